This is an optimization exercise on Yosys and OpenROAD, whose aim is small area and a short achievable clock period, not a production implementation. RTL that was checked went through simulation tests only; none was proved equivalent to the original. The runs stand in the order in which they began. Some may have run side by side, so a run need not build on the results above it, and the first need not be the original design. The series may have gaps, and a smaller design here may also do less where the tests do not look. No functional check of the RTL was part of runs 3 to 11. Power figures rest on the tool's default switching activity, not on a simulated workload.

## design/flow/config.mk

```make
export PLATFORM = sky130hd
export DESIGN_NAME = spi_wrapper
export DESIGN_NICKNAME = spi_wrapper
export VERILOG_FILES = /design/flow/design.v
export SDC_FILE = /design/flow/constraint.sdc
export NUM_CORES = 4
export LEC_CHECK = 0
export CAP_MARGIN = 20
export CORE_MARGIN = 2
export CORE_UTILIZATION = 40
export SLEW_MARGIN = 20
```

## design/flow/constraint.sdc

```tcl
create_clock -name core_clock -period 5.5 [get_ports {clk}]
set_input_delay 1.1000 -clock core_clock [delete_from_list [all_inputs] [get_ports {clk}]]
set_output_delay 1.1000 -clock core_clock [all_outputs]
set_load 0.01 [all_outputs]
```

## design/flow/design.v

```verilog
`default_nettype none
package spi_wrapper_pkg;
  typedef logic [2:0] spi_state_t;
  typedef logic [1:0] spi_cmd_t;
  localparam logic [2:0] IDLE      = 3'b000;
  localparam logic [2:0] CHK_CMD   = 3'b001;
  localparam logic [2:0] WRITE     = 3'b010;
  localparam logic [2:0] READ_ADD  = 3'b011;
  localparam logic [2:0] READ_DATA = 3'b100;
  localparam logic [1:0] c_CMD_WR_ADDR = 2'b00;
  localparam logic [1:0] c_CMD_WR_DATA = 2'b01;
  localparam logic [1:0] c_CMD_RD_ADDR = 2'b10;
  localparam logic [1:0] c_CMD_RD_DATA = 2'b11;
  localparam int c_FRAME_BITS = 10;
endpackage
`default_nettype wire
`default_nettype none
module spi_slave
(
  input  logic       clk,
  input  logic       rst_n,
  input  logic       MOSI,
  input  logic       SS_n,
  input  logic [7:0] tx_data_i,
  input  logic       tx_valid_i,
  output logic [9:0] rx_data_o,
  output logic       rx_valid_o,
  output logic       MISO
);
  spi_wrapper_pkg::spi_state_t cs;
  spi_wrapper_pkg::spi_state_t cs_d;
  logic [3:0] bit_cnt_q;
  logic [8:0] shift_q;
  logic [9:0] rx_data_q;
  logic       rx_valid_q;
  logic       rd_addr_stored_q;
  logic [6:0] tx_shift_q;
  logic [2:0] tx_cnt_q;
  logic       miso_q;
  logic       w_data_state;
  logic       w_shifting;
  assign w_data_state = (cs == spi_wrapper_pkg::WRITE) || (cs == spi_wrapper_pkg::READ_ADD) || (cs == spi_wrapper_pkg::READ_DATA);
  assign w_shifting   = w_data_state && (bit_cnt_q < 4'(spi_wrapper_pkg::c_FRAME_BITS));
  always_comb begin
    cs_d = cs;
    if (SS_n) begin
      cs_d = spi_wrapper_pkg::IDLE;
    end else begin
      case (cs)
        spi_wrapper_pkg::IDLE:      cs_d = spi_wrapper_pkg::CHK_CMD;
        spi_wrapper_pkg::CHK_CMD:   cs_d = MOSI ? (rd_addr_stored_q ? spi_wrapper_pkg::READ_DATA : spi_wrapper_pkg::READ_ADD) : spi_wrapper_pkg::WRITE;
        spi_wrapper_pkg::WRITE,
        spi_wrapper_pkg::READ_ADD,
        spi_wrapper_pkg::READ_DATA: cs_d = cs;
        default:   cs_d = spi_wrapper_pkg::IDLE;
      endcase
    end
  end
  always_ff @(posedge clk or negedge rst_n) begin
    if (!rst_n) begin
      cs               <= spi_wrapper_pkg::IDLE;
      bit_cnt_q        <= '0;
      shift_q          <= '0;
      rx_data_q        <= '0;
      rx_valid_q       <= 1'b0;
      rd_addr_stored_q <= 1'b0;
      tx_shift_q       <= '0;
      tx_cnt_q         <= '0;
      miso_q           <= 1'b0;
    end else begin
      cs         <= cs_d;
      rx_valid_q <= 1'b0;
      if (SS_n) begin
        bit_cnt_q  <= '0;
        shift_q    <= '0;
        tx_shift_q <= '0;
        tx_cnt_q   <= '0;
        miso_q     <= 1'b0;
      end else begin
        if (w_shifting) begin
          if (bit_cnt_q == 4'(spi_wrapper_pkg::c_FRAME_BITS - 1)) begin
            rx_data_q  <= {shift_q, MOSI};
            rx_valid_q <= 1'b1;
            bit_cnt_q  <= 4'(spi_wrapper_pkg::c_FRAME_BITS);
            if (cs == spi_wrapper_pkg::READ_ADD)  rd_addr_stored_q <= 1'b1;
            if (cs == spi_wrapper_pkg::READ_DATA) rd_addr_stored_q <= 1'b0;
          end else begin
            shift_q   <= {shift_q[7:0], MOSI};
            bit_cnt_q <= bit_cnt_q + 4'd1;
          end
        end
        if (tx_valid_i) begin
          miso_q     <= tx_data_i[7];
          tx_shift_q <= tx_data_i[6:0];
          tx_cnt_q   <= 3'd7;
        end else if (tx_cnt_q != 3'd0) begin
          miso_q     <= tx_shift_q[6];
          tx_shift_q <= {tx_shift_q[5:0], 1'b0};
          tx_cnt_q   <= tx_cnt_q - 3'd1;
        end else begin
          miso_q <= 1'b0;
        end
      end
    end
  end
  assign rx_data_o  = rx_data_q;
  assign rx_valid_o = rx_valid_q;
  assign MISO       = miso_q;
endmodule
`default_nettype wire
`default_nettype none
module spi_ram
#(
  parameter int MEM_DEPTH = 256,
  parameter int ADDR_SIZE = 8
) (
  input  logic       clk,
  input  logic       rst_n,
  input  logic [9:0] rx_data_i,
  input  logic       rx_valid_i,
  output logic [7:0] tx_data_o,
  output logic       tx_valid_o
);
  logic [7:0]           RAM [MEM_DEPTH];
  logic [ADDR_SIZE-1:0] wr_addr;
  logic [ADDR_SIZE-1:0] rd_addr;
  logic [7:0]           tx_data_q;
  logic                 tx_valid_q;
  logic [ADDR_SIZE-1:0] w_addr;
  logic [1:0]           w_cmd;
  logic                 w_mem_wr;
  assign w_addr   = ADDR_SIZE'(rx_data_i[7:0]);
  assign w_cmd    = rx_data_i[9:8];
  assign w_mem_wr = rx_valid_i && (w_cmd == spi_wrapper_pkg::c_CMD_WR_DATA);
  always_ff @(posedge clk or negedge rst_n) begin
    if (!rst_n) begin
      wr_addr    <= '0;
      rd_addr    <= '0;
      tx_data_q  <= '0;
      tx_valid_q <= 1'b0;
    end else begin
      tx_valid_q <= 1'b0;
      if (rx_valid_i) begin
        case (w_cmd)
          spi_wrapper_pkg::c_CMD_WR_ADDR: wr_addr <= w_addr;
          spi_wrapper_pkg::c_CMD_RD_ADDR: rd_addr <= w_addr;
          spi_wrapper_pkg::c_CMD_RD_DATA: begin
            tx_data_q  <= RAM[rd_addr];
            tx_valid_q <= 1'b1;
          end
          default: ;
        endcase
      end
    end
  end
  always_ff @(posedge clk) begin
    if (w_mem_wr) RAM[wr_addr] <= rx_data_i[7:0];
  end
  assign tx_data_o  = tx_data_q;
  assign tx_valid_o = tx_valid_q;
endmodule
`default_nettype wire
`default_nettype none
module spi_wrapper
#(
  parameter int MEM_DEPTH = 256,
  parameter int ADDR_SIZE = 8
) (
  input  logic clk,
  input  logic rst_n,
  input  logic MOSI,
  output logic MISO,
  input  logic SS_n
);
  logic [9:0] rx_data_bus;
  logic       rx_valid;
  logic [7:0] tx_data_bus;
  logic       tx_valid;
  spi_slave SPI_INSATNCE (
    .clk        (clk),
    .rst_n      (rst_n),
    .MOSI       (MOSI),
    .SS_n       (SS_n),
    .tx_data_i  (tx_data_bus),
    .tx_valid_i (tx_valid),
    .rx_data_o  (rx_data_bus),
    .rx_valid_o (rx_valid),
    .MISO       (MISO)
  );
  spi_ram #(
    .MEM_DEPTH (MEM_DEPTH),
    .ADDR_SIZE (ADDR_SIZE)
  ) RAM_INSTANCE (
    .clk        (clk),
    .rst_n      (rst_n),
    .rx_data_i  (rx_data_bus),
    .rx_valid_i (rx_valid),
    .tx_data_o  (tx_data_bus),
    .tx_valid_o (tx_valid)
  );
endmodule
`default_nettype wire
```

## design/flow/run.sh

```bash
#!/bin/bash
# synth_recipe.tcl (not shown) runs the flow's synth.tcl, then flattens the netlist and writes it again
# the make line also repeats each setting of config.mk as NAME=value (left out here)
make -C /OpenROAD-flow-scripts/flow DESIGN_CONFIG=/design/flow/config.mk WORK_HOME=/design/flow/orfs CLKGATE_MAP_FILE= SYNTH_SCRIPT=/design/flow/synth_recipe.tcl finish
```

==> flow_summary_export.csv, run 1 <==
group,metric,value,unit
outcome,status,"finished clean",
logic_synthesis,syn_nets,4059,
logic_synthesis,syn_area_per_cell,20.4,um^2
cells_and_area,fin_cells,7015,
placed_design,place.gp.congestion,0.861,
global_route,grt_max_degree,227,
cts,htreeDepth,4,
logic_synthesis,syn_inst,4051,
setup_path,cp_top_family,"simple AND/OR/NAND/NOR gates",
timing,grt_setup_unrepaired,"false",
logic_synthesis,synth_edf_count,2048,
placed_design,port_buffers,4,
drt,viasPerCell,5.94,
logic_synthesis,synthTopCellsByArea,"edfxtp_1 (74%), mux4_2 (12%), mux2i_1 (2.5%)",
logic_synthesis,async_flop_share,0.0303,
cts,clk-insertion-delay-late,870,ps
setup_path,cp_slowest_cell,"nor4_1",
cts,clockRootBuffer,"clkbuf_16",
logic_synthesis,synth_area,82600,um^2
timing,finalSetupViolCount,0,
setup_path,worstSetupStartpointType,"flop",
cts,cts_resized,0,
placed_design,dp_hpwl,136000,um
logic_synthesis,yosysWarnings,2,
timing,clock_skew,37.7,ps
setup_path,critPathMaxFanout,36,
drt,route.detailed.wl_per_inst,31.3,um
cts,clk_pin_slew,60,ps
logic_synthesis,synth.top_cell.area_share,0.745,
cells_and_area,layout_common_cells,"edfxtp_1 (2048), mux4_2 (443), nor2_1 (334)",
timing,slew-limit-headroom,0.232,
setup_path,critPathArrivalTime,4960,ps
logic_synthesis,synth_seq_cells,2112,
logic_synthesis,synth-seq-area-share,0.764,
floorplan,die_h,458,um
timing,worst_slew_pin_slew,1140,ps
cts,cts_max_path_buffers,3,
cells_and_area,n_fill_cell,17100,
timing,finalCritPeriodShare,0.758,
setup_path,required,6290,ps
drt,route.detailed.drc,0,
floorplan,core,205000,um^2
timing,setup_tns,0,ps
cells_and_area,regArea,63100,um^2
global_route,grt_pass1_vias,41000,
timing,hold_viol_final,0,
setup_path,worstSetupEndpointType,"flop",
timing,fmax,240,MHz
setup_path,path_class,"reg2reg",
drt,drt-total-wl,220000,um
drt,ant_nets,0,
floorplan,start_util,0.403,
global_route,grt_util_all_layers,0.208,
logic_synthesis,synth-main-ff-cell,"edfxtp_1",
floorplan,rows,166,
cts,ctsHoldBuffers,0,
cts,post_cts_buffers,0,
run,drv_cap,0,
logic_synthesis,yosys.area.top_type,"edfxtp_1",
logic_synthesis,synth_cell_types,72,
floorplan,fp.dieW,458,um
worst_hold_path,holdCritPathClass,"in2async",
drt,num_vias,41700,
setup_path,crit_chain,"nand2_2 -> buf_4 -> o221ai_1 -> a21o_1 -> o21ai_0 -> a22o_1 -> nor4_1 -> a221o_1",
cells_and_area,area.growth.synth_to_final,11.7,%
cts,tritoncts,"built",
placed_design,place_inst,6617,
floorplan,dieArea,210000,um^2
global_route,antenna_found_initial,7,
timing,min_period,4170,ps
setup_path,slowest_delay,940,ps
drt,drt_iter0_drc,4929,
cts,cts_buffers,212,
setup_path,worst-path-buf-inv,1,
cts,clock_sinks,2112,
cells_and_area,layout-drive-gt1-share,0.213,
timing,maxSlewViolCount,0,
cells_and_area,fin_util,0.450,
cells_and_area,layout_commonest_cell,"edfxtp_1",
global_route,grt_overflow,0,
floorplan,ios,5,
cells_and_area,multi_input_area,17900,um^2
global_route,grt_pass1_wl,312000,um
drt,drt_first_pass_iters,6,
cells_and_area,fin_nets,4152,
per-layer routing:
layer | track usage | part of all wire | vias to the layer above
met4 | 0.0721 | 0.035 | 6
met1 | 0.293 | 0.41 | 22400
met5 | 0 | 0.00015 | -
met3 | 0.0411 | 0.089 | 345
met2 | 0.324 | 0.47 | 1994
li1 | - | - | 16900
logic make-up (layout without fill, tap and decap cells):
group	after synthesis	in the layout	synth area share
AOI/OAI and AO/OA	365	365	0.0308
xor gates and xnor gates	1	1	0.000106
muxes	676	676	0.151
and+or+nand+nor	634	634	0.0332
buffers and inverters	259	534	0.0205
DFF	2112	2112	0.764
other	0	1	0
adders and majority gates	4	4	0.000606
registers in the layout, summed over array words and instances, names as in the netlist:
register / cells
SPI_INSATNCE.cs: 3
SPI_INSATNCE.tx_shift_q: 7
RAM_INSTANCE.tx_valid_q: 1
SPI_INSATNCE.miso_q: 1
SPI_INSATNCE.rx_valid_q: 1
RAM_INSTANCE.tx_data_q: 8
SPI_INSATNCE.tx_cnt_q: 3
RAM_INSTANCE.rd_addr: 8
RAM_INSTANCE.RAM: 2048
SPI_INSATNCE.rd_addr_stored_q: 1
RAM_INSTANCE.wr_addr: 8
SPI_INSATNCE.rx_data_q: 10
SPI_INSATNCE.bit_cnt_q: 4
SPI_INSATNCE.shift_q: 9
synthesized netlist by cell type (9+ instances only):
master / count
buf_6: 35
or3_1: 12
mux2i_1: 205
o21ai_0: 38
mux4_2: 443
dfrtp_1: 64
nor2_1: 336
mux2_2: 21
inv_1: 13
nor2b_1: 16
buf_12: 10
buf_1: 12
buf_8: 9
nand4_1: 11
o221ai_1: 36
nand3_1: 54
buf_4: 27
a31oi_1: 20
a211oi_1: 13
edfxtp_1: 2048
nor3_1: 19
clkbuf_1: 95
nor4_1: 14
o22ai_1: 66
a21oi_1: 48
buf_2: 52
a22oi_1: 61
a221oi_1: 12
nand2_1: 130
worst paths after layout:
check,from,endpoint,depth (start not counted),slack [ps]
max in group asynchronous,rst_n,RAM_INSTANCE.rd_addr[1]$_DFFE_PN0P_,2,4310
min in group core_clock,SPI_INSATNCE.shift_q[8]$_DFFE_PN0P_,SPI_INSATNCE.rx_data_q[9]$_DFFE_PN0P_,2,500
worst min-delay path,rst_n,SPI_INSATNCE.bit_cnt_q[0]$_DFFE_PN0P_,2,480
worst max-delay path,RAM_INSTANCE.rd_addr[1]$_DFFE_PN0P_,RAM_INSTANCE.tx_data_q[6]$_DFFE_PN0P_,8,1330
worst min register to register,SPI_INSATNCE.shift_q[8]$_DFFE_PN0P_,SPI_INSATNCE.rx_data_q[9]$_DFFE_PN0P_,2,500
worst max register to register,RAM_INSTANCE.rd_addr[1]$_DFFE_PN0P_,RAM_INSTANCE.tx_data_q[6]$_DFFE_PN0P_,8,1330
per-stage QoR:
stage | setup slack, ps | hold slack, ps | instance area [um^2]
4_1_cts | 1450 | 456 | 92200
3_3_place_gp | 1250 | 476 | 85600
2_1_floorplan | 1490 | 438 | 82600
6_report | 1330 | 481 | 92300
5_1_grt | 1310 | 517 | 92300
3_5_place_dp | 1460 | 487 | 85600
area by class of cell:
class / instances / share of cell area
Clock buffer: 280 / 0.0619
Clock inverter: 116 / 0.00990
Sequential cell: 2112 / 0.684
Antenna cell: 1 / 0.0000271
Inverter: 14 / 0.000597
Timing Repair Buffer: 124 / 0.0132
Tap cell: 2688 / 0.0365
Multi-Input combinational cell: 1680 / 0.193
Power of run 1 is not shown: the default activity estimate is doubtful for this run.
==> run 2, diff against run 1 <==
==> design/flow/design.v (replaced) <==
`default_nettype none
package spi_wrapper_pkg;
  typedef logic [2:0] spi_state_t;
  typedef logic [1:0] spi_cmd_t;
  localparam logic [2:0] IDLE      = 3'b000;
  localparam logic [2:0] CHK_CMD   = 3'b001;
  localparam logic [2:0] WRITE     = 3'b010;
  localparam logic [2:0] READ_ADD  = 3'b011;
  localparam logic [2:0] READ_DATA = 3'b100;
  localparam logic [1:0] c_CMD_WR_ADDR = 2'b00;
  localparam logic [1:0] c_CMD_WR_DATA = 2'b01;
  localparam logic [1:0] c_CMD_RD_ADDR = 2'b10;
  localparam logic [1:0] c_CMD_RD_DATA = 2'b11;
  localparam int c_FRAME_BITS = 10;
endpackage
`default_nettype wire
`default_nettype none
module spi_slave
(
  input  logic       clk,
  input  logic       rst_n,
  input  logic       MOSI,
  input  logic       SS_n,
  input  logic [7:0] rd_byte_i,    
  output logic [9:0] frame_o,
  output logic       rx_valid_o,
  output logic       MISO
);
  spi_wrapper_pkg::spi_state_t cs;
  spi_wrapper_pkg::spi_state_t cs_d;
  logic [3:0] bit_cnt_q;
  logic [9:0] shift_q;
  logic       rx_valid_q;
  logic       rd_addr_stored_q;
  logic [7:0] tx_shift_q;
  logic       miso_q;
  logic       w_data_state;
  logic       w_shifting;
  logic       w_tx_load;
  assign w_data_state = (cs == spi_wrapper_pkg::WRITE) || (cs == spi_wrapper_pkg::READ_ADD) || (cs == spi_wrapper_pkg::READ_DATA);
  assign w_shifting   = w_data_state && (bit_cnt_q < 4'(spi_wrapper_pkg::c_FRAME_BITS));
  assign w_tx_load    = rx_valid_q && (shift_q[9:8] == spi_wrapper_pkg::c_CMD_RD_DATA);
  always_comb begin
    cs_d = cs;
    if (SS_n) begin
      cs_d = spi_wrapper_pkg::IDLE;
    end else begin
      case (cs)
        spi_wrapper_pkg::IDLE:      cs_d = spi_wrapper_pkg::CHK_CMD;
        spi_wrapper_pkg::CHK_CMD:   cs_d = MOSI ? (rd_addr_stored_q ? spi_wrapper_pkg::READ_DATA : spi_wrapper_pkg::READ_ADD) : spi_wrapper_pkg::WRITE;
        spi_wrapper_pkg::WRITE,
        spi_wrapper_pkg::READ_ADD,
        spi_wrapper_pkg::READ_DATA: cs_d = cs;
        default:   cs_d = spi_wrapper_pkg::IDLE;
      endcase
    end
  end
  always_ff @(posedge clk) begin
    if (!SS_n && w_shifting) shift_q <= {shift_q[8:0], MOSI};
  end
  always_ff @(posedge clk or negedge rst_n) begin
    if (!rst_n) begin
      cs               <= spi_wrapper_pkg::IDLE;
      bit_cnt_q        <= '0;
      rx_valid_q       <= 1'b0;
      rd_addr_stored_q <= 1'b0;
    end else begin
      cs         <= cs_d;
      rx_valid_q <= 1'b0;
      if (SS_n) begin
        bit_cnt_q <= '0;
      end else if (w_shifting) begin
        if (bit_cnt_q == 4'(spi_wrapper_pkg::c_FRAME_BITS - 1)) begin
          rx_valid_q <= 1'b1;
          if (cs == spi_wrapper_pkg::READ_ADD)  rd_addr_stored_q <= 1'b1;
          if (cs == spi_wrapper_pkg::READ_DATA) rd_addr_stored_q <= 1'b0;
        end
        bit_cnt_q <= bit_cnt_q + 4'd1;
      end
    end
  end
  always_ff @(posedge clk or negedge rst_n) begin
    if (!rst_n) begin
      tx_shift_q <= '0;
      miso_q     <= 1'b0;
    end else begin
      miso_q <= !SS_n && tx_shift_q[7];
      if (w_tx_load)  tx_shift_q <= rd_byte_i;
      else if (SS_n)  tx_shift_q <= '0;
      else            tx_shift_q <= {tx_shift_q[6:0], 1'b0};
    end
  end
  assign frame_o    = shift_q;
  assign rx_valid_o = rx_valid_q;
  assign MISO       = miso_q;
endmodule
`default_nettype wire
`default_nettype none
module spi_ram
#(
  parameter int L  = 8,
  parameter int LW = 3,    
  parameter int NT = 32,
  parameter int TW = 5     
) (
  input  logic       clk,
  input  logic       rst_n,
  input  logic [9:0] frame_i,
  input  logic       rx_valid_i,
  output logic [7:0] rd_byte_o
);
  logic [7:0]    ring_q [NT][L];
  logic [LW-1:0] phase_q;         
  logic [7:0]    wr_addr_q;       
  logic          wr_addr_set_q;   
  logic [7:0]    wr_data_q;
  logic          wr_pend_q;
  logic [7:0]    rd_addr_q;
  logic [7:0]    rd_byte_q;
  logic cmd_wa, cmd_wd, cmd_ra;
  logic w_hit;
  logic w_cap;
  logic [7:0] w_head;
  assign cmd_wa = rx_valid_i && (frame_i[9:8] == spi_wrapper_pkg::c_CMD_WR_ADDR);
  assign cmd_wd = rx_valid_i && (frame_i[9:8] == spi_wrapper_pkg::c_CMD_WR_DATA);
  assign cmd_ra = rx_valid_i && (frame_i[9:8] == spi_wrapper_pkg::c_CMD_RD_ADDR);
  always_ff @(posedge clk) phase_q <= phase_q + 1'b1;
  assign w_hit = wr_pend_q && (wr_addr_q[LW-1:0] == phase_q);
  always_ff @(posedge clk) begin
    wr_pend_q <= cmd_wd || (wr_pend_q && !w_hit);
    if (cmd_wd) wr_data_q <= frame_i[7:0];
    if (cmd_wa) wr_addr_q <= frame_i[7:0];
    else if (cmd_wd && !wr_addr_set_q) wr_addr_q <= '0;
  end
  always_ff @(posedge clk or negedge rst_n) begin
    if (!rst_n) begin
      wr_addr_set_q <= 1'b0;
      rd_addr_q     <= '0;
    end else begin
      if (cmd_wa || cmd_wd) wr_addr_set_q <= 1'b1;
      if (cmd_ra) rd_addr_q <= frame_i[7:0];
    end
  end
  for (genvar t = 0; t < NT; t++) begin : g_ring
    logic w_we;
    assign w_we = w_hit && (wr_addr_q[LW+TW-1:LW] == TW'(t));
    always_ff @(posedge clk) begin
      for (int i = 0; i < L - 1; i++) ring_q[t][i] <= ring_q[t][i+1];
      ring_q[t][L-1] <= w_we ? wr_data_q : ring_q[t][0];
    end
  end
  assign w_head = ring_q[rd_addr_q[LW+TW-1:LW]][0];
  assign w_cap  = (rd_addr_q[LW-1:0] == phase_q);
  always_ff @(posedge clk) begin
    if (w_cap) rd_byte_q <= (w_hit && (wr_addr_q == rd_addr_q)) ? wr_data_q : w_head;
  end
  assign rd_byte_o = rd_byte_q;
endmodule
`default_nettype wire
`default_nettype none
module spi_wrapper
(
  input  logic clk,
  input  logic rst_n,
  input  logic MOSI,
  output logic MISO,
  input  logic SS_n
);
  logic [9:0] frame;
  logic       rx_valid;
  logic [7:0] rd_byte;
  spi_slave SPI_INSATNCE (
    .clk        (clk),
    .rst_n      (rst_n),
    .MOSI       (MOSI),
    .SS_n       (SS_n),
    .rd_byte_i  (rd_byte),
    .frame_o    (frame),
    .rx_valid_o (rx_valid),
    .MISO       (MISO)
  );
  spi_ram RAM_INSTANCE (
    .clk        (clk),
    .rst_n      (rst_n),
    .frame_i    (frame),
    .rx_valid_i (rx_valid),
    .rd_byte_o  (rd_byte)
  );
endmodule
`default_nettype wire
==> flow_summary_export.csv, run 2 <==
group,metric,value,unit
outcome,status,"finished clean",
floorplan,start_util,0.402,
global_route,grt_pass1_wl,141000,um
logic_synthesis,synth_edf_count,34,
setup_path,path_class,"reg2reg",
cells_and_area,layout_common_cells,"dfxtp_1 (2052), mux2_2 (246), clkbuf_16 (189)",
cts,cts_max_path_buffers,3,
global_route,grt_max_degree,38,
cells_and_area,area.growth.synth_to_final,16.1,%
timing,fmax,332,MHz
cells_and_area,largest_register,"RAM_INSTANCE.ring_q",
drt,drt-total-wl,98000,um
logic_synthesis,synth_cell_types,80,
floorplan,fp.dieW,356,um
cts,clk_pin_slew,70,ps
cells_and_area,reg_top3,"RAM_INSTANCE.ring_q x2048, SPI_INSATNCE.shift_q x10",
logic_synthesis,synth.top_cell.area_share,0.831,
drt,num_vias,21100,
logic_synthesis,synth_seq_cells,2113,
logic_synthesis,syn_inst,2957,
logic_synthesis,synth-seq-area-share,0.865,
cts,clock_sinks,2113,
logic_synthesis,yosysMostFrequentCell,"dfxtp_1",
logic_synthesis,synth_area,49500,um^2
setup_path,critPathMaxFanout,19,
floorplan,core,123000,um^2
logic_synthesis,synthTopCellsByArea,"dfxtp_1 (83%), mux2_2 (5.6%), edfxtp_1 (2.1%)",
global_route,grt_util_all_layers,0.156,
logic_synthesis,synth-main-ff-cell,"dfxtp_1",
drt,ant_nets,0,
cts,tritoncts,"built",
drt,viasPerCell,4.34,
drt,route.detailed.wl_per_inst,20.1,um
global_route,antenna_found_initial,4,
logic_synthesis,yosys.area.top_type,"dfxtp_1",
timing,grt_setup_unrepaired,"false",
drt,drt_iter0_drc,1430,
floorplan,die_h,356,um
floorplan,ios,5,
timing,worst_slew_pin_slew,1010,ps
cells_and_area,layout-drive-gt1-share,0.188,
floorplan,dieArea,126000,um^2
placed_design,place.gp.congestion,0.902,
floorplan,rows,129,
logic_synthesis,syn_nets,2964,
global_route,grt_overflow,0,
placed_design,port_buffers,4,
setup_path,worstSetupEndpointType,"flop",
cells_and_area,fin_nets,3095,
setup_path,required,6020,ps
timing,setup_tns,0,ps
cts,clockRootBuffer,"clkbuf_16",
drt,drt_first_pass_iters,5,
timing,min_period,3010,ps
cts,post_cts_buffers,0,
run,drv_cap,0,
logic_synthesis,netlist_top_cells_count,"dfxtp_1 (2052), mux2_2 (246), nand2_1 (66), clkbuf_1 (50), a22oi_1 (38)",
setup_path,worstSetupStartpointType,"flop",
cells_and_area,layout_commonest_cell,"dfxtp_1",
timing,finalSetupViolCount,0,
logic_synthesis,async_flop_share,0.0128,
timing,hold_viol_final,0,
cts,cts_resized,0,
timing,finalCritPeriodShare,0.547,
cts,ctsHoldBuffers,0,
placed_design,dp_hpwl,65100,um
timing,maxSlewViolCount,0,
timing,slew-limit-headroom,0.322,
global_route,grt_pass1_vias,20500,
logic_synthesis,yosysWarnings,3,
drt,route.detailed.drc,0,
cts,clk-insertion-delay-late,770,ps
setup_path,critPathArrivalTime,3530,ps
worst_hold_path,holdCritPathClass,"reg2reg",
logic_synthesis,syn_area_per_cell,16.7,um^2
timing,clock_skew,26.3,ps
cts,htreeDepth,4,
cells_and_area,largest_reg_flops,2048,
cts,cts_buffers,186,
-- run 2: cell count changes after synthesis, moves of 64 or more --
cell      delta
dfxtp_1   +2052
edfxtp_1  -2014
mux2_2     +225
mux2i_1    -194
mux4_2     -443
nand2_1     -64
nor2_1     -301
-- run 2: path summary, 6_finish.rpt --
| check | start | end | slack [ps] | cells after the start |
|---|---|---|---|---|
| setup / recovery | RAM_INSTANCE.rd_addr_q[7]$_DFFE_PN0P_ | RAM_INSTANCE.rd_byte_q[6]$_DFFE_PN_ | 2490 | 8 |
| hold / removal | RAM_INSTANCE.ring_q[121][2]$_DFF_P_ | RAM_INSTANCE.ring_q[120][2]$_DFF_P_ | 300 | 0 |
| setup reg to reg | RAM_INSTANCE.rd_addr_q[7]$_DFFE_PN0P_ | RAM_INSTANCE.rd_byte_q[6]$_DFFE_PN_ | 2490 | 8 |
| hold reg to reg | RAM_INSTANCE.ring_q[121][2]$_DFF_P_ | RAM_INSTANCE.ring_q[120][2]$_DFF_P_ | 300 | 0 |
| max in group asynchronous | rst_n | RAM_INSTANCE.rd_addr_q[6]$_DFFE_PN0P_ | 4440 | 2 |
| min in group asynchronous | rst_n | SPI_INSATNCE.cs[1]$_DFFE_PN0P_ | 730 | 2 |
-- run 2: layer usage --
metal | vias to the layer above | track usage | share of wire
met3 | 184 | 0.0318 | 0.045
met1 | 10400 | 0.227 | 0.50
met2 | 502 | 0.226 | 0.42
met5 | - | 0 | 0
li1 | 10100 | - | -
met4 | 0 | 0.0670 | 0.037
-- run 2: logic make-up (layout without fill, tap and decap cells) --
| logic type | Yosys count | after routing | share of synthesized area |
|---|---|---|---|
| xor gates and xnor gates | 17 | 17 | 0.00347 |
| buffers and inverters | 93 | 368 | 0.00817 |
| adders and majority gates | 3 | 3 | 0.000759 |
| AOI/OAI and AO/OA | 168 | 168 | 0.0244 |
| and+or+nand+nor | 282 | 282 | 0.0332 |
| muxes | 281 | 281 | 0.0649 |
| DFF | 2113 | 2113 | 0.865 |
| other | 0 | 1 | 0 |
-- run 2: layout make-up --
class                   count  area [um^2]
well taps                1637         2050
fillers                 10400        65800
multi-input cells         751         6280
clock inverters            50          515
repair buffers             26          213
diodes                      1         2.50
flip-flops and latches   2113        42800
inverters                  10         37.5
clock buffers             282         5520
-- run 2: critical path, cell delays in order, from the launching register on --
cell and delay, ps:
dfrtp_1 550, buf_4 270, and2_1 310, buf_4 300, and2_0 280, a221oi_1 550, nand4_1 150, nor3_1 250
o21ai_1 100
-- run 2: through the flow --
stage                     hold WS, ps  setup slack, ps  cells  utilization  cell area, um^2
after floorplan                   310             3470   2957            -            49500
after global placement            310             2530   4536        0.417            51300
after detailed placement          312             2450   4537        0.417            51400
after CTS                         298             2510   4869        0.466            57400
after global routing              310             2280   4869        0.466            57400
final                             305             2490   4870        0.466            57400
Power of run 2 is not shown: the default activity estimate is doubtful for this run.
==> run 3, diff against run 2 <==
--- a/design/flow/design.v
+++ b/design/flow/design.v
@@ -99,8 +99,3 @@
 module spi_ram
-#(
-  parameter int L  = 8,
-  parameter int LW = 3,    
-  parameter int NT = 32,
-  parameter int TW = 5     
-) (
+(
   input  logic       clk,
@@ -111,14 +106,27 @@
 );
-  logic [7:0]    ring_q [NT][L];
-  logic [LW-1:0] phase_q;         
-  logic [7:0]    wr_addr_q;       
-  logic          wr_addr_set_q;   
-  logic [7:0]    wr_data_q;
-  logic          wr_pend_q;
-  logic [7:0]    rd_addr_q;
-  logic [7:0]    rd_byte_q;
+  localparam int L  = 12;
+  localparam int NT = 22;
+  logic [7:0] ring_q [NT-1][L];
+  logic [7:0] ring4_q [4];
+  logic [3:0] phase_q;         
+  logic [8:0] wr_loc_q;        
+  logic       wr_loc_set_q;    
+  logic [7:0] wr_data_q;
+  logic       wr_pend_q;
+  logic [3:0]    rd_idx_q;     
+  logic [NT-1:0] rd_ring_q;    
+  logic [7:0] rd_byte_q;
   logic cmd_wa, cmd_wd, cmd_ra;
-  logic w_hit;
+  logic [8:0] w_loc;
+  logic w_hit, w_hit4;
   logic w_cap;
   logic [7:0] w_head;
+  logic [NT-1:0] w_wr_ring;
+  logic [NT-1:0] w_new_ring;
+  function automatic logic [8:0] loc_of(input logic [7:0] a);
+    logic [5:0] hi;
+    hi = a[7:2] - 6'd42;
+    if (a[7:2] < 6'd42) loc_of = {a[7:3], 1'b0, a[2:0]};
+    else                loc_of = {hi[4:0], 2'b10, a[1:0]};
+  endfunction
   assign cmd_wa = rx_valid_i && (frame_i[9:8] == spi_wrapper_pkg::c_CMD_WR_ADDR);
@@ -126,9 +134,11 @@
   assign cmd_ra = rx_valid_i && (frame_i[9:8] == spi_wrapper_pkg::c_CMD_RD_ADDR);
-  always_ff @(posedge clk) phase_q <= phase_q + 1'b1;
-  assign w_hit = wr_pend_q && (wr_addr_q[LW-1:0] == phase_q);
-  always_ff @(posedge clk) begin
-    wr_pend_q <= cmd_wd || (wr_pend_q && !w_hit);
-    if (cmd_wd) wr_data_q <= frame_i[7:0];
-    if (cmd_wa) wr_addr_q <= frame_i[7:0];
-    else if (cmd_wd && !wr_addr_set_q) wr_addr_q <= '0;
+  assign w_loc  = loc_of(frame_i[7:0]);
+  always_ff @(posedge clk) phase_q <= (phase_q == 4'd11) ? 4'd0 : phase_q + 4'd1;
+  assign w_hit4 = wr_pend_q && (wr_loc_q[1:0] == phase_q[1:0]);
+  assign w_hit  = w_hit4 && (wr_loc_q[3:2] == phase_q[3:2]);
+  always_ff @(posedge clk) begin
+    wr_pend_q <= cmd_wd || (wr_pend_q && !(w_wr_ring[NT-1] ? w_hit4 : w_hit));
+    if (rx_valid_i) wr_data_q <= frame_i[7:0];
+    if (cmd_wa) wr_loc_q <= w_loc;
+    else if (cmd_wd && !wr_loc_set_q) wr_loc_q <= '0;
   end
@@ -136,12 +146,20 @@
     if (!rst_n) begin
-      wr_addr_set_q <= 1'b0;
-      rd_addr_q     <= '0;
-    end else begin
-      if (cmd_wa || cmd_wd) wr_addr_set_q <= 1'b1;
-      if (cmd_ra) rd_addr_q <= frame_i[7:0];
-    end
-  end
-  for (genvar t = 0; t < NT; t++) begin : g_ring
+      wr_loc_set_q <= 1'b0;
+      rd_idx_q     <= '0;
+      rd_ring_q    <= NT'(1);
+    end else begin
+      if (cmd_wa || cmd_wd) wr_loc_set_q <= 1'b1;
+      if (cmd_ra) begin
+        rd_idx_q  <= w_loc[3:0];
+        rd_ring_q <= w_new_ring;
+      end
+    end
+  end
+  for (genvar t = 0; t < NT; t++) begin : g_dec
+    assign w_wr_ring[t]  = (wr_loc_q[8:4] == 5'(t));
+    assign w_new_ring[t] = (w_loc[8:4] == 5'(t));
+  end
+  for (genvar t = 0; t < NT - 1; t++) begin : g_ring
     logic w_we;
-    assign w_we = w_hit && (wr_addr_q[LW+TW-1:LW] == TW'(t));
+    assign w_we = w_hit && w_wr_ring[t];
     always_ff @(posedge clk) begin
@@ -151,6 +169,14 @@
   end
-  assign w_head = ring_q[rd_addr_q[LW+TW-1:LW]][0];
-  assign w_cap  = (rd_addr_q[LW-1:0] == phase_q);
-  always_ff @(posedge clk) begin
-    if (w_cap) rd_byte_q <= (w_hit && (wr_addr_q == rd_addr_q)) ? wr_data_q : w_head;
+  always_ff @(posedge clk) begin
+    for (int i = 0; i < 3; i++) ring4_q[i] <= ring4_q[i+1];
+    ring4_q[3] <= (w_hit4 && w_wr_ring[NT-1]) ? wr_data_q : ring4_q[0];
+  end
+  always_comb begin
+    w_head = rd_ring_q[NT-1] ? ring4_q[0] : 8'd0;
+    for (int t = 0; t < NT - 1; t++) w_head |= rd_ring_q[t] ? ring_q[t][0] : 8'd0;
+  end
+  assign w_cap  = (rd_idx_q[1:0] == phase_q[1:0]) &&
+                  (rd_ring_q[NT-1] || rd_idx_q[3:2] == phase_q[3:2]);
+  always_ff @(posedge clk) begin
+    if (w_cap) rd_byte_q <= (wr_pend_q && (wr_loc_q[3:0] == rd_idx_q) && |(w_wr_ring & rd_ring_q)) ? wr_data_q : w_head;
   end
==> flow_summary_export.csv, run 3 <==
group,metric,value,unit
logic_synthesis,yosysWarnings,4,
logic_synthesis,synth_comb_area_leader,"multiplexers",
drt,drt_iter0_drc,1374,
setup_path,cp_slowest_cell,"edfxtp_1",
logic_synthesis,synth-seq-area-share,0.894,
pwr,power,28.4,mW
setup_path,r2r_start,"RAM_INSTANCE.wr_loc_q[8]$_SDFFCE_PN0P_",
setup_path,path_class,"reg2reg",
timing,slew-limit-headroom,0.275,
drt,route.detailed.drc,0,
global_route,grt_max_degree,46,
drt,viasPerCell,4.22,
timing,worst_slew_pin_slew,1080,ps
cells_and_area,layout_commonest_cell,"dfxtp_1",
logic_synthesis,synth_seq_cells,2133,
placed_design,port_buffers,4,
cells_and_area,fin_util,0.471,
cts,htreeDepth,4,
cells_and_area,largest_register,"RAM_INSTANCE.ring_q",
cts,cts_buffers,183,
worst_hold_path,holdCritPathClass,"reg2reg",
global_route,grt_pass1_wl,120000,um
cts,cts_max_path_buffers,3,
timing,min_period,2810,ps
logic_synthesis,synth_area,48400,um^2
global_route,antenna_found_initial,1,
logic_synthesis,synthTopCellsByArea,"dfxtp_1 (85%), mux2_2 (4.1%), dfrtp_1 (2.3%)",
timing,maxSlewViolCount,0,
cells_and_area,reg_top3,"RAM_INSTANCE.ring_q x2016, RAM_INSTANCE.ring4_q x32, RAM_INSTANCE.rd_ring_q x22",
floorplan,dieArea,124000,um^2
cells_and_area,regArea,43300,um^2
floorplan,fp.dieW,352,um
timing,clock_skew,19.4,ps
pwr,leakage,22.5,nW
floorplan,die_h,352,um
cells_and_area,layout_common_cells,"dfxtp_1 (2053), clkbuf_16 (188), mux2_2 (175)",
setup_path,worstSetupStartpointType,"flop",
global_route,grt_util_all_layers,0.130,
logic_synthesis,synth_compound_area_frac,0.0273,
logic_synthesis,synth-simple-area-share,0.0245,
cts,post_cts_buffers,0,
logic_synthesis,synth-main-ff-cell,"dfxtp_1",
cts,clk_pin_slew,60,ps
setup_path,crit_chain,"mux2i_1 -> mux2i_1 -> a32oi_1 -> and3_1 -> a211oi_1",
logic_synthesis,synth_edf_count,35,
setup_path,slowest_delay,890,ps
timing,setup_tns,0,ps
timing,finalCritPeriodShare,0.512,
placed_design,dp_hpwl,49500,um
logic_synthesis,syn_inst,2788,
worst_hold_path,hold_path_startpoint,"RAM_INSTANCE.ring_q[189][6]$_DFF_P_",
setup_path,critPathMaxFanout,20,
global_route,grt_pass1_vias,19100,
logic_synthesis,syn_nets,2796,
timing,grt_setup_unrepaired,"false",
logic_synthesis,synthMuxAreaShare,0.0438,
pwr,power.density,502,nW/um^2
logic_synthesis,netlist_top_cells_count,"dfxtp_1 (2053), mux2_2 (175), nand2_1 (51), dfrtp_1 (44), clkbuf_1 (43)",
setup_path,critPathLaunch,"RAM_INSTANCE.wr_loc_q[8]$_SDFFCE_PN0P_",
logic_synthesis,async_flop_share,0.0211,
floorplan,start_util,0.404,
cts,clockRootBuffer,"clkbuf_16",
cts,cts_resized,0,
cells_and_area,n_fill_cell,10000,
timing,finalSetupViolCount,0,
cells_and_area,largest_reg_flops,2016,
cells_and_area,area.growth.synth_to_final,16.7,%
setup_path,worstSetupEndpointType,"flop",
logic_synthesis,synth_cell_types,71,
run,drv_cap,0,
logic_synthesis,syn_area_per_cell,17.4,um^2
logic_synthesis,yosys.area.top_type,"dfxtp_1",
cts,tritoncts,"built",
floorplan,rows,127,
placed_design,place.gp.congestion,0.914,
setup_path,required,5980,ps
drt,drt-total-wl,80600,um
setup_path,critPathArrivalTime,3300,ps
cts,ctsHoldBuffers,0,
logic_synthesis,synth_fa_ha_area_frac,0.00103,
drt,num_vias,19800,
floorplan,ios,5,
logic_synthesis,yosysMostFrequentCell,"dfxtp_1",
setup_path,cpMostUsedCell,"mux2i_1",
timing,fmax,355,MHz
outcome,status,"finished clean",
logic_synthesis,synth.top_cell.area_share,0.849,
timing,hold_viol_final,0,
drt,drt_first_pass_iters,5,
drt,route.detailed.wl_per_inst,17.2,um
global_route,grt_overflow,0,
logic_synthesis,synth_xor_area_frac,0.00271,
pwr,ir_drop,0.000279,V
cells_and_area,layout-drive-gt1-share,0.170,
drt,ant_nets,0,
cells_and_area,fin_nets,2938,
cts,clock_sinks,2133,
cts,clk-insertion-delay-late,760,ps
cells_and_area,multi_input_area,4820,um^2
floorplan,core,120000,um^2
[run 3: cell types whose count changed after synthesis, sizes merged, moves of 9 or more]
cell	delta
mux2	-92
a22o	+39
a221oi	+20
a32oi	-18
dfrtp	+17
a22oi	-14
nand3	-13
nand2	-12
nor2	-12
nor2b	-12
and3	-10
buf	-10
o21ai	-9
[run 3: final timing paths]
path	to	slack, ps	cells after the start
setup / recovery	RAM_INSTANCE.rd_byte_q[0]$_DFFE_PP_	2690	5
hold / removal	RAM_INSTANCE.ring_q[188][6]$_DFF_P_	310	0
setup reg to reg	RAM_INSTANCE.rd_byte_q[0]$_DFFE_PP_	2690	5
hold reg to reg	RAM_INSTANCE.ring_q[188][6]$_DFF_P_	310	0
max in group asynchronous	RAM_INSTANCE.rd_ring_q[15]$_DFFE_PN0P_	4690	1
min in group asynchronous	SPI_INSATNCE.cs[1]$_DFFE_PN0P_	360	1
[run 3: layout make-up]
cell class              instances  share of cell area
diodes                          1           0.0000443
inverters                      10            0.000664
clock inverters                59              0.0130
multi-input cells             579              0.0852
flip-flops and latches       2133               0.766
well taps                    1612              0.0357
repair buffers                 23             0.00319
clock buffers                 271              0.0967
[run 3: per-stage QoR]
stage / setup slack [ps] / instance area (um^2) / hold WS, ps / std cells
3_3_place_gp: 2630 / 50300 / 309 / 4357
5_1_grt: 2560 / 56500 / 316 / 4687
4_1_cts: 2730 / 56500 / 305 / 4687
2_1_floorplan: 3380 / 48400 / 310 / 2788
3_5_place_dp: 2540 / 50300 / 312 / 4357
6_report: 2690 / 56500 / 314 / 4688
[run 3: where the power goes]
group / switching [mW] / internal [mW] / total [mW]
Sequential: 0.0207 / 15.5 / 15.5
Clock: 5.37 / 7.40 / 12.8
Combinational: 0.0456 / 0.0197 / 0.0653
Total: 5.44 / 22.9 / 28.4
[run 3: cells by family (layout without fill, tap and decap cells)]
kind of cell    Yosys count  after routing
simple gates            202            202
fa+ha+maj                 4              4
other cells               0              1
xor+xnor                 15             15
buf+inv                  76            363
mux                     187            187
flops                  2133           2133
compound gates          171            171
[run 3: routing by layer]
layer  GRT usage  wire [um]  vias up
li1            -          -     9493
met1       0.188      39900     9601
met2       0.185      33300      498
met3      0.0306       4530      198
met4      0.0567       2800        0
met5           0          0        -
[run 3: critical path: cells and delay by family, from the launching register on]
kind / cells / cell delay (ps)
simple gates: 1 / 470
compound gates: 2 / 820
flops: 1 / 890
mux: 2 / 370
==> run 4, diff against run 3 <==
--- a/design/flow/config.mk
+++ b/design/flow/config.mk
@@ -10,2 +10,3 @@
 export CORE_UTILIZATION = 40
+export SETUP_SLACK_MARGIN = 3.3
 export SLEW_MARGIN = 20
==> flow_summary_export.csv, run 4 <==
group,metric,value,unit
cts,clk_pin_slew,60,ps
cells_and_area,fin_cells,4735,
setup_path,critPathMaxFanout,1,
cells_and_area,layout_common_cells,"dfxtp_1 (2050), clkbuf_16 (188), mux2_2 (175)",
setup_path,cp_top_family,"flip-flops",
logic_synthesis,yosys.area.top_type,"dfxtp_1",
cts,cts_max_path_buffers,3,
setup_path,worst-path-buf-inv,1,
floorplan,ios,5,
cells_and_area,regArea,43300,um^2
global_route,antenna_found_initial,1,
setup_path,worstSetupEndpointType,"primary output",
cells_and_area,antenna_cells,0,
timing,finalSetupViolCount,0,
setup_path,critPathArrivalTime,1240,ps
cts,clockRootBuffer,"clkbuf_16",
drt,drt_first_pass_iters,5,
global_route,grt_pass1_wl,121000,um
drt,drt_iter0_drc,1460,
cells_and_area,fin_nets,2986,
cells_and_area,fin_util,0.477,
setup_path,crit_chain,"buf_6",
drt,route.detailed.drc,0,
logic_synthesis,synth-seq-area-share,0.894,
placed_design,placed_area,50300,um^2
floorplan,rows,127,
run,drv_cap,0,
timing,grt_setup_unrepaired,"true",
cells_and_area,largest_register,"RAM_INSTANCE.ring_q",
logic_synthesis,syn_nets,2796,
setup_path,worstSetupStartpointType,"flop",
cts,cts_buffers,183,
cts,tritoncts,"built",
logic_synthesis,synth_edf_count,35,
global_route,grt_util_all_layers,0.131,
drt,route.detailed.wl_per_inst,17.3,um
timing,fin_ws,3160,ps
setup_path,required,4400,ps
global_route,grt_max_degree,46,
logic_synthesis,synthTopCellsByArea,"dfxtp_1 (85%), mux2_2 (4.1%), dfrtp_1 (2.3%)",
placed_design,place_inst,4357,
cells_and_area,n_fill_cell,9969,
setup_path,path_class,"reg2out",
logic_synthesis,yosysWarnings,4,
cts,clk-insertion-delay-late,760,ps
logic_synthesis,synth_seq_cells,2133,
floorplan,dieArea,124000,um^2
placed_design,place.gp.congestion,0.914,
pwr,power.density,495,nW/um^2
pwr,leakage,22.9,nW
timing,setup_tns,0,ps
timing,finalCritPeriodShare,0.426,
logic_synthesis,syn_area_per_cell,17.4,um^2
logic_synthesis,synth_cell_types,71,
cells_and_area,multi_input_area,5100,um^2
setup_path,cp_slowest_cell,"dfrtp_1",
drt,ant_nets,0,
worst_hold_path,holdCritPathClass,"reg2reg",
drt,viasPerCell,4.24,
outcome,status,"finished clean",
global_route,grt_overflow,0,
cells_and_area,area.growth.synth_to_final,18.3,%
logic_synthesis,netlist_top_cells_count,"dfxtp_1 (2053), mux2_2 (175), nand2_1 (51), dfrtp_1 (44), clkbuf_1 (43)",
pwr,ir_drop,0.000286,V
timing,slew-limit-headroom,0.449,
logic_synthesis,syn_inst,2788,
cells_and_area,final_cell_area,57300,um^2
drt,num_vias,20100,
floorplan,core,120000,um^2
cts,clock_sinks,2133,
timing,fmax,427,MHz
timing,worst_slew_pin_slew,827,ps
cells_and_area,largest_reg_flops,2016,
timing,whs,314,ps
timing,clock_skew,19.6,ps
floorplan,fp.dieW,352,um
floorplan,start_util,0.404,
logic_synthesis,synth_area,48400,um^2
drt,drt-total-wl,81800,um
placed_design,dp_hpwl,49500,um
cells_and_area,layout_commonest_cell,"dfxtp_1",
logic_synthesis,synth.top_cell.area_share,0.849,
floorplan,die_h,352,um
timing,hold_viol_final,0,
pwr,power,28.4,mW
cts,htreeDepth,4,
cells_and_area,layout-drive-gt1-share,0.198,
cells_and_area,reg_top3,"RAM_INSTANCE.ring_q x2016, RAM_INSTANCE.ring4_q x32, RAM_INSTANCE.rd_ring_q x22",
logic_synthesis,yosysMostFrequentCell,"dfxtp_1",
timing,maxSlewViolCount,0,
logic_synthesis,async_flop_share,0.0211,
setup_path,slowest_delay,370,ps
logic_synthesis,synth-main-ff-cell,"dfxtp_1",
timing,min_period,2340,ps
placed_design,dp_slack,2540,ps
placed_design,port_buffers,4,
global_route,grt_pass1_vias,19300,
-- run 4: cell counts after synthesis --
Identical to the previous run, type by type.
-- run 4: timing repair --
action / CTS / global route
setup buffers: 27 / 21
endpoints found under the setup margin: 179 / 97
pin swaps: 13 / 11
gates resized for setup: 30 / 45
hold buffers: 0 / 0
-- run 4: area by class of cell --
cell class	instances	share of cell area
clock buffer	271	0.0954
clock inverter	59	0.0128
inverter	10	0.000655
multi-input combinational	579	0.0890
sequential	2133	0.756
tap	1612	0.0352
timing repair buffer	71	0.0111
-- run 4: cells by family (layout without fill, tap and decap cells) --
group	count (synthesis)	after routing	share of synthesized area
mux	187	187	0.0438
fa+ha+maj	4	4	0.00103
buf+inv	76	411	0.00703
flops	2133	2133	0.894
compound gates	171	171	0.0273
xor+xnor	15	15	0.00271
simple gates	202	202	0.0245
-- run 4: worst paths after layout --
kind                       cells past startpoint                              startpoint                                endpoint  slack (ps)
max                                            1           SPI_INSATNCE.miso_q$_DFF_PN0_                                    MISO        3160
min                                            0     RAM_INSTANCE.ring_q[189][6]$_DFF_P_     RAM_INSTANCE.ring_q[188][6]$_DFF_P_         310
max reg2reg                                    8  RAM_INSTANCE.wr_loc_q[2]$_SDFFCE_PN0P_      RAM_INSTANCE.ring_q[71][2]$_DFF_P_        3250
min reg2reg                                    0     RAM_INSTANCE.ring_q[189][6]$_DFF_P_     RAM_INSTANCE.ring_q[188][6]$_DFF_P_         310
max in group asynchronous                      1                                   rst_n  RAM_INSTANCE.rd_ring_q[13]$_DFFE_PN0P_        4640
min in group asynchronous                      1                                   rst_n    SPI_INSATNCE.tx_shift_q[7]$_DFF_PN0_         360
-- run 4: metal layers --
| layer | vias up | part of all wire | track usage |
|---|---|---|---|
| met4 | 0 | 0.039 | 0.0589 |
| met5 | - | 0 | 0 |
| met2 | 527 | 0.41 | 0.186 |
| met1 | 9725 | 0.49 | 0.188 |
| met3 | 213 | 0.054 | 0.0310 |
| li1 | 9593 | - | - |
-- run 4: report_power, final --
part,internal (mW),total (mW),leakage (nW),switching (mW)
Sequential,15.5,15.5,17.5,0.0209
Combinational,0.0207,0.0688,2.33,0.0480
Clock,7.40,12.8,3.07,5.38
Total,22.9,28.4,22.9,5.45
==> run 5, diff against run 4 <==
--- a/design/flow/config.mk
+++ b/design/flow/config.mk
@@ -10,2 +10,3 @@
 export CORE_UTILIZATION = 40
+export CTS_BUF_LIST = sky130_fd_sc_hd__clkbuf_8
 export SETUP_SLACK_MARGIN = 3.3
==> flow_summary_export.csv, run 5 <==
group,metric,value,unit
floorplan,fp.dieW,352,um
cells_and_area,layout-drive-gt1-share,0.221,
cts,ctsHoldBuffers,0,
cts,clk-insertion-delay-late,940,ps
timing,min_period,2460,ps
cts,cts_max_path_buffers,4,
setup_path,slowest_delay,370,ps
cells_and_area,layout_common_cells,"dfxtp_1 (2053), clkbuf_8 (385), mux2_2 (175)",
global_route,grt_pass1_wl,123000,um
placed_design,dp_slack,2540,ps
outcome,status,"finished clean",
logic_synthesis,yosys.area.top_type,"dfxtp_1",
drt,drt-total-wl,82200,um
logic_synthesis,synth_edf_count,35,
timing,finalSetupViolCount,0,
placed_design,dp_hpwl,49500,um
cts,clock_sinks,2133,
cells_and_area,layout_commonest_cell,"dfxtp_1",
global_route,antenna_found_initial,2,
timing,fin_ws,3040,ps
setup_path,worstSetupStartpointType,"flop",
logic_synthesis,synth_area,48400,um^2
timing,fmax,406,MHz
floorplan,dieArea,124000,um^2
drt,drt_iter0_drc,1302,
cells_and_area,fin_cells,4940,
logic_synthesis,synth_cell_types,71,
setup_path,worstSetupEndpointType,"primary output",
placed_design,placed_area,50300,um^2
logic_synthesis,async_flop_share,0.0211,
drt,ant_nets,0,
cells_and_area,reg_top3,"RAM_INSTANCE.ring_q x2016, RAM_INSTANCE.ring4_q x32, RAM_INSTANCE.rd_ring_q x22",
cts,clk_pin_slew,60,ps
drt,viasPerCell,4.19,
timing,hold_viol_final,0,
logic_synthesis,yosysMostFrequentCell,"dfxtp_1",
logic_synthesis,syn_inst,2788,
setup_path,cp_top_family,"flip-flops",
setup_path,path_class,"reg2out",
timing,grt_setup_unrepaired,"true",
timing,clock_skew,89.4,ps
setup_path,r2r_start,"RAM_INSTANCE.wr_loc_q[2]$_SDFFCE_PN0P_",
pwr,power.density,481,nW/um^2
cts,cts_buffers,317,
logic_synthesis,synth_seq_cells,2133,
cells_and_area,largest_reg_flops,2016,
setup_path,critPathArrivalTime,1360,ps
floorplan,rows,127,
global_route,grt_pass1_vias,20400,
setup_path,critPathLaunch,"SPI_INSATNCE.miso_q$_DFF_PN0_",
cts,clockRootBuffer,"clkbuf_8",
timing,worst_slew_pin_slew,880,ps
pwr,ir_drop,0.000248,V
logic_synthesis,yosysWarnings,4,
logic_synthesis,synthTopCellsByArea,"dfxtp_1 (85%), mux2_2 (4.1%), dfrtp_1 (2.3%)",
setup_path,worst-path-buf-inv,1,
drt,drt_first_pass_iters,5,
timing,maxSlewViolCount,0,
cts,htreeDepth,5,
placed_design,port_buffers,4,
drt,route.detailed.drc,0,
run,drv_cap,0,
drt,num_vias,20700,
setup_path,r2r_slack,3280,ps
cells_and_area,final_cell_area,57100,um^2
cells_and_area,fin_nets,3116,
worst_hold_path,holdCritPathClass,"in2async",
global_route,grt_overflow,0,
timing,finalCritPeriodShare,0.448,
global_route,grt_util_all_layers,0.132,
placed_design,place_inst,4357,
floorplan,die_h,352,um
logic_synthesis,synth-main-ff-cell,"dfxtp_1",
placed_design,place.gp.congestion,0.914,
setup_path,cp_slowest_cell,"dfrtp_1",
setup_path,required,4400,ps
cells_and_area,fin_util,0.476,
timing,slew-limit-headroom,0.413,
pwr,power,27.5,mW
floorplan,core,120000,um^2
cells_and_area,n_fill_cell,10100,
timing,setup_tns,0,ps
floorplan,ios,5,
drt,route.detailed.wl_per_inst,16.6,um
logic_synthesis,syn_nets,2796,
logic_synthesis,syn_area_per_cell,17.4,um^2
floorplan,start_util,0.404,
cts,tritoncts,"built",
logic_synthesis,synth-seq-area-share,0.894,
timing,whs,202,ps
logic_synthesis,synth.top_cell.area_share,0.849,
logic_synthesis,netlist_top_cells_count,"dfxtp_1 (2053), mux2_2 (175), nand2_1 (51), dfrtp_1 (44), clkbuf_1 (43)",
global_route,grt_max_degree,46,
pwr,leakage,23.3,nW
cells_and_area,largest_register,"RAM_INSTANCE.ring_q",
setup_path,crit_chain,"buf_6",
cells_and_area,area.growth.synth_to_final,17.9,%
setup_path,critPathMaxFanout,1,
## run 5: changes by cell type in the layout (fill, tap and decap cells not counted), moves of 4 or more
cell and change:
a211oi_1 +4, a211oi_2 -4, clkinvlp_4 +8, clkbuf_16 -188, clkbuf_1 -38, clkinv_16 -4, inv_1 +113, clkinv_2 -11
bufinv_16 -5, buf_4 -7, clkbuf_8 +340, inv_6 -4
## run 5: final cells by class
cell class                 count  area [um^2]  area share
antenna                        3         7.51    0.000131
tap                         1612         2020      0.0353
sequential                  2133        43300       0.758
timing repair buffer          67          621      0.0109
clock inverter               151          781      0.0137
clock buffer                 385         5300      0.0928
inverter                      10         37.5    0.000657
multi-input combinational    579         5060      0.0887
## run 5: cells by family after synthesis
logic type | synth area share
AOI/OAI and AO/OA | 0.0273
xor gates and xnor gates | 0.00271
and+or+nand+nor | 0.0245
muxes | 0.0438
buffers and inverters | 0.00703
adders and majority gates | 0.00103
DFF | 0.894
## run 5: worst paths after layout
check | end | cells past startpoint
worst max register to register | RAM_INSTANCE.ring_q[119][3]$_DFF_P_ | 5
worst min-delay path | SPI_INSATNCE.cs[2]$_DFFE_PN0P_ | 1
min in group core_clock | RAM_INSTANCE.ring_q[181][5]$_DFF_P_ | 0
worst min register to register | RAM_INSTANCE.ring_q[181][5]$_DFF_P_ | 0
max in group asynchronous | RAM_INSTANCE.rd_ring_q[13]$_DFFE_PN0P_ | 1
worst max-delay path | MISO | 1
## run 5: per-layer routing
metal	track usage	share of wire	vias up
met5	0	0	-
met4	0.0710	0.040	0
met3	0.0385	0.059	216
met2	0.181	0.41	615
met1	0.187	0.49	9967
li1	-	-	9908
## run 5: what timing repair did
action                                  CTS  global route
pin swaps                                13             8
endpoints found under the setup margin  179            69
setup buffers                            25            19
gates resized for setup                  29            36
## run 5: power by group
group | internal, mW | switching, mW
clock network | 6.53 | 5.36
logic | 0.0205 | 0.0476
registers | 15.5 | 0.0210
total | 22.1 | 5.43
==> run 6, diff against run 5 <==
--- a/design/flow/config.mk
+++ b/design/flow/config.mk
@@ -10,3 +10,4 @@
 export CORE_UTILIZATION = 40
-export CTS_BUF_LIST = sky130_fd_sc_hd__clkbuf_8
+export CTS_CLUSTER_DIAMETER = 60
+export CTS_CLUSTER_SIZE = 30
 export SETUP_SLACK_MARGIN = 3.3
==> flow_summary_export.csv, run 6 <==
group,metric,value,unit
cells_and_area,fin_nets,2899,
cells_and_area,multi_input_area,5080,um^2
pwr,clockPowerShare,0.365,
drt,num_vias,19300,
logic_synthesis,syn_area_per_cell,17.4,um^2
pwr,ir_drop,0.000314,V
timing,finalCritPeriodShare,0.417,
logic_synthesis,synth-seq-area-share,0.894,
global_route,grt_overflow,0,
timing,finalSetupViolCount,0,
cells_and_area,reg_top3,"RAM_INSTANCE.ring_q x2016, RAM_INSTANCE.ring4_q x32, RAM_INSTANCE.rd_ring_q x22",
cts,clk-insertion-delay-late,710,ps
pwr,netSwitchingPower,5.09,mW
pwr,p_int,19.5,mW
logic_synthesis,yosysWarnings,4,
cells_and_area,n_fill_cell,10200,
placed_design,dp_hpwl,49500,um
logic_synthesis,netlist_top_cells_count,"dfxtp_1 (2053), mux2_2 (175), nand2_1 (51), dfrtp_1 (44), clkbuf_1 (43)",
timing,clock_skew,23.8,ps
pwr,p_seq_frac,0.632,
outcome,status,"finished clean",
global_route,grt_pass1_vias,18100,
setup_path,path_class,"reg2out",
cells_and_area,regArea,43300,um^2
global_route,grt_pass1_wl,116000,um
cts,clk_pin_slew,100,ps
drt,drt-total-wl,78800,um
setup_path,cp_top_family,"flip-flops",
drt,drt_iter0_drc,1481,
logic_synthesis,synth.top_cell.area_share,0.849,
cts,htreeDepth,3,
pwr,leakage,21.5,nW
run,drv_cap,0,
timing,worst_slew_pin_slew,820,ps
setup_path,cp_slowest_cell,"dfrtp_1",
setup_path,critPathMaxFanout,1,
cells_and_area,antenna_cells,0,
floorplan,fp.dieW,352,um
cells_and_area,area.growth.synth_to_final,12.7,%
setup_path,critPathArrivalTime,1190,ps
global_route,grt_max_degree,46,
logic_synthesis,synth_seq_cells,2133,
global_route,busiest_layer,"met1",
timing,min_period,2290,ps
floorplan,dieArea,124000,um^2
floorplan,rows,127,
timing,grt_setup_unrepaired,"true",
logic_synthesis,yosysMostFrequentCell,"dfxtp_1",
drt,drt_first_pass_iters,5,
placed_design,port_buffers,4,
pwr,p_sw_frac,0.207,
logic_synthesis,synth-main-ff-cell,"dfxtp_1",
timing,maxSlewViolCount,0,
cts,clockRootBuffer,"clkbuf_16",
pwr,power,24.6,mW
global_route,grtUsageMet1,0.187,
worst_hold_path,holdCritPathClass,"reg2reg",
cts,clock_sinks,2133,
logic_synthesis,synth_area,48400,um^2
floorplan,ios,5,
timing,fmax,436,MHz
cts,cts_max_path_buffers,3,
global_route,antenna_found_initial,3,
logic_synthesis,synth_cell_types,71,
logic_synthesis,async_flop_share,0.0211,
cells_and_area,largest_reg_flops,2016,
timing,hold_viol_final,0,
logic_synthesis,yosys.area.top_type,"dfxtp_1",
logic_synthesis,syn_inst,2788,
cells_and_area,layout_common_cells,"dfxtp_1 (2051), mux2_2 (175), clkbuf_16 (104)",
timing,slew-limit-headroom,0.450,
setup_path,worstSetupEndpointType,"primary output",
drt,route.detailed.wl_per_inst,17.2,um
drt,route.detailed.drc,0,
drt,ant_nets,0,
cells_and_area,layout_commonest_cell,"dfxtp_1",
pwr,power.density,450,nW/um^2
placed_design,place.gp.congestion,0.914,
setup_path,worst-path-buf-inv,1,
setup_path,slowest_delay,380,ps
logic_synthesis,synth_edf_count,35,
setup_path,crit_chain,"buf_6",
floorplan,core,120000,um^2
floorplan,die_h,352,um
cells_and_area,layout-drive-gt1-share,0.166,
cts,tritoncts,"built",
logic_synthesis,syn_nets,2796,
global_route,use_met3,0.0233,
floorplan,start_util,0.404,
cts,cts_buffers,102,
global_route,grt_util_all_layers,0.125,
cells_and_area,largest_register,"RAM_INSTANCE.ring_q",
timing,whs,316,ps
setup_path,required,4400,ps
drt,viasPerCell,4.22,
setup_path,worstSetupStartpointType,"flop",
pwr,pwr-share-comb,0.003,
logic_synthesis,synthTopCellsByArea,"dfxtp_1 (85%), mux2_2 (4.1%), dfrtp_1 (2.3%)",
timing,setup_tns,0,ps
global_route,grt_use_met2,0.175,
-- run 6: cell counts after synthesis --
Identical to the previous run, type by type.
-- run 6: cell type report --
cell class | instances | area share
Clock buffer | 109 | 0.0480
Tap cell | 1612 | 0.0369
Sequential cell | 2133 | 0.793
Inverter | 10 | 0.000688
Timing Repair Buffer | 65 | 0.0110
Multi-Input combinational cell | 579 | 0.0930
Clock inverter | 73 | 0.0172
-- run 6: stage by stage --
stage	worst slack, ps	cell area (um^2)	instances	util
4_1_cts	3150	54200	4564	0.452
3_3_place_gp	2630	50300	4357	0.419
5_1_grt	3160	54600	4581	0.455
6_report	3210	54600	4581	0.455
3_5_place_dp	2540	50300	4357	0.419
2_1_floorplan	3380	48400	2788	-
-- run 6: routing by layer --
layer  wire length (um)  vias up
met5                  0        -
met3               3730      168
met4               2950        0
met1              40300     9354
li1                   -     9378
met2              31900      415
-- run 6: cell families (layout without fill, tap and decap cells) --
family | after synthesis | after routing | synth area share
AND/OR/NAND/NOR | 202 | 202 | 0.0245
adder cells (fa/ha/maj) | 4 | 4 | 0.00103
multiplexers | 187 | 187 | 0.0438
flip-flops | 2133 | 2133 | 0.894
buffers and inverters | 76 | 257 | 0.00703
XOR/XNOR | 15 | 15 | 0.00271
AO/OA/AOI/OAI | 171 | 171 | 0.0273
-- run 6: final timing paths --
| check | depth (start not counted) | endpoint | start | slack, ps |
|---|---|---|---|---|
| max | 1 | MISO | SPI_INSATNCE.miso_q$_DFF_PN0_ | 3210 |
| min | 0 | RAM_INSTANCE.ring_q[250][3]$_DFF_P_ | RAM_INSTANCE.ring_q[251][3]$_DFF_P_ | 320 |
| max reg2reg | 5 | RAM_INSTANCE.rd_byte_q[2]$_DFFE_PP_ | RAM_INSTANCE.rd_ring_q[20]$_DFFE_PN0P_ | 3260 |
| min reg2reg | 0 | RAM_INSTANCE.ring_q[250][3]$_DFF_P_ | RAM_INSTANCE.ring_q[251][3]$_DFF_P_ | 320 |
| max in group asynchronous | 1 | RAM_INSTANCE.rd_ring_q[13]$_DFFE_PN0P_ | rst_n | 4580 |
| min in group asynchronous | 1 | SPI_INSATNCE.cs[0]$_DFFE_PN0P_ | rst_n | 400 |
-- run 6: what timing repair did --
action / in CTS / in global routing
pin swaps: 12 / 8
cloned: 0 / 0
endpoints found under the setup margin: 188 / 83
setup buffers: 25 / 17
resized for setup: 29 / 42
hold buffers: 0 / 0
-- run 6: power by group through the flow --
stage	logic (mW)	registers, mW	clock network (mW)
2_1_floorplan	0.0444	15.9	0
3_3_place_gp	0.0624	15.9	0
3_5_place_dp	0.0642	15.9	0
4_1_cts	0.0652	15.5	9.25
5_1_grt	0.0743	15.5	9.81
6_report	0.0680	15.5	8.97
==> run 7, diff against run 6 <==
--- a/design/flow/config.mk
+++ b/design/flow/config.mk
@@ -9,3 +9,3 @@
 export CORE_MARGIN = 2
-export CORE_UTILIZATION = 40
+export CORE_UTILIZATION = 65
 export CTS_CLUSTER_DIAMETER = 60
==> flow_summary_export.csv, run 7 <==
group,metric,value,unit
cells_and_area,largest_reg_flops,2016,
global_route,grt_pass1_wl,121000,um
logic_synthesis,syn_area_per_cell,17.4,um^2
floorplan,core,74100,um^2
drt,route.detailed.wl_per_inst,21.1,um
pwr,p_sw_frac,0.198,
floorplan,rows,100,
timing,finalSetupViolCount,0,
global_route,grt_pass1_vias,18900,
drt,drt_iter0_drc,1322,
logic_synthesis,synth-seq-area-share,0.894,
timing,hold_viol_final,0,
placed_design,port_buffers,4,
logic_synthesis,async_flop_share,0.0211,
pwr,netSwitchingPower,4.72,mW
setup_path,critPathMaxFanout,1,
cts,cts_buffers,92,
cells_and_area,largest_register,"RAM_INSTANCE.ring_q",
timing,fmax,440,MHz
global_route,grt_overflow,0,
placed_design,place.gp.congestion,0.901,
setup_path,path_class,"reg2out",
logic_synthesis,synthTopCellsByArea,"dfxtp_1 (85%), mux2_2 (4.1%), dfrtp_1 (2.3%)",
floorplan,dieArea,76700,um^2
setup_path,slowest_delay,370,ps
worst_hold_path,hold_path_startpoint,"RAM_INSTANCE.ring_q[239][4]$_DFF_P_",
pwr,ir_drop,0.000432,V
timing,min_period,2270,ps
cells_and_area,area.growth.synth_to_final,9.67,%
cts,htreeDepth,3,
timing,maxSlewViolCount,0,
cts,clock_sinks,2133,
setup_path,critPathArrivalTime,1170,ps
logic_synthesis,syn_inst,2788,
placed_design,placed_area,49500,um^2
floorplan,start_util,0.654,
drt,wl_met2,34400,um
cells_and_area,fin_nets,2886,
logic_synthesis,synth_area,48400,um^2
setup_path,cp_slowest_cell,"dfrtp_1",
setup_path,critPathLaunch,"SPI_INSATNCE.miso_q$_DFF_PN0_",
placed_design,place_inst,3716,
cts,cts_max_path_buffers,3,
logic_synthesis,synth_cell_types,71,
timing,grt_setup_unrepaired,"true",
setup_path,worst-path-buf-inv,1,
setup_path,required,4400,ps
setup_path,crit_cells,1,
timing,worst_slew_pin_slew,980,ps
drt,viasPerCell,5.00,
timing,setup_tns,0,ps
cells_and_area,layout-drive-gt1-share,0.150,
global_route,grt_max_degree,46,
setup_path,reg2reg_depth,5,
drt,route.met3.wl,3750,um
logic_synthesis,yosysWarnings,4,
logic_synthesis,synth_seq_cells,2133,
pwr,p_seq_frac,0.653,
cells_and_area,fin_cells,3897,
floorplan,ios,5,
logic_synthesis,synth_edf_count,35,
outcome,status,"finished clean",
drt,drt_first_pass_iters,5,
logic_synthesis,netlist_top_cells_count,"dfxtp_1 (2053), mux2_2 (175), nand2_1 (51), dfrtp_1 (44), clkbuf_1 (43)",
logic_synthesis,syn_nets,2796,
timing,clock_skew,21.7,ps
logic_synthesis,yosysMostFrequentCell,"dfxtp_1",
worst_hold_path,holdCritPathClass,"reg2reg",
cts,clk-insertion-delay-late,680,ps
cts,tritoncts,"built",
setup_path,r2r_start,"RAM_INSTANCE.rd_ring_q[6]$_DFFE_PN0P_",
global_route,antenna_found_initial,6,
run,drv_cap,0,
cells_and_area,layout_commonest_cell,"dfxtp_1",
setup_path,worstSetupEndpointType,"primary output",
logic_synthesis,synth-main-ff-cell,"dfxtp_1",
cells_and_area,final_cell_area,53100,um^2
worst_hold_path,min_path_cells,0,
drt,ant_nets,0,
setup_path,worstSetupStartpointType,"flop",
pwr,leakage,21.3,nW
cells_and_area,layout_common_cells,"dfxtp_1 (2053), mux2_2 (175), clkbuf_16 (95)",
logic_synthesis,synth.top_cell.area_share,0.849,
cells_and_area,reg_top3,"RAM_INSTANCE.ring_q x2016, RAM_INSTANCE.ring4_q x32, RAM_INSTANCE.rd_ring_q x22",
timing,slew-limit-headroom,0.347,
floorplan,die_h,277,um
cts,clk_pin_slew,100,ps
cts,clockRootBuffer,"clkbuf_16",
setup_path,cp_top_family,"flip-flops",
drt,num_vias,19500,
floorplan,fp.dieW,277,um
setup_path,crit_chain,"buf_2",
global_route,grt_util_all_layers,0.215,
logic_synthesis,yosys.area.top_type,"dfxtp_1",
pwr,clockPowerShare,0.345,
cells_and_area,fin_util,0.717,
timing,finalCritPeriodShare,0.413,
pwr,power.density,448,nW/um^2
pwr,p_int,19.1,mW
drt,route.detailed.drc,0,
drt,drt-total-wl,82300,um
drt,drt-met1-wl,41300,um
placed_design,dp_hpwl,52700,um
pwr,pwr-share-comb,0.003,
drt,top_layer,"met4",
run 7: changes by cell type in the layout (fill, tap and decap cells not counted), moves of 5 or more:
cell       before  now
inv_6          23    8
clkbuf_16     104   95
inv_12         10    2
clkinv_4        7    0
inv_8          14    7
a221oi_1       22   27
buf_6           6    1
run 7: kinds of logic after synthesis:
kind of cell,Yosys count,share of synthesized area
xor gates and xnor gates,15,0.00271
DFF,2133,0.894
AOI/OAI and AO/OA,171,0.0273
adders and majority gates,4,0.00103
muxes,187,0.0438
and+or+nand+nor,202,0.0245
buffers and inverters,76,0.00703
run 7: cell type report:
class,instances,area [um^2]
Timing Repair Buffer,62,549
Sequential cell,2133,43300
Fill cell,4694,21000
Tap cell,969,1210
Inverter,10,37.5
Antenna cell,2,5.00
Clock inverter,42,588
Clock buffer,100,2430
Multi-Input combinational cell,579,5010
run 7: worst paths after layout:
path	end	slack [ps]
min reg2reg	RAM_INSTANCE.ring_q[238][4]$_DFF_P_	310
max reg2reg	RAM_INSTANCE.rd_byte_q[5]$_DFFE_PP_	3270
max	MISO	3230
min	RAM_INSTANCE.ring_q[238][4]$_DFF_P_	310
min in group asynchronous	SPI_INSATNCE.miso_q$_DFF_PN0_	440
max in group asynchronous	RAM_INSTANCE.rd_ring_q[13]$_DFFE_PN0P_	4600
run 7: power by group through the flow:
| stage | Combinational (mW) | Sequential [mW] | Clock [mW] |
|---|---|---|---|
| 6_report | 0.0708 | 15.5 | 8.19 |
| 5_1_grt | 0.0769 | 15.5 | 8.89 |
| 4_1_cts | 0.0678 | 15.5 | 8.37 |
| 3_5_place_dp | 0.0666 | 15.9 | 0 |
| 3_3_place_gp | 0.0633 | 15.9 | 0 |
| 2_1_floorplan | 0.0444 | 15.9 | 0 |
run 7: what timing repair did:
action,4_1_cts,5_1_grt
hold buffers,0,0
resized for setup,29,23
setup buffers,20,16
endpoints found under the setup margin,179,96
pin swaps,5,5
run 7: stage by stage:
| stage | power, mW | worst slack, ps | hold WS, ps |
|---|---|---|---|
| after floorplan | 15.9 | 3380 | 310 |
| after global placement | 15.9 | 2670 | 310 |
| after detailed placement | 15.9 | 2530 | 312 |
| after CTS | 24.0 | 3180 | 323 |
| after global routing | 24.5 | 3180 | 325 |
| final | 23.8 | 3230 | 312 |
run 7: per-layer routing:
layer,GRT usage,up-vias
met5,0,-
met3,0.0322,162
met4,0.0794,0
met2,0.311,471
li1,-,9312
met1,0.333,9544
==> run 8, diff against run 7 <==
--- a/design/flow/design.v
+++ b/design/flow/design.v
@@ -58,3 +58,3 @@
   always_ff @(posedge clk) begin
-    if (!SS_n && w_shifting) shift_q <= {shift_q[8:0], MOSI};
+    shift_q <= {shift_q[8:0], MOSI};
   end
@@ -115,4 +115,6 @@
   logic       wr_pend_q;
-  logic [3:0]    rd_idx_q;     
-  logic [NT-1:0] rd_ring_q;    
+  logic       wr_hit_q;        
+  logic [3:0] rd_idx_q;        
+  logic [5:0] rd_hi_q;         
+  logic [3:0] rd_lo_q;         
   logic [7:0] rd_byte_q;
@@ -120,7 +122,11 @@
   logic [8:0] w_loc;
-  logic w_hit, w_hit4;
-  logic w_cap;
+  logic [3:0] w_phase_nx;
+  logic [8:0] w_wr_loc_nx;
+  logic       w_wr_pend_nx;
+  logic       w_cap;
+  logic       w_same;
   logic [7:0] w_head;
   logic [NT-1:0] w_wr_ring;
-  logic [NT-1:0] w_new_ring;
+  logic [5:0] w_new_hi;
+  logic [3:0] w_new_lo;
   function automatic logic [8:0] loc_of(input logic [7:0] a);
@@ -131,2 +137,5 @@
   endfunction
+  function automatic logic at_head(input logic [4:0] rng, input logic [3:0] idx, input logic [3:0] ph);
+    at_head = (idx[1:0] == ph[1:0]) && (rng == 5'd21 || idx[3:2] == ph[3:2]);
+  endfunction
   assign cmd_wa = rx_valid_i && (frame_i[9:8] == spi_wrapper_pkg::c_CMD_WR_ADDR);
@@ -135,10 +144,34 @@
   assign w_loc  = loc_of(frame_i[7:0]);
-  always_ff @(posedge clk) phase_q <= (phase_q == 4'd11) ? 4'd0 : phase_q + 4'd1;
-  assign w_hit4 = wr_pend_q && (wr_loc_q[1:0] == phase_q[1:0]);
-  assign w_hit  = w_hit4 && (wr_loc_q[3:2] == phase_q[3:2]);
-  always_ff @(posedge clk) begin
-    wr_pend_q <= cmd_wd || (wr_pend_q && !(w_wr_ring[NT-1] ? w_hit4 : w_hit));
+  assign w_phase_nx = (phase_q == 4'd11) ? 4'd0 : phase_q + 4'd1;
+  always_ff @(posedge clk) phase_q <= w_phase_nx;
+  always_comb begin
+    w_wr_loc_nx = wr_loc_q;
+    if (cmd_wa) w_wr_loc_nx = w_loc;
+    else if (cmd_wd && !wr_loc_set_q) w_wr_loc_nx = '0;
+  end
+  assign w_wr_pend_nx = cmd_wd || (wr_pend_q && !wr_hit_q);
+  always_ff @(posedge clk) begin
+    wr_loc_q  <= w_wr_loc_nx;
+    wr_pend_q <= w_wr_pend_nx;
+    wr_hit_q  <= w_wr_pend_nx && at_head(w_wr_loc_nx[8:4], w_wr_loc_nx[3:0], w_phase_nx);
     if (rx_valid_i) wr_data_q <= frame_i[7:0];
-    if (cmd_wa) wr_loc_q <= w_loc;
-    else if (cmd_wd && !wr_loc_set_q) wr_loc_q <= '0;
+  end
+  for (genvar t = 0; t < NT; t++) begin : g_dec
+    assign w_wr_ring[t] = (wr_loc_q[8:4] == 5'(t));
+  end
+  for (genvar t = 0; t < NT - 1; t++) begin : g_ring
+    always_ff @(posedge clk) begin
+      for (int i = 0; i < L - 1; i++) ring_q[t][i] <= ring_q[t][i+1];
+      ring_q[t][L-1] <= (wr_hit_q && w_wr_ring[t]) ? wr_data_q : ring_q[t][0];
+    end
+  end
+  always_ff @(posedge clk) begin
+    for (int i = 0; i < 3; i++) ring4_q[i] <= ring4_q[i+1];
+    ring4_q[3] <= (wr_hit_q && w_wr_ring[NT-1]) ? wr_data_q : ring4_q[0];
+  end
+  for (genvar h = 0; h < 6; h++) begin : g_hi
+    assign w_new_hi[h] = (w_loc[8:6] == 3'(h));
+  end
+  for (genvar l = 0; l < 4; l++) begin : g_lo
+    assign w_new_lo[l] = (w_loc[5:4] == 2'(l));
   end
@@ -148,3 +181,4 @@
       rd_idx_q     <= '0;
-      rd_ring_q    <= NT'(1);
+      rd_hi_q      <= 6'b000001;
+      rd_lo_q      <= 4'b0001;
     end else begin
@@ -152,4 +186,5 @@
       if (cmd_ra) begin
-        rd_idx_q  <= w_loc[3:0];
-        rd_ring_q <= w_new_ring;
+        rd_idx_q <= w_loc[3:0];
+        rd_hi_q  <= w_new_hi;
+        rd_lo_q  <= w_new_lo;
       end
@@ -157,26 +192,19 @@
   end
-  for (genvar t = 0; t < NT; t++) begin : g_dec
-    assign w_wr_ring[t]  = (wr_loc_q[8:4] == 5'(t));
-    assign w_new_ring[t] = (w_loc[8:4] == 5'(t));
-  end
-  for (genvar t = 0; t < NT - 1; t++) begin : g_ring
-    logic w_we;
-    assign w_we = w_hit && w_wr_ring[t];
-    always_ff @(posedge clk) begin
-      for (int i = 0; i < L - 1; i++) ring_q[t][i] <= ring_q[t][i+1];
-      ring_q[t][L-1] <= w_we ? wr_data_q : ring_q[t][0];
-    end
-  end
-  always_ff @(posedge clk) begin
-    for (int i = 0; i < 3; i++) ring4_q[i] <= ring4_q[i+1];
-    ring4_q[3] <= (w_hit4 && w_wr_ring[NT-1]) ? wr_data_q : ring4_q[0];
-  end
   always_comb begin
-    w_head = rd_ring_q[NT-1] ? ring4_q[0] : 8'd0;
-    for (int t = 0; t < NT - 1; t++) w_head |= rd_ring_q[t] ? ring_q[t][0] : 8'd0;
+    logic [7:0] grp;
+    w_head = '0;
+    for (int h = 0; h < 6; h++) begin
+      grp = '0;
+      for (int l = 0; l < 4; l++) begin
+        if (4 * h + l < NT - 1)       grp |= rd_lo_q[l] ? ring_q[4*h+l][0] : 8'd0;
+        else if (4 * h + l == NT - 1) grp |= rd_lo_q[l] ? ring4_q[0] : 8'd0;
+      end
+      w_head |= rd_hi_q[h] ? grp : 8'd0;
+    end
   end
   assign w_cap  = (rd_idx_q[1:0] == phase_q[1:0]) &&
-                  (rd_ring_q[NT-1] || rd_idx_q[3:2] == phase_q[3:2]);
-  always_ff @(posedge clk) begin
-    if (w_cap) rd_byte_q <= (wr_pend_q && (wr_loc_q[3:0] == rd_idx_q) && |(w_wr_ring & rd_ring_q)) ? wr_data_q : w_head;
+                  ((rd_hi_q[5] && rd_lo_q[1]) || rd_idx_q[3:2] == phase_q[3:2]);
+  assign w_same = wr_hit_q && rd_hi_q[wr_loc_q[8:6]] && rd_lo_q[wr_loc_q[5:4]];
+  always_ff @(posedge clk) begin
+    if (w_cap) rd_byte_q <= w_same ? wr_data_q : w_head;
   end
==> flow_summary_export.csv, run 8 <==
group,metric,value,unit
cells_and_area,fin_cells,3817,
setup_path,reg2reg_depth,6,
timing,finalCritPeriodShare,0.410,
worst_hold_path,holdCritPathClass,"reg2reg",
cts,clk_pin_slew,110,ps
setup_path,path_class,"reg2out",
cells_and_area,regArea,42800,um^2
logic_synthesis,synth-seq-area-share,0.899,
logic_synthesis,synth_seq_cells,2122,
setup_path,crit_end,"MISO",
cts,cts_max_path_buffers,3,
global_route,grt_overflow,0,
timing,grt_setup_unrepaired,"true",
outcome,status,"finished clean",
placed_design,place_inst,3668,
cts,clock_sinks,2122,
timing,clock_skew,20.5,ps
placed_design,place.gp.congestion,0.866,
setup_path,cp_slowest_cell,"dfrtp_1",
drt,viasPerCell,4.78,
cts,htreeDepth,3,
logic_synthesis,synth_comb_area_leader,"multiplexers",
setup_path,required,4400,ps
logic_synthesis,synth.top_cell.area_share,0.872,
timing,hold_viol_final,0,
floorplan,ios,5,
timing,fmax,444,MHz
logic_synthesis,synth_fa_ha_area_frac,0.00105,
cells_and_area,layout-drive-gt1-share,0.143,
placed_design,dp_hpwl,43900,um
setup_path,r2r_slack,3270,ps
setup_path,critPathLaunch,"SPI_INSATNCE.miso_q$_DFF_PN0_",
global_route,grt_util_all_layers,0.190,
logic_synthesis,synth_xor_area_frac,0.00166,
setup_path,r2r_start,"RAM_INSTANCE.rd_lo_q[1]$_DFFE_PN0P_",
logic_synthesis,syn_inst,2755,
placed_design,port_buffers,4,
cells_and_area,antenna_cells,0,
cells_and_area,area.growth.synth_to_final,8.86,%
drt,route.detailed.wl_per_inst,18.5,um
setup_path,worstSetupStartpointType,"flop",
global_route,grt_pass1_vias,17700,
cells_and_area,largest_register,"RAM_INSTANCE.ring_q",
floorplan,die_h,275,um
logic_synthesis,syn_nets,2763,
logic_synthesis,synth-simple-area-share,0.0189,
cts,ctsHoldBuffers,0,
setup_path,cp_top_family,"flip-flops",
global_route,antenna_found_initial,2,
cells_and_area,layout_commonest_cell,"dfxtp_1",
logic_synthesis,syn_area_per_cell,17.3,um^2
logic_synthesis,netlist_top_cells_count,"dfxtp_1 (2073), mux2_2 (184), a22oi_1 (106), nand2_1 (100), clkbuf_1 (53)",
logic_synthesis,synth_edf_count,16,
drt,drt-total-wl,70700,um
logic_synthesis,synth-main-ff-cell,"dfxtp_1",
timing,slew-limit-headroom,0.394,
cells_and_area,n_fill_cell,4625,
logic_synthesis,synth_area,47600,um^2
cells_and_area,multi_input_area,4620,um^2
cells_and_area,largest_reg_flops,2016,
floorplan,core,72700,um^2
logic_synthesis,synth_cell_types,67,
floorplan,dieArea,75400,um^2
setup_path,critPathMaxFanout,1,
setup_path,slowest_delay,360,ps
global_route,grt_pass1_wl,106000,um
logic_synthesis,yosysWarnings,4,
run,drv_cap,0,
worst_hold_path,hold_path_startpoint,"RAM_INSTANCE.ring_q[145][0]$_DFF_P_",
setup_path,crit_cells,1,
timing,min_period,2250,ps
setup_path,worst-path-buf-inv,1,
drt,num_vias,18300,
setup_path,reg2reg_to,"RAM_INSTANCE.rd_byte_q[4]$_DFFE_PP_",
cts,clk-insertion-delay-late,680,ps
cells_and_area,fin_nets,2822,
setup_path,crit_chain,"buf_2",
cts,cts_buffers,90,
drt,ant_nets,0,
logic_synthesis,synthMuxAreaShare,0.0451,
floorplan,start_util,0.655,
setup_path,worstSetupEndpointType,"primary output",
timing,finalSetupViolCount,0,
logic_synthesis,synth_compound_area_frac,0.0273,
logic_synthesis,yosys.area.top_type,"dfxtp_1",
drt,drt_iter0_drc,986,
drt,route.detailed.drc,0,
cells_and_area,reg_top3,"RAM_INSTANCE.ring_q x2016, RAM_INSTANCE.ring4_q x32, SPI_INSATNCE.shift_q x10",
floorplan,rows,99,
logic_synthesis,async_flop_share,0.0156,
cells_and_area,layout_common_cells,"dfxtp_1 (2068), mux2_2 (184), nand2_1 (95)",
logic_synthesis,yosysMostFrequentCell,"dfxtp_1",
floorplan,fp.dieW,275,um
drt,drt_first_pass_iters,5,
cts,clockRootBuffer,"clkbuf_16",
logic_synthesis,synthTopCellsByArea,"dfxtp_1 (87%), mux2_2 (4.4%), a22oi_1 (1.7%)",
timing,setup_tns,0,ps
global_route,grt_max_degree,34,
timing,worst_slew_pin_slew,905,ps
timing,maxSlewViolCount,0,
cts,tritoncts,"built",
setup_path,critPathArrivalTime,1150,ps
[run 8: metrics by stage]
stage | worst slack, ps | area (um^2) | util | hold WS [ps]
6_report | 3250 | 51800 | 0.713 | 319
5_1_grt | 3180 | 51800 | 0.713 | 311
4_1_cts | 3160 | 51700 | 0.711 | 318
3_5_place_dp | 2790 | 48700 | 0.669 | 312
3_3_place_gp | 2870 | 48700 | 0.669 | 310
2_1_floorplan | 3410 | 47600 | - | 310
[run 8: worst min-delay path by stage]
stage	to	cells past startpoint	slack [ps]
floorplan	RAM_INSTANCE.ring4_q[0][0]$_DFF_P_	0	310
global placement	RAM_INSTANCE.ring_q[101][1]$_DFF_P_	0	310
detailed placement	RAM_INSTANCE.ring_q[106][4]$_DFF_P_	0	310
CTS	RAM_INSTANCE.ring_q[144][0]$_DFF_P_	0	320
global route	RAM_INSTANCE.ring_q[144][0]$_DFF_P_	0	310
finish	RAM_INSTANCE.ring_q[144][0]$_DFF_P_	0	320
[run 8: layout make-up]
type / count / area share
Tap cell: 959 / 0.0232
Inverter: 10 / 0.000724
Multi-Input combinational cell: 559 / 0.0891
Sequential cell: 2122 / 0.827
Clock buffer: 96 / 0.0447
Timing Repair Buffer: 31 / 0.00567
Clock inverter: 40 / 0.00990
[run 8: per-layer routing]
metal,wire length [um],track usage
met1,38300,0.309
met2,28100,0.261
met3,2320,0.0297
met4,2030,0.0571
met5,0,0
[run 8: repair_timing]
item                                    CTS  global route
pin swaps                                 1             0
endpoints found under the setup margin  100           102
gates resized for setup                  34            27
setup buffers                             8             5
[run 8: logic make-up after synthesis]
kind of cell,Yosys count
adders and majority gates,4
DFF,2122
AOI/OAI and AO/OA,174
buffers and inverters,74
muxes,189
and+or+nand+nor,183
xor gates and xnor gates,9
Power of run 8 is not shown: the default activity estimate is doubtful for this run.
==> run 9, diff against run 8 <==
--- a/design/flow/config.mk
+++ b/design/flow/config.mk
@@ -9,6 +9,6 @@
 export CORE_MARGIN = 2
-export CORE_UTILIZATION = 65
+export CORE_UTILIZATION = 80
 export CTS_CLUSTER_DIAMETER = 60
 export CTS_CLUSTER_SIZE = 30
-export SETUP_SLACK_MARGIN = 3.3
+export SETUP_SLACK_MARGIN = 3.4
 export SLEW_MARGIN = 20
==> flow_summary_export.csv, run 9 <==
group,metric,value,unit
logic_synthesis,synth-main-ff-cell,"dfxtp_1",
logic_synthesis,syn_inst,2755,
cts,clock_sinks,2122,
outcome,stop_stage,"4_1_cts",
outcome,status,"stopped before the end",
logic_synthesis,synth_area,47600,um^2
logic_synthesis,syn_area_per_cell,17.3,um^2
cts,cts_max_path_buffers,3,
logic_synthesis,netlist_top_cells_count,"dfxtp_1 (2073), mux2_2 (184), a22oi_1 (106), nand2_1 (100), clkbuf_1 (53)",
logic_synthesis,syn_nets,2763,
placed_design,place.gp.congestion,0.902,
logic_synthesis,yosysWarnings,4,
logic_synthesis,synth_seq_cells,2122,
floorplan,rows,89,
floorplan,die_h,248,um
logic_synthesis,synth-seq-area-share,0.899,
floorplan,ios,5,
cts,cts_resized,81,
placed_design,port_buffers,4,
logic_synthesis,yosysMostFrequentCell,"dfxtp_1",
logic_synthesis,synth_edf_count,16,
floorplan,start_util,0.808,
logic_synthesis,yosys.area.top_type,"dfxtp_1",
logic_synthesis,synth_cell_types,67,
placed_design,dp_hpwl,49400,um
cts,clockRootBuffer,"clkbuf_16",
cts,post_cts_buffers,18,
logic_synthesis,synth.top_cell.area_share,0.872,
cts,cts_buffers,81,
outcome,error,"[ERROR DPL-0033] detailed placement checks failed during check placement.",
logic_synthesis,synthTopCellsByArea,"dfxtp_1 (87%), mux2_2 (4.4%), a22oi_1 (1.7%)",
floorplan,fp.dieW,248,um
logic_synthesis,async_flop_share,0.0156,
cts,htreeDepth,3,
cts,ctsHoldBuffers,0,
placed_design,place_inst,3481,
==> run 9: cell counts after synthesis <==
Identical to the previous run, type by type.
==> run 9: power groups by stage <==
stage | Sequential (mW) | Clock, mW | Combinational (mW)
after floorplan | 15.7 | 0 | 0.0328
after global placement | 15.8 | 0 | 0.0397
after detailed placement | 15.8 | 0 | 0.0426
==> run 9: metrics by stage <==
step | utilization | worst slack, ps | instance area, um^2
after global placement | 0.822 | 2980 | 48400
after detailed placement | 0.822 | 2760 | 48400
after floorplan | - | 3410 | 47600
==> run 9: how the worst max path moves through the flow <==
stage               slack [ps]                                        end                           startpoint  cells after the start
floorplan                 3410              RAM_INSTANCE.wr_hit_q$_DFF_P_    SPI_INSATNCE.rx_valid_q$_DFF_PN0_                      5
global placement          2980  SPI_INSATNCE.rd_addr_stored_q$_DFFE_PN0P_                                 SS_n                      5
detailed placement        2760        RAM_INSTANCE.rd_byte_q[1]$_DFFE_PP_  RAM_INSTANCE.rd_lo_q[0]$_DFFE_PN1P_                      5
==> run 9: kinds of logic after synthesis <==
family | share of synthesized area
AND/OR/NAND/NOR | 0.0189
XOR/XNOR | 0.00166
multiplexers | 0.0451
adder cells (fa/ha/maj) | 0.00105
buffers and inverters | 0.00657
flip-flops | 0.899
AO/OA/AOI/OAI | 0.0273
==> run 10, diff against run 9 <==
--- a/design/flow/config.mk
+++ b/design/flow/config.mk
@@ -9,6 +9,6 @@
 export CORE_MARGIN = 2
-export CORE_UTILIZATION = 80
+export CORE_UTILIZATION = 72
 export CTS_CLUSTER_DIAMETER = 60
 export CTS_CLUSTER_SIZE = 30
-export SETUP_SLACK_MARGIN = 3.4
+export SETUP_SLACK_MARGIN = 3.3
 export SLEW_MARGIN = 20
==> flow_summary_export.csv, run 10 <==
group,metric,value,unit
logic_synthesis,async_flop_share,0.0156,
setup_path,cp_top_family,"flip-flops",
floorplan,core,65600,um^2
logic_synthesis,synth_fa_ha_area_frac,0.00105,
floorplan,start_util,0.725,
drt,viasPerCell,5.05,
timing,maxSlewViolCount,0,
timing,finalCritPeriodShare,0.409,
timing,min_period,2250,ps
cells_and_area,largest_register,"RAM_INSTANCE.ring_q",
floorplan,die_h,261,um
logic_synthesis,synth-seq-area-share,0.899,
cts,cts_max_path_buffers,3,
timing,slew-limit-headroom,0.481,
setup_path,reg2reg_to,"RAM_INSTANCE.rd_byte_q[0]$_DFFE_PP_",
logic_synthesis,synth_seq_cells,2122,
cells_and_area,final_cell_area,51400,um^2
logic_synthesis,syn_nets,2763,
logic_synthesis,synth_comb_area_leader,"multiplexers",
run,drv_cap,0,
cells_and_area,regArea,42800,um^2
logic_synthesis,yosysWarnings,4,
cells_and_area,layout_common_cells,"dfxtp_1 (2066), mux2_2 (184), nand2_1 (97)",
setup_path,cp_slowest_cell,"dfrtp_1",
setup_path,required,4400,ps
floorplan,ios,5,
global_route,busiest_layer,"met2",
global_route,grt_pass1_vias,19100,
setup_path,reg2reg_depth,5,
placed_design,place.gp.congestion,0.901,
worst_hold_path,min_path_cells,0,
logic_synthesis,synth-main-ff-cell,"dfxtp_1",
timing,grt_setup_unrepaired,"true",
drt,ant_nets,0,
timing,clock_skew,27.7,ps
timing,finalSetupViolCount,0,
cells_and_area,largest_reg_flops,2016,
placed_design,dp_hpwl,44200,um
cells_and_area,fin_nets,2820,
cts,ctsHoldBuffers,0,
timing,fmax,445,MHz
global_route,grt_max_degree,34,
global_route,grtUsageMet1,0.346,
drt,route.detailed.wl_per_inst,20.8,um
cells_and_area,layout_commonest_cell,"dfxtp_1",
timing,setup_tns,0,ps
logic_synthesis,synthTopCellsByArea,"dfxtp_1 (87%), mux2_2 (4.4%), a22oi_1 (1.7%)",
cts,tritoncts,"built",
logic_synthesis,synth_cell_types,67,
setup_path,path_class,"reg2out",
cts,htreeDepth,3,
drt,route.detailed.drc,0,
cells_and_area,reg_top3,"RAM_INSTANCE.ring_q x2016, RAM_INSTANCE.ring4_q x32, SPI_INSATNCE.shift_q x10",
logic_synthesis,yosys.area.top_type,"dfxtp_1",
cts,clk-insertion-delay-late,660,ps
drt,drt_first_pass_iters,5,
global_route,use_met3,0.0366,
cts,clockRootBuffer,"clkbuf_16",
drt,drt_iter0_drc,1175,
global_route,grt_util_all_layers,0.230,
worst_hold_path,hold_path_startpoint,"RAM_INSTANCE.ring_q[143][4]$_DFF_P_",
logic_synthesis,synth.top_cell.area_share,0.872,
logic_synthesis,synth_compound_area_frac,0.0273,
setup_path,worstSetupStartpointType,"flop",
floorplan,rows,94,
floorplan,fp.dieW,261,um
logic_synthesis,synth-simple-area-share,0.0189,
worst_hold_path,hold_end,"RAM_INSTANCE.ring_q[142][4]$_DFF_P_",
logic_synthesis,synthMuxAreaShare,0.0451,
timing,worst_slew_pin_slew,770,ps
timing,hold_viol_final,0,
cts,clock_sinks,2122,
placed_design,placed_area,48600,um^2
setup_path,critPathArrivalTime,1150,ps
setup_path,worst-path-buf-inv,1,
floorplan,dieArea,68200,um^2
global_route,antenna_found_initial,4,
global_route,grt_use_met2,0.347,
setup_path,slowest_delay,370,ps
logic_synthesis,syn_inst,2755,
cts,clk_pin_slew,110,ps
cells_and_area,multi_input_area,4670,um^2
cells_and_area,n_fill_cell,3446,
worst_hold_path,holdCritPathClass,"reg2reg",
logic_synthesis,synth_area,47600,um^2
logic_synthesis,yosysMostFrequentCell,"dfxtp_1",
global_route,grt_pass1_wl,115000,um
outcome,status,"finished clean",
cts,cts_buffers,84,
logic_synthesis,synth_xor_area_frac,0.00166,
setup_path,critPathMaxFanout,1,
cells_and_area,antenna_cells,0,
setup_path,r2r_slack,3350,ps
setup_path,worstSetupEndpointType,"primary output",
logic_synthesis,synth_edf_count,16,
global_route,grt_overflow,0,
cells_and_area,layout-drive-gt1-share,0.138,
setup_path,r2r_start,"RAM_INSTANCE.rd_lo_q[0]$_DFFE_PN1P_",
logic_synthesis,netlist_top_cells_count,"dfxtp_1 (2073), mux2_2 (184), a22oi_1 (106), nand2_1 (100), clkbuf_1 (53)",
logic_synthesis,syn_area_per_cell,17.3,um^2
drt,num_vias,18700,
setup_path,crit_chain,"buf_2",
cells_and_area,area.growth.synth_to_final,7.95,%
drt,drt-total-wl,77100,um
placed_design,port_buffers,4,
run 10: cells by family (layout without fill, tap and decap cells):
kind of cell	Yosys count	count (layout)
fa+ha+maj	4	4
xor+xnor	9	9
simple gates	183	183
flops	2122	2122
buf+inv	74	154
compound gates	174	174
mux	189	189
run 10: through the flow:
step / hold slack [ps] / setup slack, ps / util / cells
2_1_floorplan: 310 / 3410 / - / 2755
3_3_place_gp: 310 / 2900 / 0.740 / 3573
3_5_place_dp: 312 / 2800 / 0.740 / 3573
4_1_cts: 325 / 3210 / 0.779 / 3691
5_1_grt: 321 / 3190 / 0.783 / 3699
6_report: 323 / 3250 / 0.783 / 3699
run 10: worst max path at each step:
stage	start	end	slack (ps)	cells past startpoint
2_1_floorplan	SPI_INSATNCE.rx_valid_q$_DFF_PN0_	RAM_INSTANCE.wr_hit_q$_DFF_P_	3410	5
5_1_grt	RAM_INSTANCE.wr_loc_q[4]$_DFF_P_	RAM_INSTANCE.ring_q[71][3]$_DFF_P_	3190	4
3_3_place_gp	SS_n	SPI_INSATNCE.rd_addr_stored_q$_DFFE_PN0P_	2900	5
3_5_place_dp	SS_n	SPI_INSATNCE.rd_addr_stored_q$_DFFE_PN0P_	2800	5
6_report	SPI_INSATNCE.miso_q$_DFF_PN0_	MISO	3250	1
4_1_cts	SPI_INSATNCE.miso_q$_DFF_PN0_	MISO	3210	1
run 10: routing by layer:
metal	vias up	wire, um	share of wire
met1	9197	37800	0.49
met2	325	33900	0.44
met4	6	2230	0.029
met5	-	40	0.00052
li1	9006	-	-
met3	147	3070	0.040
run 10: cell type report:
| class | instances | area share |
|---|---|---|
| flip-flops and latches | 2122 | 0.834 |
| well taps | 864 | 0.0210 |
| clock buffers | 93 | 0.0426 |
| inverters | 10 | 0.000730 |
| repair buffers | 35 | 0.00672 |
| clock inverters | 16 | 0.00429 |
| multi-input cells | 559 | 0.0909 |
run 10: timing repair:
action | CTS | global route
setup buffers | 9 | 7
endpoints found under the hold margin | 0 | 0
setup endpoints to repair | 85 | 83
resized for setup | 33 | 39
pin swaps | 1 | 3
gates cloned | 0 | 1
Power of run 10 is not shown: the default activity estimate is doubtful for this run.
==> run 11, diff against run 10 <==
--- a/design/flow/config.mk
+++ b/design/flow/config.mk
@@ -9,4 +9,4 @@
 export CORE_MARGIN = 2
-export CORE_UTILIZATION = 72
-export CTS_CLUSTER_DIAMETER = 60
+export CORE_UTILIZATION = 65
+export CTS_CLUSTER_DIAMETER = 40
 export CTS_CLUSTER_SIZE = 30
==> flow_summary_export.csv, run 11 <==
group,metric,value,unit
cells_and_area,layout-drive-gt1-share,0.186,
logic_synthesis,yosys.area.top_type,"dfxtp_1",
placed_design,dp_hpwl,43900,um
cts,clk_pin_slew,70,ps
cts,htreeDepth,4,
cells_and_area,fin_cells,3959,
timing,finalCritPeriodShare,0.421,
logic_synthesis,synthMuxAreaShare,0.0451,
cells_and_area,reg_top3,"RAM_INSTANCE.ring_q x2016, RAM_INSTANCE.ring4_q x32, SPI_INSATNCE.shift_q x10",
cells_and_area,area.growth.synth_to_final,14.7,%
logic_synthesis,syn_nets,2763,
timing,min_period,2310,ps
drt,route.detailed.drc,0,
setup_path,worst-path-buf-inv,1,
setup_path,crit_chain,"buf_2",
setup_path,path_class,"reg2out",
floorplan,rows,99,
setup_path,cp_top_family,"flip-flops",
worst_hold_path,holdCritPathClass,"reg2reg",
cts,clk-insertion-delay-late,750,ps
timing,whs,311,ps
setup_path,worstSetupEndpointType,"primary output",
drt,drt_iter0_drc,1004,
logic_synthesis,synth_compound_area_frac,0.0273,
floorplan,fp.dieW,275,um
logic_synthesis,synth_cell_types,67,
floorplan,ios,5,
outcome,status,"finished clean",
drt,drt-total-wl,73400,um
global_route,grt_util_all_layers,0.198,
setup_path,critPathMaxFanout,1,
global_route,grt_pass1_vias,18500,
logic_synthesis,synth_comb_area_leader,"multiplexers",
setup_path,slowest_delay,360,ps
placed_design,port_buffers,4,
cells_and_area,largest_register,"RAM_INSTANCE.ring_q",
placed_design,place_inst,3668,
logic_synthesis,async_flop_share,0.0156,
global_route,grt_overflow,0,
floorplan,core,72700,um^2
logic_synthesis,synth_xor_area_frac,0.00166,
setup_path,reg2reg_depth,6,
setup_path,cp_slowest_cell,"dfrtp_1",
drt,ant_nets,0,
timing,hold_viol_final,0,
cts,cts_buffers,149,
logic_synthesis,synth-seq-area-share,0.899,
timing,finalSetupViolCount,0,
timing,clock_skew,40.2,ps
timing,worst_slew_pin_slew,861,ps
logic_synthesis,synth_area,47600,um^2
timing,fmax,432,MHz
logic_synthesis,synth.top_cell.area_share,0.872,
logic_synthesis,synth-main-ff-cell,"dfxtp_1",
drt,route.detailed.wl_per_inst,18.5,um
logic_synthesis,yosysWarnings,4,
logic_synthesis,syn_inst,2755,
logic_synthesis,netlist_top_cells_count,"dfxtp_1 (2073), mux2_2 (184), a22oi_1 (106), nand2_1 (100), clkbuf_1 (53)",
logic_synthesis,synth-simple-area-share,0.0189,
placed_design,place.gp.congestion,0.866,
logic_synthesis,yosysMostFrequentCell,"dfxtp_1",
worst_hold_path,min_path_cells,0,
cts,clockRootBuffer,"clkbuf_16",
setup_path,r2r_slack,3320,ps
cells_and_area,final_cell_area,54600,um^2
global_route,grt_pass1_wl,110000,um
logic_synthesis,synth_edf_count,16,
timing,setup_tns,0,ps
setup_path,r2r_start,"RAM_INSTANCE.rd_lo_q[1]$_DFFE_PN0P_",
worst_hold_path,hold_path_startpoint,"RAM_INSTANCE.ring_q[129][6]$_DFF_P_",
global_route,antenna_found_initial,1,
cells_and_area,antenna_cells,0,
timing,grt_setup_unrepaired,"true",
setup_path,reg2reg_to,"RAM_INSTANCE.rd_byte_q[7]$_DFFE_PP_",
cells_and_area,layout_commonest_cell,"dfxtp_1",
cts,tritoncts,"built",
floorplan,die_h,275,um
cells_and_area,fin_nets,2882,
setup_path,critPathArrivalTime,1210,ps
logic_synthesis,synthTopCellsByArea,"dfxtp_1 (87%), mux2_2 (4.4%), a22oi_1 (1.7%)",
logic_synthesis,syn_area_per_cell,17.3,um^2
logic_synthesis,synth_fa_ha_area_frac,0.00105,
cts,cts_max_path_buffers,3,
global_route,grt_max_degree,34,
timing,slew-limit-headroom,0.420,
placed_design,placed_area,48700,um^2
setup_path,required,4400,ps
cells_and_area,layout_common_cells,"dfxtp_1 (2066), mux2_2 (184), clkbuf_16 (152)",
logic_synthesis,synth_seq_cells,2122,
drt,viasPerCell,4.78,
setup_path,worstSetupStartpointType,"flop",
drt,num_vias,18900,
worst_hold_path,hold_end,"RAM_INSTANCE.ring_q[128][6]$_DFF_P_",
timing,maxSlewViolCount,0,
floorplan,start_util,0.655,
cts,clock_sinks,2122,
cells_and_area,largest_reg_flops,2016,
drt,drt_first_pass_iters,5,
floorplan,dieArea,75400,um^2
cts,ctsHoldBuffers,0,
run,drv_cap,0,
[run 11: cell counts after synthesis]
Identical to the previous run, type by type.
[run 11: stage by stage]
step / setup WS, ps / utilization
after floorplan: 3410 / -
after global placement: 2870 / 0.669
after detailed placement: 2790 / 0.669
after CTS: 3130 / 0.749
after global routing: 3140 / 0.751
final: 3190 / 0.751
[run 11: repair_timing]
action,in CTS,in global routing
setup endpoints to repair,94,85
resized for setup,38,36
pin swaps,1,2
setup buffers,9,5
cloned,0,0
[run 11: kinds of logic after synthesis]
kind of cell	count (synthesis)
flip-flops	2122
multiplexers	189
AND/OR/NAND/NOR	183
AO/OA/AOI/OAI	174
buffers and inverters	74
XOR/XNOR	9
adder cells (fa/ha/maj)	4
[run 11: layout make-up]
type	count	area, um^2
inverter	10	37.5
fill	4298	18100
multi-input combinational	559	4660
tap	959	1200
timing repair buffer	32	307
clock buffer	159	3870
clock inverter	118	1710
sequential	2122	42800
[run 11: how the worst max path moves through the flow]
| stage | cells after the start | start | slack, ps | endpoint |
|---|---|---|---|---|
| after CTS | 1 | SPI_INSATNCE.miso_q$_DFF_PN0_ | 3130 | MISO |
| after floorplan | 5 | SPI_INSATNCE.rx_valid_q$_DFF_PN0_ | 3410 | RAM_INSTANCE.wr_hit_q$_DFF_P_ |
| after detailed placement | 5 | RAM_INSTANCE.rd_lo_q[0]$_DFFE_PN1P_ | 2790 | RAM_INSTANCE.rd_byte_q[1]$_DFFE_PP_ |
| after global placement | 5 | SS_n | 2870 | SPI_INSATNCE.rd_addr_stored_q$_DFFE_PN0P_ |
| after global routing | 1 | SPI_INSATNCE.miso_q$_DFF_PN0_ | 3140 | MISO |
| final | 1 | SPI_INSATNCE.miso_q$_DFF_PN0_ | 3190 | MISO |
[run 11: routing by layer]
metal | up-vias | global-route usage | share of wire | routed length, um
met5 | - | 0 | 0.00015 | 11
met4 | 2 | 0.0868 | 0.032 | 2330
met3 | 145 | 0.0388 | 0.038 | 2770
met2 | 316 | 0.272 | 0.40 | 29600
met1 | 9171 | 0.307 | 0.53 | 38600
li1 | 9278 | - | - | -
Power of run 11 is not shown: the default activity estimate is doubtful for this run.
==> run 12, diff against run 11 <==
--- a/design/flow/design.v
+++ b/design/flow/design.v
@@ -28,5 +28,4 @@
 );
-  spi_wrapper_pkg::spi_state_t cs;
-  spi_wrapper_pkg::spi_state_t cs_d;
-  logic [3:0] bit_cnt_q;
+  logic [3:0] state_q;
+  logic       rd_frame_q;
   logic [9:0] shift_q;
@@ -34,27 +33,15 @@
   logic       rd_addr_stored_q;
-  logic [7:0] tx_shift_q;
+  logic [3:0] tx_left_q;         
   logic       miso_q;
-  logic       w_data_state;
-  logic       w_shifting;
+  logic       w_last_bit;
   logic       w_tx_load;
-  assign w_data_state = (cs == spi_wrapper_pkg::WRITE) || (cs == spi_wrapper_pkg::READ_ADD) || (cs == spi_wrapper_pkg::READ_DATA);
-  assign w_shifting   = w_data_state && (bit_cnt_q < 4'(spi_wrapper_pkg::c_FRAME_BITS));
-  assign w_tx_load    = rx_valid_q && (shift_q[9:8] == spi_wrapper_pkg::c_CMD_RD_DATA);
-  always_comb begin
-    cs_d = cs;
-    if (SS_n) begin
-      cs_d = spi_wrapper_pkg::IDLE;
-    end else begin
-      case (cs)
-        spi_wrapper_pkg::IDLE:      cs_d = spi_wrapper_pkg::CHK_CMD;
-        spi_wrapper_pkg::CHK_CMD:   cs_d = MOSI ? (rd_addr_stored_q ? spi_wrapper_pkg::READ_DATA : spi_wrapper_pkg::READ_ADD) : spi_wrapper_pkg::WRITE;
-        spi_wrapper_pkg::WRITE,
-        spi_wrapper_pkg::READ_ADD,
-        spi_wrapper_pkg::READ_DATA: cs_d = cs;
-        default:   cs_d = spi_wrapper_pkg::IDLE;
-      endcase
-    end
-  end
+  localparam logic [3:0] S_IDLE = 4'd0;
+  localparam logic [3:0] S_CHK  = 4'd1;
+  localparam logic [3:0] S_LAST = 4'd11;    
+  localparam logic [3:0] S_DONE = 4'd12;
+  assign w_last_bit = (state_q == S_LAST);
+  assign w_tx_load  = rx_valid_q && (shift_q[9:8] == spi_wrapper_pkg::c_CMD_RD_DATA);
   always_ff @(posedge clk) begin
     shift_q <= {shift_q[8:0], MOSI};
+    if (state_q == S_CHK) rd_frame_q <= MOSI;
   end
@@ -62,4 +49,3 @@
     if (!rst_n) begin
-      cs               <= spi_wrapper_pkg::IDLE;
-      bit_cnt_q        <= '0;
+      state_q          <= S_IDLE;
       rx_valid_q       <= 1'b0;
@@ -67,14 +53,6 @@
     end else begin
-      cs         <= cs_d;
-      rx_valid_q <= 1'b0;
-      if (SS_n) begin
-        bit_cnt_q <= '0;
-      end else if (w_shifting) begin
-        if (bit_cnt_q == 4'(spi_wrapper_pkg::c_FRAME_BITS - 1)) begin
-          rx_valid_q <= 1'b1;
-          if (cs == spi_wrapper_pkg::READ_ADD)  rd_addr_stored_q <= 1'b1;
-          if (cs == spi_wrapper_pkg::READ_DATA) rd_addr_stored_q <= 1'b0;
-        end
-        bit_cnt_q <= bit_cnt_q + 4'd1;
-      end
+      rx_valid_q <= !SS_n && w_last_bit;
+      if (SS_n)                  state_q <= S_IDLE;
+      else if (state_q != S_DONE) state_q <= state_q + 4'd1;
+      if (!SS_n && w_last_bit && rd_frame_q) rd_addr_stored_q <= !rd_addr_stored_q;
     end
@@ -83,9 +61,9 @@
     if (!rst_n) begin
-      tx_shift_q <= '0;
-      miso_q     <= 1'b0;
+      tx_left_q <= '0;
+      miso_q    <= 1'b0;
     end else begin
-      miso_q <= !SS_n && tx_shift_q[7];
-      if (w_tx_load)  tx_shift_q <= rd_byte_i;
-      else if (SS_n)  tx_shift_q <= '0;
-      else            tx_shift_q <= {tx_shift_q[6:0], 1'b0};
+      miso_q <= !SS_n && (tx_left_q != 4'd0) && rd_byte_i[3'(tx_left_q - 4'd1)];
+      if (w_tx_load)                    tx_left_q <= 4'd8;
+      else if (SS_n)                    tx_left_q <= '0;
+      else if (tx_left_q != 4'd0)       tx_left_q <= tx_left_q - 4'd1;
     end
--- a/design/flow/config.mk
+++ b/design/flow/config.mk
@@ -9,4 +9,4 @@
 export CORE_MARGIN = 2
-export CORE_UTILIZATION = 65
-export CTS_CLUSTER_DIAMETER = 40
+export CORE_UTILIZATION = 72
+export CTS_CLUSTER_DIAMETER = 60
 export CTS_CLUSTER_SIZE = 30
==> flow_summary_export.csv, run 12 <==
group,metric,value,unit
cts,clk_pin_slew,110,ps
pwr,ir_drop,0.000347,V
cells_and_area,layout_common_cells,"dfxtp_1 (2069), mux2_2 (144), a22oi_1 (102)",
floorplan,core,64700,um^2
floorplan,fp.dieW,260,um
cells_and_area,largest_register,"RAM_INSTANCE.ring_q",
timing,fin_ws,3190,ps
global_route,antenna_found_initial,1,
worst_hold_path,hold_end,"RAM_INSTANCE.ring_q[160][7]$_DFF_P_",
timing,hold_viol_final,0,
floorplan,ios,5,
timing,grt_setup_unrepaired,"true",
global_route,grt_max_degree,50,
floorplan,die_h,260,um
pwr,power,22.8,mW
drt,drt-total-wl,79600,um
drt,route.detailed.drc,0,
setup_path,worst-path-buf-inv,1,
logic_synthesis,synth.top_cell.area_share,0.878,
logic_synthesis,synthTopCellsByArea,"dfxtp_1 (88%), mux2_2 (3.4%), a22oi_1 (1.7%)",
setup_path,worstSetupStartpointType,"flop",
setup_path,r2r_start,"RAM_INSTANCE.wr_hit_q$_DFF_P_",
outcome,status,"finished clean",
cells_and_area,fin_util,0.786,
timing,clock_skew,34.4,ps
setup_path,worstSetupEndpointType,"primary output",
placed_design,place.gp.congestion,0.884,
setup_path,required,4400,ps
cells_and_area,fin_nets,2778,
cells_and_area,reg_top3,"RAM_INSTANCE.ring_q x2016, RAM_INSTANCE.ring4_q x32, SPI_INSATNCE.shift_q x10",
run,drv_cap,0,
timing,maxSlewViolCount,0,
pwr,clockPowerShare,0.321,
logic_synthesis,synth_seq_cells,2114,
logic_synthesis,synth_edf_count,16,
worst_hold_path,min_path_cells,0,
cells_and_area,fin_cells,3653,
logic_synthesis,syn_inst,2717,
placed_design,placed_area,48300,um^2
global_route,grt_util_all_layers,0.241,
placed_design,dp_hpwl,48000,um
cts,htreeDepth,3,
floorplan,start_util,0.731,
pwr,pwr-share-comb,0.006,
placed_design,dp_slack,2790,ps
placed_design,port_buffers,4,
logic_synthesis,netlist_top_cells_count,"dfxtp_1 (2073), mux2_2 (144), a22oi_1 (107), nand2_1 (75), clkbuf_1 (56)",
logic_synthesis,synth_area,47300,um^2
worst_hold_path,hold_path_startpoint,"RAM_INSTANCE.ring_q[161][7]$_DFF_P_",
setup_path,critPathMaxFanout,1,
logic_synthesis,yosys.area.top_type,"dfxtp_1",
drt,viasPerCell,5.07,
drt,num_vias,18500,
setup_path,r2r_slack,3340,ps
pwr,p_sw_frac,0.197,
logic_synthesis,synth-seq-area-share,0.901,
pwr,netSwitchingPower,4.50,mW
timing,whs,322,ps
placed_design,place_inst,3529,
timing,min_period,2310,ps
drt,ant_nets,0,
cts,clk-insertion-delay-late,670,ps
logic_synthesis,async_flop_share,0.0118,
worst_hold_path,holdCritPathClass,"reg2reg",
cts,clockRootBuffer,"clkbuf_16",
floorplan,dieArea,67700,um^2
cells_and_area,largest_reg_flops,2016,
pwr,p_seq_frac,0.673,
logic_synthesis,yosysMostFrequentCell,"dfxtp_1",
timing,finalCritPeriodShare,0.419,
drt,route.detailed.wl_per_inst,21.8,um
logic_synthesis,syn_nets,2727,
cts,cts_max_path_buffers,3,
pwr,leakage,20.5,nW
pwr,power.density,449,nW/um^2
cells_and_area,final_cell_area,50800,um^2
logic_synthesis,syn_area_per_cell,17.4,um^2
setup_path,reg2reg_to,"RAM_INSTANCE.ring_q[107][5]$_DFF_P_",
cells_and_area,layout-drive-gt1-share,0.112,
setup_path,path_class,"reg2out",
cts,cts_buffers,83,
logic_synthesis,synth-main-ff-cell,"dfxtp_1",
timing,worst_slew_pin_slew,970,ps
cts,tritoncts,"built",
floorplan,rows,93,
cts,clock_sinks,2114,
timing,slew-limit-headroom,0.352,
global_route,grt_pass1_wl,119000,um
global_route,grt_pass1_vias,19100,
drt,drt_iter0_drc,1263,
logic_synthesis,yosysWarnings,4,
drt,drt_first_pass_iters,8,
cts,ctsHoldBuffers,0,
cells_and_area,layout_commonest_cell,"dfxtp_1",
setup_path,slowest_delay,400,ps
timing,finalSetupViolCount,0,
pwr,p_int,18.4,mW
cells_and_area,area.growth.synth_to_final,7.54,%
timing,fmax,434,MHz
logic_synthesis,synth_cell_types,52,
setup_path,cp_slowest_cell,"dfrtp_1",
setup_path,reg2reg_depth,4,
setup_path,critPathArrivalTime,1210,ps
global_route,grt_overflow,0,
setup_path,crit_chain,"buf_2",
setup_path,cp_top_family,"flip-flops",
timing,setup_tns,0,ps
[run 12: cell count changes after synthesis, moves of 4 or more]
cell	delta
a22o_1	+4
dfrtp_1	-8
inv_1	+4
mux2_1	+43
mux2_2	-40
nand2_1	-25
nand3b_1	-6
or2_2	-4
[run 12: timing repair]
item	4_1_cts	5_1_grt
gates resized for setup	16	24
cloned	0	0
endpoints found under the hold margin	0	0
setup buffers	3	6
pin swaps	0	0
setup endpoints to repair	46	79
[run 12: cell type report]
class | instances | area [um^2]
flip-flops and latches | 2114 | 42600
fillers | 3308 | 13900
multi-input cells | 528 | 4460
clock buffers | 99 | 2210
well taps | 855 | 1070
repair buffers | 27 | 235
clock inverters | 14 | 178
inverters | 14 | 52.6
diodes | 2 | 5.00
[run 12: kinds of logic after synthesis]
| family | synth area share |
|---|---|
| flip-flops | 0.901 |
| AO/OA/AOI/OAI | 0.0263 |
| adder cells (fa/ha/maj) | 0.00159 |
| AND/OR/NAND/NOR | 0.0156 |
| buffers and inverters | 0.00609 |
| multiplexers | 0.0471 |
| XOR/XNOR | 0.00185 |
[run 12: worst max path at each step]
stage / startpoint / endpoint / slack, ps / cells past startpoint
2_1_floorplan: RAM_INSTANCE.rd_hi_q[0]$_DFFE_PN1P_ / RAM_INSTANCE.rd_byte_q[7]$_DFFE_PP_ / 3380 / 5
3_3_place_gp: RAM_INSTANCE.rd_lo_q[1]$_DFFE_PN0P_ / RAM_INSTANCE.rd_byte_q[4]$_DFFE_PP_ / 2890 / 5
3_5_place_dp: RAM_INSTANCE.rd_lo_q[1]$_DFFE_PN0P_ / RAM_INSTANCE.rd_byte_q[3]$_DFFE_PP_ / 2790 / 5
4_1_cts: SPI_INSATNCE.miso_q$_DFF_PN0_ / MISO / 3160 / 1
5_1_grt: SPI_INSATNCE.miso_q$_DFF_PN0_ / MISO / 3160 / 1
6_report: SPI_INSATNCE.miso_q$_DFF_PN0_ / MISO / 3190 / 1
[run 12: power by group through the flow]
stage | Sequential (mW) | Clock [mW] | Combinational, mW
finish | 15.4 | 7.33 | 0.142
floorplan | 15.7 | 0 | 0.0999
CTS | 15.4 | 7.44 | 0.139
detailed placement | 15.7 | 0 | 0.129
global placement | 15.7 | 0 | 0.117
global route | 15.4 | 7.95 | 0.149
[run 12: routing by layer]
layer	up-vias	part of all wire	GRT usage
li1	8877	-	-
met2	401	0.46	0.382
met4	0	0.035	0.0862
met3	145	0.038	0.0357
met1	9115	0.47	0.344
met5	-	0	0
==> run 13, diff against run 12 <==
--- a/design/flow/config.mk
+++ b/design/flow/config.mk
@@ -9,3 +9,3 @@
 export CORE_MARGIN = 2
-export CORE_UTILIZATION = 72
+export CORE_UTILIZATION = 76
 export CTS_CLUSTER_DIAMETER = 60
==> flow_summary_export.csv, run 13 <==
group,metric,value,unit
outcome,status,"finished clean",
cells_and_area,fin_nets,2777,
setup_path,path_class,"reg2out",
worst_hold_path,holdCritPathClass,"reg2reg",
drt,drt-total-wl,85400,um
floorplan,fp.dieW,253,um
logic_synthesis,yosysMostFrequentCell,"dfxtp_1",
logic_synthesis,synth_area,47300,um^2
logic_synthesis,netlist_top_cells_count,"dfxtp_1 (2073), mux2_2 (144), a22oi_1 (107), nand2_1 (75), clkbuf_1 (56)",
timing,hold_viol_final,0,
floorplan,core,61600,um^2
global_route,grt_overflow,0,
setup_path,critPathMaxFanout,1,
cts,clk_pin_slew,110,ps
cells_and_area,layout_commonest_cell,"dfxtp_1",
timing,worst_slew_pin_slew,991,ps
drt,route.detailed.drc,0,
cells_and_area,area.growth.synth_to_final,7.17,%
drt,num_vias,19000,
cells_and_area,final_cell_area,50700,um^2
logic_synthesis,synth-seq-area-share,0.901,
logic_synthesis,synth-main-ff-cell,"dfxtp_1",
logic_synthesis,yosysWarnings,4,
cells_and_area,layout_common_cells,"dfxtp_1 (2069), mux2_2 (144), a22oi_1 (105)",
placed_design,dp_hpwl,46500,um
timing,maxSlewViolCount,0,
logic_synthesis,synth.top_cell.area_share,0.878,
cts,ctsHoldBuffers,0,
cts,clockRootBuffer,"clkbuf_16",
setup_path,required,4400,ps
setup_path,cp_top_family,"flip-flops",
global_route,grt_util_all_layers,0.269,
timing,fmax,433,MHz
floorplan,dieArea,64200,um^2
setup_path,slowest_delay,420,ps
floorplan,rows,91,
timing,finalSetupViolCount,0,
cells_and_area,largest_reg_flops,2016,
logic_synthesis,synthTopCellsByArea,"dfxtp_1 (88%), mux2_2 (3.4%), a22oi_1 (1.7%)",
run,drv_cap,0,
timing,clock_skew,24.9,ps
drt,ant_nets,0,
drt,viasPerCell,5.24,
pwr,power.density,451,nW/um^2
timing,setup_tns,0,ps
logic_synthesis,async_flop_share,0.0118,
logic_synthesis,synth_seq_cells,2114,
logic_synthesis,syn_inst,2717,
cells_and_area,fin_cells,3625,
cells_and_area,antenna_cells,0,
logic_synthesis,syn_nets,2727,
drt,route.detailed.wl_per_inst,23.6,um
setup_path,worst-path-buf-inv,1,
timing,slew-limit-headroom,0.337,
floorplan,ios,5,
pwr,leakage,20.5,nW
cts,cts_buffers,81,
setup_path,cp_slowest_cell,"dfrtp_1",
placed_design,port_buffers,4,
global_route,grt_pass1_vias,20000,
timing,whs,317,ps
timing,finalCritPeriodShare,0.420,
cts,clk-insertion-delay-late,670,ps
pwr,ir_drop,0.000381,V
setup_path,crit_chain,"buf_6",
setup_path,critPathArrivalTime,1210,ps
global_route,antenna_found_initial,3,
setup_path,worstSetupStartpointType,"flop",
logic_synthesis,synth_edf_count,16,
placed_design,place.gp.congestion,0.916,
timing,min_period,2310,ps
placed_design,placed_area,48200,um^2
timing,grt_setup_unrepaired,"true",
cells_and_area,largest_register,"RAM_INSTANCE.ring_q",
setup_path,worstSetupEndpointType,"primary output",
global_route,grt_max_degree,51,
drt,drt_first_pass_iters,7,
floorplan,die_h,253,um
cells_and_area,reg_top3,"RAM_INSTANCE.ring_q x2016, RAM_INSTANCE.ring4_q x32, SPI_INSATNCE.shift_q x10",
placed_design,place_inst,3513,
logic_synthesis,syn_area_per_cell,17.4,um^2
global_route,grt_pass1_wl,126000,um
cts,tritoncts,"built",
floorplan,start_util,0.767,
logic_synthesis,synth_cell_types,52,
cells_and_area,fin_util,0.822,
cts,clock_sinks,2114,
cts,cts_max_path_buffers,3,
drt,drt_iter0_drc,1356,
cells_and_area,layout-drive-gt1-share,0.106,
logic_synthesis,yosys.area.top_type,"dfxtp_1",
cts,htreeDepth,3,
run 13: cell count changes in the layout (fill, tap and decap cells not counted), moves of 3 or more:
| cell | before | now |
|---|---|---|
| a22oi_2 | 5 | 2 |
| buf_4 | 19 | 22 |
| a22oi_1 | 102 | 105 |
| nand2_1 | 70 | 73 |
| clkbuf_16 | 86 | 83 |
| nand2_2 | 5 | 2 |
run 13: power by group:
part / switching [mW] / total [mW] / internal (mW)
clock: 4.44 / 7.32 / 2.87
sequential: 0.0350 / 15.4 / 15.3
combinational: 0.0890 / 0.146 / 0.0573
total: 4.57 / 22.8 / 18.3
run 13: metrics by stage:
step / power (mW) / worst slack, ps
4_1_cts: 22.9 / 3150
3_5_place_dp: 15.9 / 2900
2_1_floorplan: 15.8 / 3380
5_1_grt: 23.4 / 3160
3_3_place_gp: 15.8 / 2970
6_report: 22.8 / 3190
run 13: layer usage:
| layer | vias up | share of wire | wire [um] | GRT usage |
|---|---|---|---|---|
| li1 | 8866 | - | - | - |
| met1 | 9467 | 0.45 | 38700 | 0.376 |
| met2 | 514 | 0.48 | 40900 | 0.443 |
| met3 | 159 | 0.039 | 3370 | 0.0352 |
| met4 | 0 | 0.028 | 2420 | 0.0881 |
| met5 | - | 0 | 0 | 0 |
run 13: worst paths after layout:
path                                                     start                                   to  slack, ps  cells after the start
setup reg to reg                 RAM_INSTANCE.wr_hit_q$_DFF_P_  RAM_INSTANCE.ring_q[131][6]$_DFF_P_       3260                      4
setup / recovery                 SPI_INSATNCE.miso_q$_DFF_PN0_                                 MISO       3190                      1
min in group asynchronous                                rst_n  SPI_INSATNCE.state_q[2]$_DFFE_PN0P_        810                      2
hold / removal             RAM_INSTANCE.ring_q[223][1]$_DFF_P_  RAM_INSTANCE.ring_q[222][1]$_DFF_P_        320                      0
hold reg to reg            RAM_INSTANCE.ring_q[223][1]$_DFF_P_  RAM_INSTANCE.ring_q[222][1]$_DFF_P_        320                      0
max in group asynchronous                                rst_n  RAM_INSTANCE.rd_lo_q[0]$_DFFE_PN1P_       4350                      2
run 13: repair_timing:
item / CTS / global route
gates resized for setup: 16 / 13
setup endpoints to repair: 39 / 64
setup buffers: 1 / 7
run 13: area by class of cell:
type | instances | area, um^2
Clock inverter | 9 | 150
Inverter | 14 | 52.6
Fill cell | 2619 | 10900
Clock buffer | 95 | 2130
Multi-Input combinational cell | 528 | 4420
Tap cell | 837 | 1050
Timing Repair Buffer | 28 | 236
Sequential cell | 2114 | 42600
run 13: cells by family (layout without fill, tap and decap cells):
| kind of cell | count (synthesis) | in the layout | synth area share |
|---|---|---|---|
| DFF | 2114 | 2114 | 0.901 |
| muxes | 194 | 194 | 0.0471 |
| AOI/OAI and AO/OA | 167 | 167 | 0.0263 |
| and+or+nand+nor | 151 | 151 | 0.0156 |
| buffers and inverters | 75 | 146 | 0.00609 |
| xor gates and xnor gates | 10 | 10 | 0.00185 |
| adders and majority gates | 6 | 6 | 0.00159 |
==> run 14, diff against run 13 <==
--- a/design/flow/config.mk
+++ b/design/flow/config.mk
@@ -9,5 +9,5 @@
 export CORE_MARGIN = 2
-export CORE_UTILIZATION = 76
-export CTS_CLUSTER_DIAMETER = 60
-export CTS_CLUSTER_SIZE = 30
+export CORE_UTILIZATION = 72
+export CTS_CLUSTER_DIAMETER = 50
+export CTS_CLUSTER_SIZE = 25
 export SETUP_SLACK_MARGIN = 3.3
==> flow_summary_export.csv, run 14 <==
group,metric,value,unit
outcome,status,"finished clean",
pwr,leakage,21.3,nW
floorplan,dieArea,67700,um^2
setup_path,critPathMaxFanout,1,
logic_synthesis,synth_fa_ha_area_frac,0.00159,
logic_synthesis,synth_edf_count,16,
drt,drt-total-wl,84800,um
logic_synthesis,synth.top_cell.area_share,0.878,
global_route,grt_pass1_vias,20200,
timing,slew-limit-headroom,0.338,
pwr,p_sw_frac,0.209,
logic_synthesis,synth-main-ff-cell,"dfxtp_1",
cts,clk-insertion-delay-late,700,ps
logic_synthesis,synth_seq_cells,2114,
logic_synthesis,synth_xor_area_frac,0.00185,
cells_and_area,fin_nets,2810,
logic_synthesis,syn_inst,2717,
drt,route.detailed.drc,0,
setup_path,cp_top_family,"flip-flops",
global_route,grt_overflow,0,
logic_synthesis,synth_comb_area_leader,"multiplexers",
global_route,antenna_found_initial,0,
cts,tritoncts,"built",
drt,drt_first_pass_iters,6,
pwr,pwr-share-comb,0.006,
setup_path,crit_chain,"buf_2",
logic_synthesis,synth-seq-area-share,0.901,
logic_synthesis,synth_cell_types,52,
drt,drt_iter0_drc,1350,
timing,finalSetupViolCount,0,
logic_synthesis,yosysWarnings,4,
logic_synthesis,syn_nets,2727,
setup_path,critPathArrivalTime,1220,ps
timing,clock_skew,22.1,ps
floorplan,rows,93,
drt,ant_nets,0,
run,drv_cap,0,
setup_path,worstSetupStartpointType,"flop",
setup_path,cp_slowest_cell,"dfrtp_1",
timing,min_period,2320,ps
logic_synthesis,netlist_top_cells_count,"dfxtp_1 (2073), mux2_2 (144), a22oi_1 (107), nand2_1 (75), clkbuf_1 (56)",
pwr,p_seq_frac,0.606,
setup_path,required,4400,ps
placed_design,port_buffers,4,
logic_synthesis,async_flop_share,0.0118,
cts,cts_max_path_buffers,3,
worst_hold_path,hold_path_startpoint,"RAM_INSTANCE.ring_q[140][6]$_DFF_P_",
placed_design,place.gp.congestion,0.884,
cells_and_area,reg_top3,"RAM_INSTANCE.ring_q x2016, RAM_INSTANCE.ring4_q x32, SPI_INSATNCE.shift_q x10",
setup_path,r2r_start,"SPI_INSATNCE.shift_q[6]$_DFF_P_",
setup_path,worstSetupEndpointType,"primary output",
cells_and_area,final_cell_area,52500,um^2
worst_hold_path,holdCritPathClass,"reg2reg",
setup_path,r2r_slack,3270,ps
cts,htreeDepth,3,
pwr,netSwitchingPower,5.29,mW
placed_design,dp_hpwl,48000,um
cts,ctsHoldBuffers,0,
logic_synthesis,yosysMostFrequentCell,"dfxtp_1",
cts,clk_pin_slew,100,ps
floorplan,ios,5,
cts,clock_sinks,2114,
pwr,p_int,20.1,mW
cts,cts_buffers,117,
cells_and_area,layout_common_cells,"dfxtp_1 (2071), mux2_2 (144), clkbuf_16 (119)",
timing,grt_setup_unrepaired,"true",
setup_path,reg2reg_to,"RAM_INSTANCE.wr_hit_q$_DFF_P_",
floorplan,start_util,0.731,
placed_design,placed_area,48300,um^2
timing,maxSlewViolCount,0,
cells_and_area,n_fill_cell,3003,
logic_synthesis,synth_compound_area_frac,0.0263,
timing,hold_viol_final,0,
worst_hold_path,hold_end,"RAM_INSTANCE.ring_q[139][6]$_DFF_P_",
setup_path,path_class,"reg2out",
global_route,grt_pass1_wl,127000,um
setup_path,worst-path-buf-inv,1,
cells_and_area,largest_reg_flops,2016,
floorplan,core,64700,um^2
logic_synthesis,synth_area,47300,um^2
worst_hold_path,min_path_cells,0,
drt,route.detailed.wl_per_inst,22.6,um
timing,fmax,431,MHz
logic_synthesis,yosys.area.top_type,"dfxtp_1",
pwr,power,25.4,mW
floorplan,die_h,260,um
logic_synthesis,synthMuxAreaShare,0.0471,
setup_path,reg2reg_depth,5,
cells_and_area,largest_register,"RAM_INSTANCE.ring_q",
pwr,ir_drop,0.000357,V
cells_and_area,layout-drive-gt1-share,0.141,
logic_synthesis,synth-simple-area-share,0.0156,
floorplan,fp.dieW,260,um
setup_path,slowest_delay,390,ps
cts,clockRootBuffer,"clkbuf_16",
logic_synthesis,synthTopCellsByArea,"dfxtp_1 (88%), mux2_2 (3.4%), a22oi_1 (1.7%)",
pwr,power.density,483,nW/um^2
pwr,clockPowerShare,0.388,
timing,worst_slew_pin_slew,990,ps
timing,setup_tns,0,ps
global_route,grt_max_degree,50,
drt,viasPerCell,5.11,
drt,num_vias,19200,
cells_and_area,area.growth.synth_to_final,11.1,%
global_route,grt_util_all_layers,0.257,
logic_synthesis,syn_area_per_cell,17.4,um^2
timing,finalCritPeriodShare,0.422,
cells_and_area,layout_commonest_cell,"dfxtp_1",
## run 14: cell counts after synthesis
No cell type changed its count.
## run 14: metrics by stage
stage	setup WS, ps	hold WS, ps	instances	util
6_report	3180	320	3747	0.811
2_1_floorplan	3380	310	2717	-
3_3_place_gp	2890	309	3529	0.746
5_1_grt	3140	307	3745	0.811
4_1_cts	3150	309	3740	0.809
3_5_place_dp	2790	312	3529	0.746
## run 14: logic make-up after synthesis
logic type	count (synthesis)
AO/OA/AOI/OAI	167
XOR/XNOR	10
adder cells (fa/ha/maj)	6
buffers and inverters	75
flip-flops	2114
multiplexers	194
AND/OR/NAND/NOR	151
## run 14: worst max path at each step
stage	startpoint	to	slack, ps	cells after the start
after floorplan	RAM_INSTANCE.rd_hi_q[0]$_DFFE_PN1P_	RAM_INSTANCE.rd_byte_q[7]$_DFFE_PP_	3380	5
after global placement	RAM_INSTANCE.rd_lo_q[1]$_DFFE_PN0P_	RAM_INSTANCE.rd_byte_q[4]$_DFFE_PP_	2890	5
after detailed placement	RAM_INSTANCE.rd_lo_q[1]$_DFFE_PN0P_	RAM_INSTANCE.rd_byte_q[3]$_DFFE_PP_	2790	5
after CTS	SPI_INSATNCE.miso_q$_DFF_PN0_	MISO	3150	1
after global routing	SPI_INSATNCE.miso_q$_DFF_PN0_	MISO	3140	1
final	SPI_INSATNCE.miso_q$_DFF_PN0_	MISO	3180	1
## run 14: metal layers
metal,vias up,global-route usage,share of wire
met5,-,0,0
met4,0,0.0844,0.032
met3,158,0.0386,0.042
met2,519,0.418,0.48
met1,9464,0.359,0.45
li1,9016,-,-
## run 14: power by group through the flow
stage | Combinational (mW) | Sequential, mW | Clock, mW
after global routing | 0.165 | 15.4 | 10.5
after global placement | 0.117 | 15.7 | 0
after CTS | 0.148 | 15.4 | 9.97
final | 0.155 | 15.4 | 9.84
after detailed placement | 0.129 | 15.7 | 0
after floorplan | 0.0999 | 15.7 | 0
## run 14: cell type report
cell class / instances / area [um^2] / area share
sequential: 2114 / 42600 / 0.812
clock inverter: 80 / 1030 / 0.0195
timing repair buffer: 25 / 233 / 0.00443
inverter: 14 / 52.6 / 0.00100
antenna: 2 / 5.00 / 0.0000953
clock buffer: 129 / 3040 / 0.0578
multi-input combinational: 528 / 4450 / 0.0848
tap: 855 / 1070 / 0.0204
## run 14: what timing repair did
action / 4_1_cts / 5_1_grt
endpoints found under the setup margin: 44 / 78
setup buffers: 2 / 5
resized for setup: 16 / 22
pin swaps: 0 / 1
==> run 15, diff against run 14 <==
--- a/design/flow/config.mk
+++ b/design/flow/config.mk
@@ -10,5 +10,5 @@
 export CORE_UTILIZATION = 72
-export CTS_CLUSTER_DIAMETER = 50
-export CTS_CLUSTER_SIZE = 25
-export SETUP_SLACK_MARGIN = 3.3
+export CTS_CLUSTER_DIAMETER = 60
+export CTS_CLUSTER_SIZE = 30
+export SETUP_SLACK_MARGIN = 3.6
 export SLEW_MARGIN = 20
==> flow_summary_export.csv, run 15 <==
group,metric,value,unit
logic_synthesis,synth_xor_area_frac,0.00185,
timing,setup_tns,0,ps
timing,clock_skew,32.0,ps
drt,drt_first_pass_iters,6,
pwr,p_int,18.3,mW
drt,route.detailed.wl_per_inst,22.7,um
cts,cts_max_path_buffers,3,
drt,viasPerCell,5.16,
cells_and_area,fin_nets,2800,
placed_design,port_buffers,4,
cells_and_area,layout_common_cells,"dfxtp_1 (2060), mux2_2 (144), clkbuf_16 (90)",
global_route,antenna_found_initial,2,
timing,finalCritPeriodShare,0.418,
setup_path,required,4400,ps
logic_synthesis,syn_area_per_cell,17.4,um^2
setup_path,critPathArrivalTime,1200,ps
worst_hold_path,min_path_cells,0,
logic_synthesis,syn_inst,2717,
pwr,p_sw_frac,0.198,
cells_and_area,multi_input_area,4850,um^2
logic_synthesis,netlist_top_cells_count,"dfxtp_1 (2073), mux2_2 (144), a22oi_1 (107), nand2_1 (75), clkbuf_1 (56)",
logic_synthesis,yosysMostFrequentCell,"dfxtp_1",
outcome,status,"finished clean",
cells_and_area,fin_util,0.797,
cells_and_area,n_fill_cell,3098,
floorplan,fp.dieW,260,um
cells_and_area,reg_top3,"RAM_INSTANCE.ring_q x2016, RAM_INSTANCE.ring4_q x32, SPI_INSATNCE.shift_q x10",
setup_path,slowest_delay,390,ps
drt,ant_nets,0,
cts,cts_buffers,83,
placed_design,place.gp.congestion,0.838,
timing,grt_setup_unrepaired,"true",
timing,hold_viol_final,0,
setup_path,reg2reg_depth,7,
cts,ctsHoldBuffers,0,
cts,htreeDepth,3,
timing,slew-limit-headroom,0.584,
logic_synthesis,synth_compound_area_frac,0.0263,
placed_design,dp_hpwl,44700,um
logic_synthesis,yosysWarnings,4,
placed_design,placed_area,48200,um^2
cells_and_area,largest_reg_flops,2016,
drt,route.detailed.drc,0,
global_route,grt_max_degree,52,
setup_path,worstSetupEndpointType,"primary output",
floorplan,dieArea,67700,um^2
global_route,grt_pass1_wl,122000,um
global_route,grt_util_all_layers,0.248,
cells_and_area,layout-drive-gt1-share,0.153,
cts,clockRootBuffer,"clkbuf_16",
logic_synthesis,synthTopCellsByArea,"dfxtp_1 (88%), mux2_2 (3.4%), a22oi_1 (1.7%)",
logic_synthesis,synth_seq_cells,2114,
timing,maxSlewViolCount,0,
cells_and_area,regArea,42700,um^2
setup_path,crit_chain,"buf_2",
cts,tritoncts,"built",
cts,clk-insertion-delay-late,670,ps
logic_synthesis,synth-main-ff-cell,"dfxtp_1",
timing,finalSetupViolCount,0,
setup_path,critPathMaxFanout,1,
floorplan,ios,5,
setup_path,cp_slowest_cell,"dfrtp_1",
logic_synthesis,yosys.area.top_type,"dfxtp_1",
logic_synthesis,async_flop_share,0.0118,
setup_path,worstSetupStartpointType,"flop",
cells_and_area,largest_register,"RAM_INSTANCE.ring_q",
setup_path,crit_cells,1,
pwr,ir_drop,0.000406,V
pwr,netSwitchingPower,4.53,mW
timing,min_period,2300,ps
logic_synthesis,synth-seq-area-share,0.901,
global_route,grt_pass1_vias,19500,
cells_and_area,final_cell_area,51600,um^2
pwr,leakage,20.7,nW
logic_synthesis,synth_area,47300,um^2
floorplan,core,64700,um^2
setup_path,cp_top_family,"flip-flops",
drt,drt_iter0_drc,1443,
run,drv_cap,0,
timing,worst_slew_pin_slew,622,ps
pwr,p_seq_frac,0.674,
setup_path,worst-path-buf-inv,1,
floorplan,start_util,0.731,
timing,fmax,435,MHz
drt,num_vias,18900,
drt,drt-total-wl,83400,um
floorplan,rows,93,
logic_synthesis,synth_cell_types,52,
pwr,power.density,442,nW/um^2
logic_synthesis,syn_nets,2727,
logic_synthesis,synthMuxAreaShare,0.0471,
logic_synthesis,synth_fa_ha_area_frac,0.00159,
worst_hold_path,holdCritPathClass,"reg2reg",
cells_and_area,area.growth.synth_to_final,9.12,%
logic_synthesis,synth-simple-area-share,0.0156,
setup_path,path_class,"reg2out",
pwr,clockPowerShare,0.319,
global_route,grt_overflow,0,
cells_and_area,layout_commonest_cell,"dfxtp_1",
cts,clock_sinks,2114,
logic_synthesis,synth_edf_count,16,
pwr,pwr-share-comb,0.006,
logic_synthesis,synth.top_cell.area_share,0.878,
floorplan,die_h,260,um
cts,clk_pin_slew,110,ps
logic_synthesis,synth_comb_area_leader,"multiplexers",
-- run 15: kinds of logic (layout without fill, tap and decap cells) --
logic type,count (synthesis),count (layout)
fa+ha+maj,6,6
flops,2114,2114
compound gates,167,167
other cells,0,1
buf+inv,75,169
mux,194,194
simple gates,151,152
xor+xnor,10,10
-- run 15: layout make-up --
cell class | instances | share of cell area
Antenna cell | 1 | 0.0000485
Clock buffer | 93 | 0.0416
Clock inverter | 14 | 0.00364
Inverter | 14 | 0.00102
Multi-Input combinational cell | 529 | 0.0941
Sequential cell | 2114 | 0.827
Tap cell | 855 | 0.0207
Timing Repair Buffer | 48 | 0.0119
-- run 15: per-stage QoR --
stage,hold slack [ps],setup slack (ps),std cells,power [mW]
after global placement,310,2890,3527,15.8
after detailed placement,312,2980,3527,15.9
after floorplan,310,3550,2717,15.8
final,304,3200,3668,22.8
after global routing,297,3140,3667,23.4
after CTS,309,3160,3650,22.9
-- run 15: path summary, 6_finish.rpt --
kind | startpoint | to | slack, ps
setup reg to reg | RAM_INSTANCE.rd_lo_q[2]$_DFFE_PN0P_ | RAM_INSTANCE.rd_byte_q[3]$_DFFE_PP_ | 3480
max in group asynchronous | rst_n | RAM_INSTANCE.rd_lo_q[2]$_DFFE_PN0P_ | 4640
hold / removal | RAM_INSTANCE.ring_q[195][3]$_DFF_P_ | RAM_INSTANCE.ring_q[194][3]$_DFF_P_ | 300
min in group asynchronous | rst_n | SPI_INSATNCE.miso_q$_DFF_PN0_ | 410
setup / recovery | SPI_INSATNCE.miso_q$_DFF_PN0_ | MISO | 3200
hold reg to reg | RAM_INSTANCE.ring_q[195][3]$_DFF_P_ | RAM_INSTANCE.ring_q[194][3]$_DFF_P_ | 300
-- run 15: power groups by stage --
stage,clock network (mW),registers (mW),logic (mW)
finish,7.28,15.4,0.147
global route,7.88,15.4,0.157
CTS,7.37,15.4,0.133
detailed placement,0,15.7,0.130
global placement,0,15.7,0.121
floorplan,0,15.7,0.0999
-- run 15: timing repair --
action / in CTS / in global routing
hold endpoints to repair: 0 / 0
pin swaps: 20 / 25
gates cloned: 2 / 8
setup buffers: 14 / 9
endpoints found under the setup margin: 156 / 139
resized for setup: 117 / 45
-- run 15: routing by layer --
layer / routed length [um] / global-route usage / vias to the layer above
met4: 2700 / 0.0810 / 2
met1: 38500 / 0.357 / 9395
met2: 37800 / 0.384 / 457
met5: 16 / 0 / -
li1: - / - / 8908
met3: 4300 / 0.0506 / 153
==> run 16, diff against run 15 <==
--- a/design/flow/config.mk
+++ b/design/flow/config.mk
@@ -12,3 +12,3 @@
 export CTS_CLUSTER_SIZE = 30
-export SETUP_SLACK_MARGIN = 3.6
+export SETUP_SLACK_MARGIN = 3.0
 export SLEW_MARGIN = 20
==> flow_summary_export.csv, run 16 <==
group,metric,value,unit
logic_synthesis,synth-seq-area-share,0.901,
logic_synthesis,synth-simple-area-share,0.0156,
placed_design,placed_area,48300,um^2
logic_synthesis,synth_edf_count,16,
setup_path,worst-path-buf-inv,1,
logic_synthesis,synth_fa_ha_area_frac,0.00159,
logic_synthesis,synthMuxAreaShare,0.0471,
setup_path,reg2reg_to,"RAM_INSTANCE.rd_byte_q[3]$_DFFE_PP_",
timing,min_period,2450,ps
placed_design,port_buffers,4,
pwr,p_seq_frac,0.673,
drt,wl_met2,36500,um
floorplan,die_h,260,um
drt,num_vias,18500,
drt,ant_nets,0,
logic_synthesis,synth_comb_area_leader,"multiplexers",
timing,maxSlewViolCount,0,
setup_path,slowest_delay,400,ps
drt,drt_first_pass_iters,5,
setup_path,critPathLaunch,"SPI_INSATNCE.miso_q$_DFF_PN0_",
global_route,grt_util_all_layers,0.241,
logic_synthesis,synth_seq_cells,2114,
placed_design,dp_hpwl,48000,um
pwr,p_sw_frac,0.197,
cts,clk-insertion-delay-late,680,ps
cts,cts_buffers,83,
setup_path,critPathMaxFanout,1,
cells_and_area,final_cell_area,50700,um^2
pwr,ir_drop,0.000347,V
setup_path,required,4400,ps
cts,tritoncts,"built",
logic_synthesis,synth_cell_types,52,
setup_path,r2r_slack,3120,ps
cts,clk_pin_slew,110,ps
setup_path,crit_end,"MISO",
floorplan,start_util,0.731,
cells_and_area,n_fill_cell,3334,
cts,cts_max_path_buffers,3,
cells_and_area,reg_top3,"RAM_INSTANCE.ring_q x2016, RAM_INSTANCE.ring4_q x32, SPI_INSATNCE.shift_q x10",
floorplan,core,64700,um^2
floorplan,rows,93,
global_route,antenna_found_initial,1,
drt,drt_iter0_drc,1143,
logic_synthesis,syn_inst,2717,
setup_path,reg2reg_depth,5,
pwr,clockPowerShare,0.321,
timing,slew-limit-headroom,0.273,
drt,top_layer,"met4",
timing,finalSetupViolCount,0,
drt,route.detailed.drc,0,
run,drv_cap,0,
cells_and_area,layout_common_cells,"dfxtp_1 (2073), mux2_2 (144), a22oi_1 (107)",
timing,grt_setup_unrepaired,"false",
global_route,grt_pass1_vias,19100,
cells_and_area,largest_register,"RAM_INSTANCE.ring_q",
logic_synthesis,yosys.area.top_type,"dfxtp_1",
setup_path,r2r_start,"RAM_INSTANCE.rd_lo_q[1]$_DFFE_PN0P_",
cells_and_area,layout-drive-gt1-share,0.0997,
setup_path,crit_chain,"dlygate4sd2_1",
global_route,grt_max_degree,50,
drt,route.met3.wl,3040,um
timing,fmax,408,MHz
logic_synthesis,synth_area,47300,um^2
timing,worst_slew_pin_slew,1090,ps
logic_synthesis,synth-main-ff-cell,"dfxtp_1",
logic_synthesis,async_flop_share,0.0118,
setup_path,worstSetupStartpointType,"flop",
cells_and_area,fin_util,0.783,
floorplan,dieArea,67700,um^2
setup_path,cp_top_family,"flip-flops",
global_route,grt_pass1_wl,119000,um
timing,finalCritPeriodShare,0.446,
cells_and_area,layout_commonest_cell,"dfxtp_1",
logic_synthesis,synth.top_cell.area_share,0.878,
cts,clockRootBuffer,"clkbuf_16",
outcome,status,"finished clean",
pwr,p_int,18.4,mW
cells_and_area,regArea,42600,um^2
floorplan,ios,5,
worst_hold_path,holdCritPathClass,"reg2reg",
logic_synthesis,synthTopCellsByArea,"dfxtp_1 (88%), mux2_2 (3.4%), a22oi_1 (1.7%)",
logic_synthesis,synth_xor_area_frac,0.00185,
timing,hold_viol_final,0,
timing,clock_skew,32.1,ps
drt,drt-met1-wl,37200,um
pwr,power.density,451,nW/um^2
setup_path,crit_cells,1,
cts,ctsHoldBuffers,0,
cts,htreeDepth,3,
setup_path,path_class,"reg2out",
drt,viasPerCell,5.08,
pwr,netSwitchingPower,4.49,mW
logic_synthesis,synth_compound_area_frac,0.0263,
logic_synthesis,syn_area_per_cell,17.4,um^2
timing,setup_tns,0,ps
logic_synthesis,syn_nets,2727,
pwr,leakage,20.5,nW
setup_path,cp_slowest_cell,"dfrtp_1",
global_route,grt_overflow,0,
cells_and_area,largest_reg_flops,2016,
placed_design,place.gp.congestion,0.884,
cells_and_area,area.growth.synth_to_final,7.18,%
pwr,pwr-share-comb,0.006,
setup_path,critPathArrivalTime,1350,ps
cells_and_area,fin_nets,2769,
floorplan,fp.dieW,260,um
logic_synthesis,yosysMostFrequentCell,"dfxtp_1",
cts,clock_sinks,2114,
drt,drt-total-wl,79400,um
logic_synthesis,yosysWarnings,4,
logic_synthesis,netlist_top_cells_count,"dfxtp_1 (2073), mux2_2 (144), a22oi_1 (107), nand2_1 (75), clkbuf_1 (56)",
setup_path,worstSetupEndpointType,"primary output",
cells_and_area,multi_input_area,4380,um^2
drt,route.detailed.wl_per_inst,21.8,um
[run 16: per-stage QoR]
stage               power [mW]  hold WS (ps)  setup WS (ps)  instances
finish                    22.8           322           3050       3645
global route              23.5           331           3010       3642
CTS                       23.0           321           3000       3642
detailed placement        15.9           312           2790       3529
global placement          15.8           309           2890       3529
floorplan                 15.8           310           3380       2717
[run 16: worst min path at each step]
stage                                              startpoint                                  end  slack (ps)  cells past startpoint
after floorplan            RAM_INSTANCE.ring4_q[1][0]$_DFF_P_   RAM_INSTANCE.ring4_q[0][0]$_DFF_P_         310                      0
after global placement    RAM_INSTANCE.ring_q[115][1]$_DFF_P_  RAM_INSTANCE.ring_q[114][1]$_DFF_P_         310                      0
after detailed placement    RAM_INSTANCE.ring_q[1][1]$_DFF_P_    RAM_INSTANCE.ring_q[0][1]$_DFF_P_         310                      0
after CTS                  RAM_INSTANCE.ring_q[77][4]$_DFF_P_   RAM_INSTANCE.ring_q[76][4]$_DFF_P_         320                      0
after global routing      RAM_INSTANCE.ring_q[209][5]$_DFF_P_  RAM_INSTANCE.ring_q[208][5]$_DFF_P_         330                      0
final                     RAM_INSTANCE.ring_q[161][7]$_DFF_P_  RAM_INSTANCE.ring_q[160][7]$_DFF_P_         320                      0
[run 16: area by class of cell]
cell class,count,share of cell area
tap,855,0.0211
timing repair buffer,18,0.00291
antenna,3,0.000148
inverter,14,0.00104
sequential,2114,0.841
clock buffer,99,0.0436
multi-input combinational,528,0.0865
clock inverter,14,0.00351
[run 16: timing repair]
action	CTS	global route
resized for setup	3	3
setup buffers	0	0
setup endpoints to repair	17	12
[run 16: cell families after synthesis]
family | after synthesis
flip-flops | 2114
AO/OA/AOI/OAI | 167
buffers and inverters | 75
XOR/XNOR | 10
multiplexers | 194
adder cells (fa/ha/maj) | 6
AND/OR/NAND/NOR | 151
[run 16: routing by layer]
metal | vias up | GRT usage
met3 | 142 | 0.0369
met5 | - | 0
li1 | 8864 | -
met2 | 375 | 0.381
met1 | 9126 | 0.343
met4 | 0 | 0.0848
[run 16: power groups by stage]
| stage | logic (mW) | registers (mW) | clock network, mW |
|---|---|---|---|
| after floorplan | 0.0999 | 15.7 | 0 |
| after global placement | 0.117 | 15.7 | 0 |
| after detailed placement | 0.129 | 15.7 | 0 |
| after CTS | 0.139 | 15.4 | 7.44 |
| after global routing | 0.148 | 15.4 | 7.95 |
| final | 0.140 | 15.4 | 7.32 |
==> run 17, diff against run 16 <==
--- a/design/flow/config.mk
+++ b/design/flow/config.mk
@@ -7,2 +7,3 @@
 export LEC_CHECK = 0
+export ABC_AREA = 1
 export CAP_MARGIN = 20
@@ -10,5 +11,5 @@
 export CORE_UTILIZATION = 72
-export CTS_CLUSTER_DIAMETER = 60
-export CTS_CLUSTER_SIZE = 30
-export SETUP_SLACK_MARGIN = 3.0
+export CTS_CLUSTER_DIAMETER = 55
+export CTS_CLUSTER_SIZE = 28
+export SETUP_SLACK_MARGIN = 3.3
 export SLEW_MARGIN = 20
==> flow_summary_export.csv, run 17 <==
group,metric,value,unit
outcome,status,"finished clean",
setup_path,critPathMaxFanout,1,
cells_and_area,area.growth.synth_to_final,8.64,%
placed_design,placed_area,48000,um^2
timing,min_period,2360,ps
placed_design,dp_slack,2950,ps
setup_path,slowest_delay,430,ps
worst_hold_path,hold_path_startpoint,"RAM_INSTANCE.ring_q[109][3]$_DFF_P_",
timing,hold_viol_final,0,
placed_design,port_buffers,4,
logic_synthesis,synth_xor_area_frac,0.00168,
setup_path,crit_chain,"buf_2",
cts,clock_sinks,2114,
placed_design,place.gp.congestion,0.863,
setup_path,worst-path-buf-inv,1,
floorplan,die_h,260,um
setup_path,reg2reg_to,"RAM_INSTANCE.rd_byte_q[7]$_DFFE_PP_",
pwr,ir_drop,0.000375,V
floorplan,start_util,0.729,
timing,clock_skew,30.6,ps
drt,num_vias,20900,
pwr,power.density,468,nW/um^2
setup_path,cp_top_family,"flip-flops",
logic_synthesis,synth_compound_area_frac,0.0367,
timing,worst_slew_pin_slew,842,ps
cts,tritoncts,"built",
timing,setup_tns,0,ps
drt,drt_first_pass_iters,5,
logic_synthesis,yosys.area.top_type,"dfxtp_1",
cts,clk_pin_slew,110,ps
setup_path,critPathArrivalTime,1260,ps
cts,clockRootBuffer,"clkbuf_16",
global_route,antenna_found_initial,4,
global_route,grt_pass1_vias,21600,
cells_and_area,n_fill_cell,3151,
timing,maxSlewViolCount,0,
timing,fin_ws,3140,ps
logic_synthesis,syn_area_per_cell,15.5,um^2
cells_and_area,antenna_cells,0,
setup_path,worstSetupStartpointType,"flop",
logic_synthesis,synth-seq-area-share,0.906,
pwr,leakage,20.3,nW
logic_synthesis,synth-simple-area-share,0.0428,
cts,cts_buffers,96,
global_route,grt_overflow,0,
setup_path,reg2reg_depth,8,
floorplan,ios,5,
cts,clk-insertion-delay-late,690,ps
logic_synthesis,synth_edf_count,16,
setup_path,r2r_start,"RAM_INSTANCE.rd_lo_q[3]$_DFFE_PN0P_",
setup_path,cp_slowest_cell,"dfrtp_1",
setup_path,worstSetupEndpointType,"primary output",
logic_synthesis,async_flop_share,0.0118,
cells_and_area,layout-drive-gt1-share,0.0611,
floorplan,fp.dieW,260,um
cts,cts_max_path_buffers,3,
timing,finalCritPeriodShare,0.430,
logic_synthesis,synth.top_cell.area_share,0.883,
cells_and_area,fin_cells,3997,
logic_synthesis,yosysWarnings,4,
worst_hold_path,holdCritPathClass,"reg2reg",
logic_synthesis,yosysMostFrequentCell,"dfxtp_1",
logic_synthesis,synth_cell_types,41,
global_route,grt_util_all_layers,0.267,
timing,finalSetupViolCount,0,
global_route,grt_pass1_wl,133000,um
cells_and_area,regArea,42600,um^2
timing,slew-limit-headroom,0.434,
placed_design,place_inst,3848,
logic_synthesis,synth-main-ff-cell,"dfxtp_1",
cells_and_area,fin_util,0.792,
cells_and_area,layout_commonest_cell,"dfxtp_1",
drt,route.detailed.drc,0,
run,drv_cap,0,
logic_synthesis,synthMuxAreaShare,0,
floorplan,rows,93,
floorplan,core,64500,um^2
logic_synthesis,synth_fa_ha_area_frac,0.00160,
cells_and_area,fin_nets,3105,
logic_synthesis,synth_comb_area_leader,"simple AND/OR/NAND/NOR gates",
pwr,power,23.9,mW
placed_design,dp_hpwl,49200,um
logic_synthesis,synth_seq_cells,2114,
setup_path,r2r_slack,3330,ps
logic_synthesis,synth_area,47000,um^2
cts,htreeDepth,3,
cells_and_area,final_cell_area,51100,um^2
worst_hold_path,min_path_cells,0,
logic_synthesis,synthTopCellsByArea,"dfxtp_1 (88%), nand2_1 (3.0%), o21ai_0 (2.3%)",
timing,grt_setup_unrepaired,"true",
floorplan,dieArea,67400,um^2
drt,drt_iter0_drc,1744,
cells_and_area,layout_common_cells,"dfxtp_1 (2073), nand2_1 (368), o21ai_0 (204)",
cells_and_area,multi_input_area,3940,um^2
timing,whs,316,ps
global_route,grt_max_degree,34,
cells_and_area,largest_reg_flops,2016,
drt,ant_nets,0,
setup_path,path_class,"reg2out",
cells_and_area,reg_top3,"RAM_INSTANCE.ring_q x2016, RAM_INSTANCE.ring4_q x32, SPI_INSATNCE.shift_q x10",
setup_path,required,4400,ps
logic_synthesis,netlist_top_cells_count,"dfxtp_1 (2073), nand2_1 (375), o21ai_0 (213), inv_1 (58)",
logic_synthesis,syn_inst,3040,
drt,viasPerCell,5.22,
timing,fmax,423,MHz
logic_synthesis,syn_nets,3050,
drt,route.detailed.wl_per_inst,22.1,um
cells_and_area,largest_register,"RAM_INSTANCE.ring_q",
worst_hold_path,hold_end,"RAM_INSTANCE.ring_q[108][3]$_DFF_P_",
drt,drt-total-wl,88200,um
-- run 17: cell count changes after synthesis, moves of 25 or more --
cell     delta
a22o_1     +25
a22oi_1   -100
inv_1      +44
mux2_1     -43
mux2_2    -144
nand2_1   +300
nand3_1    +29
o21ai_0   +200
-- run 17: routing by layer --
layer / GRT usage / up-vias / wire length (um)
li1: - / 9720 / -
met1: 0.363 / 10200 / 38100
met2: 0.435 / 675 / 42000
met3: 0.0465 / 221 / 4800
met4: 0.0999 / 2 / 3360
met5: 0 / - / 7
-- run 17: kinds of logic (layout without fill, tap and decap cells) --
| logic type | Yosys count | in the layout |
|---|---|---|
| AO/OA/AOI/OAI | 295 | 295 |
| XOR/XNOR | 9 | 9 |
| adder cells (fa/ha/maj) | 6 | 6 |
| buffers and inverters | 130 | 232 |
| flip-flops | 2114 | 2114 |
| AND/OR/NAND/NOR | 486 | 486 |
-- run 17: worst max-delay path by stage --
stage                                                   start                                   to  slack [ps]  cells past startpoint
after floorplan           RAM_INSTANCE.rd_lo_q[1]$_DFFE_PN0P_  RAM_INSTANCE.rd_byte_q[0]$_DFFE_PP_        3800                      5
after global placement    RAM_INSTANCE.rd_lo_q[3]$_DFFE_PN0P_  RAM_INSTANCE.rd_byte_q[4]$_DFFE_PP_        3030                      8
after detailed placement                                 SS_n  SPI_INSATNCE.state_q[1]$_DFFE_PN0P_        2950                      5
after CTS                       SPI_INSATNCE.miso_q$_DFF_PN0_                                 MISO        3090                      1
after global routing            SPI_INSATNCE.miso_q$_DFF_PN0_                                 MISO        3110                      1
final                           SPI_INSATNCE.miso_q$_DFF_PN0_                                 MISO        3140                      1
-- run 17: power by group --
part           total (mW)  switching, mW  internal [mW]
clock network        8.36           4.82           3.55
logic               0.182          0.125         0.0565
registers            15.4         0.0342           15.3
-- run 17: area by class of cell --
type	count	share of cell area
Timing Repair Buffer	23	0.00394
Clock inverter	42	0.0108
Tap cell	855	0.0209
Clock buffer	103	0.0483
Multi-Input combinational cell	796	0.0771
Inverter	64	0.00478
Sequential cell	2114	0.834
-- run 17: worst register-to-register path: stages, from the launching register on --
cell,delay [ps]
dfrtp_1,500
buf_8,240
a22o_1,270
o21ai_0,420
nand2_1,180
nor2_1,160
nand2_1,60
nand2_1,60
nand2_1,50
-- run 17: timing repair --
action	CTS	global route
hold buffers	0	0
endpoints found under the hold margin	0	0
setup buffers	0	4
gates resized for setup	18	15
setup endpoints to repair	33	63
pin swaps	0	1
==> run 18, diff against run 17 <==
--- a/design/flow/config.mk
+++ b/design/flow/config.mk
@@ -7,8 +7,8 @@
 export LEC_CHECK = 0
-export ABC_AREA = 1
 export CAP_MARGIN = 20
 export CORE_MARGIN = 2
-export CORE_UTILIZATION = 72
-export CTS_CLUSTER_DIAMETER = 55
-export CTS_CLUSTER_SIZE = 28
+export CORE_UTILIZATION = 60
+export CTS_CLUSTER_DIAMETER = 60
+export CTS_CLUSTER_SIZE = 30
+export PLACE_DENSITY = 0.85
 export SETUP_SLACK_MARGIN = 3.3
==> flow_summary_export.csv, run 18 <==
group,metric,value,unit
outcome,status,"finished clean",
cells_and_area,fin_nets,2774,
setup_path,critPathLaunch,"RAM_INSTANCE.wr_loc_q[5]$_DFF_P_",
drt,drt_iter0_drc,1558,
cells_and_area,regArea,42600,um^2
setup_path,worstSetupStartpointType,"flop",
timing,fmax,427,MHz
cts,cts_buffers,86,
setup_path,cp_slowest_cell,"nor2_1",
timing,setup_tns,0,ps
setup_path,worstSetupEndpointType,"flop",
run,drv_cap,0,
logic_synthesis,yosysWarnings,4,
drt,route.detailed.drc,0,
setup_path,critPathMaxFanout,11,
cells_and_area,reg_top3,"RAM_INSTANCE.ring_q x2016, RAM_INSTANCE.ring4_q x32, SPI_INSATNCE.shift_q x10",
global_route,grt_pass1_wl,123000,um
logic_synthesis,synthTopCellsByArea,"dfxtp_1 (88%), mux2_2 (3.4%), a22oi_1 (1.7%)",
global_route,antenna_found_initial,3,
setup_path,slowest_delay,860,ps
setup_path,reg2reg_depth,3,
worst_hold_path,holdCritPathClass,"reg2reg",
floorplan,rows,102,
global_route,grt_util_all_layers,0.205,
timing,min_period,2340,ps
worst_hold_path,hold_path_startpoint,"RAM_INSTANCE.ring_q[162][4]$_DFF_P_",
drt,viasPerCell,4.96,
logic_synthesis,synth.top_cell.area_share,0.878,
setup_path,reg2reg_to,"RAM_INSTANCE.ring_q[191][5]$_DFF_P_",
timing,finalSetupViolCount,0,
logic_synthesis,synth-seq-area-share,0.901,
logic_synthesis,netlist_top_cells_count,"dfxtp_1 (2073), mux2_2 (144), a22oi_1 (107), nand2_1 (75), clkbuf_1 (56)",
cells_and_area,antenna_cells,0,
setup_path,critPathArrivalTime,2900,ps
cells_and_area,area.growth.synth_to_final,8.39,%
setup_path,required,6060,ps
floorplan,ios,5,
timing,worst_slew_pin_slew,1030,ps
cells_and_area,layout-drive-gt1-share,0.116,
cts,clk-insertion-delay-late,680,ps
floorplan,die_h,285,um
cells_and_area,largest_reg_flops,2016,
pwr,ir_drop,0.000323,V
placed_design,port_buffers,4,
timing,maxSlewViolCount,0,
pwr,power.density,453,nW/um^2
placed_design,place.gp.congestion,0.958,
timing,slew-limit-headroom,0.312,
cts,tritoncts,"built",
drt,ant_nets,0,
global_route,grt_overflow,0,
logic_synthesis,synth_area,47300,um^2
timing,grt_setup_unrepaired,"true",
placed_design,dp_hpwl,49200,um
logic_synthesis,yosysMostFrequentCell,"dfxtp_1",
cells_and_area,multi_input_area,4490,um^2
timing,finalCritPeriodShare,0.425,
global_route,grt_max_degree,52,
cts,ctsHoldBuffers,0,
cells_and_area,final_cell_area,51200,um^2
setup_path,crit_end,"RAM_INSTANCE.ring_q[191][5]$_DFF_P_",
cells_and_area,largest_register,"RAM_INSTANCE.ring_q",
logic_synthesis,synth_seq_cells,2114,
drt,num_vias,19000,
pwr,leakage,20.6,nW
drt,drt-total-wl,84000,um
cells_and_area,layout_common_cells,"dfxtp_1 (2068), mux2_2 (144), a22oi_1 (93)",
setup_path,crit_chain,"nand4_1 -> nor2_1 -> mux2_2",
logic_synthesis,async_flop_share,0.0118,
setup_path,r2r_slack,3160,ps
floorplan,dieArea,81000,um^2
logic_synthesis,syn_nets,2727,
drt,route.detailed.wl_per_inst,21.9,um
global_route,grt_pass1_vias,19700,
cts,htreeDepth,3,
floorplan,fp.dieW,285,um
setup_path,worst-path-buf-inv,0,
floorplan,core,77700,um^2
placed_design,placed_area,48500,um^2
cells_and_area,n_fill_cell,4625,
floorplan,start_util,0.608,
setup_path,r2r_start,"RAM_INSTANCE.wr_loc_q[5]$_DFF_P_",
logic_synthesis,syn_inst,2717,
setup_path,crit_cells,3,
cts,clockRootBuffer,"clkbuf_16",
timing,clock_skew,35.1,ps
logic_synthesis,synth_cell_types,52,
cts,cts_max_path_buffers,3,
setup_path,cp_top_family,"simple AND/OR/NAND/NOR gates",
timing,hold_viol_final,0,
logic_synthesis,yosys.area.top_type,"dfxtp_1",
cells_and_area,layout_commonest_cell,"dfxtp_1",
logic_synthesis,syn_area_per_cell,17.4,um^2
setup_path,path_class,"reg2reg",
logic_synthesis,synth_edf_count,16,
logic_synthesis,synth-main-ff-cell,"dfxtp_1",
cts,clock_sinks,2114,
cts,clk_pin_slew,110,ps
drt,drt_first_pass_iters,12,
==> run 18: final cells by class <==
type / count / share of cell area
Multi-Input combinational cell: 528 / 0.0877
Inverter: 14 / 0.00103
Clock inverter: 26 / 0.00657
Sequential cell: 2114 / 0.832
Timing Repair Buffer: 20 / 0.00322
Tap cell: 1040 / 0.0254
Clock buffer: 97 / 0.0443
==> run 18: report_power, final <==
group,internal (mW),switching (mW)
Combinational,0.0550,0.0804
Sequential,15.3,0.0320
Clock,3.16,4.54
==> run 18: worst min-delay path by stage <==
stage | endpoint | slack [ps] | cells past startpoint
final | RAM_INSTANCE.ring_q[161][4]$_DFF_P_ | 300 | 0
after global routing | RAM_INSTANCE.ring_q[65][5]$_DFF_P_ | 320 | 0
after CTS | RAM_INSTANCE.ring_q[161][4]$_DFF_P_ | 310 | 0
after detailed placement | RAM_INSTANCE.ring_q[100][0]$_DFF_P_ | 310 | 0
after global placement | RAM_INSTANCE.ring_q[49][2]$_DFF_P_ | 310 | 0
after floorplan | RAM_INSTANCE.ring4_q[0][0]$_DFF_P_ | 310 | 0
==> run 18: repair_timing <==
action / in CTS / in global routing
endpoints found under the setup margin: 36 / 103
setup buffers: 2 / 2
pin swaps: 0 / 2
gates resized for setup: 26 / 16
==> run 18: per-layer routing <==
layer / share of wire / GRT usage / wire [um]
met5: 0.00015 / 0 / 13
met3: 0.052 / 0.0330 / 4360
met4: 0.044 / 0.0861 / 3720
met1: 0.43 / 0.273 / 36200
met2: 0.47 / 0.335 / 39700
==> run 18: cell families (layout without fill, tap and decap cells) <==
logic type | after synthesis | in the layout | synth area share
AO/OA/AOI/OAI | 167 | 167 | 0.0263
XOR/XNOR | 10 | 10 | 0.00185
adder cells (fa/ha/maj) | 6 | 6 | 0.00159
buffers and inverters | 75 | 157 | 0.00609
flip-flops | 2114 | 2114 | 0.901
multiplexers | 194 | 194 | 0.0471
AND/OR/NAND/NOR | 151 | 151 | 0.0156
==> run 18: stage by stage <==
| stage | power [mW] | hold slack [ps] | utilization | cells | worst slack (ps) |
|---|---|---|---|---|---|
| 3_3_place_gp | 15.8 | 309 | 0.624 | 3712 | 2930 |
| 6_report | 23.2 | 305 | 0.659 | 3839 | 3160 |
| 2_1_floorplan | 15.8 | 310 | - | 2717 | 3380 |
| 4_1_cts | 23.2 | 308 | 0.658 | 3837 | 3190 |
| 3_5_place_dp | 15.9 | 312 | 0.624 | 3712 | 2990 |
| 5_1_grt | 23.8 | 318 | 0.659 | 3839 | 3160 |
==> run 19, diff against run 18 <==
--- a/design/flow/design.v
+++ b/design/flow/design.v
@@ -104,3 +104,3 @@
   logic       w_cap;
-  logic       w_same;
+  logic [3:0] w_idx_p1;
   logic [7:0] w_head;
@@ -155,2 +155,3 @@
   end
+  assign w_idx_p1 = (w_loc[3:0] == 4'd11) ? 4'd0 : w_loc[3:0] + 4'd1;
   always_ff @(posedge clk or negedge rst_n) begin
@@ -158,3 +159,3 @@
       wr_loc_set_q <= 1'b0;
-      rd_idx_q     <= '0;
+      rd_idx_q     <= 4'd1;
       rd_hi_q      <= 6'b000001;
@@ -164,3 +165,3 @@
       if (cmd_ra) begin
-        rd_idx_q <= w_loc[3:0];
+        rd_idx_q <= w_idx_p1;
         rd_hi_q  <= w_new_hi;
@@ -176,4 +177,4 @@
       for (int l = 0; l < 4; l++) begin
-        if (4 * h + l < NT - 1)       grp |= rd_lo_q[l] ? ring_q[4*h+l][0] : 8'd0;
-        else if (4 * h + l == NT - 1) grp |= rd_lo_q[l] ? ring4_q[0] : 8'd0;
+        if (4 * h + l < NT - 1)       grp |= rd_lo_q[l] ? ring_q[4*h+l][L-1] : 8'd0;
+        else if (4 * h + l == NT - 1) grp |= rd_lo_q[l] ? ring4_q[3] : 8'd0;
       end
@@ -182,7 +183,6 @@
   end
-  assign w_cap  = (rd_idx_q[1:0] == phase_q[1:0]) &&
-                  ((rd_hi_q[5] && rd_lo_q[1]) || rd_idx_q[3:2] == phase_q[3:2]);
-  assign w_same = wr_hit_q && rd_hi_q[wr_loc_q[8:6]] && rd_lo_q[wr_loc_q[5:4]];
-  always_ff @(posedge clk) begin
-    if (w_cap) rd_byte_q <= w_same ? wr_data_q : w_head;
+  assign w_cap = (rd_idx_q[1:0] == phase_q[1:0]) &&
+                 ((rd_hi_q[5] && rd_lo_q[1]) || rd_idx_q[3:2] == phase_q[3:2]);
+  always_ff @(posedge clk) begin
+    if (w_cap) rd_byte_q <= w_head;
   end
--- a/design/flow/config.mk
+++ b/design/flow/config.mk
@@ -9,6 +9,5 @@
 export CORE_MARGIN = 2
-export CORE_UTILIZATION = 60
-export CTS_CLUSTER_DIAMETER = 60
-export CTS_CLUSTER_SIZE = 30
-export PLACE_DENSITY = 0.85
+export CORE_UTILIZATION = 72
+export CTS_CLUSTER_DIAMETER = 55
+export CTS_CLUSTER_SIZE = 28
 export SETUP_SLACK_MARGIN = 3.3
==> flow_summary_export.csv, run 19 <==
group,metric,value,unit
outcome,status,"finished clean",
drt,drt-total-wl,85200,um
drt,drt_first_pass_iters,5,
timing,slew-limit-headroom,0.390,
floorplan,ios,5,
pwr,netSwitchingPower,4.92,mW
setup_path,worstSetupEndpointType,"primary output",
pwr,leakage,20.7,nW
cells_and_area,layout_common_cells,"dfxtp_1 (2069), mux2_2 (177), a22oi_1 (105)",
floorplan,fp.dieW,260,um
setup_path,critPathArrivalTime,1250,ps
global_route,grt_util_all_layers,0.259,
cells_and_area,largest_reg_flops,2016,
setup_path,slowest_delay,420,ps
floorplan,die_h,260,um
logic_synthesis,synth_fa_ha_area_frac,0.00186,
setup_path,crit_cells,1,
floorplan,core,64600,um^2
pwr,p_sw_frac,0.205,
global_route,grt_pass1_wl,126000,um
timing,setup_tns,0,ps
floorplan,start_util,0.730,
logic_synthesis,synth-seq-area-share,0.903,
setup_path,cp_slowest_cell,"dfrtp_1",
logic_synthesis,synth_compound_area_frac,0.0276,
pwr,ir_drop,0.000381,V
logic_synthesis,synth-main-ff-cell,"dfxtp_1",
pwr,power.density,468,nW/um^2
logic_synthesis,syn_inst,2711,
cells_and_area,largest_register,"RAM_INSTANCE.ring_q",
timing,whs,300,ps
cts,tritoncts,"built",
drt,route.detailed.wl_per_inst,23.2,um
setup_path,critPathMaxFanout,1,
logic_synthesis,yosysWarnings,4,
logic_synthesis,syn_nets,2722,
cells_and_area,reg_top3,"RAM_INSTANCE.ring_q x2016, RAM_INSTANCE.ring4_q x32, SPI_INSATNCE.shift_q x10",
run,drv_cap,0,
logic_synthesis,synth_seq_cells,2114,
pwr,clockPowerShare,0.349,
logic_synthesis,synth_comb_area_leader,"multiplexers",
timing,finalCritPeriodShare,0.427,
cts,clock_sinks,2114,
logic_synthesis,synth-simple-area-share,0.0154,
logic_synthesis,yosysMostFrequentCell,"dfxtp_1",
timing,min_period,2350,ps
cts,cts_buffers,96,
logic_synthesis,yosys.area.top_type,"dfxtp_1",
drt,num_vias,18900,
cts,clockRootBuffer,"clkbuf_16",
setup_path,r2r_start,"RAM_INSTANCE.wr_loc_q[7]$_DFF_P_",
setup_path,reg2reg_depth,4,
global_route,grt_overflow,0,
worst_hold_path,holdCritPathClass,"reg2reg",
logic_synthesis,synth_cell_types,54,
logic_synthesis,synth_area,47200,um^2
timing,grt_setup_unrepaired,"true",
timing,clock_skew,35.8,ps
global_route,grt_max_degree,50,
pwr,p_int,19.1,mW
worst_hold_path,min_path_cells,0,
timing,fmax,426,MHz
global_route,antenna_found_initial,14,
timing,hold_viol_final,0,
pwr,p_seq_frac,0.644,
floorplan,rows,93,
cts,clk-insertion-delay-late,680,ps
logic_synthesis,synth_edf_count,16,
setup_path,path_class,"reg2out",
logic_synthesis,synth_xor_area_frac,0.00241,
placed_design,place.gp.congestion,0.871,
floorplan,dieArea,67600,um^2
cts,ctsHoldBuffers,0,
cts,htreeDepth,3,
cts,clk_pin_slew,110,ps
pwr,pwr-share-comb,0.007,
logic_synthesis,synth.top_cell.area_share,0.880,
drt,ant_nets,0,
worst_hold_path,hold_path_startpoint,"RAM_INSTANCE.ring_q[82][1]$_DFF_P_",
logic_synthesis,async_flop_share,0.0118,
drt,viasPerCell,5.14,
global_route,grt_pass1_vias,19900,
placed_design,dp_hpwl,48100,um
setup_path,r2r_slack,3310,ps
cells_and_area,area.growth.synth_to_final,8.74,%
timing,maxSlewViolCount,0,
cells_and_area,layout_commonest_cell,"dfxtp_1",
logic_synthesis,synthMuxAreaShare,0.0436,
setup_path,required,4400,ps
drt,drt_iter0_drc,1275,
logic_synthesis,netlist_top_cells_count,"dfxtp_1 (2073), mux2_2 (177), a22oi_1 (105), nand2_1 (71), clkbuf_1 (54)",
cells_and_area,layout-drive-gt1-share,0.128,
timing,worst_slew_pin_slew,912,ps
drt,route.detailed.drc,0,
placed_design,port_buffers,4,
cells_and_area,fin_nets,2783,
setup_path,crit_chain,"buf_2",
setup_path,cp_top_family,"flip-flops",
setup_path,worst-path-buf-inv,1,
logic_synthesis,synthTopCellsByArea,"dfxtp_1 (88%), mux2_2 (4.2%), a22oi_1 (1.7%)",
worst_hold_path,hold_end,"RAM_INSTANCE.ring_q[81][1]$_DFF_P_",
setup_path,reg2reg_to,"RAM_INSTANCE.ring_q[227][2]$_DFF_P_",
logic_synthesis,syn_area_per_cell,17.4,um^2
setup_path,worstSetupStartpointType,"flop",
timing,finalSetupViolCount,0,
cts,cts_max_path_buffers,3,
-- run 19: changes by cell type after synthesis, sizes merged, moves of 3 or more --
cell,before,now
a21o,0,5
a21oi,6,10
clkbuf,57,54
mux2,187,177
nand2,75,71
nand3,12,15
nor2b,7,4
o21ai,14,11
-- run 19: repair_timing --
| item | 4_1_cts | 5_1_grt |
|---|---|---|
| endpoints found under the setup margin | 18 | 77 |
| endpoints found under the hold margin | 0 | 0 |
| gates resized for setup | 9 | 12 |
| setup buffers | 0 | 4 |
| cloned | 0 | 0 |
-- run 19: power groups by stage --
stage	sequential, mW	combinational [mW]	clock, mW
detailed placement	15.8	0.158	0
finish	15.4	0.169	8.39
floorplan	15.8	0.114	0
global placement	15.8	0.137	0
global route	15.5	0.175	8.96
CTS	15.4	0.163	8.47
-- run 19: metal layers --
metal  global-route usage  up-vias  part of all wire
met2                0.417      422              0.47
met5                    0        -           0.00031
met4                0.101        4             0.040
met1                0.349     9362              0.44
met3               0.0528      197             0.048
li1                     -     8901                 -
-- run 19: final cells by class --
class | instances | area, um^2
multi-input combinational | 526 | 4340
fill | 3040 | 13300
antenna | 3 | 7.51
sequential | 2114 | 42600
tap | 855 | 1070
inverter | 12 | 45.0
timing repair buffer | 22 | 170
clock buffer | 109 | 2520
clock inverter | 34 | 519
-- run 19: through the flow --
step	total power [mW]	std cells	setup WS (ps)	instance area, um^2	utilization
after floorplan	15.9	2711	3520	47200	-
after global placement	15.9	3525	3160	48200	0.746
after detailed placement	16.0	3525	3080	48200	0.746
after CTS	24.1	3668	3130	51200	0.793
after global routing	24.6	3672	3120	51300	0.794
final	24.0	3675	3150	51300	0.794
-- run 19: kinds of logic after synthesis --
family / after synthesis
muxes: 181
adders and majority gates: 7
buffers and inverters: 71
DFF: 2114
and+or+nand+nor: 150
AOI/OAI and AO/OA: 175
xor gates and xnor gates: 13
-- run 19: worst max path at each step --
stage                                        endpoint  slack (ps)                         startpoint
CTS                                              MISO        3130      SPI_INSATNCE.miso_q$_DFF_PN0_
finish                                           MISO        3150      SPI_INSATNCE.miso_q$_DFF_PN0_
detailed placement  SPI_INSATNCE.rx_valid_q$_DFF_PN0_        3080                               SS_n
global route                                     MISO        3120      SPI_INSATNCE.miso_q$_DFF_PN0_
floorplan               RAM_INSTANCE.wr_hit_q$_DFF_P_        3520  SPI_INSATNCE.rx_valid_q$_DFF_PN0_
global placement        RAM_INSTANCE.wr_hit_q$_DFF_P_        3160  SPI_INSATNCE.rx_valid_q$_DFF_PN0_
==> run 20, diff against run 19 <==
--- a/design/flow/config.mk
+++ b/design/flow/config.mk
@@ -10,4 +10,4 @@
 export CORE_UTILIZATION = 72
-export CTS_CLUSTER_DIAMETER = 55
-export CTS_CLUSTER_SIZE = 28
+export CTS_CLUSTER_DIAMETER = 60
+export CTS_CLUSTER_SIZE = 30
 export SETUP_SLACK_MARGIN = 3.3
==> flow_summary_export.csv, run 20 <==
group,metric,value,unit
logic_synthesis,yosys.area.top_type,"dfxtp_1",
worst_hold_path,holdCritPathClass,"reg2reg",
cts,cts_buffers,84,
cells_and_area,layout_commonest_cell,"dfxtp_1",
setup_path,path_class,"reg2out",
pwr,power.density,455,nW/um^2
timing,grt_setup_unrepaired,"true",
placed_design,dp_hpwl,48100,um
setup_path,required,4400,ps
drt,drt-total-wl,82200,um
cells_and_area,reg_top3,"RAM_INSTANCE.ring_q x2016, RAM_INSTANCE.ring4_q x32, SPI_INSATNCE.shift_q x10",
setup_path,cp_top_family,"flip-flops",
logic_synthesis,netlist_top_cells_count,"dfxtp_1 (2073), mux2_2 (177), a22oi_1 (105), nand2_1 (71), clkbuf_1 (54)",
setup_path,critPathArrivalTime,1230,ps
cts,htreeDepth,3,
cts,ctsHoldBuffers,0,
logic_synthesis,synth_xor_area_frac,0.00241,
logic_synthesis,synth_comb_area_leader,"multiplexers",
logic_synthesis,synth_fa_ha_area_frac,0.00186,
global_route,grt_overflow,0,
global_route,grt_max_degree,50,
setup_path,critPathMaxFanout,1,
cts,cts_max_path_buffers,3,
timing,finalCritPeriodShare,0.424,
floorplan,rows,93,
drt,num_vias,18700,
drt,route.detailed.drc,0,
logic_synthesis,synth-main-ff-cell,"dfxtp_1",
placed_design,place.gp.congestion,0.871,
drt,route.detailed.wl_per_inst,22.6,um
floorplan,fp.dieW,260,um
drt,drt_iter0_drc,1218,
timing,slew-limit-headroom,0.318,
floorplan,core,64600,um^2
setup_path,worstSetupStartpointType,"flop",
drt,viasPerCell,5.13,
logic_synthesis,synthTopCellsByArea,"dfxtp_1 (88%), mux2_2 (4.2%), a22oi_1 (1.7%)",
drt,ant_nets,0,
logic_synthesis,synth-simple-area-share,0.0154,
logic_synthesis,syn_area_per_cell,17.4,um^2
cells_and_area,largest_register,"RAM_INSTANCE.ring_q",
timing,fin_ws,3170,ps
logic_synthesis,synth-seq-area-share,0.903,
logic_synthesis,synthMuxAreaShare,0.0436,
logic_synthesis,async_flop_share,0.0118,
cells_and_area,n_fill_cell,3181,
setup_path,cp_slowest_cell,"dfrtp_1",
cts,clockRootBuffer,"clkbuf_16",
cts,tritoncts,"built",
logic_synthesis,yosysWarnings,4,
setup_path,slowest_delay,410,ps
logic_synthesis,synth.top_cell.area_share,0.880,
cells_and_area,antenna_cells,0,
cts,clock_sinks,2114,
timing,min_period,2330,ps
timing,maxSlewViolCount,0,
placed_design,port_buffers,4,
global_route,antenna_found_initial,13,
cells_and_area,layout-drive-gt1-share,0.119,
setup_path,crit_chain,"buf_2",
logic_synthesis,syn_inst,2711,
floorplan,ios,5,
pwr,ir_drop,0.000362,V
logic_synthesis,synth_edf_count,16,
floorplan,dieArea,67600,um^2
outcome,status,"finished clean",
floorplan,die_h,260,um
logic_synthesis,synth_area,47200,um^2
cts,clk_pin_slew,110,ps
timing,fmax,429,MHz
placed_design,dp_slack,3080,ps
floorplan,start_util,0.730,
global_route,grt_util_all_layers,0.250,
logic_synthesis,yosysMostFrequentCell,"dfxtp_1",
timing,worst_slew_pin_slew,1020,ps
timing,whs,310,ps
cts,clk-insertion-delay-late,670,ps
drt,drt_first_pass_iters,7,
setup_path,worst-path-buf-inv,1,
global_route,grt_pass1_vias,19400,
cells_and_area,fin_nets,2772,
timing,finalSetupViolCount,0,
cells_and_area,largest_reg_flops,2016,
timing,setup_tns,0,ps
global_route,grt_pass1_wl,123000,um
run,drv_cap,0,
setup_path,worstSetupEndpointType,"primary output",
logic_synthesis,synth_compound_area_frac,0.0276,
pwr,leakage,20.4,nW
timing,hold_viol_final,0,
logic_synthesis,syn_nets,2722,
logic_synthesis,synth_cell_types,54,
cells_and_area,area.growth.synth_to_final,7.39,%
logic_synthesis,synth_seq_cells,2114,
timing,clock_skew,37.9,ps
cells_and_area,layout_common_cells,"dfxtp_1 (2069), mux2_2 (177), a22oi_1 (105)",
==> run 20: cell count changes in the layout (fill, tap and decap cells not counted), sizes merged <==
cell,delta
buf,+1
inv,-8
clkbuf,-15
clkinvlp,-1
bufinv,-4
diode,-3
clkinv,-4
==> run 20: path summary, 6_finish.rpt <==
path / from / end / slack [ps] / depth (start not counted)
min reg2reg: RAM_INSTANCE.ring_q[17][0]$_DFF_P_ / RAM_INSTANCE.ring_q[16][0]$_DFF_P_ / 310 / 0
max reg2reg: RAM_INSTANCE.wr_hit_q$_DFF_P_ / RAM_INSTANCE.ring_q[11][5]$_DFF_P_ / 3350 / 4
min: RAM_INSTANCE.ring_q[17][0]$_DFF_P_ / RAM_INSTANCE.ring_q[16][0]$_DFF_P_ / 310 / 0
max in group asynchronous: rst_n / RAM_INSTANCE.rd_lo_q[0]$_DFFE_PN1P_ / 4270 / 2
min in group asynchronous: rst_n / RAM_INSTANCE.rd_hi_q[4]$_DFFE_PN0P_ / 870 / 2
max: SPI_INSATNCE.miso_q$_DFF_PN0_ / MISO / 3170 / 1
==> run 20: repair_timing <==
item,in CTS,in global routing
gates resized for setup,10,9
endpoints found under the setup margin,19,71
setup buffers,0,5
==> run 20: where the power goes <==
group / internal, mW / switching (mW) / total (mW)
logic: 0.0640 / 0.102 / 0.166
clock network: 2.96 / 4.45 / 7.41
registers: 15.4 / 0.0542 / 15.4
==> run 20: cell families (layout without fill, tap and decap cells) <==
| group | count (synthesis) | count (layout) |
|---|---|---|
| AO/OA/AOI/OAI | 175 | 175 |
| XOR/XNOR | 13 | 13 |
| adder cells (fa/ha/maj) | 7 | 7 |
| buffers and inverters | 71 | 146 |
| flip-flops | 2114 | 2114 |
| multiplexers | 181 | 181 |
| AND/OR/NAND/NOR | 150 | 150 |
==> run 20: cell type report <==
cell class              count  area [um^2]  area share
well taps                 855         1070      0.0211
inverters                  12         45.0    0.000889
flip-flops and latches   2114        42600       0.841
clock inverters            17          214     0.00422
multi-input cells         526         4330      0.0855
clock buffers              94         2200      0.0435
repair buffers             23          178     0.00351
==> run 20: metrics by stage <==
step                      total power, mW  area (um^2)   util  instances
after floorplan                      15.9        47200      -       2711
after global placement               15.9        48200  0.746       3525
after detailed placement             16.0        48200  0.746       3525
after CTS                            23.1        50600  0.783       3636
after global routing                 23.6        50700  0.784       3641
final                                23.0        50700  0.784       3641
==> run 20: routing by layer <==
layer	vias up	track usage	share of wire
li1	8861	-	-
met1	9264	0.359	0.46
met2	415	0.399	0.47
met3	148	0.0331	0.040
met4	0	0.0829	0.031
met5	-	0	0
==> run 21, diff against run 20 <==
==> design/flow/flow/run.sh (new file) <==
#!/bin/bash
# Standard layout, with one placement step added: the flip-flop that drives
# the MISO port is placed next to the port before global placement, then
# released so detailed placement can legalise it. Everything else is
# standard.sh (standard synthesis, floorplan, CTS, routing, finish).
set -euo pipefail
RES="$PWD/orfs/results/$FLOW_PLATFORM/spi_wrapper/base"
bash standard.sh "$RES/3_2_place_iop.odb" > std_to_place_iop.log 2>&1
openroad -no_init -exit flow/pin_out_ff.tcl > pin_out_ff.log 2>&1
bash standard.sh "$RES/3_3_place_gp.odb" > std_place_gp.log 2>&1
openroad -no_init -exit flow/release_out_ff.tcl > release_out_ff.log 2>&1
bash standard.sh > std_finish.log 2>&1
==> design/flow/flow/pin_out_ff.tcl (new file) <==
# Place the register driving each output port on the core row next to the
# port and mark it FIRM so global placement keeps it there.
set res "$::env(PWD)/orfs/results/$::env(FLOW_PLATFORM)/spi_wrapper/base"
read_db $res/3_2_place_iop.odb
set block [ord::get_db_block]
set rows [$block getRows]
foreach bt [$block getBTerms] {
  if {[$bt getIoType] ne "OUTPUT"} { continue }
  set net [$bt getNet]
  set drv ""
  foreach it [$net getITerms] {
    if {[$it getIoType] eq "OUTPUT"} { set drv [$it getInst] }
  }
  if {$drv eq ""} { continue }
  set bb [$bt getBBox]
  set px [expr {([$bb xMin] + [$bb xMax]) / 2}]
  set py [expr {([$bb yMin] + [$bb yMax]) / 2}]
  # nearest row, then the nearest site in it that keeps the cell inside the row
  set best ""; set bestd 1e18
  foreach row $rows {
    set rb [$row getBBox]
    set cy [expr {([$rb yMin] + [$rb yMax]) / 2}]
    set d [expr {abs($cy - $py)}]
    if {$d < $bestd} { set bestd $d; set best $row }
  }
  set rb [$best getBBox]
  set sw [[$best getSite] getWidth]
  set w [[$drv getMaster] getWidth]
  set x [expr {max([$rb xMin], min($px - $w / 2, [$rb xMax] - $w))}]
  set x [expr {[$rb xMin] + (($x - [$rb xMin]) / $sw) * $sw}]
  $drv setOrient [$best getOrient]
  $drv setLocation $x [$rb yMin]
  $drv setPlacementStatus FIRM
  puts "placed [$drv getName] for port [$bt getName] at $x [$rb yMin]"
}
write_db $res/3_2_place_iop.odb
==> design/flow/flow/release_out_ff.tcl (new file) <==
# Let the registers placed by pin_out_ff.tcl move again for legalisation.
set res "$::env(PWD)/orfs/results/$::env(FLOW_PLATFORM)/spi_wrapper/base"
read_db $res/3_3_place_gp.odb
set block [ord::get_db_block]
foreach inst [$block getInsts] {
  if {[$inst getPlacementStatus] eq "FIRM"} {
    $inst setPlacementStatus PLACED
    puts "released [$inst getName] at [$inst getLocation]"
  }
}
write_db $res/3_3_place_gp.odb
==> design/flow/standard.sh (new file) <==
#!/bin/bash
# synth_recipe.tcl (not shown) runs the flow's synth.tcl, then flattens the netlist and writes it again
# the make line also repeats each setting of config.mk as NAME=value (left out here)
make -C /OpenROAD-flow-scripts/flow DESIGN_CONFIG=/design/flow/config.mk WORK_HOME=/design/flow/orfs CLKGATE_MAP_FILE= SYNTH_SCRIPT=/design/flow/synth_recipe.tcl "${@:-finish}"
removed: design/flow/run.sh
==> flow_summary_export.csv, run 21 <==
group,metric,value,unit
pwr,ir_drop,0.000420,V
setup_path,critPathMaxFanout,1,
setup_path,cp_top_family,"flip-flops",
cts,clk_pin_slew,110,ps
setup_path,cp_slowest_cell,"dfrtp_1",
floorplan,die_h,260,um
floorplan,core,64600,um^2
logic_synthesis,synth-seq-area-share,0.903,
setup_path,worstSetupStartpointType,"flop",
logic_synthesis,synth.top_cell.area_share,0.880,
timing,setup_tns,0,ps
placed_design,port_buffers,4,
drt,viasPerCell,5.15,
drt,drt-total-wl,82600,um
logic_synthesis,syn_nets,2722,
logic_synthesis,synth_edf_count,16,
drt,drt_iter0_drc,1438,
timing,finalCritPeriodShare,0.414,
cells_and_area,layout_common_cells,"dfxtp_1 (2069), mux2_2 (177), a22oi_1 (102)",
pwr,power.density,453,nW/um^2
timing,fmax,439,MHz
run,drv_cap,0,
floorplan,start_util,0.730,
cts,cts_buffers,83,
logic_synthesis,syn_inst,2711,
floorplan,fp.dieW,260,um
floorplan,ios,5,
cells_and_area,fin_cells,3636,
setup_path,crit_chain,"buf_2",
cells_and_area,fin_nets,2765,
global_route,grt_max_degree,50,
drt,num_vias,18700,
timing,hold_viol_final,0,
setup_path,worst-path-buf-inv,1,
floorplan,dieArea,67600,um^2
cts,cts_max_path_buffers,3,
cells_and_area,reg_top3,"RAM_INSTANCE.ring_q x2016, RAM_INSTANCE.ring4_q x32, SPI_INSATNCE.shift_q x10",
placed_design,dp_hpwl,48100,um
global_route,grt_util_all_layers,0.251,
cells_and_area,fin_util,0.783,
cells_and_area,layout_commonest_cell,"dfxtp_1",
setup_path,worstSetupEndpointType,"primary output",
timing,min_period,2280,ps
placed_design,place.gp.congestion,0.875,
logic_synthesis,synth-main-ff-cell,"dfxtp_1",
logic_synthesis,yosysMostFrequentCell,"dfxtp_1",
global_route,antenna_found_initial,12,
timing,worst_slew_pin_slew,1080,ps
global_route,grt_pass1_vias,19400,
logic_synthesis,async_flop_share,0.0118,
setup_path,r2r_start,"RAM_INSTANCE.wr_loc_q[8]$_DFF_P_",
timing,whs,317,ps
drt,route.detailed.wl_per_inst,22.7,um
cells_and_area,largest_reg_flops,2016,
pwr,leakage,20.4,nW
worst_hold_path,hold_path_startpoint,"RAM_INSTANCE.ring_q[32][3]$_DFF_P_",
outcome,status,"finished clean",
setup_path,crit_cells,1,
cts,tritoncts,"built",
setup_path,path_class,"reg2out",
cts,clockRootBuffer,"clkbuf_16",
worst_hold_path,holdCritPathClass,"reg2reg",
logic_synthesis,yosysWarnings,4,
logic_synthesis,synth_seq_cells,2114,
drt,drt_first_pass_iters,5,
cells_and_area,multi_input_area,4370,um^2
setup_path,slowest_delay,380,ps
cts,clock_sinks,2114,
cts,clk-insertion-delay-late,680,ps
setup_path,r2r_slack,3270,ps
floorplan,rows,93,
placed_design,place_inst,3523,
setup_path,crit_end,"MISO",
cells_and_area,area.growth.synth_to_final,7.24,%
cells_and_area,largest_register,"RAM_INSTANCE.ring_q",
cells_and_area,regArea,42600,um^2
logic_synthesis,yosys.area.top_type,"dfxtp_1",
setup_path,reg2reg_depth,4,
global_route,grt_overflow,0,
timing,slew-limit-headroom,0.282,
global_route,grt_pass1_wl,122000,um
logic_synthesis,syn_area_per_cell,17.4,um^2
logic_synthesis,synth_cell_types,54,
timing,maxSlewViolCount,0,
setup_path,reg2reg_to,"RAM_INSTANCE.ring_q[131][2]$_DFF_P_",
logic_synthesis,netlist_top_cells_count,"dfxtp_1 (2073), mux2_2 (177), a22oi_1 (105), nand2_1 (71), clkbuf_1 (54)",
cells_and_area,n_fill_cell,3186,
logic_synthesis,synthTopCellsByArea,"dfxtp_1 (88%), mux2_2 (4.2%), a22oi_1 (1.7%)",
setup_path,required,4400,ps
setup_path,critPathLaunch,"SPI_INSATNCE.miso_q$_DFF_PN0_",
drt,route.detailed.drc,0,
cells_and_area,layout-drive-gt1-share,0.117,
logic_synthesis,synth_area,47200,um^2
drt,ant_nets,0,
cts,htreeDepth,3,
cts,ctsHoldBuffers,0,
setup_path,critPathArrivalTime,1180,ps
timing,clock_skew,36.7,ps
timing,grt_setup_unrepaired,"true",
timing,finalSetupViolCount,0,
[run 21: changes by cell type in the layout (fill, tap and decap cells not counted), moves of 2 or more]
cell,before,now
clkinv_2,3,1
buf_4,19,12
a22oi_2,0,3
a22oi_1,105,102
clkbuf_8,2,0
diode_2,0,3
clkbuf_1,6,9
[run 21: cell families after synthesis]
logic type / count (synthesis) / synth area share
adders and majority gates: 7 / 0.00186
muxes: 181 / 0.0436
xor gates and xnor gates: 13 / 0.00241
buffers and inverters: 71 / 0.00576
AOI/OAI and AO/OA: 175 / 0.0276
DFF: 2114 / 0.903
and+or+nand+nor: 150 / 0.0154
[run 21: layout make-up]
| class | count | share of cell area |
|---|---|---|
| Sequential cell | 2114 | 0.843 |
| Multi-Input combinational cell | 526 | 0.0863 |
| Clock buffer | 94 | 0.0427 |
| Tap cell | 855 | 0.0211 |
| Clock inverter | 15 | 0.00359 |
| Timing Repair Buffer | 17 | 0.00270 |
| Inverter | 12 | 0.000890 |
| Antenna cell | 3 | 0.000148 |
[run 21: timing repair]
| action | in CTS | in global routing |
|---|---|---|
| setup buffers | 0 | 1 |
| gates resized for setup | 11 | 13 |
| endpoints found under the setup margin | 27 | 80 |
[run 21: metrics by stage]
stage	power, mW	setup WS, ps	instance area (um^2)
global placement	15.9	3150	48100
floorplan	15.9	3520	47200
finish	22.9	3220	50600
global route	23.5	3150	50600
CTS	23.0	3190	50500
detailed placement	15.9	3160	48100
[run 21: where the power goes]
| group | leakage, nW | total [mW] | switching, mW | internal (mW) |
|---|---|---|---|---|
| Sequential | 17.2 | 15.4 | 0.0500 | 15.4 |
| Clock | 1.14 | 7.31 | 4.41 | 2.90 |
| Combinational | 2.04 | 0.157 | 0.0925 | 0.0648 |
| Total | 20.4 | 22.9 | 4.56 | 18.4 |
[run 21: worst min path at each step]
stage          slack [ps]  depth (start not counted)                                  end
6_report              320                          0   RAM_INSTANCE.ring_q[31][3]$_DFF_P_
5_1_grt               310                          0   RAM_INSTANCE.ring_q[14][5]$_DFF_P_
4_1_cts               320                          0   RAM_INSTANCE.ring_q[57][1]$_DFF_P_
3_5_place_dp          310                          0  RAM_INSTANCE.ring_q[129][0]$_DFF_P_
3_3_place_gp          310                          0  RAM_INSTANCE.ring_q[170][7]$_DFF_P_
2_1_floorplan         310                          0   RAM_INSTANCE.ring4_q[0][0]$_DFF_P_
[run 21: per-layer routing]
layer,vias to the layer above,track usage,wire (um)
li1,8854,-,-
met4,4,0.0918,2950
met2,434,0.401,38700
met5,-,0,23
met1,9253,0.349,37000
met3,168,0.0430,3940
==> run 22, diff against run 21 <==
--- a/design/flow/flow/run.sh
+++ b/design/flow/flow/run.sh
@@ -9,3 +9,3 @@
 openroad -no_init -exit flow/pin_out_ff.tcl > pin_out_ff.log 2>&1
-bash standard.sh "$RES/3_3_place_gp.odb" > std_place_gp.log 2>&1
+BUFFER_PORTS_ARGS="-buffer_cell sky130_fd_sc_hd__buf_4" bash standard.sh "$RES/3_3_place_gp.odb" > std_place_gp.log 2>&1
 openroad -no_init -exit flow/release_out_ff.tcl > release_out_ff.log 2>&1
==> flow_summary_export.csv, run 22 <==
group,metric,value,unit
logic_synthesis,synth.top_cell.area_share,0.880,
setup_path,worstSetupEndpointType,"primary output",
setup_path,worst-path-buf-inv,1,
drt,drt_iter0_drc,1274,
setup_path,cp_slowest_cell,"dfrtp_1",
cells_and_area,fin_nets,2769,
logic_synthesis,syn_area_per_cell,17.4,um^2
drt,drt_first_pass_iters,4,
drt,drt-total-wl,81500,um
cts,clockRootBuffer,"clkbuf_16",
floorplan,die_h,260,um
logic_synthesis,synth_edf_count,16,
pwr,leakage,20.4,nW
global_route,grt_pass1_wl,123000,um
cts,clk_pin_slew,110,ps
cts,tritoncts,"built",
floorplan,dieArea,67600,um^2
cells_and_area,fin_util,0.783,
logic_synthesis,synth_area,47200,um^2
timing,hold_viol_final,0,
setup_path,critPathArrivalTime,1170,ps
logic_synthesis,synthMuxAreaShare,0.0436,
timing,grt_setup_unrepaired,"true",
floorplan,fp.dieW,260,um
worst_hold_path,holdCritPathClass,"reg2reg",
floorplan,core,64600,um^2
setup_path,critPathMaxFanout,1,
timing,fmax,440,MHz
drt,viasPerCell,5.11,
timing,min_period,2270,ps
cells_and_area,layout_commonest_cell,"dfxtp_1",
logic_synthesis,synth_comb_area_leader,"multiplexers",
drt,ant_nets,0,
cts,cts_buffers,82,
timing,setup_tns,0,ps
timing,finalSetupViolCount,0,
cells_and_area,area.growth.synth_to_final,7.26,%
cells_and_area,reg_top3,"RAM_INSTANCE.ring_q x2016, RAM_INSTANCE.ring4_q x32, SPI_INSATNCE.shift_q x10",
setup_path,required,4400,ps
drt,route.detailed.drc,0,
cts,htreeDepth,3,
pwr,power.density,452,nW/um^2
setup_path,path_class,"reg2out",
drt,route.detailed.wl_per_inst,22.4,um
logic_synthesis,yosys.area.top_type,"dfxtp_1",
timing,finalCritPeriodShare,0.413,
setup_path,cp_top_family,"flip-flops",
logic_synthesis,synth_xor_area_frac,0.00241,
logic_synthesis,syn_nets,2722,
logic_synthesis,netlist_top_cells_count,"dfxtp_1 (2073), mux2_2 (177), a22oi_1 (105), nand2_1 (71), clkbuf_1 (54)",
placed_design,dp_hpwl,47000,um
drt,num_vias,18600,
cells_and_area,largest_register,"RAM_INSTANCE.ring_q",
cts,clock_sinks,2114,
pwr,ir_drop,0.000342,V
floorplan,rows,93,
cells_and_area,largest_reg_flops,2016,
global_route,grt_overflow,0,
logic_synthesis,synth-main-ff-cell,"dfxtp_1",
global_route,antenna_found_initial,10,
setup_path,crit_chain,"buf_6",
timing,maxSlewViolCount,0,
logic_synthesis,synth-simple-area-share,0.0154,
cts,clk-insertion-delay-late,670,ps
setup_path,worstSetupStartpointType,"flop",
logic_synthesis,async_flop_share,0.0118,
logic_synthesis,synth_fa_ha_area_frac,0.00186,
outcome,status,"finished clean",
cts,cts_max_path_buffers,3,
logic_synthesis,synth_seq_cells,2114,
cells_and_area,n_fill_cell,3166,
floorplan,ios,5,
floorplan,start_util,0.730,
logic_synthesis,syn_inst,2711,
logic_synthesis,synth-seq-area-share,0.903,
logic_synthesis,yosysWarnings,4,
global_route,grt_pass1_vias,19400,
cells_and_area,layout-drive-gt1-share,0.118,
timing,clock_skew,36.3,ps
timing,slew-limit-headroom,0.353,
timing,worst_slew_pin_slew,971,ps
placed_design,place_inst,3524,
placed_design,port_buffers,4,
logic_synthesis,synth_compound_area_frac,0.0276,
logic_synthesis,yosysMostFrequentCell,"dfxtp_1",
global_route,grt_max_degree,50,
logic_synthesis,synth_cell_types,54,
global_route,grt_util_all_layers,0.249,
run,drv_cap,0,
setup_path,slowest_delay,400,ps
cells_and_area,layout_common_cells,"dfxtp_1 (2069), mux2_2 (177), a22oi_1 (104)",
logic_synthesis,synthTopCellsByArea,"dfxtp_1 (88%), mux2_2 (4.2%), a22oi_1 (1.7%)",
cells_and_area,fin_cells,3637,
placed_design,place.gp.congestion,0.872,
==> run 22: power by group <==
group,switching [mW],internal [mW],leakage [nW]
Sequential,0.0494,15.4,17.2
Combinational,0.0839,0.0614,2.08
Clock,4.39,2.89,1.13
Total,4.52,18.3,20.4
==> run 22: final timing paths <==
path | start | endpoint | slack (ps) | cells after the start
min in group asynchronous | rst_n | RAM_INSTANCE.rd_idx_q[3]$_DFFE_PN0P_ | 380 | 1
max in group asynchronous | rst_n | RAM_INSTANCE.rd_lo_q[1]$_DFFE_PN0P_ | 4740 | 1
worst max register to register | RAM_INSTANCE.wr_loc_q[5]$_DFF_P_ | RAM_INSTANCE.ring_q[143][3]$_DFF_P_ | 3290 | 4
worst min-delay path | RAM_INSTANCE.ring_q[160][5]$_DFF_P_ | RAM_INSTANCE.ring_q[159][5]$_DFF_P_ | 320 | 0
worst max-delay path | SPI_INSATNCE.miso_q$_DFF_PN0_ | MISO | 3230 | 1
worst min register to register | RAM_INSTANCE.ring_q[160][5]$_DFF_P_ | RAM_INSTANCE.ring_q[159][5]$_DFF_P_ | 320 | 0
==> run 22: layout make-up <==
| cell class | instances | area, um^2 | share of cell area |
|---|---|---|---|
| Multi-Input combinational cell | 526 | 4350 | 0.0860 |
| Tap cell | 855 | 1070 | 0.0211 |
| Sequential cell | 2114 | 42600 | 0.842 |
| Antenna cell | 4 | 10.0 | 0.000198 |
| Inverter | 12 | 45.0 | 0.000890 |
| Clock inverter | 12 | 196 | 0.00388 |
| Clock buffer | 92 | 2130 | 0.0421 |
| Timing Repair Buffer | 22 | 169 | 0.00334 |
==> run 22: metal layers <==
metal | routed length, um | share of wire | global-route usage | vias to the layer above
li1 | - | - | - | 8865
met1 | 38000 | 0.47 | 0.356 | 9185
met2 | 38300 | 0.47 | 0.401 | 396
met3 | 3140 | 0.039 | 0.0384 | 129
met4 | 2090 | 0.026 | 0.0694 | 0
met5 | 0 | 0 | 0 | -
==> run 22: through the flow <==
| step | total power [mW] | hold WS [ps] | instance area, um^2 | worst slack (ps) |
|---|---|---|---|---|
| floorplan | 15.9 | 310 | 47200 | 3520 |
| global placement | 15.9 | 310 | 48100 | 3140 |
| detailed placement | 15.9 | 312 | 48100 | 3110 |
| CTS | 22.9 | 318 | 50500 | 3190 |
| global route | 23.5 | 320 | 50600 | 3170 |
| finish | 22.9 | 315 | 50600 | 3230 |
==> run 22: timing repair <==
action,4_1_cts,5_1_grt
setup endpoints to repair,46,71
hold buffers,0,0
gates resized for setup,11,12
pin swaps,1,2
hold endpoints to repair,0,0
setup buffers,2,3
==> run 22: cell families after synthesis <==
group / count (synthesis)
AO/OA/AOI/OAI: 175
XOR/XNOR: 13
adder cells (fa/ha/maj): 7
buffers and inverters: 71
flip-flops: 2114
multiplexers: 181
AND/OR/NAND/NOR: 150
==> run 23, diff against run 22 <==
--- a/design/flow/config.mk
+++ b/design/flow/config.mk
@@ -10,4 +10,4 @@
 export CORE_UTILIZATION = 72
-export CTS_CLUSTER_DIAMETER = 60
-export CTS_CLUSTER_SIZE = 30
+export CTS_CLUSTER_DIAMETER = 70
+export CTS_CLUSTER_SIZE = 32
 export SETUP_SLACK_MARGIN = 3.3
==> flow_summary_export.csv, run 23 <==
group,metric,value,unit
setup_path,worstSetupStartpointType,"flop",
outcome,status,"finished clean",
cts,clk-insertion-delay-late,660,ps
pwr,power.density,447,nW/um^2
placed_design,placed_area,48100,um^2
logic_synthesis,syn_area_per_cell,17.4,um^2
logic_synthesis,yosys.area.top_type,"dfxtp_1",
drt,ant_nets,0,
drt,route.detailed.drc,0,
timing,finalSetupViolCount,0,
cts,clock_sinks,2114,
cells_and_area,layout_common_cells,"dfxtp_1 (2071), mux2_2 (177), a22oi_1 (103)",
cts,htreeDepth,3,
setup_path,worst-path-buf-inv,0,
pwr,ir_drop,0.000376,V
cells_and_area,n_fill_cell,3204,
pwr,p_seq_frac,0.686,
floorplan,dieArea,67600,um^2
cells_and_area,regArea,42600,um^2
pwr,clockPowerShare,0.308,
floorplan,fp.dieW,260,um
cells_and_area,largest_reg_flops,2016,
timing,worst_slew_pin_slew,998,ps
timing,maxSlewViolCount,0,
setup_path,reg2reg_depth,4,
logic_synthesis,yosysMostFrequentCell,"dfxtp_1",
floorplan,rows,93,
floorplan,core,64600,um^2
setup_path,r2r_start,"RAM_INSTANCE.wr_hit_q$_DFF_P_",
setup_path,critPathMaxFanout,8,
timing,fmax,441,MHz
logic_synthesis,syn_inst,2711,
setup_path,reg2reg_to,"RAM_INSTANCE.ring_q[131][4]$_DFF_P_",
drt,drt_iter0_drc,1293,
placed_design,dp_hpwl,47000,um
global_route,antenna_found_initial,6,
worst_hold_path,hold_path_startpoint,"RAM_INSTANCE.ring_q[30][0]$_DFF_P_",
logic_synthesis,synth-seq-area-share,0.903,
pwr,p_int,18.2,mW
timing,clock_skew,29.3,ps
cells_and_area,final_cell_area,50300,um^2
global_route,grt_pass1_vias,19100,
cts,ctsHoldBuffers,0,
cells_and_area,area.growth.synth_to_final,6.74,%
setup_path,cp_top_family,"simple AND/OR/NAND/NOR gates",
global_route,grt_util_all_layers,0.243,
worst_hold_path,holdCritPathClass,"reg2reg",
timing,min_period,2270,ps
placed_design,place.gp.congestion,0.872,
setup_path,worstSetupEndpointType,"flop",
logic_synthesis,synth-main-ff-cell,"dfxtp_1",
logic_synthesis,synth_area,47200,um^2
timing,setup_tns,0,ps
drt,num_vias,18400,
logic_synthesis,netlist_top_cells_count,"dfxtp_1 (2073), mux2_2 (177), a22oi_1 (105), nand2_1 (71), clkbuf_1 (54)",
setup_path,cp_slowest_cell,"nand2_1",
logic_synthesis,async_flop_share,0.0118,
cells_and_area,reg_top3,"RAM_INSTANCE.ring_q x2016, RAM_INSTANCE.ring4_q x32, SPI_INSATNCE.shift_q x10",
drt,route.detailed.wl_per_inst,22.0,um
cts,cts_buffers,76,
floorplan,die_h,260,um
run,drv_cap,0,
pwr,netSwitchingPower,4.36,mW
global_route,grt_max_degree,50,
cells_and_area,layout-drive-gt1-share,0.113,
pwr,leakage,20.3,nW
setup_path,critPathArrivalTime,2810,ps
floorplan,start_util,0.730,
setup_path,critPathLaunch,"RAM_INSTANCE.wr_hit_q$_DFF_P_",
cells_and_area,multi_input_area,4340,um^2
logic_synthesis,synth_edf_count,16,
logic_synthesis,synth.top_cell.area_share,0.880,
global_route,grt_pass1_wl,120000,um
cts,clockRootBuffer,"clkbuf_16",
drt,drt-total-wl,79800,um
logic_synthesis,synth_cell_types,54,
timing,finalCritPeriodShare,0.412,
cells_and_area,layout_commonest_cell,"dfxtp_1",
pwr,pwr-share-comb,0.006,
setup_path,path_class,"reg2reg",
setup_path,crit_chain,"nand2b_1 -> nor3b_1 -> nand2_1 -> mux2_2",
cts,cts_max_path_buffers,3,
floorplan,ios,5,
worst_hold_path,min_path_cells,0,
timing,slew-limit-headroom,0.331,
cts,clk_pin_slew,110,ps
drt,drt_first_pass_iters,7,
cells_and_area,fin_nets,2761,
logic_synthesis,yosysWarnings,4,
placed_design,port_buffers,4,
cts,tritoncts,"built",
setup_path,required,6050,ps
global_route,grt_overflow,0,
logic_synthesis,synth_seq_cells,2114,
logic_synthesis,synthTopCellsByArea,"dfxtp_1 (88%), mux2_2 (4.2%), a22oi_1 (1.7%)",
timing,hold_viol_final,0,
cells_and_area,largest_register,"RAM_INSTANCE.ring_q",
logic_synthesis,syn_nets,2722,
timing,grt_setup_unrepaired,"true",
drt,viasPerCell,5.09,
worst_hold_path,hold_end,"RAM_INSTANCE.ring_q[29][0]$_DFF_P_",
pwr,p_sw_frac,0.193,
setup_path,r2r_slack,3230,ps
setup_path,slowest_delay,570,ps
==> run 23: cell counts after synthesis <==
Identical to the previous run, type by type.
==> run 23: worst max path at each step <==
stage | slack (ps) | cells past startpoint | endpoint
final | 3230 | 4 | RAM_INSTANCE.ring_q[131][4]$_DFF_P_
after global routing | 3130 | 4 | RAM_INSTANCE.ring_q[35][0]$_DFF_P_
after CTS | 3200 | 1 | MISO
after detailed placement | 3110 | 2 | RAM_INSTANCE.rd_lo_q[1]$_DFFE_PN0P_
after global placement | 3140 | 2 | RAM_INSTANCE.rd_lo_q[1]$_DFFE_PN0P_
after floorplan | 3520 | 5 | RAM_INSTANCE.wr_hit_q$_DFF_P_
==> run 23: kinds of logic (layout without fill, tap and decap cells) <==
family,count (synthesis),after routing,share of synthesized area
flip-flops,2114,2114,0.903
buffers and inverters,71,121,0.00576
AND/OR/NAND/NOR,150,151,0.0154
other,0,3,0
AO/OA/AOI/OAI,175,175,0.0276
multiplexers,181,181,0.0436
adder cells (fa/ha/maj),7,7,0.00186
XOR/XNOR,13,13,0.00241
==> run 23: layout make-up <==
type                            count  share of cell area
Clock buffer                       83              0.0398
Antenna cell                        3            0.000149
Sequential cell                  2114               0.846
Multi-Input combinational cell    527              0.0862
Inverter                           12            0.000895
Timing Repair Buffer               19             0.00298
Clock inverter                      7             0.00229
Tap cell                          855              0.0212
==> run 23: what timing repair did <==
item	CTS	global route
setup buffers	0	2
resized for setup	7	9
hold endpoints to repair	0	0
cloned	1	0
pin swaps	1	2
setup endpoints to repair	30	49
==> run 23: power by group through the flow <==
stage	logic, mW	registers, mW	clock network (mW)
after global placement	0.130	15.8	0
after CTS	0.142	15.4	7.03
final	0.146	15.4	6.94
after detailed placement	0.140	15.8	0
after floorplan	0.114	15.8	0
after global routing	0.161	15.5	7.51
==> run 23: metal layers <==
metal  GRT usage  routed length [um]
met4      0.0747                2240
met1       0.352               37700
met5           0                   0
met3      0.0380                3420
met2       0.383               36400
==> run 23: stage by stage <==
| step | worst slack (ps) | power, mW | hold WS, ps | utilization | instances |
|---|---|---|---|---|---|
| 2_1_floorplan | 3520 | 15.9 | 310 | - | 2711 |
| 3_3_place_gp | 3140 | 15.9 | 310 | 0.745 | 3524 |
| 3_5_place_dp | 3110 | 15.9 | 312 | 0.746 | 3524 |
| 4_1_cts | 3200 | 22.6 | 320 | 0.779 | 3615 |
| 5_1_grt | 3130 | 23.1 | 324 | 0.779 | 3617 |
| 6_report | 3230 | 22.5 | 321 | 0.780 | 3620 |
==> run 23: worst reg2reg max path: stages (launching register included) <==
cell and delay [ps]:
dfxtp_1 450, nand2b_1 180, nor3b_1 520, nand2_1 570
mux2_2 450
==> run 24, diff against run 23 <==
--- a/design/flow/config.mk
+++ b/design/flow/config.mk
@@ -10,4 +10,4 @@
 export CORE_UTILIZATION = 72
-export CTS_CLUSTER_DIAMETER = 70
-export CTS_CLUSTER_SIZE = 32
+export CTS_CLUSTER_DIAMETER = 80
+export CTS_CLUSTER_SIZE = 30
 export SETUP_SLACK_MARGIN = 3.3
==> flow_summary_export.csv, run 24 <==
group,metric,value,unit
logic_synthesis,synth_edf_count,16,
timing,hold_viol_final,0,
cts,htreeDepth,3,
cells_and_area,layout-drive-gt1-share,0.116,
outcome,status,"finished clean",
setup_path,worstSetupStartpointType,"flop",
timing,fmax,443,MHz
pwr,leakage,20.4,nW
cts,ctsHoldBuffers,0,
setup_path,crit_chain,"buf_6",
timing,maxSlewViolCount,0,
logic_synthesis,syn_nets,2722,
setup_path,cp_slowest_cell,"dfrtp_1",
pwr,power.density,450,nW/um^2
logic_synthesis,synth-main-ff-cell,"dfxtp_1",
logic_synthesis,async_flop_share,0.0118,
logic_synthesis,synth_cell_types,54,
floorplan,start_util,0.730,
cts,tritoncts,"built",
timing,whs,320,ps
drt,drt_iter0_drc,1414,
setup_path,required,4400,ps
global_route,grt_overflow,0,
worst_hold_path,min_path_cells,0,
global_route,antenna_found_initial,12,
cts,clk_pin_slew,110,ps
cts,cts_max_path_buffers,3,
cells_and_area,largest_reg_flops,2016,
setup_path,cp_top_family,"flip-flops",
global_route,grt_pass1_vias,19300,
setup_path,worstSetupEndpointType,"primary output",
cells_and_area,layout_commonest_cell,"dfxtp_1",
setup_path,reg2reg_depth,4,
timing,finalCritPeriodShare,0.410,
logic_synthesis,synth_area,47200,um^2
setup_path,worst-path-buf-inv,1,
logic_synthesis,synth.top_cell.area_share,0.880,
logic_synthesis,synth_seq_cells,2114,
drt,drt-total-wl,81100,um
cells_and_area,fin_nets,2768,
floorplan,fp.dieW,260,um
drt,num_vias,18600,
logic_synthesis,yosys.area.top_type,"dfxtp_1",
logic_synthesis,syn_inst,2711,
logic_synthesis,syn_area_per_cell,17.4,um^2
logic_synthesis,synthTopCellsByArea,"dfxtp_1 (88%), mux2_2 (4.2%), a22oi_1 (1.7%)",
placed_design,place.gp.congestion,0.872,
floorplan,die_h,260,um
timing,grt_setup_unrepaired,"true",
timing,setup_tns,0,ps
timing,worst_slew_pin_slew,986,ps
cts,cts_buffers,80,
setup_path,crit_cells,1,
timing,slew-limit-headroom,0.342,
timing,finalSetupViolCount,0,
logic_synthesis,synth-seq-area-share,0.903,
global_route,grt_pass1_wl,122000,um
cells_and_area,largest_register,"RAM_INSTANCE.ring_q",
drt,route.detailed.drc,0,
drt,ant_nets,0,
logic_synthesis,netlist_top_cells_count,"dfxtp_1 (2073), mux2_2 (177), a22oi_1 (105), nand2_1 (71), clkbuf_1 (54)",
floorplan,ios,5,
logic_synthesis,yosysWarnings,4,
cts,clockRootBuffer,"clkbuf_16",
floorplan,rows,93,
global_route,grt_util_all_layers,0.247,
cts,clock_sinks,2114,
placed_design,port_buffers,4,
cells_and_area,reg_top3,"RAM_INSTANCE.ring_q x2016, RAM_INSTANCE.ring4_q x32, SPI_INSATNCE.shift_q x10",
setup_path,critPathMaxFanout,1,
placed_design,dp_hpwl,47000,um
timing,min_period,2260,ps
run,drv_cap,0,
drt,drt_first_pass_iters,5,
setup_path,critPathArrivalTime,1160,ps
setup_path,slowest_delay,390,ps
timing,clock_skew,17.8,ps
worst_hold_path,holdCritPathClass,"reg2reg",
cells_and_area,layout_common_cells,"dfxtp_1 (2069), mux2_2 (177), a22oi_1 (103)",
cts,clk-insertion-delay-late,660,ps
pwr,ir_drop,0.000414,V
setup_path,path_class,"reg2out",
floorplan,dieArea,67600,um^2
drt,viasPerCell,5.12,
cells_and_area,area.growth.synth_to_final,7.05,%
floorplan,core,64600,um^2
logic_synthesis,yosysMostFrequentCell,"dfxtp_1",
drt,route.detailed.wl_per_inst,22.4,um
global_route,grt_max_degree,50,
run 24: cell counts after synthesis:
No cell type changed its count.
run 24: path summary, 6_finish.rpt:
| check | end | slack, ps | start |
|---|---|---|---|
| hold / removal | RAM_INSTANCE.ring_q[63][1]$_DFF_P_ | 320 | RAM_INSTANCE.ring_q[64][1]$_DFF_P_ |
| hold reg to reg | RAM_INSTANCE.ring_q[63][1]$_DFF_P_ | 320 | RAM_INSTANCE.ring_q[64][1]$_DFF_P_ |
| setup / recovery | MISO | 3240 | SPI_INSATNCE.miso_q$_DFF_PN0_ |
| setup reg to reg | RAM_INSTANCE.ring_q[239][4]$_DFF_P_ | 3320 | RAM_INSTANCE.wr_loc_q[7]$_DFF_P_ |
| min in group asynchronous | RAM_INSTANCE.wr_loc_set_q$_DFFE_PN0P_ | 390 | rst_n |
| max in group asynchronous | RAM_INSTANCE.rd_idx_q[0]$_DFFE_PN1P_ | 4750 | rst_n |
run 24: metal layers:
layer  routed length [um]  global-route usage  up-vias
met5                    0                   0        -
met2                37500               0.393      407
met1                38200               0.358     9188
met4                 2050              0.0669        0
li1                     -                   -     8851
met3                 3400              0.0387      138
run 24: final cells by class:
type / count / area (um^2)
Sequential cell: 2114 / 42600
Clock inverter: 4 / 63.8
Tap cell: 855 / 1070
Multi-Input combinational cell: 527 / 4370
Inverter: 12 / 45.0
Clock buffer: 90 / 2150
Antenna cell: 3 / 7.51
Timing Repair Buffer: 22 / 173
Fill cell: 3186 / 14100
run 24: through the flow:
step                std cells  instance area, um^2  total power, mW   util  setup WS, ps
floorplan                2711                47200             15.9      -          3520
global placement         3524                48100             15.9  0.745          3140
detailed placement       3524                48100             15.9  0.746          3110
CTS                      3619                50400             22.8  0.780          3210
global route             3624                50500             23.3  0.782          3190
finish                   3627                50500             22.7  0.782          3240
run 24: what timing repair did:
| action | 4_1_cts | 5_1_grt |
|---|---|---|
| setup endpoints to repair | 35 | 67 |
| cloned | 1 | 0 |
| resized for setup | 9 | 16 |
| pin swaps | 1 | 1 |
| setup buffers | 0 | 5 |
run 24: cells by family after synthesis:
| kind of cell | synth area share |
|---|---|
| AOI/OAI and AO/OA | 0.0276 |
| muxes | 0.0436 |
| buffers and inverters | 0.00576 |
| adders and majority gates | 0.00186 |
| xor gates and xnor gates | 0.00241 |
| and+or+nand+nor | 0.0154 |
| DFF | 0.903 |
run 24: report_power, final:
part / internal (mW) / switching, mW / total [mW]
clock network: 2.86 / 4.26 / 7.12
logic: 0.0611 / 0.0844 / 0.146
registers: 15.4 / 0.0496 / 15.4

[static timing again, ports no longer ideal]
The flow's constraints put no driver on any port. The routed layouts listed below were extracted and timed again, unchanged, in two steps.
Step 1 (the two cells are an assumption about what drives the block):
set clk [get_ports {clk}]
set_driving_cell -lib_cell sky130_fd_sc_hd__clkbuf_16 $clk
set_driving_cell -lib_cell sky130_fd_sc_hd__buf_2 [delete_from_list [all_inputs] $clk]
Step 2 adds t to the input delays and takes it off the output delays; t is the mean of the earliest and latest rising clock arrival at the registers after step 1. Input paths then give back, and output paths get back, about the clock's delay inside the block.
a / b / c = ideal / step 1 / step 2; a / b = the first two.
run | t (ns) | slack for setup (ns) | hold slack, ns | worst setup path after step 2 | clock arrival spread, ns
run 1 | 0.936 | 1.330 / 1.330 / 1.330 | 0.481 / 0.418 / 0.497 | register to register | 0.048 / 0.047
run 2 | 0.822 | 2.491 / 2.491 / 2.418 | 0.305 / 0.305 / 0.305 | input to register | 0.030 / 0.030
run 3 | 0.823 | 2.685 / 2.685 / 2.537 | 0.314 / 0.314 / 0.314 | input to register | 0.027 / 0.027
run 4 | 0.827 | 3.159 / 3.085 / 2.582 | 0.314 / 0.312 / 0.314 | input to register | 0.026 / 0.027
run 5 | 0.957 | 3.036 / 2.970 / 2.533 | 0.202 / 0.162 / 0.255 | input to register | 0.095 / 0.095
run 6 | 0.766 | 3.208 / 3.134 / 2.734 | 0.316 / 0.316 / 0.316 | input to register | 0.027 / 0.027
run 7 | 0.732 | 3.229 / 3.163 / 3.089 | 0.312 / 0.312 / 0.312 | input to register | 0.030 / 0.031
run 8 | 0.736 | 3.247 / 3.179 / 2.926 | 0.319 / 0.319 / 0.319 | input to register | 0.031 / 0.031
run 10 | 0.710 | 3.252 / 3.188 / 2.778 | 0.323 / 0.323 / 0.323 | input to register | 0.028 / 0.028
run 11 | 0.791 | 3.187 / 3.123 / 2.927 | 0.311 / 0.311 / 0.311 | input to register | 0.044 / 0.045
run 12 | 0.724 | 3.193 / 3.128 / 2.905 | 0.322 / 0.322 / 0.322 | input to register | 0.035 / 0.035
run 13 | 0.726 | 3.190 / 3.126 / 3.003 | 0.317 / 0.317 / 0.317 | input to register | 0.031 / 0.031
run 14 | 0.750 | 3.180 / 3.114 / 2.919 | 0.320 / 0.320 / 0.320 | input to register | 0.024 / 0.024
run 15 | 0.727 | 3.200 / 3.133 / 2.990 | 0.304 / 0.304 / 0.304 | input to register | 0.046 / 0.046
run 16 | 0.726 | 3.049 / 2.984 / 2.912 | 0.322 / 0.322 / 0.322 | input to register | 0.032 / 0.032
run 17 | 0.742 | 3.136 / 3.067 / 2.746 | 0.316 / 0.316 / 0.316 | input to register | 0.031 / 0.031
run 18 | 0.732 | 3.160 / 3.147 / 3.160 | 0.305 / 0.305 / 0.305 | register to register | 0.040 / 0.040
run 19 | 0.730 | 3.151 / 3.085 / 2.944 | 0.300 / 0.300 / 0.300 | input to register | 0.045 / 0.044
run 20 | 0.720 | 3.166 / 3.099 / 2.942 | 0.310 / 0.310 / 0.310 | input to register | 0.040 / 0.040
run 21 | 0.731 | 3.222 / 3.154 / 3.178 | 0.317 / 0.317 / 0.317 | input to register | 0.040 / 0.040
run 22 | 0.720 | 3.228 / 3.162 / 3.293 | 0.315 / 0.315 / 0.315 | register to register | 0.036 / 0.036
run 23 | 0.722 | 3.233 / 3.169 / 3.233 | 0.321 / 0.321 / 0.321 | register to register | 0.039 / 0.039
run 24 | 0.719 | 3.242 / 3.172 / 3.315 | 0.320 / 0.320 / 0.320 | register to register | 0.025 / 0.026
After both steps every run listed still meets setup and hold. For run 4, which loses most, drivers alone change the setup slack by -0.074 ns; drivers and shift together by -0.577 ns.
